Background: an optimization exercise with open tools, aiming at small area and a short achievable clock period. Do not read the settings as production practice. Function was checked by simulation only, so behaviour that the tests miss may differ from the original. Order is by start time. A run may have started before the one above it ended, and the first run may already hold edits. The series may have gaps, and a smaller design here may also do less where the tests do not look. The clock port is modelled as an ideal driver; clocking choices that lean on that would not hold on a real chip. Power and IR drop assume default switching activity.

--- flow/config.mk ---
export PLATFORM = sky130hd
export DESIGN_NAME = param_dual_port_ram
export DESIGN_NICKNAME = param_dual_port_ram
export VERILOG_FILES = /design/flow/design.v
export SDC_FILE = /design/flow/constraint.sdc
export NUM_CORES = 4
export LEC_CHECK = 0
export CAP_MARGIN = 20
export CORE_MARGIN = 2
export CORE_UTILIZATION = 40
export SETUP_SLACK_MARGIN = 1.5
export SLEW_MARGIN = 20
--- flow/constraint.sdc ---
create_clock -name core_clock -period 4.0 [get_ports {clk}]
set_input_delay 0.8000 -clock core_clock [delete_from_list [all_inputs] [get_ports {clk}]]
set_output_delay 0.8000 -clock core_clock [all_outputs]
set_load 0.01 [all_outputs]
--- flow/design.v ---
module param_dual_port_ram #(
  parameter int DATA_WIDTH = 8,
  parameter int ADDR_WIDTH = 8,
  parameter int RDW_MODE   = 0,
  parameter int OUT_REG    = 0
) (
  input  logic                  clk,
  input  logic                  rst,
  input  logic                  wr,
  input  logic [ADDR_WIDTH-1:0] wr_addr,
  input  logic [DATA_WIDTH-1:0] d_in,
  input  logic                  rd,
  input  logic [ADDR_WIDTH-1:0] rd_addr,
  output logic [DATA_WIDTH-1:0] d_out,
  output logic                  rd_valid,
  output logic                  busy
);
  localparam int DEPTH = 1 << ADDR_WIDTH;
  localparam int W = DATA_WIDTH;
  typedef enum logic {CLEAR, READY} state_t;
  state_t                state, state_nx;
  logic [ADDR_WIDTH-1:0] clr_cnt;
  logic [W-1:0]          mem [DEPTH];
  logic [W-1:0]          w_word, r1, r2, r3;
  logic                  v1, v2, v3, rd_ok, wr_ok;
  assign w_word = d_in;
  always_ff @(posedge clk)
    if (rst) state <= CLEAR;
    else state <= state_nx;
  always_comb state_nx = (state == CLEAR && &clr_cnt) ? READY : state;
  always_comb begin
    busy  = state == CLEAR;
    rd_ok = state == READY && rd;
    wr_ok = state == READY && wr;
  end
  always_ff @(posedge clk)
    if (rst) clr_cnt <= '0;
    else if (state == CLEAR) clr_cnt <= clr_cnt + 1'b1;
  always_ff @(posedge clk)
    if (!rst) begin
      if (state == CLEAR) mem[clr_cnt] <= '0;
      else if (wr_ok) mem[wr_addr] <= w_word;
    end
  always_ff @(posedge clk)
    if (rst) begin
      v1 <= 1'b0;
      r1 <= '0;
      v2 <= 1'b0;
      r2 <= '0;
    end else begin
      v1 <= rd_ok;
      if (rd_ok) r1 <= (RDW_MODE != 0 && wr_ok && wr_addr == rd_addr) ? w_word : mem[rd_addr];
      v2 <= v1;
      if (v1) r2 <= r1;
    end
  if (OUT_REG != 0) begin : g_oreg
    always_ff @(posedge clk)
      if (rst) begin
        v3 <= 1'b0;
        r3 <= '0;
      end else begin
        v3 <= v2;
        if (v2) r3 <= r2;
      end
  end else begin : g_noreg
    assign v3 = v2;
    assign r3 = r2;
  end
  assign d_out    = r3[DATA_WIDTH-1:0];
  assign rd_valid = v3;
endmodule
--- flow/run.sh ---
#!/bin/bash
# synth_recipe.tcl (not shown) runs the flow's synth.tcl, then flattens the netlist and writes it again
# the make line also repeats each setting of config.mk as NAME=value (left out here)
make -C /OpenROAD-flow-scripts/flow DESIGN_CONFIG=/design/flow/config.mk WORK_HOME=/design/flow/orfs CLKGATE_MAP_FILE= SYNTH_SCRIPT=/design/flow/synth_recipe.tcl finish
==> run summary, run 1 <==
The tools report the post-route clock skew as 0.0608 ns. The average wire length per cell after detail routing was 30.9 microns; the number of endpoints with negative hold slack in the final report was 0. The final period demand of the worst path is 2.60 ns, and the final non-filler cell total is 7472.

The highest net fanout along the worst path was 33. The DRC violations left was 0; the overflow left after global routing was 0. In this run the power density over the cells is 453 mW/mm^2. The worst hold path startpoint is r2[2]. For the DRC marker count from the first detailed-route iteration, the log shows 5435. The wire length of the first global-routing pass came out at 319000 microns. In this run the critical register-to-register path is launched from state.

The final max-slew violation count was 0. The H-tree generated during clock tree synthesis spans 4 levels. The number of nets in the synthesized netlist is 4053.

In the detailed route, the total length drawn on met2 is 111000 microns. Beginning of the critical path: rd_addr[4]. The floorplan step defined a core boundary enclosing 0.202 sq mm.

The worst setup path is captured at a register. Yosys mapped a number of flops with a built-in enable equal to 2048. After routing the design area is 0.0978 sq mm. The tools report the starting density of the core as 40.3%. Among all cell types in the netlist, the one instantiated most often is edfxtp_1. For this run, the share of the core covered by cells in the final layout is 48.4%.

The tools report the capture instance of the worst register-to-register path as mem[21][4]. The die covers 0.207 sq mm. The hold buffer count at CTS is 0. The congestion estimate from routability-driven global placement came to 0.878. Compared with the post-synthesis result, the final layout area differs by 20.1%. Portion of the post-synthesis area used by sequential elements: 76.2%. The commonest cells after synthesis are edfxtp_1 (2048), mux2i_1 (297), mux4_2 (295), nor2_1 (295), nand2_1 (124). Yosys mapped the design onto 69 distinct sky130hd cell types.

Setup violations remaining at the end of the flow were counted as 0. The critical path in this run is classified as input port to register. After detailed routing, the number of vias per cell comes to 5.86.

The worst register-to-register path has a setup slack of 1.53 ns. The routed metal-1 wirelength is 93200 microns, and the height of the die is 455 microns. After synthesis, the cell types taking the most area are edfxtp_1 (76%), mux4_2 (8.2%), mux2i_1 (3.7%).

Along the worst hold path, the cell count comes to 2. The flow ran to the end and the layout has no timing, DRC or antenna violations. Synthesis handed over a netlist of 4024 instances. For the total met3 wirelength after detailed routing, the log shows 19600 microns.

For this run, the total global-route usage over all layers was measured as 21.7%. In this run the remaining antenna-violating nets after routing total 0. The async set-reset flop share out of synthesis is 0%.

Via total after detailed routing: 43797. The logs give 38 for the number of top-level design ports and 3.38 ns for the data arrival time of the worst path. Data on the critical path is required at its endpoint by 4.78 ns.

Derived from the worst setup path, the maximum achievable clock frequency is 385 MHz. The cell with the largest stage delay on the worst path was a2111oi_4. The run gives 38.0% as the worst max-slew margin expressed relative to the limit. The total number of placement rows is 165, and the number of storage elements in the synthesis netlist is 2075. Count of nets after finishing: 4655. TritonCTS built the clock tree. Number of antenna violations at the first check in global routing: 4. Die width: 455 microns.

Top routing layer in use: met4. In this run, placement finished with an instance count of 7007. The routed design has 231000 microns of wire.

The final hold slack was 0.497 ns; the clock input transition at the sequential cells of the worst setup and hold paths was 0.07 ns. The post-synthesis average cell area came out at 20.2 sq um. The tools report the maximum count of clock buffers along a single path as 3. The tree built by TritonCTS fans out to 2075 sinks.

The maximum resistive drop on vdd was 0.411 mV; the leakage power was 35.9 nW. Setup repair after global routing could not meet its margin everywhere. Clock latency on the worst-skew pair, taken at its later pin, is 0.85 ns. In this run, CTS created clock tree buffers numbering 205.

The first detailed-routing pass took 5 iterations. The max capacitance violation total is 0. Counting stages on the worst path, the most repeated cell is buf_6. The HPWL after detailed placement is 148000 microns. The critical path goes through buf_6, buf_6, clkinv_2, buf_12, o221ai_4, a21oi_2, a311oi_4, nand4_1, a2111oi_4, a211o_1. The tools report the startpoint type of the worst setup path as an input port. The path with the worst hold slack has its endpoint at r2[2]. The share of cells above drive strength 1 works out to 30.4%.

Entering global routing, the biggest net connects 125 pins. Summing all placed instances gives a cell area of 0.0885 sq mm. In this run the cell area of the synthesized design comes to 0.0814 sq mm. After layout, the worst path uses 64.9% of the clock period.

The tightest min-delay check is of the register to register type. Clock tree synthesis selected as its root buffer the cell clkbuf_16. The number of cells on the worst reg-to-reg path is 11.

Among all flip-flop cells after synthesis, the most frequent one is edfxtp_1. Via count of the first global-routing pass: 42418. The most area-hungry cell type in the Yosys netlist is edfxtp_1. At the pin with the least slew margin, the transition time is 0.922 ns. On the worst path, the slowest cell contributes a delay of 0.64 ns. Buffers placed on the I/O ports in this run total 37. The fraction of synthesized cell area taken by the top area cell type is 75.6%, and the number of warnings issued by yosys is 1.
[registers in the layout, indices dropped and copies added, names as in the netlist]
register / cells
r2: 8
v2: 1
r1: 8
mem: 2048
state: 1
v1: 1
clr_cnt: 8
[through the flow]
stage               setup TNS (ns)  setup WS, ns  power, mW
floorplan                        0          1.05       24.9
global placement             -1.21        -0.812       25.6
detailed placement          -0.473        -0.290       25.6
CTS                              0          1.35       44.4
global route                     0          1.40       45.4
finish                           0          1.40       44.3
[cells in the final DEF (no fill, tap or decap), types with 9 or more instances in the layout]
master           count
clkinv_2            35
clkbuf_1            48
nor2_2              46
buf_4              447
a21oi_1             32
nor2_1             166
nand2_2             11
dlygate4sd2_1       11
buf_6               45
a211oi_1            40
o22ai_1            103
nand4_1              9
mux4_1              77
bufinv_16           17
clkinv_1            50
a211oi_2            11
edfxtp_1          2048
o21ai_0             25
nand3b_1            22
nand2_1            109
o221ai_2            14
clkbuf_16          220
nor3_1              17
clkdlybuf4s50_1     19
buf_12              70
a22oi_1             61
nand3_2              9
clkinv_16            9
o221ai_1            36
nand3_1             44
dfxtp_1             26
mux4_2             304
mux2i_1            293
buf_16              15
nor2_4              83
[worst max-delay path, delay by kind of cell]
family                 cells  cell delay [ns]
AO/OA/AOI/OAI              5             1.43
buffers and inverters      4             0.78
AND/OR/NAND/NOR            1             0.22
[metal layers]
metal	vias up	track usage [%]
li1	17976	-
met3	359	4.02
met2	2170	34.5
met4	0	6.75
met5	-	0
met1	23292	30.4
[power by group]
group	switching (mW)	internal (mW)	total, mW
clock	8.32	10.6	18.9
sequential	0.00810	23.5	23.5
combinational	1.07	0.747	1.81
total	9.39	34.9	44.3
[worst max-delay path by stage]
stage / slack [ns] / cells after the start / to
finish: 1.40 / 10 / r1[2]
global placement: -0.81 / 13 / r1[1]
detailed placement: -0.29 / 14 / r1[2]
CTS: 1.35 / 11 / r1[2]
global route: 1.40 / 12 / mem[245][5]
floorplan: 1.05 / 8 / mem[218][0]
[cells by family after synthesis]
kind of cell / synth area share [%]
DFF: 76.2
muxes: 14.6
and+or+nand+nor: 3.14
AOI/OAI and AO/OA: 3.81
buffers and inverters: 2.11
xor gates and xnor gates: 0.0753
adders and majority gates: 0.0154
[layout make-up]
type                            instances  area [sq um]
Antenna cell                            2          5.00
Clock buffer                          254          5340
Clock inverter                        125          1300
Fill cell                           16309        104000
Inverter                                5          20.0
Multi-Input combinational cell       1703         19100
Sequential cell                      2075         62000
Tap cell                             2672          3340
Timing Repair Buffer                  636          6600
[what timing repair did]
item                       in CTS  in global routing
setup endpoints to repair    2026                677
gates cloned                    5                 14
setup buffers                  35                 30
pin swaps                      30                 31
gates resized for setup       207                150
==> run 2: changes to the inputs <==
==> flow/design.v (replaced) <==
module param_dual_port_ram #(
  parameter int DATA_WIDTH = 8,
  parameter int ADDR_WIDTH = 8,
  parameter int RDW_MODE   = 0,
  parameter int OUT_REG    = 0
) (
  input  logic                  clk,
  input  logic                  rst,
  input  logic                  wr,
  input  logic [ADDR_WIDTH-1:0] wr_addr,
  input  logic [DATA_WIDTH-1:0] d_in,
  input  logic                  rd,
  input  logic [ADDR_WIDTH-1:0] rd_addr,
  output logic [DATA_WIDTH-1:0] d_out,
  output logic                  rd_valid,
  output logic                  busy
);
  localparam int DEPTH = 1 << ADDR_WIDTH;
  localparam int W = DATA_WIDTH;
  logic [W-1:0]          mem [DEPTH];
  logic                  busy_q;
  logic [ADDR_WIDTH-1:0] wa_q;
  logic [W-1:0]          wd_q, r2;
  logic                  wv_q, v1, v2;
  always_ff @(posedge clk)
    if (rst) begin
      busy_q <= 1'b1;
      wa_q   <= '0;
      wd_q   <= '0;
      wv_q   <= 1'b1;
    end else if (busy_q) begin
      busy_q <= ~&wa_q;
      wa_q   <= wa_q + 1'b1;
      wd_q   <= '0;
      wv_q   <= 1'b1;
    end else begin
      wa_q   <= wr_addr;
      wd_q   <= d_in;
      wv_q   <= wr;
    end
  always_ff @(posedge clk)
    if (wv_q) mem[wa_q] <= wd_q;
  logic [15:0]    sel_hi, sel_lo;
  logic [DEPTH-1:0] sel;
  logic [W-1:0]   rdata;
  always_comb begin
    for (int i = 0; i < DEPTH; i++) sel[i] = sel_hi[i >> 4] & sel_lo[i & 15];
    rdata = '0;
    for (int i = 0; i < DEPTH; i++) rdata = rdata | (mem[i] & {W{sel[i]}});
  end
  always_ff @(posedge clk) begin
    sel_hi <= 16'b1 << rd_addr[7:4];
    sel_lo <= 16'b1 << rd_addr[3:0];
  end
  always_ff @(posedge clk)
    if (rst) begin
      v1 <= 1'b0;
      v2 <= 1'b0;
      r2 <= '0;
    end else begin
      v1 <= rd & ~busy_q;
      v2 <= v1;
      if (v1) r2 <= rdata;
    end
  assign busy     = busy_q;
  assign d_out    = r2;
  assign rd_valid = v2;
endmodule
--- a/flow/config.mk
+++ b/flow/config.mk
@@ -8,5 +8,7 @@
 export CAP_MARGIN = 20
 export CORE_MARGIN = 2
-export CORE_UTILIZATION = 40
-export SETUP_SLACK_MARGIN = 1.5
+export CORE_UTILIZATION = 60
+export CTS_BUF_LIST = sky130_fd_sc_hd__clkbuf_4 sky130_fd_sc_hd__clkbuf_8
+export CTS_CLUSTER_SIZE = 30
+export SETUP_SLACK_MARGIN = 2.8
 export SLEW_MARGIN = 20
==> run 2 against run 1 <==
Net effect:
- the run now fails in global routing (5_1_grt)
- area after synthesis down 2.5%
- synthesized cell count rose by 27%
==> run summary, run 2 <==
The count of flip-flops with a built-in enable after synthesis was 2048 (unchanged). The all-layer global routing usage came out at 87.2%. The portion of the post-synthesis area used by sequential elements is 79.0% (was 76.2%). Count of unique library cells instantiated by Yosys: 48 (was 69). Maximum count of clock buffers along a single path: 4 (was 3). Clock root buffer: clkbuf_8 (was clkbuf_16). The starting density of the core is 60.4% (was 40.3%), and the hold buffer count at CTS is 0 (unchanged). The logs give 343 (was 205) for the number of buffers created by CTS and 108 for the pin count of the biggest net entering global routing.

The run gives 5143 (was 4053) as the number of nets in the synthesized netlist. The number of sinks handled by clock tree synthesis was 2108 (was 2075). The number of storage elements in the synthesis netlist was 2108 (was 2075); the number of warnings issued by yosys was 1 (unchanged). For the number of top-level design ports, the log shows 38 (unchanged).

The overflow left after global routing was 598; the standard cell area after detailed placement was 0.0865 sq mm (was 0.0885 sq mm). The placed cell count was 7142 (was 7007); the total number of placement rows was 133 (was 165). Fraction of synthesized cell area taken by the top area cell type: 77.5% (was 75.6%). The run stopped with a tool error. The die width works out to 368 microns (was 455 microns).

Total number of H-tree levels: 5 (was 4). The first error in the log reads "[ERROR GRT-0116] Global routing finished with congestion. Check the congestion regions in the DRC Viewer". The routability-driven placement congestion ratio was 1.20 (was 0.878).

The minimum setup slack after placement was 0.165 ns (was -0.290 ns). The logs give 316000 microns (was 148000 microns) for the placed wire-length estimate after detailed placement and 78253 for the via count of the first global-routing pass. Most instantiated library cell after synthesis: edfxtp_1 (unchanged). Number of I/O port buffers: 37 (unchanged). Dominant cells by area after synthesis: edfxtp_1 (77%), nand3_1 (5.9%), a22oi_1 (3.8%) (was edfxtp_1 (76%), mux4_2 (8.2%), mux2i_1 (3.7%)).

Async set-reset flop share out of synthesis: 0% (unchanged). Number of standard cells after synthesis: 5111 (was 4024). Cell area after synthesis: 0.0794 sq mm (was 0.0814 sq mm). The last stage reached is global routing (5_1_grt). The most area-hungry cell type in the Yosys netlist is edfxtp_1 (unchanged). The tools report the wire length of the first global-routing pass as 786000 microns.

The dominant register cell in the synthesized netlist was edfxtp_1 (unchanged). Cell types with the highest counts after synthesis: edfxtp_1 (2048), nand3_1 (942), a22oi_1 (400), nor2_1 (299), clkbuf_1 (277) (was edfxtp_1 (2048), mux2i_1 (297), mux4_2 (295), nor2_1 (295), nand2_1 (124)). The post-synthesis average cell area works out to 15.5 sq um (was 20.2 sq um). The height of the die is 368 microns (was 455 microns).
run 2: changes by cell type after synthesis, moves of 72 or more:
cell,before,now
nand4_1,9,232
a222oi_1,0,72
mux4_1,86,0
nor4_1,6,83
mux4_2,295,0
mux2i_1,297,2
clkbuf_1,99,277
a22oi_1,65,400
nand3_1,53,942
buf_1,6,110
run 2: logic make-up after synthesis:
family | Yosys count | synth area share (%)
AND/OR/NAND/NOR | 1737 | 11.0
AO/OA/AOI/OAI | 811 | 7.68
buffers and inverters | 443 | 2.13
flip-flops | 2108 | 79.0
multiplexers | 2 | 0.0252
XOR/XNOR | 6 | 0.0662
adder cells (fa/ha/maj) | 4 | 0.0631
run 2: worst max path at each step:
stage	slack, ns	cells past startpoint	to	start
after floorplan	1.95	6	mem[236][0]	wa_q[2]
after global placement	-0.71	8	r2[5]	sel_lo[4]
after detailed placement	0.16	7	r2[7]	sel_lo[15]
after CTS	1.11	8	r2[5]	sel_hi[13]
run 2: timing repair:
action,CTS
setup buffers,556
setup endpoints to repair,4050
resized for setup,1859
cloned,28
endpoints found under the hold margin,0
pin swaps,292
run 2: metrics by stage:
step	utilization (%)	total power [mW]	hold WS, ns
after floorplan	-	24.8	0.498
after global placement	65.8	25.5	0.617
after detailed placement	65.9	25.5	0.591
after CTS	81.6	43.5	0.267
run 2: power groups by stage:
stage	combinational (mW)	clock, mW	sequential, mW
2_1_floorplan	0.406	0	24.4
3_3_place_gp	0.976	0	24.5
3_5_place_dp	0.983	0	24.5
4_1_cts	1.64	17.9	23.9
run 2: routing by layer:
layer	GRT overflow	GRT usage, %
met1	52	90.0
met2	274	94.0
met3	58	81.7
met4	209	80.8
met5	5	61.5
==> run 3: changes to the inputs <==
--- a/flow/design.v
+++ b/flow/design.v
@@ -18,9 +18,17 @@
   localparam int DEPTH = 1 << ADDR_WIDTH;
   localparam int W = DATA_WIDTH;
+  localparam int LB = 4;             
+  localparam int NC = 1 << LB;       
   logic [W-1:0]          mem [DEPTH];
   logic                  busy_q;
   logic [ADDR_WIDTH-1:0] wa_q;
-  logic [W-1:0]          wd_q, r2;
-  logic                  wv_q, v1, v2;
+  logic [W-1:0]          wd_q;
+  logic                  wv_q;
+  logic [W-1:0]          cand [NC];
+  logic [LB-1:0]         ra_lo;
+  logic                  hit;
+  logic [W-1:0]          byp;
+  logic [W-1:0]          r2;
+  logic                  v1, v2;
   always_ff @(posedge clk)
     if (rst) begin
@@ -41,15 +49,9 @@
   always_ff @(posedge clk)
     if (wv_q) mem[wa_q] <= wd_q;
-  logic [15:0]    sel_hi, sel_lo;
-  logic [DEPTH-1:0] sel;
-  logic [W-1:0]   rdata;
-  always_comb begin
-    for (int i = 0; i < DEPTH; i++) sel[i] = sel_hi[i >> 4] & sel_lo[i & 15];
-    rdata = '0;
-    for (int i = 0; i < DEPTH; i++) rdata = rdata | (mem[i] & {W{sel[i]}});
-  end
   always_ff @(posedge clk) begin
-    sel_hi <= 16'b1 << rd_addr[7:4];
-    sel_lo <= 16'b1 << rd_addr[3:0];
+    for (int k = 0; k < NC; k++) cand[k] <= mem[{rd_addr[ADDR_WIDTH-1:LB], LB'(k)}];
+    ra_lo <= rd_addr[LB-1:0];
+    hit   <= wv_q && wa_q == rd_addr;
+    byp   <= wd_q;
   end
   always_ff @(posedge clk)
@@ -61,5 +63,5 @@
       v1 <= rd & ~busy_q;
       v2 <= v1;
-      if (v1) r2 <= rdata;
+      if (v1) r2 <= hit ? byp : cand[ra_lo];
     end
   assign busy     = busy_q;
--- a/flow/config.mk
+++ b/flow/config.mk
@@ -8,7 +8,7 @@
 export CAP_MARGIN = 20
 export CORE_MARGIN = 2
-export CORE_UTILIZATION = 60
-export CTS_BUF_LIST = sky130_fd_sc_hd__clkbuf_4 sky130_fd_sc_hd__clkbuf_8
+export CORE_UTILIZATION = 45
+export CTS_CLUSTER_DIAMETER = 100
 export CTS_CLUSTER_SIZE = 30
-export SETUP_SLACK_MARGIN = 2.8
+export SETUP_SLACK_MARGIN = 1.7
 export SLEW_MARGIN = 20
==> run 3 against run 2 <==
Net effect:
- now clean on timing, DRC and antenna
- area after synthesis rose by 5.6%
- synthesized cell count down 25%
==> run summary, run 3 <==
For the final max-slew violation count, the log shows 0. The later pin in the worst-skew pair is clocked with a latency of 0.77 ns. The flow ran to the end and the layout has no timing, DRC or antenna violations.

The number of I/O port buffers was 37 (unchanged); the vias per cell was 5.91. In the final layout, the registers with the most flip-flops are mem x2048, cand x128. The run gives 2 (was 1) as the number of warnings issued by yosys. Setup violations remaining at the end of the flow were counted as 0.

Of the total power, the share spent switching nets is 20.8%. The number of top-level design ports was 38 (unchanged). The clock network is responsible for 29.1% of the overall power. In this run the remaining antenna-violating nets after routing total 0.

The die covers 0.190 sq mm. The path depth of the worst reg2reg path works out to 5. The clock input transition at the sequential cells of the worst setup and hold paths came out at 0.11 ns. Ranked by flip-flop count, first place goes to mem.

The tools report the clock root buffer as clkbuf_16 (was clkbuf_8). The number of cells on the critical path is 5, and the worst hold path depth is 2. The number of nets in the synthesized netlist was 3840 (was 5143); the overflow left after global routing was 0. The all-layer global routing usage is 22.0%. Layout filler cell count: 14812. The finished cells cover 0.0927 sq mm. Grouping stages by cell kind, the critical path spends the most delay in simple AND/OR/NAND/NOR gates.

The routed design has 209000 microns of wire. The average wire length per cell after detail routing works out to 31.5 microns. For the combinational share of power, the log shows 4.2%. The startpoint of the most critical register-to-register path was ra_lo[2]. The transition time of the tightest slew-check pin was 1.03 ns; the total number of H-tree levels was 3 (was 5). For this design the static power due to leakage is 31.0 nW. The starting density of the core is 45.2% (was 60.4%), and the number of antenna violations at the first check in global routing is 7. Traced cell by cell, the critical path runs through buf_4, or4_1, o311ai_0, a21o_1, a41oi_1.

Data arrives at the worst endpoint at 2.93 ns. The library cells used most frequently in the layout, excluding fill and tap cells, are edfxtp_1 (2048), mux4_2 (599), buf_4 (337). Most instantiated library cell after synthesis: edfxtp_1 (unchanged). After detailed routing, the number of remaining DRC violations is 0.

The largest individual stage delay along the critical path comes from the cell or4_1. Beginning of the critical path: ra_lo[2]. The tools report the number of buffers created by CTS as 84 (was 343). The tools report the internal power as 30.0 mW. The largest single stage delay on the critical path is 0.69 ns. The maximum frequency from static timing analysis was 440 MHz.

Sequential cells account for 66.7% of the total power. The via count of the first global-routing pass was 39545; the placed wire-length estimate after detailed placement was 133000 microns (was 316000 microns). Share of cells above drive strength 1: 29.5%. The leading cell type in the layout, fill and taps excluded was edfxtp_1. Max-cap violations in this run came to 0. The portion of the post-synthesis area used by sequential elements is 77.4% (was 79.0%), and the post-route clock skew is 0.0431 ns. The die width was 436 microns (was 368 microns); the final period demand of the worst path was 2.27 ns. The number of standard cells after synthesis is 3808 (was 5111). The finished layout holds 6631 standard cells, fillers aside.

Along the worst path, the maximum fanout reaches 30. The count of flip-flops with a built-in enable after synthesis was 2048 (unchanged); the worst max-slew margin expressed relative to the limit was 31.5%. The hold buffer count at CTS came out at 0 (unchanged). The tools report the number of endpoints with negative hold slack in the final report as 0. The critical path buffer and inverter count was 1; the number of storage elements in the synthesis netlist was 2217 (was 2108). The standard cell area after detailed placement was 0.0896 sq mm (was 0.0865 sq mm).

The total number of placement rows came out at 158 (was 133). The worst setup path is captured at a register. The height of the die was 436 microns (was 368 microns); the cell area after synthesis was 0.0838 sq mm (was 0.0794 sq mm). Most area-hungry cell type in the Yosys netlist: edfxtp_1 (unchanged). Cell types with the highest counts after synthesis: edfxtp_1 (2048), mux4_2 (599), nor2_1 (273), dfxtp_1 (169), clkbuf_1 (126) (was edfxtp_1 (2048), nand3_1 (942), a22oi_1 (400), nor2_1 (299), clkbuf_1 (277)). Across the VDD grid, the largest voltage drop is 0.297 mV.

Power spread over the standard cell area amounts to 408 mW/mm^2. The dominant register cell in the synthesized netlist is edfxtp_1 (unchanged). In this run the worst hold path is classified as input port to register. From synthesis to final layout, the design area changed by 10.6%. The placed cell count came out at 6465 (was 7142). STA classifies the critical path startpoint as a register. The tools report the number of sinks handled by clock tree synthesis as 2217 (was 2108).

Dominant cells by area after synthesis: edfxtp_1 (73%), mux4_2 (16%), dfxtp_1 (4.0%) (was edfxtp_1 (77%), nand3_1 (5.9%), a22oi_1 (3.8%)). The async set-reset flop share out of synthesis is 0% (unchanged), and the count of nets after finishing is 4109. TritonCTS built the clock tree.

For this run, the detailed router's first-pass iteration total came to 5. The critical path in this run is classified as register to register. Across all layers, the routed design uses 39170 vias. Setup repair after global routing could not meet its margin everywhere. Entering global routing, the biggest net connects 148 pins. In this run the most critical hold path is launched from d_in[5].

The register with the most flip-flops in the layout has 2048 of them. The fraction of synthesized cell area taken by the top area cell type was 73.4% (was 77.5%); the maximum count of clock buffers along a single path was 3 (was 4). The tools report the aggregate negative setup slack as 0 ns.

For the required time of the worst setup path, the log shows 4.66 ns. The period utilization was 56.8%; the total core area was 0.185 sq mm. In this run the power spent charging and discharging nets is 7.87 mW.

The tools report the DRC marker count from the first detailed-route iteration as 4893. The count of unique library cells instantiated by Yosys is 67 (was 48), and the routability-driven placement congestion ratio is 0.913 (was 1.20). The wire length of the first global-routing pass was 299000 microns; the post-synthesis average cell area was 22.0 sq um (was 15.5 sq um).
## run 3: cell count changes after synthesis, sizes merged, moves of 57 or more
cell,change
nand4,-223
clkbuf,-150
dfxtp,+109
nand3,-906
a22oi,-399
mux2i,+57
mux4,+599
a222oi,-72
o22ai,-119
nor4,-80
## run 3: routing by layer
layer / up-vias / global-route usage [%] / part of all wire, %
li1: 16241 / - / -
met1: 21329 / 31.3 / 41
met2: 1365 / 36.0 / 49
met3: 235 / 3.14 / 6.5
met4: 0 / 5.62 / 3.0
met5: - / 0 / 0
## run 3: what timing repair did
item,in CTS,in global routing
endpoints found under the setup margin,1679,426
pin swaps,1,0
gates resized for setup,159,32
setup buffers,5,1
cloned,0,0
endpoints found under the hold margin,0,0
## run 3: final cells by class
type                            instances  area [sq um]  area share, %
Multi-Input combinational cell       1348         18400           19.8
Tap cell                             2480          3100           3.35
Clock buffer                          148          2390           2.58
Timing Repair Buffer                  416          3730           4.03
Sequential cell                      2217         65000           70.1
Inverter                               10          37.5         0.0405
Clock inverter                          8          86.3         0.0931
Antenna cell                            4          10.0         0.0108
## run 3: through the flow
stage | total power [mW] | hold slack, ns | setup WS, ns | util [%]
CTS | 38.1 | 0.523 | 1.70 | 50.0
finish | 37.9 | 0.582 | 1.73 | 50.0
floorplan | 26.7 | 0.493 | 1.52 | -
global placement | 27.4 | 0.594 | 0.782 | 48.4
detailed placement | 27.4 | 0.591 | 0.757 | 48.4
global route | 38.9 | 0.531 | 1.68 | 50.0
## run 3: path summary, 6_finish.rpt
kind,endpoint,slack (ns)
worst min register to register,r2[2],0.62
worst max register to register,r2[5],1.73
worst min-delay path,wd_q[5],0.58
worst max-delay path,r2[5],1.73
## run 3: kinds of logic after synthesis
group | count (synthesis) | synth area share [%]
AOI/OAI and AO/OA | 182 | 1.49
adders and majority gates | 4 | 0.0597
muxes | 663 | 16.9
DFF | 2217 | 77.4
xor gates and xnor gates | 14 | 0.146
and+or+nand+nor | 485 | 2.69
buffers and inverters | 243 | 1.31
## run 3: power by group through the flow
stage               clock network [mW]  logic [mW]  registers [mW]
finish                            11.0        1.59            25.3
global route                      12.0        1.68            25.3
CTS                               11.3        1.61            25.3
detailed placement                   0        1.60            25.8
global placement                     0        1.59            25.8
floorplan                            0        1.11            25.6
## run 3: worst register-to-register path: stages, from the launching register on
cell	delay, ns
dfxtp_4	0.49
buf_4	0.30
or4_1	0.70
o311ai_0	0.45
a21o_1	0.19
a41oi_1	0.04
==> run 4: changes to the inputs <==
--- a/flow/config.mk
+++ b/flow/config.mk
@@ -11,4 +11,4 @@
 export CTS_CLUSTER_DIAMETER = 100
 export CTS_CLUSTER_SIZE = 30
-export SETUP_SLACK_MARGIN = 1.7
+export SETUP_SLACK_MARGIN = 2.0
 export SLEW_MARGIN = 20
==> run 4 against run 3 <==
Net effect:
- area after synthesis stayed put
- first-iteration DRC count fell by 1.7%
- global-route usage is 0.26 points higher
- hold slack got worse by 0.0074 ns
- power is 0.31% higher
- largest power group unchanged
==> run summary, run 4 <==
The worst hold path startpoint is d_in[5] (unchanged). The number of endpoints with negative hold slack in the final report came out at 0 (unchanged). The register with the most flip-flops is mem (unchanged).

Top library cells by usage in the layout, fill and taps aside: edfxtp_1 (2048), mux4_2 (599), buf_4 (353) (was edfxtp_1 (2048), mux4_2 (599), buf_4 (337)). Critical path buffer and inverter count: 1 (unchanged). The layout overhead on the synthesized area was 12.3% (was 10.6%); the total number of H-tree levels was 3 (unchanged). Number of flip-flops in the largest register: 2048 (unchanged). The tools report the startpoint of the most critical register-to-register path as wa_q[6] (was ra_lo[2]). Number of detailed-routing iterations run before antenna repair: 5 (unchanged).

The starting density of the core was 45.2% (unchanged). The tools report the global routing usage on met1 as 31.8% (was 31.3%). The area of the die came out at 0.190 sq mm (unchanged). Fraction of synthesized cell area taken by the top area cell type: 73.4% (unchanged). Dominant cells by area after synthesis: edfxtp_1 (73%), mux4_2 (16%), dfxtp_1 (4.0%) (unchanged).

The average wire length per cell after detail routing came out at 31.9 microns (was 31.5 microns). Worst setup path category: register to primary output (was register to register). Path class of the lowest-slack min-delay path: input port to register (unchanged). Period utilization: 53.5% (was 56.8%).

The DRC marker count from the first detailed-route iteration is 4808 (was 4893). Regs by FF count: mem x2048, cand x128 (unchanged). The tools report the post-route clock skew as 0.0455 ns (was 0.0431 ns). The number of antenna violations at the first check in global routing was 6 (was 7). The highest net fanout along the worst path is 2 (was 30), and the total core area is 0.185 sq mm (unchanged). Ordered cell list for the critical path: buf_6 (was buf_4, or4_1, o311ai_0, a21o_1, a41oi_1).

Clock input transition at the sequential cells of the worst setup and hold paths: 0.12 ns (was 0.11 ns). The run finished with no timing, DRC or antenna violations. The global-route layer with the greatest usage is met2 (unchanged). The height of the die works out to 436 microns (unchanged).

The tools report the worst max-slew margin expressed relative to the limit as 30.3% (was 31.5%). Most area-hungry cell type in the Yosys netlist: edfxtp_1 (unchanged). Family with the most delay on the worst path: flip-flops (was simple AND/OR/NAND/NOR gates). The via count of the first global-routing pass was 39849 (was 39545); the aggregate negative setup slack was 0 ns (unchanged). The combinational share of power is 4.4% (was 4.2%). The number of storage elements in the synthesis netlist was 2217 (unchanged).

The post-synthesis average cell area is 22.0 sq um (unchanged). The run gives 133000 microns (unchanged) as the placed wire-length estimate after detailed placement. The internal power was 30.0 mW (about the same); the count of flip-flops with a built-in enable after synthesis was 2048 (unchanged).

The DRC violations left came out at 0 (unchanged). The startpoint type of the worst setup path is a register (unchanged). The final period demand of the worst path was 2.14 ns (was 2.27 ns); the post-layout worst setup margin was 1.86 ns (was 1.73 ns). The minimum setup slack after placement is 0.757 ns (unchanged), and the count of unique library cells instantiated by Yosys is 67 (unchanged). The logs give 0 (unchanged) for the overflow left after global routing and 1.99 ns (was 1.73 ns) for the register-to-register setup slack. For the total length of routed wires, the log shows 214000 microns (was 209000 microns). The switching power share of the total works out to 20.9% (was 20.8%).

The vias per cell is 5.94 (was 5.91), and the maximum count of clock buffers along a single path is 3 (unchanged). The number of nets in the synthesized netlist was 3840 (unchanged). The clock share of power was 29.1% (about the same); the all-layer global routing usage was 22.3% (was 22.0%).

Transition time of the tightest slew-check pin: 1.05 ns (was 1.03 ns). The via total after detailed routing is 39801 (was 39170), and the number of buffers created by CTS is 84 (unchanged). The insertion delay of the later-clocked pin in the worst-skew pair was 0.78 ns (was 0.77 ns).

Setup repair after global routing could not meet its margin everywhere. TritonCTS built the clock tree. The number of warnings issued by yosys came out at 2 (unchanged). The run gives 14654 (was 14812) as the layout filler cell count. The most instantiated library cell after synthesis is edfxtp_1 (unchanged). The run gives 66.5% (was 66.7%) as the sequential power share. The final total power was 38.0 mW (was 37.9 mW). Critical path endpoint category: a primary output (was a register). For the total net switching power, the log shows 7.94 mW (was 7.87 mW). The clock root buffer is clkbuf_16 (unchanged).

The tools report the post-route cell area as 0.0941 sq mm (was 0.0927 sq mm). Max capacitance violation total: 0 (unchanged). The number of sinks handled by clock tree synthesis was 2217 (unchanged). The share of cells above drive strength 1 was 31.4% (was 29.5%); the required time of the worst setup path was 3.20 ns (was 4.66 ns). The portion of the post-synthesis area used by sequential elements came out at 77.4% (unchanged). The run gives 0 (unchanged) as the final max-slew violation count.

Dominant register cell in the synthesized netlist: edfxtp_1 (unchanged). The count of nets after finishing came out at 4175 (was 4109). The delay of the slowest cell on the worst path works out to 0.44 ns (was 0.69 ns).

Cell types with the highest counts after synthesis: edfxtp_1 (2048), mux4_2 (599), nor2_1 (273), dfxtp_1 (169), clkbuf_1 (126) (unchanged). The capture instance of the worst register-to-register path was mem[130][4] (was r2[5]). The pin count of the biggest net entering global routing was 148 (unchanged); the total of endpoints with negative setup slack in the final report was 0 (unchanged).

The die width was 436 microns (unchanged); the standard cell area after detailed placement was 0.0896 sq mm (unchanged). The routability-driven placement congestion ratio is 0.913 (unchanged). The leading cell type in the layout, fill and taps excluded is edfxtp_1 (unchanged). For the data arrival time of the worst path, the log shows 1.34 ns (was 2.93 ns). The wire length of the first global-routing pass was 302000 microns (was 299000 microns).

The run gives 158 (unchanged) as the total number of placement rows. The hold buffer count at CTS is 0 (unchanged). The async set-reset flop share out of synthesis is 0% (unchanged). Destination of the worst hold path: wd_q[5] (unchanged). The cell area power density is 404 mW/mm^2 (was 408 mW/mm^2), and the path depth of the worst reg2reg path is 5 (unchanged). The worst hold path depth was 2 (unchanged). The met3 demand-to-capacity share in global routing was 2.89% (was 3.14%). The maximum resistive drop on vdd is 0.370 mV (was 0.297 mV). The global-route met2 utilization was 36.7% (was 36.0%).

Cell with the largest stage delay on the worst path: dfxtp_4 (was or4_1). The run gives 0.0650 sq mm (about the same) as the combined flip-flop and latch cell area. The number of I/O port buffers was 37 (unchanged). The cell area after synthesis was 0.0838 sq mm (unchanged). For the remaining antenna violation count after routing, the log shows 0 (unchanged). For the final hold slack, the log shows 0.575 ns (was 0.582 ns). The area occupied by multi-input gates was 0.0187 sq mm (was 0.0184 sq mm); the number of top-level design ports was 38 (unchanged). The tools report the maximum frequency from static timing analysis as 467 MHz (was 440 MHz). For the number of standard cells after synthesis, the log shows 3808 (unchanged).

The leakage power was 31.5 nW (was 31.0 nW).
run 4: cell types whose count changed in the layout (fill, tap and decap cells not counted), sizes merged:
cell,change
clkbuf,+4
diode,-2
and2,+1
clkdlybuf4s15,-5
dlygate4sd2,-4
bufbuf,+3
buf,+66
nand3,+1
run 4: worst max path at each step:
stage | cells after the start | from | to
global placement | 3 | wa_q[3] | mem[235][1]
global route | 1 | r2[1] | d_out[1]
floorplan | 5 | rd_addr[5] | cand[4][5]
CTS | 1 | r2[1] | d_out[1]
detailed placement | 4 | wa_q[4] | mem[211][6]
finish | 1 | r2[1] | d_out[1]
run 4: metrics by stage:
step	std cells	utilization, %
after CTS	6661	50.5
after global routing	6693	50.8
after floorplan	3808	-
final	6695	50.8
after detailed placement	6465	48.4
after global placement	6465	48.4
run 4: what timing repair did:
action / 4_1_cts / 5_1_grt
pin swaps: 11 / 6
gates cloned: 3 / 6
setup endpoints to repair: 2118 / 510
gates resized for setup: 297 / 46
setup buffers: 37 / 26
run 4: per-layer routing:
layer  share of wire [%]  vias to the layer above
met4                 2.7                        0
met5                   0                        -
met1                  41                    21723
li1                    -                    16393
met2                  50                     1460
met3                 6.5                      225
run 4: layout make-up:
class,instances,share of cell area (%)
sequential,2217,69.1
multi-input combinational,1350,19.9
timing repair buffer,480,5.04
tap,2480,3.30
clock buffer,148,2.55
clock inverter,8,0.0918
inverter,10,0.0412
antenna,2,0.00532
run 4: logic make-up (layout without fill, tap and decap cells):
family | after synthesis | in the layout | share of synthesized area (%)
AND/OR/NAND/NOR | 485 | 487 | 2.69
AO/OA/AOI/OAI | 182 | 182 | 1.49
flip-flops | 2217 | 2217 | 77.4
buffers and inverters | 243 | 646 | 1.31
XOR/XNOR | 14 | 14 | 0.146
multiplexers | 663 | 663 | 16.9
other | 0 | 2 | 0
adder cells (fa/ha/maj) | 4 | 4 | 0.0597
run 4: power by group through the flow:
stage,clock [mW],sequential [mW],combinational (mW)
after floorplan,0,25.6,1.11
after global placement,0,25.8,1.59
after detailed placement,0,25.8,1.60
after CTS,11.3,25.2,1.67
after global routing,12.0,25.2,1.77
final,11.0,25.2,1.68
==> run 5: changes to the inputs <==
==> flow/flow/run.sh (new file) <==
#!/bin/bash
# The standard layout, except that the end of the CTS step runs
# flow/post_cts.tcl, which rebuilds the top of the clock tree with fewer
# buffer levels. make's full output goes to make.log in the work folder;
# ORFS keeps each step's log under orfs/logs/.
set -euo pipefail
work=$(pwd)
bash standard.sh POST_CTS_TCL="$work/flow/post_cts.tcl" finish > "$work/make.log" 2>&1
==> flow/flow/flatten_tree.tcl (new file) <==
# Rebuilds the top of the clock tree that clock_tree_synthesis made: the
# root buffer and the level below it are replaced by NQ buffers, each driven
# straight from the clock port and driving the leaf buffers of one region
# of the die. Every register still sees the same two buffer levels.
proc flatten_clock_tree { {nq 4} } {
  set block [ord::get_db_block]
  set port [$block findBTerm clk]
  set n0 [$port getNet]

  # root buffer(s) on the port net
  set roots {}
  foreach it [$n0 getITerms] {
    if { [$it isInputSignal] } { lappend roots [$it getInst] }
  }
  if { [llength $roots] != 1 } { error "expected one root buffer, found [llength $roots]" }
  set root [lindex $roots 0]
  set n1 [[$root findITerm X] getNet]

  # mid buffers below the root, and the leaf buffers below them
  set mids {}
  foreach it [$n1 getITerms] {
    if { [$it isInputSignal] } { lappend mids [$it getInst] }
  }
  set leaves {}
  foreach m $mids {
    set mn [[$m findITerm X] getNet]
    foreach it [$mn getITerms] {
      if { [$it isInputSignal] } {
        lappend leaves $it
      }
    }
  }
  puts "flatten_clock_tree: root [$root getName], [llength $mids] mid buffers, [llength $leaves] leaf buffers"
  if { [llength $mids] < $nq } { error "fewer mid buffers than $nq" }

  # split the leaves into nq regions: first by x halves, then each by y halves
  set pts {}
  foreach it $leaves {
    set bb [[$it getInst] getBBox]
    lappend pts [list $it [expr {([$bb xMin] + [$bb xMax]) / 2}] [expr {([$bb yMin] + [$bb yMax]) / 2}]]
  }
  set groups [list $pts]
  while { [llength $groups] < $nq } {
    # split the largest group along its longer side
    set gi 0
    set best -1
    for {set i 0} {$i < [llength $groups]} {incr i} {
      if { [llength [lindex $groups $i]] > $best } { set best [llength [lindex $groups $i]]; set gi $i }
    }
    set g [lindex $groups $gi]
    set xs [lsort -integer [lmap p $g {lindex $p 1}]]
    set ys [lsort -integer [lmap p $g {lindex $p 2}]]
    set ax [expr {[lindex $xs end] - [lindex $xs 0] >= [lindex $ys end] - [lindex $ys 0] ? 1 : 2}]
    set s [lsort -integer -index $ax $g]
    set h [expr {[llength $s] / 2}]
    set groups [lreplace $groups $gi $gi [lrange $s 0 [expr {$h - 1}]] [lrange $s $h end]]
  }

  # keep nq of the mid buffers, one per group; delete the rest and the root
  set keep [lrange $mids 0 [expr {$nq - 1}]]
  set drop [lrange $mids $nq end]
  foreach it $leaves { $it disconnect }
  foreach m $mids {
    set mn [[$m findITerm X] getNet]
    [$m findITerm X] disconnect
    [$m findITerm A] disconnect
    if { $m in $drop } {
      odb::dbInst_destroy $m
      odb::dbNet_destroy $mn
    } else {
      set outnet($m) $mn
    }
  }
  [$root findITerm A] disconnect
  [$root findITerm X] disconnect
  odb::dbInst_destroy $root
  odb::dbNet_destroy $n1

  for {set i 0} {$i < $nq} {incr i} {
    set m [lindex $keep $i]
    set mn $outnet($m)
    [$m findITerm A] connect $n0
    [$m findITerm X] connect $mn
    set sx 0
    set sy 0
    set g [lindex $groups $i]
    foreach p $g {
      [lindex $p 0] connect $mn
      set sx [expr {$sx + [lindex $p 1]}]
      set sy [expr {$sy + [lindex $p 2]}]
    }
    set cx [expr {$sx / [llength $g]}]
    set cy [expr {$sy / [llength $g]}]
    $m setPlacementStatus PLACED
    $m setLocation $cx $cy
    puts "flatten_clock_tree: [$m getName] drives [llength $g] leaf buffers from ([expr {$cx / 1000.0}], [expr {$cy / 1000.0}])"
  }
}
==> flow/flow/post_cts.tcl (new file) <==
# Runs at the end of ORFS's CTS step (POST_CTS_TCL): replaces the top two
# levels of the clock tree by four buffers driven from the clock port (see
# flatten_tree.tcl), legalizes them and repairs timing for the new tree.
source [file join [file dirname [info script]] flatten_tree.tcl]
flatten_clock_tree 4
estimate_parasitics -placement
set result [catch { detailed_placement } msg]
if { $result != 0 } { error "Detailed placement failed after flattening the clock tree: $msg" }
estimate_parasitics -placement
report_clock_latency
repair_timing_helper
set result [catch { detailed_placement } msg]
if { $result != 0 } { error "Detailed placement failed after repair: $msg" }
check_placement -verbose
estimate_parasitics -placement
report_clock_latency
report_worst_slack
==> flow/standard.sh (new file) <==
#!/bin/bash
# synth_recipe.tcl (not shown) runs the flow's synth.tcl, then flattens the netlist and writes it again
# the make line also repeats each setting of config.mk as NAME=value (left out here)
make -C /OpenROAD-flow-scripts/flow DESIGN_CONFIG=/design/flow/config.mk WORK_HOME=/design/flow/orfs CLKGATE_MAP_FILE= SYNTH_SCRIPT=/design/flow/synth_recipe.tcl "${@:-finish}"
removed: flow/run.sh
==> run 5 against run 4 <==
Net effect:
- via count grew 0.88%
- power shrank 0.74%
- worst setup slack improved by 0.11 ns
- sequential cell count is the same
- design area increased by 0.73%
- combinational power rose by 8%
- clock power fell by 4%
- hold slack improved by 0.016 ns
- register-to-register slack about the same
- maximum frequency grew 5.4%
- area after synthesis did not move
- cell count increased by 0.46%
- critical path type is now input port to register
==> run summary, run 5 <==
The flow ran to the end and the layout has no timing, DRC or antenna violations. The DRC marker count from the first detailed-route iteration is 5200 (was 4808), and the vias per cell is 5.97 (was 5.94). Register with the most flip-flops: mem (unchanged). Setup repair after global routing could not meet its margin everywhere.

Pin count of the biggest net entering global routing: 148 (unchanged). The number of antenna diodes came out at 0 (was 2). The count of unique library cells instantiated by Yosys is 67 (unchanged). The run gives 2.49 ns (was 1.34 ns) as the data arrival time of the worst path. The worst hold path startpoint is byp[2] (was d_in[5]). The tools report the total of endpoints with negative setup slack in the final report as 0 (unchanged). For the combined flip-flop and latch cell area, the log shows 0.0650 sq mm (unchanged). The number of storage elements in the synthesis netlist is 2217 (unchanged), and the post-route clock skew is 0.0628 ns (was 0.0455 ns). The clock input transition at the sequential cells of the worst setup and hold paths came out at 0.12 ns (about the same). The starting density of the core is 45.2% (unchanged), and the number of standard cells after synthesis is 3808 (unchanged). The register-to-register setup slack was 2.00 ns (was 1.99 ns); the layout filler cell count was 14627 (was 14654).

The switching power share of the total came out at 20.9% (about the same). The standard cell area after detailed placement is 0.0896 sq mm (unchanged), and the number of I/O port buffers is 37 (unchanged). The run gives 6726 (was 6695) as the final non-filler cell total.

Leakage power: 31.9 nW (was 31.5 nW). The average wire length per cell after detail routing came out at 32.5 microns (was 31.9 microns). The internal power was 29.8 mW (was 30.0 mW). The clock share of power is 28.2% (was 29.1%). Placed cell count: 6465 (unchanged).

The total length of routed wires is 219000 microns (was 214000 microns), and the share of cells above drive strength 1 is 32.2% (was 31.4%). For the sequential power share, the log shows 67.0% (was 66.5%). The final hold slack came out at 0.591 ns (was 0.575 ns). For the number of top-level design ports, the log shows 38 (unchanged). Startpoint of the most critical register-to-register path: wa_q[0] (was wa_q[6]). The die width is 436 microns (unchanged). Most instantiated library cell after synthesis: edfxtp_1 (unchanged).

Cell types with the highest counts after synthesis: edfxtp_1 (2048), mux4_2 (599), nor2_1 (273), dfxtp_1 (169), clkbuf_1 (126) (unchanged). The logs give 2217 (unchanged) for the number of sinks handled by clock tree synthesis and 0 (unchanged) for the number of endpoints with negative hold slack in the final report. The tools report the remaining antenna violation count after routing as 0 (unchanged). Layout overhead on the synthesized area: 13.1% (was 12.3%). The final period demand of the worst path was 2.03 ns (was 2.14 ns).

The logs give 0.913 (unchanged) for the routability-driven placement congestion ratio and 0 (unchanged) for the overflow left after global routing. The via total after detailed routing came out at 40152 (was 39801). The aggregate negative setup slack was 0 ns (unchanged). The cell area power density came out at 398 mW/mm^2 (was 404 mW/mm^2).

Path depth of the worst reg2reg path: 7 (was 5). Regs by FF count: mem x2048, cand x128 (unchanged). The tools report the capture instance of the worst register-to-register path as mem[190][6] (was mem[130][4]). The count of flip-flops with a built-in enable after synthesis came out at 2048 (unchanged). The most area-hungry cell type in the Yosys netlist is edfxtp_1 (unchanged). Area occupied by multi-input gates: 0.0188 sq mm (was 0.0187 sq mm). TritonCTS built the clock tree. The combinational share of power came out at 4.8% (was 4.4%).

Top library cells by usage in the layout, fill and taps aside: edfxtp_1 (2048), mux4_2 (599), buf_4 (361) (was edfxtp_1 (2048), mux4_2 (599), buf_4 (353)). The dominant register cell in the synthesized netlist is edfxtp_1 (unchanged). For the all-layer global routing usage, the log shows 22.6% (was 22.3%). The logs give 0.0838 sq mm (unchanged) for the cell area after synthesis and 0 (unchanged) for the DRC violations left. The run gives 0.190 sq mm (unchanged) as the area of the die. The height of the die works out to 436 microns (unchanged). The async set-reset flop share out of synthesis was 0% (unchanged); the placed wire-length estimate after detailed placement was 133000 microns (unchanged).

For the worst max-slew margin expressed relative to the limit, the log shows 31.5% (was 30.3%). The maximum resistive drop on vdd is 0.467 mV (was 0.370 mV), and the via count of the first global-routing pass is 40007 (was 39849). Worst hold path depth: 3 (was 2).

The number of flip-flops in the largest register was 2048 (unchanged); the total core area was 0.185 sq mm (unchanged). The post-synthesis average cell area is 22.0 sq um (unchanged). The max capacitance violation total came out at 0 (unchanged).

The wire length of the first global-routing pass is 307000 microns (was 302000 microns). Leading cell type in the layout, fill and taps excluded: edfxtp_1 (unchanged). Destination of the worst hold path: r2[2] (was wd_q[5]). The transition time of the tightest slew-check pin is 1.03 ns (was 1.05 ns). The path class of the lowest-slack min-delay path is register to register (was input port to register).

Post-route cell area: 0.0948 sq mm (was 0.0941 sq mm). For the count of nets after finishing, the log shows 4208 (was 4175). Number of detailed-routing iterations run before antenna repair: 5 (unchanged). The final max-slew violation count was 0 (unchanged); the fraction of synthesized cell area taken by the top area cell type was 73.4% (unchanged).

Dominant cells by area after synthesis: edfxtp_1 (73%), mux4_2 (16%), dfxtp_1 (4.0%) (unchanged). The tools report the total net switching power as 7.86 mW (was 7.94 mW). Startpoint type of the worst setup path: an input port (was a register). The period utilization is 50.7% (was 53.5%). Maximum frequency from static timing analysis: 493 MHz (was 467 MHz). Worst setup path category: input port to register (was register to primary output). For the insertion delay of the later-clocked pin in the worst-skew pair, the log shows 0.62 ns (was 0.78 ns). The number of antenna violations at the first check in global routing came out at 6 (unchanged). Total number of placement rows: 158 (unchanged).

The critical path endpoint category is a register (was a primary output). The number of warnings issued by yosys came out at 2 (unchanged). The logs give 3840 (unchanged) for the number of nets in the synthesized netlist and 77.4% (unchanged) for the portion of the post-synthesis area used by sequential elements. The highest net fanout along the worst path was 11 (was 2). Required time of the worst setup path: 4.46 ns (was 3.20 ns).
[run 5: cell counts after synthesis]
Identical to the previous run, type by type.
[run 5: per-stage QoR]
step	setup slack, ns	util [%]	total power [mW]
after floorplan	1.52	-	26.7
after global placement	0.782	48.4	27.4
after detailed placement	0.757	48.4	27.4
after global routing	1.97	51.2	38.7
final	1.97	51.2	37.7
[run 5: metal layers]
layer | GRT usage (%) | vias up | wire [microns] | part of all wire (%)
met3 | 2.32 | 256 | 15000 | 6.9
met1 | 32.3 | 21884 | 89400 | 41
met4 | 5.81 | 2 | 6720 | 3.1
li1 | - | 16445 | - | -
met2 | 37.4 | 1565 | 108000 | 49
met5 | 0 | - | 13 | 0.0059
[run 5: final cells by class]
class                   instances  area share, %
inverters                      10         0.0409
flip-flops and latches       2217           68.6
clock inverters                 8         0.0911
repair buffers                519           5.83
clock buffers                 143           2.39
well taps                    2480           3.27
multi-input cells            1349           19.8
[run 5: how the worst max path moves through the flow]
| stage | from | to |
|---|---|---|
| 5_1_grt | wa_q[1] | mem[1][5] |
| 6_report | rd_addr[4] | cand[4][5] |
| 3_5_place_dp | wa_q[4] | mem[211][6] |
| 2_1_floorplan | rd_addr[5] | cand[4][5] |
| 3_3_place_gp | wa_q[3] | mem[235][1] |
[run 5: worst max-delay path, cell delays in order]
cell       delay (ns)
buf_16           0.16
bufbuf_16        0.31
buf_16           0.16
mux4_2           0.55
mux4_2           0.48
[run 5: power by group through the flow]
stage	Sequential [mW]	Combinational (mW)	Clock, mW
after detailed placement	25.8	1.60	0
after global placement	25.8	1.59	0
after global routing	25.2	1.89	11.5
final	25.2	1.81	10.6
after floorplan	25.6	1.11	0
[run 5: logic make-up after synthesis]
kind of cell / Yosys count / share of synthesized area [%]
AOI/OAI and AO/OA: 182 / 1.49
xor gates and xnor gates: 14 / 0.146
adders and majority gates: 4 / 0.0597
buffers and inverters: 243 / 1.31
DFF: 2217 / 77.4
muxes: 663 / 16.9
and+or+nand+nor: 485 / 2.69
==> run 6: changes to the inputs <==
==> flow/flow/run.sh (replaced) <==
#!/bin/bash
# The standard layout, except at the CTS step: flow/pre_cts.tcl first moves
# the output registers beside their output buffers, and flow/post_cts.tcl
# then rebuilds the top of the clock tree with fewer, faster levels and
# repairs timing (the CTS step's own repair, made for the old tree, is
# skipped). make's full output goes to make.log in the work folder; ORFS keeps each step's
# log under orfs/logs/.
set -euo pipefail
work=$(pwd)
bash standard.sh SKIP_CTS_REPAIR_TIMING=1 PRE_CTS_TCL="$work/flow/pre_cts.tcl" POST_CTS_TCL="$work/flow/post_cts.tcl" finish > "$work/make.log" 2>&1
--- a/flow/flow/flatten_tree.tcl
+++ b/flow/flow/flatten_tree.tcl
@@ -2,6 +2,27 @@
 # root buffer and the level below it are replaced by NQ buffers, each driven
 # straight from the clock port and driving the leaf buffers of one region
-# of the die. Every register still sees the same two buffer levels.
-proc flatten_clock_tree { {nq 4} } {
+# of the die. Every register still sees the same two levels. With qmaster
+# and lmaster given, the region drivers and the leaf buffers are then
+# rebuilt as those cells (an inverter on top and an inverting buffer at the
+# leaves keep the clock's polarity), and the dummy loads CTS added to
+# balance the old levels are removed.
+proc replace_clock_cell { inst master } {
+  set block [ord::get_db_block]
+  set name [$inst getName]
+  set loc [$inst getLocation]
+  set in [[$inst findITerm A] getNet]
+  set out [[$inst findITerm X] getNet]
+  odb::dbInst_destroy $inst
+  set ni [odb::dbInst_create $block $master $name]
+  [$ni findITerm A] connect $in
+  set o [$ni findITerm X]
+  if { $o == "NULL" } { set o [$ni findITerm Y] }
+  $o connect $out
+  $ni setLocation [lindex $loc 0] [lindex $loc 1]
+  $ni setPlacementStatus PLACED
+  return $ni
+}
+
+proc flatten_clock_tree { {nq 4} {qmaster ""} {lmaster ""} } {
   set block [ord::get_db_block]
   set port [$block findBTerm clk]
@@ -96,3 +117,31 @@
     puts "flatten_clock_tree: [$m getName] drives [llength $g] leaf buffers from ([expr {$cx / 1000.0}], [expr {$cy / 1000.0}])"
   }
+
+  if { $qmaster eq "" } { return }
+  set db [ord::get_db]
+  set qm [$db findMaster $qmaster]
+  set lm [$db findMaster $lmaster]
+  set nleaf 0
+  set ndummy 0
+  foreach m $keep {
+    foreach it [$outnet($m) getITerms] {
+      if { ![$it isInputSignal] } { continue }
+      set li [$it getInst]
+      set out [$li findITerm X]
+      if { $out == "NULL" } { set out [$li findITerm Y] }
+      if { $out == "NULL" || [$out getNet] == "NULL" } {
+        $it disconnect
+        odb::dbInst_destroy $li
+        incr ndummy
+      } elseif { [[$li getMaster] getName] eq "sky130_fd_sc_hd__clkbuf_16" } {
+        replace_clock_cell $li $lm
+        incr nleaf
+      } else {
+        error "flatten_clock_tree: unexpected clock cell [$li getName] ([[$li getMaster] getName])"
+      }
+    }
+    replace_clock_cell $m $qm
+  }
+  global_connect
+  puts "flatten_clock_tree: $nq region drivers as $qmaster, $nleaf leaf buffers as $lmaster, $ndummy dummy loads removed"
 }
==> flow/flow/pre_cts.tcl (new file) <==
# Runs at the start of ORFS's CTS step (PRE_CTS_TCL): puts each register that
# drives an output port's buffer right beside that buffer, together with the
# other cells its output feeds (its hold logic), so the register's output
# wire is short, then legalizes the placement. CTS then clusters those
# registers where they now are.
proc place_output_registers { } {
  set block [ord::get_db_block]
  set moved 0
  foreach bt [$block getBTerms] {
    if { [$bt getIoType] ne "OUTPUT" } { continue }
    set net [$bt getNet]
    if { $net == "NULL" } { continue }
    set buf ""
    foreach it [$net getITerms] {
      if { [$it isOutputSignal] } { set buf [$it getInst] }
    }
    if { $buf eq "" } { continue }
    set in [[$buf findITerm A] getNet]
    if { $in == "NULL" } { continue }
    foreach it [$in getITerms] {
      if { ![$it isOutputSignal] } { continue }
      set reg [$it getInst]
      if { ![string match "sky130_fd_sc_hd__df*" [[$reg getMaster] getName]] } { continue }
      set bl [$buf getLocation]
      set bb [$buf getBBox]
      # one row in from the buffer, towards the core's centre
      set die [$block getDieArea]
      set cy [expr {([$die yMin] + [$die yMax]) / 2}]
      set cx [expr {([$die xMin] + [$die xMax]) / 2}]
      set h [expr {[$bb yMax] - [$bb yMin]}]
      set w [expr {[$bb xMax] - [$bb xMin]}]
      set x [lindex $bl 0]
      set y [lindex $bl 1]
      set dx [expr {abs($x - $cx)}]
      set dy [expr {abs($y - $cy)}]
      if { $dy >= $dx } {
        set y [expr {$y < $cy ? $y + $h : $y - $h}]
      } else {
        set x [expr {$x < $cx ? $x + $w : $x - $w}]
      }
      $reg setLocation $x $y
      foreach it2 [[[$reg findITerm Q] getNet] getITerms] {
        set c [$it2 getInst]
        if { $c ne $reg && $c ne $buf && [$it2 isInputSignal] } { $c setLocation $x $y }
      }
      incr moved
      puts "place_output_registers: [$reg getName] next to [$buf getName] ([$bt getName])"
    }
  }
  puts "place_output_registers: moved $moved registers"
}

place_output_registers
set result [catch { detailed_placement } msg]
if { $result != 0 } { error "Detailed placement failed after moving the output registers: $msg" }
estimate_parasitics -placement
--- a/flow/config.mk
+++ b/flow/config.mk
@@ -10,5 +10,6 @@
 export CORE_UTILIZATION = 45
 export CTS_CLUSTER_DIAMETER = 100
-export CTS_CLUSTER_SIZE = 30
-export SETUP_SLACK_MARGIN = 2.0
+export CTS_CLUSTER_SIZE = 26
+export SETUP_SLACK_MARGIN = 2.1
 export SLEW_MARGIN = 20
+export TNS_END_PERCENT = 5
==> run 6 against run 5 <==
Net effect:
- die area did not move
- cell count rose by 0.10%
- first-iteration DRC count fell by 5.8%
- critical path type unchanged
- highest routed layer is now met4
==> run summary, run 6 <==
The run finished with no timing, DRC or antenna violations. The path depth of the worst reg2reg path came out at 6 (was 7). Number of storage elements in the synthesis netlist: 2217 (unchanged). Number of flip-flops in the largest register: 2048 (unchanged).

The minimum setup slack after placement was 0.757 ns (unchanged); the worst max-slew margin expressed relative to the limit was 31.4% (was 31.5%). For the number of endpoints with negative hold slack in the final report, the log shows 0 (unchanged). The post-synthesis average cell area is 22.0 sq um (unchanged). By instance count, the cell type seen most on the critical path is nor4_1. The number of I/O port buffers was 37 (unchanged).

Combinational share of power: 4.6% (was 4.8%). The transition time of the tightest slew-check pin came out at 1.03 ns (about the same). The wire length of the first global-routing pass came out at 307000 microns (about the same). The period utilization was 51.7% (was 50.7%). Top library cells by usage in the layout, fill and taps aside: edfxtp_1 (2048), mux4_2 (599), buf_4 (358) (was edfxtp_1 (2048), mux4_2 (599), buf_4 (361)).

The capture instance of the worst register-to-register path was r2[4] (was mem[190][6]). Cell types with the highest counts after synthesis: edfxtp_1 (2048), mux4_2 (599), nor2_1 (273), dfxtp_1 (169), clkbuf_1 (126) (unchanged). The final total power was 38.4 mW (was 37.7 mW). Beginning of the critical path: rd_addr[1] (was rd_addr[4]).

Final period demand of the worst path: 2.07 ns (was 2.03 ns). For the count of unique library cells instantiated by Yosys, the log shows 67 (unchanged). The number of nets in the synthesized netlist is 3840 (unchanged), and the switching power share of the total is 20.9% (about the same). The data arrival time of the worst path came out at 2.56 ns (was 2.49 ns). The count of flip-flops with a built-in enable after synthesis was 2048 (unchanged).

TritonCTS built the clock tree. The average wire length per cell after detail routing was 32.2 microns (was 32.5 microns). The critical path endpoint category was a register (unchanged). The via count of the first global-routing pass came out at 40096 (was 40007). The placed cell count is 6465 (unchanged).

The remaining antenna violation count after routing is 0 (unchanged), and the starting density of the core is 45.2% (unchanged). The startpoint of the most critical register-to-register path is ra_lo[0] (was wa_q[0]). The clock input transition at the sequential cells of the worst setup and hold paths was 0.11 ns (was 0.12 ns). The vias per cell works out to 5.96 (was 5.97).

For the total length of routed wires, the log shows 217000 microns (was 219000 microns). The register with the most flip-flops was mem (unchanged). Number of detailed-routing iterations run before antenna repair: 6 (was 5). For the pin count of the biggest net entering global routing, the log shows 148 (unchanged).

Regs by FF count: mem x2048, cand x128 (unchanged). The maximum resistive drop on vdd was 0.473 mV (was 0.467 mV); the number of sinks handled by clock tree synthesis was 2217 (unchanged). Leading cell type in the layout, fill and taps excluded: edfxtp_1 (unchanged). The number of warnings issued by yosys was 2 (unchanged); the number of top-level design ports was 38 (unchanged). Setup repair after global routing could not meet its margin everywhere. The DRC violations left is 0 (unchanged), and the worst hold path depth is 2 (was 3).

The tools report the via total after detailed routing as 40119 (was 40152). The post-layout worst setup margin came out at 1.93 ns (was 1.97 ns). The most instantiated library cell after synthesis was edfxtp_1 (unchanged). The total core area was 0.185 sq mm (unchanged). The run gives 0 (unchanged) as the final max-slew violation count.

The overflow left after global routing came out at 0 (unchanged). The max capacitance violation total is 0 (unchanged). The DRC marker count from the first detailed-route iteration came out at 4901 (was 5200). The number of antenna violations at the first check in global routing is 6 (unchanged). For the insertion delay of the later-clocked pin in the worst-skew pair, the log shows 0.65 ns (was 0.62 ns).

The highest net fanout along the worst path works out to 2 (was 11). Dominant cells by area after synthesis: edfxtp_1 (73%), mux4_2 (16%), dfxtp_1 (4.0%) (unchanged). Worst setup path category: input port to register (unchanged).

Count of nets after finishing: 4203 (was 4208). Ordered cell list for the critical path: clkdlybuf4s50_1, xor2_1, nor4_1, nand3_1, nor4_1 (was buf_16, bufbuf_16, buf_16, mux4_2, mux4_2). The final core area utilization came out at 51.2% (about the same). Placed wire-length estimate after detailed placement: 133000 microns (unchanged). The most area-hungry cell type in the Yosys netlist was edfxtp_1 (unchanged).

The final non-filler cell total was 6733 (was 6726). The logs give 483 MHz (was 493 MHz) for the maximum frequency from static timing analysis and 8.01 mW (was 7.86 mW) for the total net switching power. The die width is 436 microns (unchanged), and the internal power is 30.4 mW (was 29.8 mW). Portion of the post-synthesis area used by sequential elements: 77.4% (unchanged). The run gives 4.49 ns (was 4.46 ns) as the required time of the worst setup path. The cell area power density came out at 405 mW/mm^2 (was 398 mW/mm^2). The tools report the worst hold path startpoint as wa_q[6] (was byp[2]).

The tools report the area of the die as 0.190 sq mm (unchanged). The sequential power share came out at 65.7% (was 67.0%). The delay of the slowest cell on the worst path was 0.66 ns (was 0.55 ns). Total number of placement rows: 158 (unchanged). The fraction of synthesized cell area taken by the top area cell type was 73.4% (unchanged); the clock share of power was 29.7% (was 28.2%). The dominant register cell in the synthesized netlist was edfxtp_1 (unchanged). The all-layer global routing usage is 22.6% (about the same), and the layout filler cell count is 14589 (was 14627). The leakage power came out at 31.9 nW (about the same).

The async set-reset flop share out of synthesis came out at 0% (unchanged). The startpoint type of the worst setup path is an input port (unchanged). The path class of the lowest-slack min-delay path was register to register (unchanged).

The share of cells above drive strength 1 is 32.2% (about the same). The height of the die was 436 microns (unchanged). Cell area after synthesis: 0.0838 sq mm (unchanged).

Cell with the largest stage delay on the worst path: clkdlybuf4s50_1 (was mux4_2). The layout overhead on the synthesized area was 13.2% (was 13.1%). The tools report the destination of the worst hold path as wa_q[6] (was r2[2]). The register-to-register setup slack was 1.95 ns (was 2.00 ns). The post-route clock skew was 0.0632 ns (was 0.0628 ns). Number of standard cells after synthesis: 3808 (unchanged). The total of endpoints with negative setup slack in the final report came out at 0 (unchanged). The aggregate negative setup slack was 0 ns (unchanged). The routability-driven placement congestion ratio was 0.913 (unchanged).
## run 6: changes by cell type in the layout (fill, tap and decap cells not counted), sizes merged, moves of 2 or more
cell / previous run / this run
inv: 15 / 18
clkinv: 2 / 4
clkbuf: 149 / 165
clkdlybuf4s15: 0 / 9
buf: 480 / 457
## run 6: cells by family (layout without fill, tap and decap cells)
| logic type | after synthesis | in the layout | synth area share (%) |
|---|---|---|---|
| other cells | 0 | 1 | 0 |
| simple gates | 485 | 486 | 2.69 |
| mux | 663 | 663 | 16.9 |
| xor+xnor | 14 | 14 | 0.146 |
| flops | 2217 | 2217 | 77.4 |
| buf+inv | 243 | 686 | 1.31 |
| compound gates | 182 | 182 | 1.49 |
| fa+ha+maj | 4 | 4 | 0.0597 |
## run 6: layout make-up, clock buffers not listed
class                   instances  area [sq um]  area share, %
inverters                      10          38.8         0.0409
repair buffers                501          5120           5.40
clock inverters                13           183          0.193
diodes                          1          2.50        0.00264
multi-input cells            1349         18900           19.9
well taps                    2480          3100           3.27
flip-flops and latches       2217         65000           68.5
## run 6: how the worst max path moves through the flow
stage / to / slack, ns / cells past startpoint
floorplan: cand[4][5] / 1.52 / 5
global placement: mem[235][1] / 0.78 / 3
detailed placement: mem[211][6] / 0.76 / 4
global route: cand[10][1] / 1.92 / 7
finish: hit / 1.93 / 5
## run 6: worst max-delay path: cells and delay by family
family,cells,cell delay (ns)
AND/OR/NAND/NOR,3,0.85
buffers and inverters,1,0.66
XOR/XNOR,1,0.25
## run 6: layer usage
metal,share of wire [%],GRT usage [%],up-vias
met3,6.6,2.62,281
met2,49,37.0,1508
met5,0,0,-
met4,3.6,6.89,0
met1,41,32.0,21871
li1,-,-,16459
## run 6: power by group through the flow
stage	registers, mW	clock network [mW]	logic (mW)
detailed placement	25.8	0	1.60
floorplan	25.6	0	1.11
finish	25.2	11.4	1.77
global route	25.2	12.3	1.86
global placement	25.8	0	1.59
## run 6: metrics by stage
stage	instance area, sq um	hold slack (ns)
final	94900	0.671
after global routing	94900	0.693
after detailed placement	89600	0.591
after global placement	89600	0.594
after floorplan	83800	0.493
==> run 7: changes to the inputs <==
==> flow/flow/run.sh (replaced) <==
#!/bin/bash
# The standard layout, except that the end of the CTS step runs
# flow/post_cts.tcl, which rebuilds the top of the clock tree with fewer
# buffer levels. make's full output goes to make.log in the work folder;
# ORFS keeps each step's log under orfs/logs/.
set -euo pipefail
work=$(pwd)
bash standard.sh POST_CTS_TCL="$work/flow/post_cts.tcl" finish > "$work/make.log" 2>&1
--- a/flow/config.mk
+++ b/flow/config.mk
@@ -13,3 +13,3 @@
 export SETUP_SLACK_MARGIN = 2.1
 export SLEW_MARGIN = 20
-export TNS_END_PERCENT = 5
+export TNS_END_PERCENT = 0
removed: flow/flow/pre_cts.tcl
==> run 7 against run 6 <==
Net effect:
- highest routed layer is now met5
- critical path depth stayed put
- power is 0.37% higher
- global-route usage is 0.24 points lower
- largest power group unchanged
- still clean on timing, DRC and antenna
- area after synthesis stayed put
- register-to-register slack worse by 0.05 ns
- first-iteration DRC count is 6.8% higher
- sequential cell count stayed put
- die area stayed put
- maximum frequency is 1.3% lower
- largest cell class unchanged
- synthesized cell count stayed put
- utilization hardly changed
==> run summary, run 7 <==
The portion of the post-synthesis area used by sequential elements was 77.4% (unchanged); the count of unique library cells instantiated by Yosys was 67 (unchanged). The startpoint type of the worst setup path was a register (was an input port). The layout overhead on the synthesized area is 13.3% (was 13.2%), and the data arrival time of the worst path is 2.44 ns (was 2.56 ns).

The run gives 3808 (unchanged) as the number of standard cells after synthesis. The leading cell type in the layout, fill and taps excluded is edfxtp_1 (unchanged). The tools report the number of warnings issued by yosys as 2 (unchanged). The run gives 22.3% (was 22.6%) as the all-layer global routing usage. The tools report the final total power as 38.5 mW (was 38.4 mW). The run gives 131000 microns (was 133000 microns) as the placed wire-length estimate after detailed placement. Dominant cells by area after synthesis: edfxtp_1 (73%), mux4_2 (16%), dfxtp_1 (4.0%) (unchanged). The critical path endpoint category was a register (unchanged). The number of I/O port buffers is 37 (unchanged), and the worst max-slew margin expressed relative to the limit is 27.8% (was 31.4%). The aggregate negative setup slack is 0 ns (unchanged). The global routing usage on met1 was 32.4% (was 32.0%); the vias per cell was 5.93 (was 5.96).

The die width was 436 microns (unchanged); the starting density of the core was 45.2% (unchanged). The pin count of the biggest net entering global routing was 157 (was 148). Clock input transition at the sequential cells of the worst setup and hold paths: 0.11 ns (about the same). The run gives 6458 (was 6465) as the placed cell count. TritonCTS built the clock tree. The tools report the final non-filler cell total as 6727 (was 6733). The worst setup path category was register to register (was input port to register). The critical path buffer and inverter count came out at 2 (was 1).

The run gives 39511 (was 40096) as the via count of the first global-routing pass. For the number of antenna violations at the first check in global routing, the log shows 4 (was 6). The DRC marker count from the first detailed-route iteration is 5236 (was 4901).

The register with the most flip-flops was mem (unchanged). The number of detailed-routing iterations run before antenna repair is 5 (was 6). Setup repair after global routing could not meet its margin everywhere. The highest net fanout along the worst path was 13 (was 2); the final period demand of the worst path was 2.10 ns (was 2.07 ns). The async set-reset flop share out of synthesis came out at 0% (unchanged). The post-synthesis average cell area works out to 22.0 sq um (unchanged). The height of the die is 436 microns (unchanged), and the total of endpoints with negative setup slack in the final report is 0 (unchanged). The insertion delay of the later-clocked pin in the worst-skew pair was 0.64 ns (was 0.65 ns); the transition time of the tightest slew-check pin was 1.08 ns (was 1.03 ns). The logs give 35.9% (was 37.0%) for the global-route met2 utilization and 3840 (unchanged) for the number of nets in the synthesized netlist. The share of cells above drive strength 1 was 32.5% (was 32.2%). Regs by FF count: mem x2048, cand x128 (unchanged). For the area of the die, the log shows 0.190 sq mm (unchanged). The path class of the lowest-slack min-delay path is register to register (unchanged).

Most instantiated library cell after synthesis: edfxtp_1 (unchanged). The overflow left after global routing is 0 (unchanged), and the maximum resistive drop on vdd is 0.517 mV (was 0.473 mV). The cell area after synthesis is 0.0838 sq mm (unchanged). The logs give 0.185 sq mm (unchanged) for the total core area and 304000 microns (was 307000 microns) for the wire length of the first global-routing pass.

The run gives 2.47% (was 2.62%) as the met3 demand-to-capacity share in global routing. Critical path's most frequent cell: buf_4 (was nor4_1). Cell types with the highest counts after synthesis: edfxtp_1 (2048), mux4_2 (599), nor2_1 (273), dfxtp_1 (169), clkbuf_1 (126) (unchanged).

The period utilization was 52.4% (was 51.7%); the number of top-level design ports was 38 (unchanged). The number of flip-flops in the largest register came out at 2048 (unchanged). The run finished with no timing, DRC or antenna violations. The delay of the slowest cell on the worst path was 0.43 ns (was 0.66 ns); the post-route cell area was 0.0949 sq mm (about the same). For the required time of the worst setup path, the log shows 4.35 ns (was 4.49 ns). The DRC violations left was 0 (unchanged); the layout filler cell count was 14555 (was 14589).

The number of endpoints with negative hold slack in the final report was 0 (unchanged); the fraction of synthesized cell area taken by the top area cell type was 73.4% (unchanged). Number of storage elements in the synthesis netlist: 2217 (unchanged). The family with the most delay on the worst path is simple AND/OR/NAND/NOR gates (unchanged).

The most area-hungry cell type in the Yosys netlist is edfxtp_1 (unchanged). For the number of sinks handled by clock tree synthesis, the log shows 2217 (unchanged). The tools report the standard cell area after detailed placement as 0.0896 sq mm (about the same).

The global-route layer with the greatest usage is met2 (unchanged). The via total after detailed routing is 39865 (was 40119), and the post-route clock skew is 0.0609 ns (was 0.0632 ns). The run gives 477 MHz (was 483 MHz) as the maximum frequency from static timing analysis. The final max-slew violation count is 0 (unchanged), and the average wire length per cell after detail routing is 32.0 microns (was 32.2 microns). The remaining antenna violation count after routing is 0 (unchanged). The dominant register cell in the synthesized netlist was edfxtp_1 (unchanged).

The count of nets after finishing was 4199 (was 4203). Top library cells by usage in the layout, fill and taps aside: edfxtp_1 (2048), mux4_2 (599), buf_4 (357) (was edfxtp_1 (2048), mux4_2 (599), buf_4 (358)). The run gives 0.903 (was 0.913) as the routability-driven placement congestion ratio. The cell area power density is 406 mW/mm^2 (was 405 mW/mm^2).

Ordered cell list for the critical path: nor2b_2, nand3_1, buf_4, nor2_2, buf_4 (was clkdlybuf4s50_1, xor2_1, nor4_1, nand3_1, nor4_1). Total number of placement rows: 158 (unchanged). The total length of routed wires came out at 215000 microns (was 217000 microns). The max capacitance violation total was 0 (unchanged). The cell with the largest stage delay on the worst path is dfxtp_4 (was clkdlybuf4s50_1). The leakage power was 31.9 nW (about the same); the count of flip-flops with a built-in enable after synthesis was 2048 (unchanged).
-- run 7: where the power goes --
group          internal [mW]  total [mW]  switching, mW
combinational          0.911        1.81          0.904
sequential              25.0        25.2          0.209
clock                   4.56        11.5           6.94
-- run 7: logic make-up (layout without fill, tap and decap cells) --
logic type | after synthesis | after routing | share of synthesized area, %
other cells | 0 | 3 | 0
compound gates | 182 | 182 | 1.49
mux | 663 | 663 | 16.9
flops | 2217 | 2217 | 77.4
buf+inv | 243 | 679 | 1.31
xor+xnor | 14 | 14 | 0.146
fa+ha+maj | 4 | 4 | 0.0597
simple gates | 485 | 485 | 2.69
-- run 7: path summary, 6_finish.rpt --
check                from           to  slack, ns  depth (start not counted)
hold reg to reg   wd_q[7]  mem[186][7]       0.56                          0
setup reg to reg  wa_q[3]  mem[247][4]       1.90                          5
hold / removal    wd_q[7]  mem[186][7]       0.56                          0
setup / recovery  wa_q[3]  mem[247][4]       1.90                          5
-- run 7: final cells by class, clock buffers not listed --
type | instances | area [sq um] | area share [%]
Timing Repair Buffer | 498 | 5190 | 5.46
Multi-Input combinational cell | 1348 | 18800 | 19.8
Antenna cell | 3 | 7.51 | 0.00791
Sequential cell | 2217 | 65000 | 68.5
Clock inverter | 11 | 175 | 0.185
Tap cell | 2480 | 3100 | 3.27
Inverter | 10 | 37.5 | 0.0396
-- run 7: metal layers --
| metal | up-vias | share of wire, % |
|---|---|---|
| met1 | 21660 | 42 |
| met5 | - | 0.0037 |
| met3 | 280 | 6.5 |
| li1 | 16462 | - |
| met2 | 1461 | 48 |
| met4 | 2 | 3.6 |
-- run 7: metrics by stage --
stage	hold WS, ns	util, %	worst slack [ns]
after floorplan	0.493	-	1.51
after global placement	0.538	48.4	0.719
after detailed placement	0.550	48.4	0.706
after global routing	0.589	51.2	1.95
final	0.561	51.2	1.90
==> run 8: changes to the inputs <==
==> flow/flow/run.sh (replaced) <==
#!/bin/bash
# The standard layout, except at the CTS step: flow/pre_cts.tcl first moves
# the output registers beside their output buffers, and flow/post_cts.tcl
# then rebuilds the top of the clock tree with fewer, faster levels and
# repairs timing (the CTS step's own repair, made for the old tree, is
# skipped). make's full output goes to make.log in the work folder; ORFS keeps each step's
# log under orfs/logs/.
set -euo pipefail
work=$(pwd)
bash standard.sh SKIP_CTS_REPAIR_TIMING=1 PRE_CTS_TCL="$work/flow/pre_cts.tcl" POST_CTS_TCL="$work/flow/post_cts.tcl" finish > "$work/make.log" 2>&1
==> flow/flow/pre_cts.tcl (new file) <==
# Runs at the start of ORFS's CTS step (PRE_CTS_TCL): puts each register that
# drives an output port's buffer right beside that buffer, together with the
# other cells its output feeds (its hold logic), so the register's output
# wire is short, then legalizes the placement. CTS then clusters those
# registers where they now are.
proc place_output_registers { } {
  set block [ord::get_db_block]
  set moved 0
  foreach bt [$block getBTerms] {
    if { [$bt getIoType] ne "OUTPUT" } { continue }
    set net [$bt getNet]
    if { $net == "NULL" } { continue }
    set buf ""
    foreach it [$net getITerms] {
      if { [$it isOutputSignal] } { set buf [$it getInst] }
    }
    if { $buf eq "" } { continue }
    set in [[$buf findITerm A] getNet]
    if { $in == "NULL" } { continue }
    foreach it [$in getITerms] {
      if { ![$it isOutputSignal] } { continue }
      set reg [$it getInst]
      if { ![string match "sky130_fd_sc_hd__df*" [[$reg getMaster] getName]] } { continue }
      set bl [$buf getLocation]
      set bb [$buf getBBox]
      # one row in from the buffer, towards the core's centre
      set die [$block getDieArea]
      set cy [expr {([$die yMin] + [$die yMax]) / 2}]
      set cx [expr {([$die xMin] + [$die xMax]) / 2}]
      set h [expr {[$bb yMax] - [$bb yMin]}]
      set w [expr {[$bb xMax] - [$bb xMin]}]
      set x [lindex $bl 0]
      set y [lindex $bl 1]
      set dx [expr {abs($x - $cx)}]
      set dy [expr {abs($y - $cy)}]
      if { $dy >= $dx } {
        set y [expr {$y < $cy ? $y + $h : $y - $h}]
      } else {
        set x [expr {$x < $cx ? $x + $w : $x - $w}]
      }
      $reg setLocation $x $y
      foreach it2 [[[$reg findITerm Q] getNet] getITerms] {
        set c [$it2 getInst]
        if { $c ne $reg && $c ne $buf && [$it2 isInputSignal] } { $c setLocation $x $y }
      }
      incr moved
      puts "place_output_registers: [$reg getName] next to [$buf getName] ([$bt getName])"
    }
  }
  puts "place_output_registers: moved $moved registers"
}

place_output_registers
set result [catch { detailed_placement } msg]
if { $result != 0 } { error "Detailed placement failed after moving the output registers: $msg" }
estimate_parasitics -placement
==> run 8 against run 7 <==
Net effect:
- still clean on timing, DRC and antenna
- synthesized cell count is the same
- sequential share of layout area increased by 0.22 points
- clock skew decreased by 0.015 ns
- clock power about the same
- area after synthesis unchanged
- worst setup slack lost 0.029 ns
- largest cell class unchanged
- largest power group unchanged
==> run summary, run 8 <==
The data arrival time of the worst path came out at 2.62 ns (was 2.44 ns). The number of nets in the synthesized netlist is 3840 (unchanged). Path class of the lowest-slack min-delay path: register to register (unchanged). The most instantiated library cell after synthesis is edfxtp_1 (unchanged).

Destination of the worst hold path: mem[138][7] (was mem[186][7]). The DRC violations left came out at 0 (unchanged). The cell area power density came out at 408 mW/mm^2 (was 406 mW/mm^2). Placed wire-length estimate after detailed placement: 131000 microns (unchanged). The number of antenna violations at the first check in global routing was 3 (was 4).

For the leakage power, the log shows 31.7 nW (was 31.9 nW). The total core area came out at 0.185 sq mm (unchanged). The height of the die came out at 436 microns (unchanged).

The tools report the critical path endpoint category as a register (unchanged). The tools report the cell area after synthesis as 0.0838 sq mm (unchanged). The top routing layer in use is met5 (unchanged).

The run gives 0.0454 ns (was 0.0609 ns) as the post-route clock skew. Count of nets after finishing: 4162 (was 4199). The run gives 0 ns (unchanged) as the aggregate negative setup slack. Most area-hungry cell type in the Yosys netlist: edfxtp_1 (unchanged).

The tools report the total of endpoints with negative setup slack in the final report as 0 (unchanged). The tools report the capture instance of the worst register-to-register path as r2[5] (was mem[247][4]). The worst hold path depth was 0 (unchanged).

For the wire length of the first global-routing pass, the log shows 305000 microns (was 304000 microns). The tools report the routed metal-1 wirelength as 89200 microns (was 89500 microns). Maximum frequency from static timing analysis: 470 MHz (was 477 MHz). The tools report the startpoint of the most critical register-to-register path as ra_lo[2] (was wa_q[3]). The tools report the number of standard cells after synthesis as 3808 (unchanged). The share of cells above drive strength 1 was 31.7% (was 32.5%); the path depth of the worst reg2reg path was 5 (unchanged). The transition time of the tightest slew-check pin is 1.11 ns (was 1.08 ns). The period utilization was 53.1% (was 52.4%).

The tools report the worst hold path startpoint as wd_q[7] (unchanged). For the via count of the first global-routing pass, the log shows 39549 (was 39511). The starting density of the core is 45.2% (unchanged), and the final non-filler cell total is 6695 (was 6727). The number of top-level design ports was 38 (unchanged); the required time of the worst setup path was 4.49 ns (was 4.35 ns). The number of warnings issued by yosys is 2 (unchanged), and the layout overhead on the synthesized area is 12.8% (was 13.3%). The routability-driven placement congestion ratio was 0.903 (unchanged); the area of the die was 0.190 sq mm (unchanged). The count of unique library cells instantiated by Yosys is 67 (unchanged), and the register-to-register setup slack is 1.87 ns (was 1.90 ns). Fraction of synthesized cell area taken by the top area cell type: 73.4% (unchanged). Number of detailed-routing iterations run before antenna repair: 6 (was 5).

The routed length on met2 was 104000 microns (about the same). The number of endpoints with negative hold slack in the final report is 0 (unchanged), and the final period demand of the worst path is 2.13 ns (was 2.10 ns). The insertion delay of the later-clocked pin in the worst-skew pair is 0.62 ns (was 0.64 ns), and the overflow left after global routing is 0 (unchanged). The tools report the total met3 wirelength after detailed routing as 14400 microns (was 13900 microns).

Register with the most flip-flops: mem (unchanged). The highest net fanout along the worst path was 13 (unchanged). The number of I/O port buffers is 37 (unchanged), and the remaining antenna violation count after routing is 0 (unchanged).

Dominant cells by area after synthesis: edfxtp_1 (73%), mux4_2 (16%), dfxtp_1 (4.0%) (unchanged). The worst setup path category was register to register (unchanged). For the maximum resistive drop on vdd, the log shows 0.497 mV (was 0.517 mV).

The portion of the post-synthesis area used by sequential elements is 77.4% (unchanged). For the pin count of the biggest net entering global routing, the log shows 157 (unchanged). The run finished with no timing, DRC or antenna violations. The average wire length per cell after detail routing was 32.2 microns (was 32.0 microns).

The run gives 158 (unchanged) as the total number of placement rows. Top library cells by usage in the layout, fill and taps aside: edfxtp_1 (2048), mux4_2 (599), buf_4 (335) (was edfxtp_1 (2048), mux4_2 (599), buf_4 (357)). The count of flip-flops with a built-in enable after synthesis was 2048 (unchanged); the number of sinks handled by clock tree synthesis was 2217 (unchanged). Setup repair after global routing could not meet its margin everywhere. Regs by FF count: mem x2048, cand x128 (unchanged). Startpoint type of the worst setup path: a register (unchanged). The final core area utilization was 51.0% (was 51.2%); the final max-slew violation count was 0 (unchanged).

The number of storage elements in the synthesis netlist was 2217 (unchanged); the clock input transition at the sequential cells of the worst setup and hold paths was 0.11 ns (about the same). The post-synthesis average cell area works out to 22.0 sq um (unchanged). The via total after detailed routing was 39828 (was 39865).

The vias per cell is 5.95 (was 5.93), and the DRC marker count from the first detailed-route iteration is 4977 (was 5236). The dominant register cell in the synthesized netlist is edfxtp_1 (unchanged). The die width is 436 microns (unchanged). Cell types with the highest counts after synthesis: edfxtp_1 (2048), mux4_2 (599), nor2_1 (273), dfxtp_1 (169), clkbuf_1 (126) (unchanged). Leading cell type in the layout, fill and taps excluded: edfxtp_1 (unchanged). The logs give 22.5% (was 22.3%) for the all-layer global routing usage and 26.0% (was 27.8%) for the worst max-slew margin expressed relative to the limit.

TritonCTS built the clock tree. Async set-reset flop share out of synthesis: 0% (unchanged). The max capacitance violation total was 0 (unchanged); the placed cell count was 6458 (unchanged).

The number of flip-flops in the largest register came out at 2048 (unchanged). Total length of routed wires: 215000 microns (about the same).
## run 8: per-stage QoR
stage	power, mW	area (sq um)	setup slack, ns	hold slack [ns]
after floorplan	26.7	83800	1.51	0.493
after global placement	27.4	89600	0.719	0.538
after detailed placement	27.4	89600	0.706	0.550
after global routing	39.6	94500	1.83	0.591
final	38.6	94600	1.87	0.570
## run 8: cell families (layout without fill, tap and decap cells)
kind of cell | Yosys count | in the layout | synth area share (%)
buffers and inverters | 243 | 647 | 1.31
other | 0 | 3 | 0
XOR/XNOR | 14 | 14 | 0.146
multiplexers | 663 | 663 | 16.9
adder cells (fa/ha/maj) | 4 | 4 | 0.0597
AO/OA/AOI/OAI | 182 | 182 | 1.49
AND/OR/NAND/NOR | 485 | 485 | 2.69
flip-flops | 2217 | 2217 | 77.4
## run 8: worst max-delay path by stage
| stage | start | to | slack [ns] | cells past startpoint |
|---|---|---|---|---|
| after floorplan | wd_q[1] | mem[0][1] | 1.51 | 0 |
| after global placement | rd_addr[4] | cand[15][2] | 0.72 | 6 |
| after detailed placement | rd_addr[4] | cand[15][2] | 0.71 | 6 |
| after global routing | ra_lo[2] | r2[5] | 1.83 | 5 |
| final | ra_lo[2] | r2[5] | 1.87 | 5 |
## run 8: worst max-delay path: stages (launching register included)
cell,delay (ns)
dfxtp_4,0.59
buf_4,0.28
nand2b_1,0.13
o311ai_0,0.40
a31oi_1,0.17
a41oi_4,0.43
## run 8: final cells by class, clock buffers not listed
| class | instances | area (sq um) |
|---|---|---|
| Inverter | 10 | 37.5 |
| Tap cell | 2480 | 3100 |
| Sequential cell | 2217 | 65000 |
| Antenna cell | 3 | 7.51 |
| Fill cell | 14554 | 90700 |
| Multi-Input combinational cell | 1348 | 18900 |
| Timing Repair Buffer | 460 | 4680 |
| Clock inverter | 10 | 158 |
## run 8: layer usage
metal	vias to the layer above	track usage, %
li1	16395	-
met1	21625	32.3
met2	1496	36.0
met3	310	2.66
met4	2	7.66
met5	-	0
## run 8: report_power, final
part	internal (mW)	leakage, nW	switching (mW)
clock	4.71	1.36	6.89
sequential	25.0	22.2	0.206
combinational	0.863	8.09	0.895
total	30.6	31.7	7.99
==> run 9: changes to the inputs <==
--- a/flow/design.v
+++ b/flow/design.v
@@ -25,5 +25,5 @@
   logic [W-1:0]          wd_q;
   logic                  wv_q;
-  logic [W-1:0]          cand [NC];
+  logic [W-1:0]          cand_n [NC];     
   logic [LB-1:0]         ra_lo;
   logic                  hit;
@@ -49,6 +49,26 @@
   always_ff @(posedge clk)
     if (wv_q) mem[wa_q] <= wd_q;
+  localparam int NG = DEPTH / NC;
+  logic [NG-1:0] gsel;
+  logic [W-1:0]  cand_nd [NC];
+  always_comb
+    for (int g = 0; g < NG; g++) gsel[g] = rd_addr[ADDR_WIDTH-1:LB] == (ADDR_WIDTH-LB)'(g);
+  for (genvar k = 0; k < NC; k++) begin : g_cand
+    for (genvar b = 0; b < W; b++) begin : g_bit
+      logic [NG/2-1:0] n1;
+      logic [NG/8-1:0] n2;
+      for (genvar p = 0; p < NG / 2; p++) begin : g_p
+        param_dual_port_ram_aoi22 u_aoi (
+          .a(gsel[2*p]), .b(mem[(2*p)*NC + k][b]),
+          .c(gsel[2*p+1]), .d(mem[(2*p+1)*NC + k][b]), .y(n1[p]));
+      end
+      for (genvar q = 0; q < NG / 8; q++) begin : g_q
+        param_dual_port_ram_nand4 u_nand (.a(n1[4*q +: 4]), .y(n2[q]));
+      end
+      param_dual_port_ram_nor2 u_nor (.a(n2), .y(cand_nd[k][b]));
+    end
+  end
   always_ff @(posedge clk) begin
-    for (int k = 0; k < NC; k++) cand[k] <= mem[{rd_addr[ADDR_WIDTH-1:LB], LB'(k)}];
+    for (int k = 0; k < NC; k++) cand_n[k] <= cand_nd[k];
     ra_lo <= rd_addr[LB-1:0];
     hit   <= wv_q && wa_q == rd_addr;
@@ -63,5 +83,5 @@
       v1 <= rd & ~busy_q;
       v2 <= v1;
-      if (v1) r2 <= hit ? byp : cand[ra_lo];
+      if (v1) r2 <= hit ? byp : ~cand_n[ra_lo];
     end
   assign busy     = busy_q;
@@ -69,2 +89,20 @@
   assign rd_valid = v2;
 endmodule
+module param_dual_port_ram_aoi22 (
+  input  logic a, b, c, d,
+  output logic y
+);
+  assign y = ~(a & b | c & d);
+endmodule
+module param_dual_port_ram_nand4 (
+  input  logic [3:0] a,
+  output logic       y
+);
+  assign y = ~&a;
+endmodule
+module param_dual_port_ram_nor2 (
+  input  logic [1:0] a,
+  output logic       y
+);
+  assign y = ~|a;
+endmodule
==> flow/flow/run.sh (replaced) <==
#!/bin/bash
# The standard layout, with two hooks: at the end of the floorplan step
# flow/post_floorplan.tcl sets the read mux's AOI cells to their smallest
# drive, and at the end of the CTS step flow/post_cts.tcl rebuilds the top of
# the clock tree with fewer buffer levels. make's full output goes to
# make.log in the work folder; ORFS keeps each step's log under orfs/logs/.
set -euo pipefail
work=$(pwd)
bash standard.sh POST_FLOORPLAN_TCL="$work/flow/post_floorplan.tcl" POST_CTS_TCL="$work/flow/post_cts.tcl" finish > "$work/make.log" 2>&1
==> flow/flow/post_floorplan.tcl (new file) <==
# Runs at the end of ORFS's floorplan step (POST_FLOORPLAN_TCL): synthesis
# maps the read mux's two-pair AOI cells at drive 2; set them to drive 1
# (same cell, same pins, smaller). Timing repair later in the flow sizes up
# the ones that need it.
set db [ord::get_db]
set small [$db findMaster sky130_fd_sc_hd__a22oi_1]
set n 0
foreach inst [[ord::get_db_block] getInsts] {
  if { [[$inst getMaster] getName] eq "sky130_fd_sc_hd__a22oi_2" } {
    if { ![$inst swapMaster $small] } { error "could not resize [$inst getName]" }
    incr n
  }
}
puts "post_floorplan: $n a22oi_2 cells set to a22oi_1"
--- a/flow/config.mk
+++ b/flow/config.mk
@@ -11,5 +11,6 @@
 export CTS_CLUSTER_DIAMETER = 100
 export CTS_CLUSTER_SIZE = 26
-export SETUP_SLACK_MARGIN = 2.1
+export SETUP_SLACK_MARGIN = 2.0
 export SLEW_MARGIN = 20
-export TNS_END_PERCENT = 0
+export SYNTH_HIERARCHICAL = 1
+export SYNTH_MINIMUM_KEEP_SIZE = 0
removed: flow/flow/pre_cts.tcl
==> run 9 against run 8 <==
Net effect:
- hold slack worse by 0.052 ns
- clock skew is 0.012 ns lower
- cell count is 9.5% higher
- register-to-register slack worse by 0.21 ns
- die area is 0.74% lower
- worst setup slack worse by 0.21 ns
- utilization is 0.88 points lower
- area after synthesis is 0.75% lower
- maximum frequency is 8.8% lower
- sequential cell count stayed put
- wire length is 9.6% higher
- via count is 14% higher
==> run summary, run 9 <==
TritonCTS built the clock tree. The final non-filler cell total came out at 7331 (was 6695). Async set-reset flop share out of synthesis: 0% (unchanged). The run gives 0 (unchanged) as the final max-slew violation count. The vias per cell is 6.17 (was 5.95). Ordered cell list for the critical path: buf_12, buf_4, mux2_4, a221oi_4, a31oi_1, nor4_2, buf_4, o21a_1 (was buf_4, nand2b_1, o311ai_0, a31oi_1, a41oi_4). The total length of routed wires was 236000 microns (was 215000 microns).

The tools report the number of standard cells after synthesis as 4270 (was 3808). Most area-hungry cell type in the Yosys netlist: edfxtp_1 (unchanged). The worst max-slew margin expressed relative to the limit came out at 24.9% (was 26.0%). The combinational share of power is 3.6% (was 4.6%), and the count of flip-flops with a built-in enable after synthesis is 2048 (unchanged).

Dominant cells by area after synthesis: edfxtp_1 (74%), a22oi_2 (15%), dfxtp_1 (4.1%) (was edfxtp_1 (73%), mux4_2 (16%), dfxtp_1 (4.0%)). The dominant register cell in the synthesized netlist was edfxtp_1 (unchanged). The final total power is 37.7 mW (was 38.6 mW), and the via total after detailed routing is 45217 (was 39828).

The sequential power share is 66.9% (was 65.4%), and the path depth of the worst reg2reg path is 8 (was 5). The worst setup path category was register to register (unchanged). The post-route clock skew came out at 0.0333 ns (was 0.0454 ns). The period utilization was 58.3% (was 53.1%); the area occupied by multi-input gates was 0.0150 sq mm (was 0.0189 sq mm). Top library cells by usage in the layout, fill and taps aside: edfxtp_1 (2048), a22oi_1 (1004), buf_4 (279) (was edfxtp_1 (2048), mux4_2 (599), buf_4 (335)). The leading cell type in the layout, fill and taps excluded was edfxtp_1 (unchanged).

Combined flip-flop and latch cell area: 0.0650 sq mm (about the same). The area of the die was 0.188 sq mm (was 0.190 sq mm). The total net switching power is 7.83 mW (was 7.99 mW), and the all-layer global routing usage is 24.1% (was 22.5%). Setup repair after global routing could not meet its margin everywhere. The final period demand of the worst path is 2.33 ns (was 2.13 ns), and the number of detailed-routing iterations run before antenna repair is 6 (unchanged). The logs give 130000 microns (was 131000 microns) for the placed wire-length estimate after detailed placement and 326000 microns (was 305000 microns) for the wire length of the first global-routing pass.

The logs give 0 (unchanged) for the number of endpoints with negative hold slack in the final report and 14718 (was 14554) for the layout filler cell count. The overflow left after global routing is 0 (unchanged), and the share of cells above drive strength 1 is 18.8% (was 31.7%). The clock input transition at the sequential cells of the worst setup and hold paths works out to 0.11 ns (about the same). Starting density of the core: 45.4% (was 45.2%). The flow ran to the end and the layout has no timing, DRC or antenna violations.

Worst hold path startpoint: byp[5] (was wd_q[7]). The critical path buffer and inverter count is 3 (was 1), and the max capacitance violation total is 0 (unchanged). The run gives 0 (unchanged) as the remaining antenna violation count after routing. The transition time of the tightest slew-check pin was 1.13 ns (was 1.11 ns).

Average wire length per cell after detail routing: 32.2 microns (about the same). The post-route cell area came out at 0.0919 sq mm (was 0.0946 sq mm). The delay of the slowest cell on the worst path was 0.44 ns (was 0.59 ns).

The tools report the maximum frequency from static timing analysis as 429 MHz (was 470 MHz). Startpoint type of the worst setup path: a register (unchanged). The register-to-register setup slack was 1.67 ns (was 1.87 ns). The number of warnings issued by yosys is 10 (was 2), and the count of nets after finishing is 4820 (was 4162).

The path class of the lowest-slack min-delay path was register to register (unchanged). The DRC marker count from the first detailed-route iteration was 6501 (was 4977). The placed cell count is 6955 (was 6458).

The cell area after synthesis is 0.0832 sq mm (was 0.0838 sq mm), and the worst hold path depth is 2 (was 0). The portion of the post-synthesis area used by sequential elements came out at 78.0% (was 77.4%). The register with the most flip-flops is mem (unchanged). The tools report the internal power as 29.9 mW (was 30.6 mW). The startpoint of the most critical register-to-register path was ra_lo[0] (was ra_lo[2]). The tools report the total core area as 0.183 sq mm (was 0.185 sq mm). The number of storage elements in the synthesis netlist was 2217 (unchanged); the minimum setup slack after placement was 0.641 ns (was 0.706 ns).

The required time of the worst setup path came out at 4.57 ns (was 4.49 ns). The tools report the capture instance of the worst register-to-register path as r2[4] (was r2[5]). The insertion delay of the later-clocked pin in the worst-skew pair is 0.62 ns (about the same), and the via count of the first global-routing pass is 43345 (was 39549).

Cell with the largest stage delay on the worst path: dfxtp_4 (unchanged). The number of nets in the synthesized netlist is 4302 (was 3840), and the final hold slack is 0.518 ns (was 0.570 ns). The critical path's most frequent cell is buf_4. The family with the most delay on the worst path was compound AO/OA/AOI/OAI gates (unchanged).

The post-layout worst setup margin is 1.67 ns (was 1.87 ns), and the number of flip-flops in the largest register is 2048 (unchanged). The tools report the number of top-level design ports as 38 (unchanged). For the routability-driven placement congestion ratio, the log shows 0.913 (was 0.903). Cell types with the highest counts after synthesis: edfxtp_1 (2048), a22oi_2 (1024), nor2_1 (415), nand4_1 (259), dfxtp_1 (169) (was edfxtp_1 (2048), mux4_2 (599), nor2_1 (273), dfxtp_1 (169), clkbuf_1 (126)). Most instantiated library cell after synthesis: edfxtp_1 (unchanged). The standard cell area after detailed placement was 0.0840 sq mm (was 0.0896 sq mm). The destination of the worst hold path is r2[5] (was mem[138][7]).

The layout overhead on the synthesized area works out to 10.5% (was 12.8%). Regs by FF count: mem x2048, cand_n x128 (was mem x2048, cand x128). The run gives 2217 (unchanged) as the number of sinks handled by clock tree synthesis. Height of the die: 434 microns (was 436 microns). The clock share of power is 29.5% (was 30.1%). The tools report the leakage power as 30.0 nW (was 31.7 nW). The number of cells on the critical path works out to 8 (was 5). The switching power share of the total is 20.8% (was 20.7%). The total number of placement rows is 157 (was 158).

The cell area power density was 410 mW/mm^2 (was 408 mW/mm^2); the pin count of the biggest net entering global routing was 146 (was 157). The tools report the DRC violations left as 0 (unchanged). The highest net fanout along the worst path works out to 5 (was 13).

The critical path endpoint category was a register (unchanged). The total of endpoints with negative setup slack in the final report was 0 (unchanged); the die width was 434 microns (was 436 microns). The fraction of synthesized cell area taken by the top area cell type works out to 73.9% (was 73.4%).

The post-synthesis average cell area is 19.5 sq um (was 22.0 sq um), and the count of unique library cells instantiated by Yosys is 55 (was 67). Data arrival time of the worst path: 2.90 ns (was 2.62 ns). The tools report the number of antenna violations at the first check in global routing as 7 (was 3). Maximum resistive drop on vdd: 0.532 mV (was 0.497 mV). Number of I/O port buffers: 37 (unchanged).
## run 9: changes by cell type after synthesis, sizes merged, moves of 11 or more
cell    delta
nor2     +142
nor2b     -48
a21oi     -50
clkbuf    -79
nand4    +250
mux2i     -32
a211oi    -41
a22oi   +1024
mux4     -599
o22ai     +11
buf       -81
## run 9: routing by layer
| layer | wire, microns | vias to the layer above | share of wire, % | global-route usage [%] |
|---|---|---|---|---|
| met5 | 37 | - | 0.016 | 0 |
| met4 | 9770 | 6 | 4.1 | 8.43 |
| met3 | 21500 | 429 | 9.1 | 3.85 |
| met2 | 111000 | 2330 | 47 | 38.4 |
| met1 | 93300 | 23542 | 40 | 33.9 |
| li1 | - | 18910 | - | - |
## run 9: how the worst max path moves through the flow
stage / from / end / slack (ns)
2_1_floorplan: rd_addr[5] / cand_n[0][1] / -2.86
3_3_place_gp: rd_addr[7] / cand_n[10][6] / 0.62
3_5_place_dp: rd_addr[7] / cand_n[10][1] / 0.64
5_1_grt: ra_lo[0] / r2[2] / 1.73
6_report: ra_lo[0] / r2[4] / 1.67
## run 9: final cells by class, clock buffers not listed
cell class              instances  share of cell area (%)
diodes                          2                 0.00544
clock inverters                11                   0.122
inverters                       4                  0.0163
multi-input cells            1976                    16.3
flip-flops and latches       2217                    70.7
well taps                    2464                    3.35
repair buffers                499                    6.76
## run 9: power by group through the flow
| stage | combinational (mW) | sequential, mW | clock, mW |
|---|---|---|---|
| 2_1_floorplan | 0.720 | 25.6 | 0 |
| 3_3_place_gp | 1.01 | 25.7 | 0 |
| 3_5_place_dp | 1.01 | 25.7 | 0 |
| 5_1_grt | 1.40 | 25.2 | 11.9 |
| 6_report | 1.36 | 25.2 | 11.1 |
## run 9: modules after synthesis, one instance, submodules excluded
module | times used | area, sq um
param_dual_port_ram | 1 | 68300
param_dual_port_ram_aoi22 | 1024 | 12.5
param_dual_port_ram_nand4 | 256 | 6.26
param_dual_port_ram_nor2 | 128 | 3.75
## run 9: per-stage QoR
| stage | utilization (%) | TNS [ns] |
|---|---|---|
| 5_1_grt | 50.2 | 0 |
| 2_1_floorplan | - | -362.54 |
| 3_3_place_gp | 45.8 | 0 |
| 3_5_place_dp | 45.8 | 0 |
| 6_report | 50.2 | 0 |
## run 9: logic make-up (layout without fill, tap and decap cells)
logic type	after synthesis	after routing	share of synthesized area, %
XOR/XNOR	14	14	0.147
AND/OR/NAND/NOR	810	810	4.74
other	0	2	0
multiplexers	36	36	0.465
flip-flops	2217	2217	78.0
adder cells (fa/ha/maj)	4	4	0.0602
buffers and inverters	77	672	0.412
AO/OA/AOI/OAI	1112	1112	16.2
## run 9: worst register-to-register path, delay by kind of cell, from the launching register on
kind                   cells  cell delay, ns
AO/OA/AOI/OAI              3            0.65
flip-flops                 1            0.44
AND/OR/NAND/NOR            1            0.34
buffers and inverters      3            0.52
multiplexers               1            0.34
==> run 10: changes to the inputs <==
--- a/flow/design.v
+++ b/flow/design.v
@@ -26,5 +26,5 @@
   logic                  wv_q;
   logic [W-1:0]          cand_n [NC];     
-  logic [LB-1:0]         ra_lo;
+  logic [NC-1:0]         rl_n;             
   logic                  hit;
   logic [W-1:0]          byp;
@@ -69,8 +69,22 @@
     end
   end
+  logic hit_d;
+  always_comb hit_d = wv_q && wa_q == rd_addr;
+  logic [W-1:0] rsel;
+  for (genvar b = 0; b < W; b++) begin : g_sel
+    logic [NC-1:0]   t;
+    logic [NC/4-1:0] u;
+    for (genvar k = 0; k < NC; k++) begin : g_t
+      param_dual_port_ram_nor2 u_t (.a({rl_n[k], cand_n[k][b]}), .y(t[k]));
+    end
+    for (genvar q = 0; q < NC / 4; q++) begin : g_u
+      param_dual_port_ram_nor4 u_u (.a(t[4*q +: 4]), .y(u[q]));
+    end
+    param_dual_port_ram_nand4 u_s (.a(u), .y(rsel[b]));
+  end
   always_ff @(posedge clk) begin
     for (int k = 0; k < NC; k++) cand_n[k] <= cand_nd[k];
-    ra_lo <= rd_addr[LB-1:0];
-    hit   <= wv_q && wa_q == rd_addr;
+    for (int k = 0; k < NC; k++) rl_n[k] <= hit_d || rd_addr[LB-1:0] != LB'(k);
+    hit   <= hit_d;
     byp   <= wd_q;
   end
@@ -83,5 +97,5 @@
       v1 <= rd & ~busy_q;
       v2 <= v1;
-      if (v1) r2 <= hit ? byp : ~cand_n[ra_lo];
+      if (v1) r2 <= rsel | (byp & {W{hit}});
     end
   assign busy     = busy_q;
@@ -107,2 +121,8 @@
   assign y = ~|a;
 endmodule
+module param_dual_port_ram_nor4 (
+  input  logic [3:0] a,
+  output logic       y
+);
+  assign y = ~|a;
+endmodule
==> run 10 against run 9 <==
Net effect:
- maximum frequency grew 15%
- die area about the same
- combinational power down 22%
- clock power hardly changed
- largest power group unchanged
==> run summary, run 10 <==
The number of standard cells after synthesis was 4301 (was 4270); the count of flip-flops with a built-in enable after synthesis was 2048 (unchanged). The total core area was 0.183 sq mm (about the same); the placed cell count was 7005 (was 6955). The logs give 1.97 ns (was 1.67 ns) for the register-to-register setup slack and 315000 microns (was 326000 microns) for the wire length of the first global-routing pass. Number of endpoints with negative hold slack in the final report: 0 (unchanged). The tools report the all-layer global routing usage as 23.2% (was 24.1%).

The register with the most flip-flops is mem (unchanged). The number of warnings issued by yosys is 10 (unchanged), and the final hold slack is 0.505 ns (was 0.518 ns). For the DRC marker count from the first detailed-route iteration, the log shows 5794 (was 6501). The number of flip-flops in the largest register is 2048 (unchanged).

Number of I/O port buffers: 37 (unchanged). The final max-slew violation count was 0 (unchanged). The path class of the lowest-slack min-delay path was register to register (unchanged). Final non-filler cell total: 7266 (was 7331).

The pin count of the biggest net entering global routing is 100 (was 146), and the total of endpoints with negative setup slack in the final report is 0 (unchanged). The leading cell type in the layout, fill and taps excluded was edfxtp_1 (unchanged). TritonCTS built the clock tree. The tools report the total number of placement rows as 157 (unchanged).

The run finished with no timing, DRC or antenna violations. The total length of routed wires came out at 221000 microns (was 236000 microns). Critical path endpoint category: a register (unchanged).

The post-synthesis average cell area is 19.4 sq um (was 19.5 sq um), and the placed wire-length estimate after detailed placement is 128000 microns (was 130000 microns). The DRC violations left was 0 (unchanged); the count of nets after finishing was 4752 (was 4820). For the final core area utilization, the log shows 49.1% (was 50.2%). The via count of the first global-routing pass was 42611 (was 43345).

The dominant register cell in the synthesized netlist is edfxtp_1 (unchanged). Period utilization: 50.8% (was 58.3%). The worst setup path category is register to register (unchanged). The vias per cell was 6.07 (was 6.17); the number of sinks handled by clock tree synthesis was 2229 (was 2217). For the portion of the post-synthesis area used by sequential elements, the log shows 78.2% (was 78.0%).

The number of nets in the synthesized netlist came out at 4333 (was 4302). Setup repair after global routing could not meet its margin everywhere. Remaining antenna violation count after routing: 0 (unchanged).

Layout overhead on the synthesized area: 8.30% (was 10.5%). The number of top-level design ports is 38 (unchanged), and the starting density of the core is 45.4% (about the same). The run gives 0.0841 sq mm (was 0.0840 sq mm) as the standard cell area after detailed placement.

The required time of the worst setup path was 4.47 ns (was 4.57 ns). The most instantiated library cell after synthesis was edfxtp_1 (unchanged). Most area-hungry cell type in the Yosys netlist: edfxtp_1 (unchanged). The clock input transition at the sequential cells of the worst setup and hold paths was 0.11 ns (about the same); the die width was 434 microns (about the same). The insertion delay of the later-clocked pin in the worst-skew pair was 0.63 ns (was 0.62 ns). The routability-driven placement congestion ratio is 0.920 (was 0.913), and the average wire length per cell after detail routing is 30.4 microns (was 32.2 microns).

The final total power came out at 37.5 mW (was 37.7 mW). The run gives 0 (unchanged) as the overflow left after global routing. Cell types with the highest counts after synthesis: edfxtp_1 (2048), a22oi_2 (1024), nor2_1 (538), nand4_1 (274), dfxtp_1 (181) (was edfxtp_1 (2048), a22oi_2 (1024), nor2_1 (415), nand4_1 (259), dfxtp_1 (169)). Startpoint type of the worst setup path: a register (unchanged).

The async set-reset flop share out of synthesis works out to 0% (unchanged). The tools report the worst max-slew margin expressed relative to the limit as 31.1% (was 24.9%). Dominant cells by area after synthesis: edfxtp_1 (74%), a22oi_2 (15%), dfxtp_1 (4.4%) (was edfxtp_1 (74%), a22oi_2 (15%), dfxtp_1 (4.1%)). The transition time of the tightest slew-check pin is 1.03 ns (was 1.13 ns).

For the count of unique library cells instantiated by Yosys, the log shows 36 (was 55). The number of storage elements in the synthesis netlist was 2229 (was 2217). The area of the die came out at 0.188 sq mm (about the same).

The maximum frequency from static timing analysis was 493 MHz (was 429 MHz). Post-route clock skew: 0.0312 ns (was 0.0333 ns). The highest net fanout along the worst path is 1 (was 5). The number of antenna violations at the first check in global routing is 5 (was 7), and the max capacitance violation total is 0 (unchanged). The final period demand of the worst path was 2.03 ns (was 2.33 ns).

Top library cells by usage in the layout, fill and taps aside: edfxtp_1 (2048), a22oi_1 (1017), nor2_1 (350) (was edfxtp_1 (2048), a22oi_1 (1004), buf_4 (279)). The logs give 29.2 nW (was 30.0 nW) for the leakage power and 6 (unchanged) for the number of detailed-routing iterations run before antenna repair. Cell area after synthesis: 0.0832 sq mm (about the same). The logs give 1.97 ns (was 1.67 ns) for the post-layout worst setup margin and 0.656 ns (was 0.641 ns) for the minimum setup slack after placement.

The cell area power density is 416 mW/mm^2 (was 410 mW/mm^2), and the data arrival time of the worst path is 2.50 ns (was 2.90 ns). The share of cells above drive strength 1 was 16.3% (was 18.8%). The aggregate negative setup slack came out at 0 ns (unchanged). The height of the die works out to 434 microns (about the same). Regs by FF count: mem x2048, cand_n x128, rl_n x16 (was mem x2048, cand_n x128).

Maximum resistive drop on vdd: 0.515 mV (was 0.532 mV). The fraction of synthesized cell area taken by the top area cell type was 73.9% (about the same); the via total after detailed routing was 44101 (was 45217). The post-route cell area came out at 0.0901 sq mm (was 0.0919 sq mm).
## run 10: changes by cell type in the layout (fill, tap and decap cells not counted), sizes merged, moves of 9 or more
cell / delta
o22ai: -15
buf: -104
a31oi: -18
o21ai: -10
dfxtp: +12
nor2: +123
nor4: +25
nand2: -14
nand4: +16
mux2: -9
mux2i: -25
## run 10: worst max-delay path: stages, from the launching register on
cell and delay, ns:
dfxtp_1 0.47, nor2_1 0.13, nor4_4 0.56, nand4_1 0.28, a21oi_2 0.32, a211oi_1 0.12
## run 10: final timing paths
| path | cells past startpoint | from | endpoint |
|---|---|---|---|
| setup / recovery | 5 | cand_n[7][6] | r2[6] |
| hold / removal | 2 | r2[5] | r2[5] |
| setup reg to reg | 5 | cand_n[7][6] | r2[6] |
| hold reg to reg | 2 | r2[5] | r2[5] |
## run 10: report_power, final
group	switching (mW)	total (mW)	internal (mW)
logic	0.705	1.06	0.351
clock network	6.79	11.2	4.39
registers	0.145	25.3	25.1
## run 10: metal layers
layer	share of wire, %	global-route usage (%)	routed length, microns
met3	7.7	3.25	16900
met5	0.0059	0	13
met1	42	33.3	92400
met2	47	36.5	103000
met4	3.8	7.84	8470
## run 10: final cells by class, clock buffers not listed
cell class	instances	area, sq um
Fill cell	15095	93300
Sequential cell	2229	65200
Multi-Input combinational cell	2011	14700
Timing Repair Buffer	384	4520
Tap cell	2464	3080
Clock inverter	8	118
Inverter	4	15.0
Antenna cell	2	5.00
## run 10: cells by family after synthesis
kind of cell             after synthesis  share of synthesized area, %
buffers and inverters                 61                         0.308
multiplexers                           2                        0.0241
AND/OR/NAND/NOR                      944                          5.63
AO/OA/AOI/OAI                       1047                          15.6
flip-flops                          2229                          78.2
adder cells (fa/ha/maj)                4                        0.0601
XOR/XNOR                              14                         0.147
## run 10: per-module statistics from Yosys, one instance, submodules excluded
module | times used | cell area, sq um | flip-flops and latches
param_dual_port_ram_nand4 | 264 | 6.26 | 0
param_dual_port_ram | 1 | 67400 | 2229
param_dual_port_ram_aoi22 | 1024 | 12.5 | 0
param_dual_port_ram_nor2 | 256 | 3.75 | 0
param_dual_port_ram_nor4 | 32 | 12.5 | 0
==> run 11: changes to the inputs <==
--- a/flow/design.v
+++ b/flow/design.v
@@ -22,7 +22,9 @@
   logic [W-1:0]          mem [DEPTH];
   logic                  busy_q;
-  logic [ADDR_WIDTH-1:0] wa_q;
-  logic [W-1:0]          wd_q;
-  logic                  wv_q;
+  localparam int HB = ADDR_WIDTH - LB;   
+  localparam int NGW = 1 << HB;
+  logic [NGW-1:0]        wh_q;             
+  logic [NC-1:0]         wl_q;             
+  logic [W-1:0]          wd_q;             
   logic [W-1:0]          cand_n [NC];     
   logic [NC-1:0]         rl_n;             
@@ -34,19 +36,20 @@
     if (rst) begin
       busy_q <= 1'b1;
-      wa_q   <= '0;
+      wh_q   <= NGW'(1);
+      wl_q   <= NC'(1);
       wd_q   <= '0;
-      wv_q   <= 1'b1;
     end else if (busy_q) begin
-      busy_q <= ~&wa_q;
-      wa_q   <= wa_q + 1'b1;
+      busy_q <= ~(wh_q[NGW-1] & wl_q[NC-1]);
+      wl_q   <= {wl_q[NC-2:0], wl_q[NC-1]};
+      if (wl_q[NC-1]) wh_q <= {wh_q[NGW-2:0], wh_q[NGW-1]};
       wd_q   <= '0;
-      wv_q   <= 1'b1;
     end else begin
-      wa_q   <= wr_addr;
+      for (int g = 0; g < NGW; g++) wh_q[g] <= wr && wr_addr[ADDR_WIDTH-1:LB] == HB'(g);
+      for (int k = 0; k < NC; k++) wl_q[k] <= wr_addr[LB-1:0] == LB'(k);
       wd_q   <= d_in;
-      wv_q   <= wr;
     end
   always_ff @(posedge clk)
-    if (wv_q) mem[wa_q] <= wd_q;
+    for (int i = 0; i < DEPTH; i++)
+      if (wh_q[i / NC] && wl_q[i % NC]) mem[i] <= wd_q;
   localparam int NG = DEPTH / NC;
   logic [NG-1:0] gsel;
@@ -70,5 +73,5 @@
   end
   logic hit_d;
-  always_comb hit_d = wv_q && wa_q == rd_addr;
+  always_comb hit_d = wh_q[rd_addr[ADDR_WIDTH-1:LB]] && wl_q[rd_addr[LB-1:0]];
   logic [W-1:0] rsel;
   for (genvar b = 0; b < W; b++) begin : g_sel
==> run 11 against run 10 <==
Net effect:
- still clean on timing, DRC and antenna
- maximum frequency hardly changed
- register-to-register slack hardly changed
- cell count is 1.4% lower
- clock skew is 0.0026 ns higher
- power is 2.0% higher
==> run summary, run 11 <==
The final period demand of the worst path works out to 2.03 ns (about the same). The leakage power was 25.7 nW (was 29.2 nW). The post-route cell area was 0.0881 sq mm (was 0.0901 sq mm). The final max-slew violation count is 0 (unchanged).

The tools report the total of endpoints with negative setup slack in the final report as 0 (unchanged). The all-layer global routing usage was 21.8% (was 23.2%). The most instantiated library cell after synthesis is edfxtp_1 (unchanged). The maximum resistive drop on vdd is 0.505 mV (was 0.515 mV). The tools report the placed wire-length estimate after detailed placement as 126000 microns (was 128000 microns). The capture instance of the worst register-to-register path was r2[5] (was r2[6]).

The area of the die was 0.192 sq mm (was 0.188 sq mm); the die width was 438 microns (was 434 microns). The adder-cell share of the synthesized area is 0% (was 0.0601%). Setup repair after global routing could not meet its margin everywhere. The aggregate negative setup slack was 0 ns (unchanged).

The insertion delay of the later-clocked pin in the worst-skew pair came out at 0.62 ns (was 0.63 ns). The standard cell area after detailed placement was 0.0846 sq mm (was 0.0841 sq mm). The maximum frequency from static timing analysis is 492 MHz (was 493 MHz), and the number of endpoints with negative hold slack in the final report is 0 (unchanged). The tools report the routability-driven placement congestion ratio as 0.843 (was 0.920). Path class of the lowest-slack min-delay path: register to register (unchanged).

TritonCTS built the clock tree. The tools report the startpoint of the most critical register-to-register path as rl_n[5] (was cand_n[7][6]). DRC marker count from the first detailed-route iteration: 5177 (was 5794). Most area-hungry cell type in the Yosys netlist: edfxtp_1 (unchanged). The fraction of the mapped netlist area in simple logic gates was 6.16% (was 5.63%).

The worst setup path category was register to register (unchanged). For the cell area after synthesis, the log shows 0.0847 sq mm (was 0.0832 sq mm). The transition time of the tightest slew-check pin is 0.993 ns (was 1.03 ns). The register-to-register setup slack was 1.97 ns (about the same); the DRC violations left was 0 (unchanged). Top library cells by usage in the layout, fill and taps aside: edfxtp_1 (2048), a22oi_1 (1033), nor2_1 (289) (was edfxtp_1 (2048), a22oi_1 (1017), nor2_1 (350)). The clock input transition at the sequential cells of the worst setup and hold paths is 0.10 ns (was 0.11 ns). The layout overhead on the synthesized area works out to 4.09% (was 8.30%). The tools report the startpoint type of the worst setup path as a register (unchanged). Cell types with the highest counts after synthesis: edfxtp_1 (2048), a22oi_2 (1024), nor2_1 (308), and2_1 (264), nand4_1 (264) (was edfxtp_1 (2048), a22oi_2 (1024), nor2_1 (538), nand4_1 (274), dfxtp_1 (181)). The minimum setup slack after placement came out at 0.524 ns (was 0.656 ns). Destination of the worst hold path: r2[0] (was r2[5]). The cell area power density is 434 mW/mm^2 (was 416 mW/mm^2). The tools report the via total after detailed routing as 43141 (was 44101).

Vias per cell: 6.02 (was 6.07). The overflow left after global routing is 0 (unchanged), and the max capacitance violation total is 0 (unchanged). The final hold slack was 0.504 ns (was 0.505 ns). The portion of the post-synthesis area used by sequential elements was 77.5% (was 78.2%). The via count of the first global-routing pass was 41658 (was 42611); the share of synthesized area spent on multiplexers was 0.417% (was 0.0241%).

The count of flip-flops with a built-in enable after synthesis was 2048 (unchanged). For the count of nets after finishing, the log shows 4602 (was 4752). Dominant cells by area after synthesis: edfxtp_1 (73%), a22oi_2 (15%), dfxtp_1 (4.8%) (was edfxtp_1 (74%), a22oi_2 (15%), dfxtp_1 (4.4%)). The synthesized-area fraction occupied by ao, oa, aoi and oai cells works out to 15.7% (was 15.6%). The number of nets in the synthesized netlist is 4381 (was 4333), and the number of top-level design ports is 38 (unchanged). The count of unique library cells instantiated by Yosys was 39 (was 36); the highest net fanout along the worst path was 8 (was 1). The flow ran to the end and the layout has no timing, DRC or antenna violations. The combined flip-flop and latch cell area was 0.0657 sq mm (was 0.0652 sq mm). The tools report the number of warnings issued by yosys as 12 (was 10).

The number of flip-flops in the largest register came out at 2048 (unchanged). Regs by FF count: mem x2048, cand_n x128 (was mem x2048, cand_n x128, rl_n x16). The critical path endpoint category was a register (unchanged). The logs give 33.8% (was 31.1%) for the worst max-slew margin expressed relative to the limit and 0.0141 sq mm (was 0.0147 sq mm) for the area occupied by multi-input gates. Pin count of the biggest net entering global routing: 130 (was 100). The remaining antenna violation count after routing is 0 (unchanged). Leading cell type in the layout, fill and taps excluded: edfxtp_1 (unchanged). The total number of placement rows is 159 (was 157). For the required time of the worst setup path, the log shows 4.47 ns (about the same). The number of sinks handled by clock tree synthesis is 2252 (was 2229). The period utilization came out at 50.8% (about the same).

For the data arrival time of the worst path, the log shows 2.50 ns (about the same). The height of the die was 438 microns (was 434 microns); the post-layout worst setup margin was 1.97 ns (about the same). The tools report the beginning of the critical path as rl_n[5] (was cand_n[7][6]). The starting density of the core was 45.2% (was 45.4%). The number of I/O port buffers works out to 37 (unchanged). The main combinational cell family by area after synthesis is compound AO/OA/AOI/OAI gates (unchanged). The run gives 15676 (was 15095) as the layout filler cell count. The fraction of synthesized cell area taken by the top area cell type came out at 72.6% (was 73.9%). The run gives 0.187 sq mm (was 0.183 sq mm) as the total core area.

Async set-reset flop share out of synthesis: 0% (unchanged). For the post-route clock skew, the log shows 0.0338 ns (was 0.0312 ns). The worst hold path startpoint was r2[0] (was r2[5]).

The share of cells above drive strength 1 is 9.04% (was 16.3%). The path depth of the worst reg2reg path is 5 (unchanged), and the number of detailed-routing iterations run before antenna repair is 6 (unchanged). The post-synthesis xor/xnor area fraction came out at 0% (was 0.147%). The number of storage elements in the synthesis netlist works out to 2252 (was 2229). The number of standard cells after synthesis is 4353 (was 4301), and the average wire length per cell after detail routing is 29.9 microns (was 30.4 microns). The logs give 15 (was 5) for the number of antenna violations at the first check in global routing and 215000 microns (was 221000 microns) for the total length of routed wires. The dominant register cell in the synthesized netlist is edfxtp_1 (unchanged). The post-synthesis average cell area came out at 19.5 sq um (was 19.4 sq um).

The worst hold path depth is 2 (unchanged). The wire length of the first global-routing pass was 305000 microns (was 315000 microns). The register with the most flip-flops was mem (unchanged).
-- run 11: changes by cell type after synthesis, moves of 12 or more --
cell / before / now
mux2_2: 0 / 15
nand2_1: 21 / 7
dfxtp_1: 181 / 204
nor2_1: 538 / 308
a22oi_1: 0 / 12
a21oi_1: 8 / 24
and2_1: 11 / 264
nand3_1: 27 / 1
-- run 11: critical path, stage by stage (launching register included) --
cell      delay (ns)
dfxtp_2         0.50
nor2_1          0.16
nor4_4          0.48
nand4_1         0.29
a21oi_2         0.32
a211oi_1        0.12
-- run 11: worst max path at each step --
| stage | to | slack (ns) | cells past startpoint |
|---|---|---|---|
| 6_report | r2[5] | 1.97 | 5 |
| 5_1_grt | rl_n[12] | 1.97 | 6 |
| 3_5_place_dp | cand_n[8][6] | 0.52 | 7 |
| 3_3_place_gp | cand_n[0][1] | 0.48 | 7 |
| 2_1_floorplan | cand_n[0][1] | -2.82 | 5 |
-- run 11: cells by family (layout without fill, tap and decap cells) --
| logic type | count (synthesis) | in the layout |
|---|---|---|
| AOI/OAI and AO/OA | 1092 | 1092 |
| muxes | 23 | 23 |
| buffers and inverters | 61 | 366 |
| and+or+nand+nor | 925 | 925 |
| other | 0 | 14 |
| DFF | 2252 | 2252 |
-- run 11: area by class of cell, clock buffers not listed --
type | count | area share [%]
tap | 2495 | 3.54
timing repair buffer | 184 | 2.67
clock inverter | 4 | 0.0610
inverter | 4 | 0.0170
multi-input combinational | 2040 | 16.0
antenna | 14 | 0.0398
sequential | 2252 | 74.5
-- run 11: metrics by stage --
stage	total power, mW	cells	util (%)
global placement	27.2	6947	45.1
global route	39.2	7160	47.0
finish	38.3	7167	47.0
floorplan	26.9	4353	-
detailed placement	27.2	6947	45.1
-- run 11: modules after synthesis, one instance, submodules excluded --
module | times used | cells | flip-flops and latches
param_dual_port_ram_aoi22 | 1024 | 1 | 0
param_dual_port_ram_nor4 | 32 | 1 | 0
param_dual_port_ram | 1 | 2777 | 2252
param_dual_port_ram_nor2 | 256 | 1 | 0
param_dual_port_ram_nand4 | 264 | 1 | 0
-- run 11: metal layers --
layer | vias to the layer above | GRT usage, % | wire length (microns) | part of all wire (%)
met5 | - | 0 | 0 | 0
met4 | 0 | 6.55 | 6030 | 2.8
met3 | 257 | 2.35 | 14700 | 6.8
met2 | 1710 | 36.5 | 106000 | 49
met1 | 22618 | 30.2 | 87800 | 41
li1 | 18556 | - | - | -
-- run 11: power by group --
group / switching (mW) / internal (mW) / total [mW] / leakage (nW)
clock network: 6.87 / 4.64 / 11.5 / 1.32
registers: 0.163 / 25.4 / 25.6 / 19.3
logic: 0.778 / 0.434 / 1.21 / 5.08
==> run 12: changes to the inputs <==
--- a/flow/design.v
+++ b/flow/design.v
@@ -22,9 +22,7 @@
   logic [W-1:0]          mem [DEPTH];
   logic                  busy_q;
-  localparam int HB = ADDR_WIDTH - LB;   
-  localparam int NGW = 1 << HB;
-  logic [NGW-1:0]        wh_q;             
-  logic [NC-1:0]         wl_q;             
-  logic [W-1:0]          wd_q;             
+  logic [ADDR_WIDTH-1:0] wa_q;
+  logic [W-1:0]          wd_q;
+  logic                  wv_q;
   logic [W-1:0]          cand_n [NC];     
   logic [NC-1:0]         rl_n;             
@@ -36,20 +34,19 @@
     if (rst) begin
       busy_q <= 1'b1;
-      wh_q   <= NGW'(1);
-      wl_q   <= NC'(1);
+      wa_q   <= '0;
       wd_q   <= '0;
+      wv_q   <= 1'b1;
     end else if (busy_q) begin
-      busy_q <= ~(wh_q[NGW-1] & wl_q[NC-1]);
-      wl_q   <= {wl_q[NC-2:0], wl_q[NC-1]};
-      if (wl_q[NC-1]) wh_q <= {wh_q[NGW-2:0], wh_q[NGW-1]};
+      busy_q <= ~&wa_q;
+      wa_q   <= wa_q + 1'b1;
       wd_q   <= '0;
+      wv_q   <= 1'b1;
     end else begin
-      for (int g = 0; g < NGW; g++) wh_q[g] <= wr && wr_addr[ADDR_WIDTH-1:LB] == HB'(g);
-      for (int k = 0; k < NC; k++) wl_q[k] <= wr_addr[LB-1:0] == LB'(k);
+      wa_q   <= wr_addr;
       wd_q   <= d_in;
+      wv_q   <= wr;
     end
   always_ff @(posedge clk)
-    for (int i = 0; i < DEPTH; i++)
-      if (wh_q[i / NC] && wl_q[i % NC]) mem[i] <= wd_q;
+    if (wv_q) mem[wa_q] <= wd_q;
   localparam int NG = DEPTH / NC;
   logic [NG-1:0] gsel;
@@ -73,5 +70,5 @@
   end
   logic hit_d;
-  always_comb hit_d = wh_q[rd_addr[ADDR_WIDTH-1:LB]] && wl_q[rd_addr[LB-1:0]];
+  always_comb hit_d = wv_q && wa_q == rd_addr;
   logic [W-1:0] rsel;
   for (genvar b = 0; b < W; b++) begin : g_sel
==> flow/flow/run.sh (replaced) <==
#!/bin/bash
# The standard layout, with three hooks: at the end of the floorplan step
# flow/post_floorplan.tcl sets the read mux's AOI cells to their smallest
# drive; at the start of the CTS step flow/pre_cts.tcl moves the output
# registers beside their output buffers; at the end of the CTS step
# flow/post_cts.tcl rebuilds the top of the clock tree with fewer buffer
# levels. make's full output goes to make.log in the work folder; ORFS keeps
# each step's log under orfs/logs/.
set -euo pipefail
work=$(pwd)
bash standard.sh POST_FLOORPLAN_TCL="$work/flow/post_floorplan.tcl" PRE_CTS_TCL="$work/flow/pre_cts.tcl" POST_CTS_TCL="$work/flow/post_cts.tcl" finish > "$work/make.log" 2>&1
==> flow/flow/pre_cts.tcl (new file) <==
# Runs at the start of ORFS's CTS step (PRE_CTS_TCL): puts each register that
# drives an output port's buffer right beside that buffer, together with the
# other cells its output feeds (its hold logic), so the register's output
# wire is short, then legalizes the placement. CTS then clusters those
# registers where they now are.
proc place_output_registers { } {
  set block [ord::get_db_block]
  set moved 0
  foreach bt [$block getBTerms] {
    if { [$bt getIoType] ne "OUTPUT" } { continue }
    set net [$bt getNet]
    if { $net == "NULL" } { continue }
    set buf ""
    foreach it [$net getITerms] {
      if { [$it isOutputSignal] } { set buf [$it getInst] }
    }
    if { $buf eq "" } { continue }
    set in [[$buf findITerm A] getNet]
    if { $in == "NULL" } { continue }
    foreach it [$in getITerms] {
      if { ![$it isOutputSignal] } { continue }
      set reg [$it getInst]
      if { ![string match "sky130_fd_sc_hd__df*" [[$reg getMaster] getName]] } { continue }
      set bl [$buf getLocation]
      set bb [$buf getBBox]
      # one row in from the buffer, towards the core's centre
      set die [$block getDieArea]
      set cy [expr {([$die yMin] + [$die yMax]) / 2}]
      set cx [expr {([$die xMin] + [$die xMax]) / 2}]
      set h [expr {[$bb yMax] - [$bb yMin]}]
      set w [expr {[$bb xMax] - [$bb xMin]}]
      set x [lindex $bl 0]
      set y [lindex $bl 1]
      set dx [expr {abs($x - $cx)}]
      set dy [expr {abs($y - $cy)}]
      if { $dy >= $dx } {
        set y [expr {$y < $cy ? $y + $h : $y - $h}]
      } else {
        set x [expr {$x < $cx ? $x + $w : $x - $w}]
      }
      $reg setLocation $x $y
      foreach it2 [[[$reg findITerm Q] getNet] getITerms] {
        set c [$it2 getInst]
        if { $c ne $reg && $c ne $buf && [$it2 isInputSignal] } { $c setLocation $x $y }
      }
      incr moved
      puts "place_output_registers: [$reg getName] next to [$buf getName] ([$bt getName])"
    }
  }
  puts "place_output_registers: moved $moved registers"
}

place_output_registers
set result [catch { detailed_placement } msg]
if { $result != 0 } { error "Detailed placement failed after moving the output registers: $msg" }
estimate_parasitics -placement
==> run 12 against run 11 <==
Net effect:
- first-iteration DRC count rose by 21%
- area after synthesis fell by 1.7%
- synthesized cell count fell by 1.2%
- largest cell class unchanged
- highest routed layer is now met5
- die area fell by 1.7%
- sequential share of layout area fell by 2.7 points
- sequential cell count fell by 23
- global-route usage rose by 1.7 points
- critical path type unchanged
- clock power barely moved
- sequential power barely moved
==> run summary, run 12 <==
The height of the die was 434 microns (was 438 microns); the total net switching power was 7.67 mW (was 7.81 mW). Standard cell area after detailed placement: 0.0841 sq mm (was 0.0846 sq mm). TritonCTS built the clock tree.

The die width is 434 microns (was 438 microns), and the count of nets after finishing is 4788 (was 4602). Dominant cells by area after synthesis: edfxtp_1 (74%), a22oi_2 (15%), dfxtp_1 (4.4%) (was edfxtp_1 (73%), a22oi_2 (15%), dfxtp_1 (4.8%)). Final hold slack: 0.521 ns (was 0.504 ns).

The post-route clock skew came out at 0.0417 ns (was 0.0338 ns). The run gives 4.31 ns (was 4.47 ns) as the required time of the worst setup path. The run gives 7300 (was 7167) as the final non-filler cell total. The area occupied by multi-input gates was 0.0147 sq mm (was 0.0141 sq mm); the cell area power density was 414 mW/mm^2 (was 434 mW/mm^2).

Switching power share of the total: 20.4% (about the same). The tools report the placed wire-length estimate after detailed placement as 128000 microns (was 126000 microns). The internal power was 29.9 mW (was 30.5 mW).

The tools report the number of standard cells after synthesis as 4301 (was 4353). The run gives 2.36 ns (was 2.50 ns) as the data arrival time of the worst path. The tools report the via total after detailed routing as 44543 (was 43141). The leading cell type in the layout, fill and taps excluded is edfxtp_1 (unchanged). The fraction of synthesized cell area taken by the top area cell type was 73.9% (was 72.6%). The most area-hungry cell type in the Yosys netlist is edfxtp_1 (unchanged).

The most instantiated library cell after synthesis is edfxtp_1 (unchanged). The family with the most delay on the worst path was simple AND/OR/NAND/NOR gates (unchanged). The total number of placement rows came out at 157 (was 159). The number of detailed-routing iterations run before antenna repair was 6 (unchanged); the area of the die was 0.188 sq mm (was 0.192 sq mm).

The vias per cell is 6.10 (was 6.02), and the critical path buffer and inverter count is 1 (was 0). The number of flip-flops in the largest register came out at 2048 (unchanged). The layout overhead on the synthesized area was 9.06% (was 4.09%); the total core area was 0.183 sq mm (was 0.187 sq mm).

The clock input transition at the sequential cells of the worst setup and hold paths is 0.11 ns (was 0.10 ns). The layout filler cell count is 15024 (was 15676), and the portion of the post-synthesis area used by sequential elements is 78.2% (was 77.5%). The delay of the slowest cell on the worst path is 0.45 ns (was 0.50 ns). The register with the most flip-flops is mem (unchanged). Startpoint type of the worst setup path: a register (unchanged).

The max capacitance violation total is 0 (unchanged), and the count of unique library cells instantiated by Yosys is 36 (was 39). The wire length of the first global-routing pass was 318000 microns (was 305000 microns). The DRC violations left is 0 (unchanged). The number of endpoints with negative hold slack in the final report is 0 (unchanged). Placed cell count: 7005 (was 6947). The flow ran to the end and the layout has no timing, DRC or antenna violations. The final max-slew violation count was 0 (unchanged).

The tools report the number of antenna violations at the first check in global routing as 4 (was 15). Top library cells by usage in the layout, fill and taps aside: edfxtp_1 (2048), a22oi_1 (1021), nor2_1 (353) (was edfxtp_1 (2048), a22oi_1 (1033), nor2_1 (289)). The final period demand of the worst path works out to 2.05 ns (was 2.03 ns).

The number of I/O port buffers was 37 (unchanged); the maximum frequency from static timing analysis was 488 MHz (was 492 MHz). The number of storage elements in the synthesis netlist was 2229 (was 2252); the combinational share of power was 2.9% (was 3.2%). Async set-reset flop share out of synthesis: 0% (unchanged). Dominant register cell in the synthesized netlist: edfxtp_1 (unchanged). The routability-driven placement congestion ratio is 0.920 (was 0.843), and the number of warnings issued by yosys is 10 (was 12).

The overflow left after global routing was 0 (unchanged). Count of flip-flops with a built-in enable after synthesis: 2048 (unchanged). The tools report the worst max-slew margin expressed relative to the limit as 31.2% (was 33.8%). The number of top-level design ports was 38 (unchanged).

The pin count of the biggest net entering global routing was 100 (was 130); the transition time of the tightest slew-check pin was 1.03 ns (was 0.993 ns). For the insertion delay of the later-clocked pin in the worst-skew pair, the log shows 0.63 ns (was 0.62 ns). The run gives 0 (unchanged) as the remaining antenna violation count after routing. The final core area utilization was 49.5% (was 47.0%). The share of cells above drive strength 1 came out at 16.9% (was 9.04%).

The logs give 0.0908 sq mm (was 0.0881 sq mm) for the post-route cell area and 4333 (was 4381) for the number of nets in the synthesized netlist. The final total power is 37.6 mW (was 38.3 mW), and the post-synthesis average cell area is 19.4 sq um (was 19.5 sq um). The tools report the critical path endpoint category as a register (unchanged). The cell with the largest stage delay on the worst path was dfxtp_4 (was dfxtp_2). The total of endpoints with negative setup slack in the final report is 0 (unchanged), and the number of sinks handled by clock tree synthesis is 2229 (was 2252).

The tools report the sequential power share as 67.3% (was 66.8%). The DRC marker count from the first detailed-route iteration was 6270 (was 5177). The worst setup path category is register to register (unchanged). The total length of routed wires was 224000 microns (was 215000 microns). Ordered cell list for the critical path: and2_4, and3_2, nand2_2, nor3_4, buf_4 (was nor2_1, nor4_4, nand4_1, a21oi_2, a211oi_1). The period utilization is 51.3% (was 50.8%). The path class of the lowest-slack min-delay path was register to register (unchanged).

The clock share of power was 29.8% (was 30.1%); the average wire length per cell after detail routing was 30.7 microns (was 29.9 microns). The maximum resistive drop on vdd was 0.524 mV (was 0.505 mV). The leakage power came out at 29.4 nW (was 25.7 nW).

The highest net fanout along the worst path came out at 8 (unchanged). The logs give 42795 (was 41658) for the via count of the first global-routing pass and 0.0652 sq mm (was 0.0657 sq mm) for the combined flip-flop and latch cell area. The tools report the starting density of the core as 45.4% (was 45.2%). Cell types with the highest counts after synthesis: edfxtp_1 (2048), a22oi_2 (1024), nor2_1 (538), nand4_1 (274), dfxtp_1 (181) (was edfxtp_1 (2048), a22oi_2 (1024), nor2_1 (308), and2_1 (264), nand4_1 (264)). Setup repair after global routing could not meet its margin everywhere. Regs by FF count: mem x2048, cand_n x128, rl_n x16 (was mem x2048, cand_n x128). The all-layer global routing usage is 23.5% (was 21.8%). The cell area after synthesis was 0.0832 sq mm (was 0.0847 sq mm).
==> run 12: area by class of cell, clock buffers not listed <==
type / count / share of cell area [%]
repair buffers: 419 / 5.59
diodes: 2 / 0.00551
well taps: 2464 / 3.40
multi-input cells: 2011 / 16.2
flip-flops and latches: 2229 / 71.8
inverters: 4 / 0.0165
clock inverters: 9 / 0.127
==> run 12: per-stage QoR <==
stage               setup slack (ns)  setup TNS [ns]
floorplan                      -2.86         -362.54
global placement               0.650               0
detailed placement             0.656               0
global route                    1.93               0
finish                          1.95               0
==> run 12: path summary, 6_finish.rpt <==
| path | endpoint | depth (start not counted) | slack, ns | start |
|---|---|---|---|---|
| worst max-delay path | mem[177][7] | 5 | 1.95 | wa_q[5] |
| worst min-delay path | cand_n[12][6] | 3 | 0.52 | mem[60][6] |
| worst max register to register | mem[177][7] | 5 | 1.95 | wa_q[5] |
| worst min register to register | cand_n[12][6] | 3 | 0.52 | mem[60][6] |
==> run 12: cell families (layout without fill, tap and decap cells) <==
family / count (synthesis) / in the layout / share of synthesized area (%)
flip-flops: 2229 / 2229 / 78.2
AO/OA/AOI/OAI: 1047 / 1047 / 15.6
AND/OR/NAND/NOR: 944 / 944 / 5.63
buffers and inverters: 61 / 594 / 0.308
XOR/XNOR: 14 / 14 / 0.147
adder cells (fa/ha/maj): 4 / 4 / 0.0601
multiplexers: 2 / 2 / 0.0241
other: 0 / 2 / 0
==> run 12: routing by layer <==
layer / share of wire (%) / GRT usage [%] / vias up
li1: - / - / 18798
met1: 41 / 33.6 / 23352
met2: 47 / 37.0 / 2063
met3: 8.0 / 3.09 / 328
met4: 4.0 / 8.42 / 2
met5: 0.0062 / 0 / -
==> run 12: worst reg2reg max path, delay by kind of cell (launching register included) <==
kind	cells	cell delay, ns
DFF	1	0.45
and+or+nand+nor	4	1.02
buffers and inverters	1	0.26
==> run 12: power groups by stage <==
stage	combinational, mW	sequential, mW	clock (mW)
finish	1.10	25.3	11.2
global route	1.15	25.3	12.1
detailed placement	0.886	25.8	0
global placement	0.882	25.8	0
floorplan	0.649	25.7	0
==> run 12: per-module statistics from Yosys, one instance, submodules excluded <==
module,area [sq um],copies in the design
param_dual_port_ram,67400,1
param_dual_port_ram_aoi22,12.5,1024
param_dual_port_ram_nand4,6.26,264
param_dual_port_ram_nor2,3.75,256
param_dual_port_ram_nor4,12.5,32
==> run 13: changes to the inputs <==
--- a/flow/design.v
+++ b/flow/design.v
@@ -22,7 +22,9 @@
   logic [W-1:0]          mem [DEPTH];
   logic                  busy_q;
-  logic [ADDR_WIDTH-1:0] wa_q;
-  logic [W-1:0]          wd_q;
-  logic                  wv_q;
+  localparam int HB = ADDR_WIDTH - LB;   
+  localparam int NGW = 1 << HB;
+  logic [NGW-1:0]        wh_q;             
+  logic [NC-1:0]         wl_q;             
+  logic [W-1:0]          wd_q;             
   logic [W-1:0]          cand_n [NC];     
   logic [NC-1:0]         rl_n;             
@@ -34,19 +36,20 @@
     if (rst) begin
       busy_q <= 1'b1;
-      wa_q   <= '0;
+      wh_q   <= NGW'(1);
+      wl_q   <= NC'(1);
       wd_q   <= '0;
-      wv_q   <= 1'b1;
     end else if (busy_q) begin
-      busy_q <= ~&wa_q;
-      wa_q   <= wa_q + 1'b1;
+      busy_q <= ~(wh_q[NGW-1] & wl_q[NC-1]);
+      wl_q   <= {wl_q[NC-2:0], wl_q[NC-1]};
+      if (wl_q[NC-1]) wh_q <= {wh_q[NGW-2:0], wh_q[NGW-1]};
       wd_q   <= '0;
-      wv_q   <= 1'b1;
     end else begin
-      wa_q   <= wr_addr;
+      for (int g = 0; g < NGW; g++) wh_q[g] <= wr && wr_addr[ADDR_WIDTH-1:LB] == HB'(g);
+      for (int k = 0; k < NC; k++) wl_q[k] <= wr_addr[LB-1:0] == LB'(k);
       wd_q   <= d_in;
-      wv_q   <= wr;
     end
   always_ff @(posedge clk)
-    if (wv_q) mem[wa_q] <= wd_q;
+    for (int i = 0; i < DEPTH; i++)
+      if (wh_q[i / NC] && wl_q[i % NC]) mem[i] <= wd_q;
   localparam int NG = DEPTH / NC;
   logic [NG-1:0] gsel;
@@ -70,5 +73,5 @@
   end
   logic hit_d;
-  always_comb hit_d = wv_q && wa_q == rd_addr;
+  always_comb hit_d = wh_q[rd_addr[ADDR_WIDTH-1:LB]] && wl_q[rd_addr[LB-1:0]];
   logic [W-1:0] rsel;
   for (genvar b = 0; b < W; b++) begin : g_sel
==> flow/flow/run.sh (replaced) <==
#!/bin/bash
# The standard layout, with two hooks: at the end of the floorplan step
# flow/post_floorplan.tcl sets the read mux's AOI cells to their smallest
# drive, and at the end of the CTS step flow/post_cts.tcl rebuilds the top of
# the clock tree with fewer buffer levels. make's full output goes to
# make.log in the work folder; ORFS keeps each step's log under orfs/logs/.
set -euo pipefail
work=$(pwd)
bash standard.sh POST_FLOORPLAN_TCL="$work/flow/post_floorplan.tcl" POST_CTS_TCL="$work/flow/post_cts.tcl" finish > "$work/make.log" 2>&1
--- a/flow/config.mk
+++ b/flow/config.mk
@@ -11,5 +11,5 @@
 export CTS_CLUSTER_DIAMETER = 100
 export CTS_CLUSTER_SIZE = 26
-export SETUP_SLACK_MARGIN = 2.0
+export SETUP_SLACK_MARGIN = 2.1
 export SLEW_MARGIN = 20
 export SYNTH_HIERARCHICAL = 1
removed: flow/flow/pre_cts.tcl
==> run 13 against run 12 <==
Net effect:
- maximum frequency up 4.5%
- die area up 1.7%
- via count down 2.7%
- wire length down 3.0%
- critical path depth up 1
- global-route usage down 1.6 points
- sequential cell count up 23
- utilization down 2.2 points
- register-to-register slack better by 0.09 ns
- combinational power up 12%
- sequential share of layout area up 2.3 points
- cell count down 1.6%
- largest power group unchanged
==> run summary, run 13 <==
The share of synthesized area spent on multiplexers is 0.417% (was 0.0241%), and the count of nets after finishing is 4620 (was 4788). Final max-slew violation count: 0 (unchanged). Worst setup path category: register to register (unchanged). The flow ran to the end and the layout has no timing, DRC or antenna violations. The fraction of synthesized cell area taken by the top area cell type was 72.6% (was 73.9%); the fraction of the mapped netlist area in simple logic gates was 6.16% (was 5.63%).

The share of cells above drive strength 1 works out to 9.71% (was 16.9%). The path depth of the worst reg2reg path was 6 (was 5); the total core area was 0.187 sq mm (was 0.183 sq mm). Vias per cell: 6.03 (was 6.10). The async set-reset flop share out of synthesis is 0% (unchanged). Top library cells by usage in the layout, fill and taps aside: edfxtp_1 (2048), a22oi_1 (1028), nor2_1 (281) (was edfxtp_1 (2048), a22oi_1 (1021), nor2_1 (353)). The average wire length per cell after detail routing was 30.2 microns (was 30.7 microns). The via count of the first global-routing pass is 41769 (was 42795). The height of the die was 438 microns (was 434 microns).

The overflow left after global routing is 0 (unchanged), and the max capacitance violation total is 0 (unchanged). The minimum setup slack after placement is 0.524 ns (was 0.656 ns). The destination of the worst hold path is r2[5] (was cand_n[12][6]).

Number of storage elements in the synthesis netlist: 2252 (was 2229). The dominant register cell in the synthesized netlist was edfxtp_1 (unchanged). The DRC marker count from the first detailed-route iteration is 5390 (was 6270). TritonCTS built the clock tree.

The count of flip-flops with a built-in enable after synthesis works out to 2048 (unchanged). The period utilization is 49.1% (was 51.3%). Dominant cells by area after synthesis: edfxtp_1 (73%), a22oi_2 (15%), dfxtp_1 (4.8%) (was edfxtp_1 (74%), a22oi_2 (15%), dfxtp_1 (4.4%)). The cell area after synthesis is 0.0847 sq mm (was 0.0832 sq mm). The final core area utilization was 47.3% (was 49.5%).

The remaining antenna violation count after routing is 0 (unchanged), and the final period demand of the worst path is 1.96 ns (was 2.05 ns). Regs by FF count: mem x2048, cand_n x128 (was mem x2048, cand_n x128, rl_n x16). The main combinational cell family by area after synthesis is compound AO/OA/AOI/OAI gates (unchanged). The startpoint type of the worst setup path was a register (unchanged). Worst hold path depth: 2 (was 3). For the total number of placement rows, the log shows 159 (was 157).

Cell types with the highest counts after synthesis: edfxtp_1 (2048), a22oi_2 (1024), nor2_1 (308), and2_1 (264), nand4_1 (264) (was edfxtp_1 (2048), a22oi_2 (1024), nor2_1 (538), nand4_1 (274), dfxtp_1 (181)). Post-route clock skew: 0.0339 ns (was 0.0417 ns). The tools report the total length of routed wires as 217000 microns (was 224000 microns). Path class of the lowest-slack min-delay path: register to register (unchanged). The pin count of the biggest net entering global routing is 130 (was 100), and the worst max-slew margin expressed relative to the limit is 39.7% (was 31.2%). The wire length of the first global-routing pass is 306000 microns (was 318000 microns), and the layout overhead on the synthesized area is 4.60% (was 9.06%). The area of the die was 0.192 sq mm (was 0.188 sq mm). Setup repair after global routing could not meet its margin everywhere.

Synthesized-area fraction occupied by ao, oa, aoi and oai cells: 15.7% (was 15.6%). For the total of endpoints with negative setup slack in the final report, the log shows 0 (unchanged). The all-layer global routing usage was 21.8% (was 23.5%); the routability-driven placement congestion ratio was 0.843 (was 0.920). The number of nets in the synthesized netlist was 4381 (was 4333); the aggregate negative setup slack was 0 ns (unchanged). The tools report the number of endpoints with negative hold slack in the final report as 0 (unchanged). The tools report the DRC violations left as 0 (unchanged). Startpoint of the most critical register-to-register path: rl_n[7] (was wa_q[5]).

The most area-hungry cell type in the Yosys netlist was edfxtp_1 (unchanged). The tools report the register-to-register setup slack as 2.04 ns (was 1.95 ns). The cell area power density was 433 mW/mm^2 (was 414 mW/mm^2). Register with the most flip-flops: mem (unchanged).

Post-synthesis xor/xnor area fraction: 0% (was 0.147%). The number of I/O port buffers works out to 37 (unchanged). The logs give 43359 (was 44543) for the via total after detailed routing and 0.506 mV (was 0.524 mV) for the maximum resistive drop on vdd. The die width is 438 microns (was 434 microns). The number of top-level design ports was 38 (unchanged); the number of sinks handled by clock tree synthesis was 2252 (was 2229).

The portion of the post-synthesis area used by sequential elements came out at 77.5% (was 78.2%). The critical path endpoint category was a register (unchanged). The number of flip-flops in the largest register works out to 2048 (unchanged).

The transition time of the tightest slew-check pin came out at 0.905 ns (was 1.03 ns). The number of standard cells after synthesis is 4353 (was 4301), and the leakage power is 25.9 nW (was 29.4 nW). Data arrival time of the worst path: 2.44 ns (was 2.36 ns).

The run gives 18 (was 4) as the number of antenna violations at the first check in global routing. The most instantiated library cell after synthesis was edfxtp_1 (unchanged). The capture instance of the worst register-to-register path is r2[4] (was mem[177][7]). Starting density of the core: 45.2% (was 45.4%).

The insertion delay of the later-clocked pin in the worst-skew pair is 0.62 ns (was 0.63 ns). Adder-cell share of the synthesized area: 0% (was 0.0601%). The tools report the number of warnings issued by yosys as 12 (was 10).

Post-synthesis average cell area: 19.5 sq um (was 19.4 sq um). The clock input transition at the sequential cells of the worst setup and hold paths is 0.10 ns (was 0.11 ns). Leading cell type in the layout, fill and taps excluded: edfxtp_1 (unchanged). The highest net fanout along the worst path works out to 8 (unchanged). The run gives 5 (was 6) as the number of detailed-routing iterations run before antenna repair.

The maximum frequency from static timing analysis is 510 MHz (was 488 MHz), and the post-layout worst setup margin is 2.04 ns (was 1.95 ns). The worst hold path startpoint was r2[5] (was mem[60][6]). The placed wire-length estimate after detailed placement was 126000 microns (was 128000 microns). For the count of unique library cells instantiated by Yosys, the log shows 39 (was 36).

The tools report the required time of the worst setup path as 4.47 ns (was 4.31 ns).
[run 13: layout make-up, clock buffers not listed]
class                   count  area, sq um
well taps                2495         3120
diodes                     14         35.0
flip-flops and latches   2252        65700
inverters                   4         15.0
clock inverters             4         53.8
multi-input cells        2040        14300
repair buffers            202         2650
fillers                 15622        98800
[run 13: worst max-delay path by stage]
stage | startpoint | endpoint | slack (ns) | depth (start not counted)
2_1_floorplan | rd_addr[4] | cand_n[0][1] | -2.82 | 5
3_3_place_gp | rd_addr[7] | cand_n[0][1] | 0.48 | 7
3_5_place_dp | rd_addr[7] | cand_n[8][6] | 0.52 | 7
5_1_grt | rd_addr[6] | cand_n[1][1] | 2.07 | 8
6_report | rl_n[7] | r2[4] | 2.04 | 6
[run 13: cell families (layout without fill, tap and decap cells)]
kind of cell           Yosys count  in the layout
multiplexers                    23             23
buffers and inverters           61            384
flip-flops                    2252           2252
other                            0             14
AO/OA/AOI/OAI                 1092           1092
AND/OR/NAND/NOR                925            925
[run 13: metrics by stage]
stage | total power [mW] | cell area [sq um] | cells | hold slack [ns]
detailed placement | 27.2 | 84600 | 6947 | 0.484
finish | 38.3 | 88600 | 7185 | 0.503
floorplan | 26.9 | 84800 | 4353 | 0.501
global route | 39.3 | 88500 | 7178 | 0.518
global placement | 27.2 | 84600 | 6947 | 0.481
[run 13: routing by layer]
| layer | global-route usage, % | wire (microns) |
|---|---|---|
| met1 | 30.3 | 88600 |
| met2 | 36.4 | 107000 |
| met3 | 2.29 | 15300 |
| met4 | 6.87 | 6760 |
| met5 | 0 | 0 |
[run 13: report_power, final]
| part | total [mW] | switching (mW) | leakage, nW | internal (mW) |
|---|---|---|---|---|
| clock | 11.5 | 6.88 | 1.32 | 4.64 |
| sequential | 25.6 | 0.165 | 19.3 | 25.4 |
| combinational | 1.23 | 0.786 | 5.25 | 0.448 |
| total | 38.3 | 7.83 | 25.9 | 30.5 |
[run 13: critical path: stages, from the launching register on]
cell and delay (ns):
dfxtp_4 0.48, buf_4 0.15, nor2_1 0.06, nor4_4 0.46
nand4_1 0.26, a21oi_2 0.28, a211oi_1 0.11
[run 13: per-module statistics from Yosys, one instance, submodules excluded]
module	cell area [sq um]	flip-flops and latches
param_dual_port_ram	68800	2252
param_dual_port_ram_aoi22	12.5	0
param_dual_port_ram_nor4	12.5	0
param_dual_port_ram_nand4	6.26	0
param_dual_port_ram_nor2	3.75	0
==> run 14: changes to the inputs <==
--- a/flow/config.mk
+++ b/flow/config.mk
@@ -8,8 +8,8 @@
 export CAP_MARGIN = 20
 export CORE_MARGIN = 2
-export CORE_UTILIZATION = 45
+export CORE_UTILIZATION = 50
 export CTS_CLUSTER_DIAMETER = 100
 export CTS_CLUSTER_SIZE = 26
-export SETUP_SLACK_MARGIN = 2.1
+export SETUP_SLACK_MARGIN = 2.0
 export SLEW_MARGIN = 20
 export SYNTH_HIERARCHICAL = 1
==> run 14 against run 13 <==
Net effect:
- clock power is essentially flat
- first-iteration DRC count increased by 5.0%
- maximum frequency decreased by 4.9%
- utilization rose by 5.2 points
- synthesized cell count stayed put
- via count grew 1.5%
- highest routed layer is now met5
- still clean
- largest power group unchanged
- sequential power barely moved
- die area decreased by 9.9%
==> run summary, run 14 <==
Cell types with the highest counts after synthesis: edfxtp_1 (2048), a22oi_2 (1024), nor2_1 (308), and2_1 (264), nand4_1 (264) (unchanged). The height of the die is 416 microns (was 438 microns), and the number of nets in the synthesized netlist is 4381 (unchanged). The run gives 2252 (unchanged) as the number of sinks handled by clock tree synthesis. The register with the most flip-flops is mem (unchanged). The number of warnings issued by yosys was 12 (unchanged); the post-route clock skew was 0.0354 ns (was 0.0339 ns). The async set-reset flop share out of synthesis was 0% (unchanged); the period utilization was 51.6% (was 49.1%). The portion of the post-synthesis area used by sequential elements came out at 77.5% (unchanged). The tools report the startpoint of the most critical register-to-register path as rl_n[7] (unchanged).

The transition time of the tightest slew-check pin works out to 0.973 ns (was 0.905 ns). The tools report the count of unique library cells instantiated by Yosys as 39 (unchanged). The logs give 13358 (was 15622) for the layout filler cell count and 0 (unchanged) for the DRC violations left. The number of flip-flops in the largest register works out to 2048 (unchanged).

The worst setup path category is register to register (unchanged). The tools report the all-layer global routing usage as 25.0% (was 21.8%). Setup repair after global routing could not meet its margin everywhere. The routability-driven placement congestion ratio is 0.820 (was 0.843). Number of top-level design ports: 38 (unchanged). The placed wire-length estimate after detailed placement is 124000 microns (was 126000 microns).

The worst hold path startpoint is mem[25][5] (was r2[5]). The path depth of the worst reg2reg path works out to 5 (was 6). The run finished with no timing, DRC or antenna violations. TritonCTS built the clock tree.

For the minimum setup slack after placement, the log shows 0.592 ns (was 0.524 ns). Layout overhead on the synthesized area: 4.46% (was 4.60%). For the max capacitance violation total, the log shows 0 (unchanged). The cell area after synthesis is 0.0847 sq mm (unchanged).

Leading cell type in the layout, fill and taps excluded: edfxtp_1 (unchanged). The average wire length per cell after detail routing is 32.4 microns (was 30.2 microns), and the cell area power density is 431 mW/mm^2 (was 433 mW/mm^2). The number of endpoints with negative hold slack in the final report is 0 (unchanged), and the wire length of the first global-routing pass is 312000 microns (was 306000 microns). The startpoint type of the worst setup path is a register (unchanged).

The final non-filler cell total was 6911 (was 7185); the highest net fanout along the worst path was 6 (was 8). The run gives 26.0 nW (was 25.9 nW) as the leakage power. The logs give 0.169 sq mm (was 0.187 sq mm) for the total core area and 35.2% (was 39.7%) for the worst max-slew margin expressed relative to the limit.

The count of flip-flops with a built-in enable after synthesis was 2048 (unchanged). The share of cells above drive strength 1 was 9.70% (was 9.71%); the number of antenna violations at the first check in global routing was 23 (was 18). Dominant cells by area after synthesis: edfxtp_1 (73%), a22oi_2 (15%), dfxtp_1 (4.8%) (unchanged). The final max-slew violation count was 0 (unchanged); the total length of routed wires was 224000 microns (was 217000 microns). The remaining antenna violation count after routing was 0 (unchanged); the post-layout worst setup margin was 1.94 ns (was 2.04 ns).

The dominant register cell in the synthesized netlist was edfxtp_1 (unchanged). The tools report the insertion delay of the later-clocked pin in the worst-skew pair as 0.62 ns (about the same). The tools report the overflow left after global routing as 0 (unchanged).

The number of I/O port buffers is 37 (unchanged). The destination of the worst hold path was cand_n[9][5] (was r2[5]). The clock input transition at the sequential cells of the worst setup and hold paths works out to 0.11 ns (was 0.10 ns). The required time of the worst setup path is 4.47 ns (about the same). Regs by FF count: mem x2048, cand_n x128 (unchanged). The run gives 485 MHz (was 510 MHz) as the maximum frequency from static timing analysis. The run gives 4353 (unchanged) as the number of standard cells after synthesis. The final period demand of the worst path was 2.06 ns (was 1.96 ns). The number of storage elements in the synthesis netlist came out at 2252 (unchanged). The run gives 6654 (was 6947) as the placed cell count.

The count of nets after finishing is 4630 (was 4620), and the final hold slack is 0.496 ns (was 0.503 ns). The worst hold path depth is 3 (was 2). The tools report the final total power as 38.1 mW (was 38.3 mW). The most area-hungry cell type in the Yosys netlist was edfxtp_1 (unchanged). For the total of endpoints with negative setup slack in the final report, the log shows 0 (unchanged). The post-synthesis average cell area came out at 19.5 sq um (unchanged). The capture instance of the worst register-to-register path is r2[6] (was r2[4]).

The die width is 416 microns (was 438 microns). Most instantiated library cell after synthesis: edfxtp_1 (unchanged). The area of the die is 0.173 sq mm (was 0.192 sq mm), and the total number of placement rows is 151 (was 159). The run gives 6 (was 5) as the number of detailed-routing iterations run before antenna repair. The tools report the critical path endpoint category as a register (unchanged).

Maximum resistive drop on vdd: 0.495 mV (was 0.506 mV). The fraction of synthesized cell area taken by the top area cell type is 72.6% (unchanged), and the DRC marker count from the first detailed-route iteration is 5660 (was 5390). For the via total after detailed routing, the log shows 44021 (was 43359).

The path class of the lowest-slack min-delay path is register to register (unchanged). The starting density of the core was 50.2% (was 45.2%); the pin count of the biggest net entering global routing was 119 (was 130). Top library cells by usage in the layout, fill and taps aside: edfxtp_1 (2048), a22oi_1 (1031), nor2_1 (287) (was edfxtp_1 (2048), a22oi_1 (1028), nor2_1 (281)).

The vias per cell was 6.37 (was 6.03). The tools report the data arrival time of the worst path as 2.53 ns (was 2.44 ns). The tools report the register-to-register setup slack as 1.94 ns (was 2.04 ns). The run gives 41912 (was 41769) as the via count of the first global-routing pass.
==> run 14: kinds of logic (layout without fill, tap and decap cells) <==
logic type,Yosys count,after routing,synth area share [%]
DFF,2252,2252,77.5
AOI/OAI and AO/OA,1092,1092,15.7
and+or+nand+nor,925,925,6.16
buffers and inverters,61,390,0.293
muxes,23,23,0.417
other,0,11,0
==> run 14: power by group <==
part,switching (mW),total [mW],internal (mW)
clock network,6.85,11.2,4.40
logic,0.829,1.30,0.474
registers,0.140,25.5,25.4
total,7.82,38.1,30.3
==> run 14: area by class of cell, clock buffers not listed <==
cell class / count / area (sq um) / share of cell area, %
antenna: 11 / 27.5 / 0.0311
clock inverter: 4 / 48.8 / 0.0552
inverter: 4 / 15.0 / 0.0170
multi-input combinational: 2040 / 14200 / 16.1
sequential: 2252 / 65700 / 74.3
tap: 2218 / 2780 / 3.14
timing repair buffer: 213 / 3080 / 3.48
==> run 14: modules after synthesis (local to each module, per instance) <==
| module | copies in the design | area, sq um | flops+latches |
|---|---|---|---|
| param_dual_port_ram_aoi22 | 1024 | 12.5 | 0 |
| param_dual_port_ram_nor4 | 32 | 12.5 | 0 |
| param_dual_port_ram_nor2 | 256 | 3.75 | 0 |
| param_dual_port_ram | 1 | 68800 | 2252 |
| param_dual_port_ram_nand4 | 264 | 6.26 | 0 |
==> run 14: how the worst max path moves through the flow <==
| stage | slack [ns] | to | cells after the start | from |
|---|---|---|---|---|
| 2_1_floorplan | -2.82 | cand_n[0][1] | 5 | rd_addr[4] |
| 3_3_place_gp | 0.66 | rl_n[7] | 5 | rd_addr[0] |
| 3_5_place_dp | 0.59 | rl_n[12] | 5 | rd_addr[0] |
| 5_1_grt | 1.97 | cand_n[14][0] | 9 | rd_addr[5] |
| 6_report | 1.94 | r2[6] | 5 | rl_n[7] |
==> run 14: worst max-delay path: stages (launching register included) <==
cell	delay, ns
dfxtp_4	0.47
nor2_2	0.09
nor4_4	0.57
nand4_1	0.31
a21oi_2	0.33
a211oi_1	0.12
==> run 14: metal layers <==
layer / global-route usage, % / part of all wire, % / vias to the layer above
met5: 0 / 0.021 / -
met4: 6.67 / 3.0 / 8
met3: 3.15 / 7.5 / 293
met2: 41.3 / 49 / 1921
met1: 35.2 / 40 / 23173
li1: - / - / 18626
==> run 14: through the flow <==
step | setup TNS (ns) | instance area, sq um | utilization (%)
final | 0 | 88400 | 52.4
after global routing | 0 | 88400 | 52.4
after detailed placement | 0 | 84100 | 49.8
after global placement | 0 | 84100 | 49.8
after floorplan | -357.18 | 84800 | -
==> run 15: changes to the inputs <==
--- a/flow/design.v
+++ b/flow/design.v
@@ -18,12 +18,12 @@
   localparam int DEPTH = 1 << ADDR_WIDTH;
   localparam int W = DATA_WIDTH;
-  localparam int LB = 4;             
-  localparam int NC = 1 << LB;       
+  localparam int LB = 4;                 
+  localparam int NC = 1 << LB;           
+  localparam int HB = ADDR_WIDTH - LB;   
+  localparam int NGW = 1 << HB;          
   logic [W-1:0]          mem [DEPTH];
   logic                  busy_q;
-  localparam int HB = ADDR_WIDTH - LB;   
-  localparam int NGW = 1 << HB;
-  logic [NGW-1:0]        wh_q;             
-  logic [NC-1:0]         wl_q;             
+  logic [NGW-1:0]        wh_n;             
+  logic [NC-1:0]         wl_n;             
   logic [W-1:0]          wd_q;             
   logic [W-1:0]          cand_n [NC];     
@@ -36,20 +36,20 @@
     if (rst) begin
       busy_q <= 1'b1;
-      wh_q   <= NGW'(1);
-      wl_q   <= NC'(1);
+      wh_n   <= {{(NGW-1){1'b1}}, 1'b0};
+      wl_n   <= {{(NC-1){1'b1}}, 1'b0};
       wd_q   <= '0;
     end else if (busy_q) begin
-      busy_q <= ~(wh_q[NGW-1] & wl_q[NC-1]);
-      wl_q   <= {wl_q[NC-2:0], wl_q[NC-1]};
-      if (wl_q[NC-1]) wh_q <= {wh_q[NGW-2:0], wh_q[NGW-1]};
+      busy_q <= wh_n[NGW-1] | wl_n[NC-1];
+      wl_n   <= {wl_n[NC-2:0], wl_n[NC-1]};
+      if (!wl_n[NC-1]) wh_n <= {wh_n[NGW-2:0], wh_n[NGW-1]};
       wd_q   <= '0;
     end else begin
-      for (int g = 0; g < NGW; g++) wh_q[g] <= wr && wr_addr[ADDR_WIDTH-1:LB] == HB'(g);
-      for (int k = 0; k < NC; k++) wl_q[k] <= wr_addr[LB-1:0] == LB'(k);
+      for (int g = 0; g < NGW; g++) wh_n[g] <= !wr || wr_addr[ADDR_WIDTH-1:LB] != HB'(g);
+      for (int k = 0; k < NC; k++) wl_n[k] <= wr_addr[LB-1:0] != LB'(k);
       wd_q   <= d_in;
     end
   always_ff @(posedge clk)
     for (int i = 0; i < DEPTH; i++)
-      if (wh_q[i / NC] && wl_q[i % NC]) mem[i] <= wd_q;
+      if (!(wh_n[i / NC] || wl_n[i % NC])) mem[i] <= wd_q;
   localparam int NG = DEPTH / NC;
   logic [NG-1:0] gsel;
@@ -73,16 +73,24 @@
   end
   logic hit_d;
-  always_comb hit_d = wh_q[rd_addr[ADDR_WIDTH-1:LB]] && wl_q[rd_addr[LB-1:0]];
+  always_comb hit_d = !(wh_n[rd_addr[ADDR_WIDTH-1:LB]] || wl_n[rd_addr[LB-1:0]]);
   logic [W-1:0] rsel;
   for (genvar b = 0; b < W; b++) begin : g_sel
-    logic [NC-1:0]   t;
-    logic [NC/4-1:0] u;
+    logic [NC-1:0]   t;      
+    logic [NC/2-1:0] u1;     
+    logic [NC/4-1:0] u2;     
+    logic [NC/8-1:0] u3;     
     for (genvar k = 0; k < NC; k++) begin : g_t
       param_dual_port_ram_nor2 u_t (.a({rl_n[k], cand_n[k][b]}), .y(t[k]));
     end
-    for (genvar q = 0; q < NC / 4; q++) begin : g_u
-      param_dual_port_ram_nor4 u_u (.a(t[4*q +: 4]), .y(u[q]));
+    for (genvar j = 0; j < NC / 2; j++) begin : g_u1
+      param_dual_port_ram_nor2 u_u1 (.a(t[2*j +: 2]), .y(u1[j]));
     end
-    param_dual_port_ram_nand4 u_s (.a(u), .y(rsel[b]));
+    for (genvar j = 0; j < NC / 4; j++) begin : g_u2
+      param_dual_port_ram_nand2 u_u2 (.a(u1[2*j +: 2]), .y(u2[j]));
+    end
+    for (genvar j = 0; j < NC / 8; j++) begin : g_u3
+      param_dual_port_ram_nor2 u_u3 (.a(u2[2*j +: 2]), .y(u3[j]));
+    end
+    param_dual_port_ram_nand2 u_s (.a(u3), .y(rsel[b]));
   end
   always_ff @(posedge clk) begin
@@ -124,8 +132,8 @@
   assign y = ~|a;
 endmodule
-module param_dual_port_ram_nor4 (
-  input  logic [3:0] a,
+module param_dual_port_ram_nand2 (
+  input  logic [1:0] a,
   output logic       y
 );
-  assign y = ~|a;
+  assign y = ~&a;
 endmodule
--- a/flow/config.mk
+++ b/flow/config.mk
@@ -8,8 +8,8 @@
 export CAP_MARGIN = 20
 export CORE_MARGIN = 2
-export CORE_UTILIZATION = 50
+export CORE_UTILIZATION = 45
 export CTS_CLUSTER_DIAMETER = 100
 export CTS_CLUSTER_SIZE = 26
-export SETUP_SLACK_MARGIN = 2.0
+export SETUP_SLACK_MARGIN = 2.1
 export SLEW_MARGIN = 20
 export SYNTH_HIERARCHICAL = 1
==> run 15 against run 14 <==
Net effect:
- critical path type is now register to primary output
- first-iteration DRC count is 7.2% higher
- die area is 10% higher
- area after synthesis is 0.46% lower
- global-route usage is 1.8 points lower
- register-to-register slack better by 0.06 ns
- highest routed layer unchanged
- sequential share of layout area is 0.062 points lower
- wire length is 1.8% higher
- design area is 0.10% higher
- sequential cell count stayed put
- clock power hardly changed
- still clean on timing, DRC and antenna
- worst setup slack better by 0.064 ns
==> run summary, run 15 <==
The flow ran to the end and the layout has no timing, DRC or antenna violations. The register with the most flip-flops is mem (unchanged). Dominant cells by area after synthesis: edfxtp_1 (73%), a22oi_2 (15%), dfxtp_1 (4.8%) (unchanged).

The number of warnings issued by yosys came out at 12 (unchanged). The adder-cell share of the synthesized area is 0% (unchanged). The global routing usage on met1 is 33.6% (was 35.2%), and the number of antenna violations at the first check in global routing is 11 (was 23).

The share of cells above drive strength 1 was 10.1% (was 9.70%); the required time of the worst setup path was 3.20 ns (was 4.47 ns). Cell area power density: 431 mW/mm^2 (about the same). The tools report the placed cell count as 6987 (was 6654). The count of flip-flops with a built-in enable after synthesis works out to 2048 (unchanged). Most area-hungry cell type in the Yosys netlist: edfxtp_1 (unchanged). The worst max-slew margin expressed relative to the limit is 31.1% (was 35.2%). The maximum frequency from static timing analysis is 500 MHz (was 485 MHz). The number of standard cells after synthesis is 4468 (was 4353), and the insertion delay of the later-clocked pin in the worst-skew pair is 0.65 ns (was 0.62 ns). The synthesized-area fraction occupied by ao, oa, aoi and oai cells was 15.8% (was 15.7%). The fraction of synthesized cell area taken by the top area cell type is 73.0% (was 72.6%), and the final non-filler cell total is 7273 (was 6911). Cell types with the highest counts after synthesis: edfxtp_1 (2048), a22oi_2 (1024), nor2_1 (618), nand4_1 (256), dfxtp_1 (204) (was edfxtp_1 (2048), a22oi_2 (1024), nor2_1 (308), and2_1 (264), nand4_1 (264)).

The layout overhead on the synthesized area is 5.05% (was 4.46%). For the number of nets in the synthesized netlist, the log shows 4496 (was 4381). The met3 demand-to-capacity share in global routing is 2.66% (was 3.15%), and the transition time of the tightest slew-check pin is 1.03 ns (was 0.973 ns). The leakage power is 24.8 nW (was 26.0 nW).

The vias per cell is 6.14 (was 6.37). The critical path endpoint category is a primary output (was a register). Number of storage elements in the synthesis netlist: 2252 (unchanged). The cell area after synthesis was 0.0843 sq mm (was 0.0847 sq mm); the DRC marker count from the first detailed-route iteration was 6069 (was 5660). The tools report the worst setup path endpoint as d_out[0] (was r2[6]). The final max-slew violation count is 0 (unchanged), and the final period demand of the worst path is 2.00 ns (was 2.06 ns). Worst setup path category: register to primary output (was register to register).

Startpoint type of the worst setup path: a register (unchanged). The remaining antenna violation count after routing is 0 (unchanged), and the via count of the first global-routing pass is 42562 (was 41912). The main combinational cell family by area after synthesis was compound AO/OA/AOI/OAI gates (unchanged).

Family with the most delay on the worst path: flip-flops (was simple AND/OR/NAND/NOR gates). For the all-layer global routing usage, the log shows 23.2% (was 25.0%). The global-route layer with the greatest usage was met2 (unchanged). The fraction of the mapped netlist area in simple logic gates works out to 5.46% (was 6.16%).

The total core area is 0.186 sq mm (was 0.169 sq mm), and the area occupied by multi-input gates is 0.0137 sq mm (was 0.0142 sq mm). The number of detailed-routing iterations run before antenna repair is 6 (unchanged). Capture instance of the worst register-to-register path: rl_n[8] (was r2[6]).

The count of unique library cells instantiated by Yosys is 37 (was 39). The register-to-register setup slack was 2.00 ns (was 1.94 ns); the height of the die was 437 microns (was 416 microns). The total length of routed wires is 228000 microns (was 224000 microns). TritonCTS built the clock tree.

The global-route met2 utilization came out at 36.4% (was 41.3%). The delay of the slowest cell on the worst path came out at 0.43 ns (was 0.57 ns). Number of I/O port buffers: 37 (unchanged). The pin count of the biggest net entering global routing was 142 (was 119); the path depth of the worst reg2reg path was 5 (unchanged). The number of top-level design ports came out at 38 (unchanged). Max capacitance violation total: 0 (unchanged). Routability-driven placement congestion ratio: 0.862 (was 0.820). The wire length of the first global-routing pass is 320000 microns (was 312000 microns).

The post-synthesis xor/xnor area fraction is 0% (unchanged), and the overflow left after global routing is 0 (unchanged). The layout filler cell count was 15509 (was 13358). The dominant register cell in the synthesized netlist is edfxtp_1 (unchanged). The data arrival time of the worst path was 1.20 ns (was 2.53 ns); the number of endpoints with negative hold slack in the final report was 0 (unchanged). Setup repair after global routing could not meet its margin everywhere.

The placed wire-length estimate after detailed placement was 125000 microns (was 124000 microns). The path class of the lowest-slack min-delay path is input port to register (was register to register). The tools report the DRC violations left as 0 (unchanged). The via total after detailed routing is 44622 (was 44021). The period utilization was 50.0% (was 51.6%); the critical path buffer and inverter count was 1 (was 0).

Top library cells by usage in the layout, fill and taps aside: edfxtp_1 (2048), a22oi_1 (1029), nor2_1 (572) (was edfxtp_1 (2048), a22oi_1 (1031), nor2_1 (287)). The post-synthesis average cell area is 18.9 sq um (was 19.5 sq um). For the total of endpoints with negative setup slack in the final report, the log shows 0 (unchanged).

Beginning of the critical path: r2[0] (was rl_n[7]). The die width works out to 437 microns (was 416 microns). Regs by FF count: mem x2048, cand_n x128 (unchanged).

The clock input transition at the sequential cells of the worst setup and hold paths is 0.11 ns (about the same). The number of flip-flops in the largest register is 2048 (unchanged), and the number of cells on the critical path is 1 (was 5). Ordered cell list for the critical path: buf_6 (was nor2_2, nor4_4, nand4_1, a21oi_2, a211oi_1).

The count of nets after finishing was 4735 (was 4630). The maximum resistive drop on vdd came out at 0.530 mV (was 0.495 mV). The highest net fanout along the worst path works out to 2 (was 6). For the total number of placement rows, the log shows 158 (was 151).

The portion of the post-synthesis area used by sequential elements is 77.8% (was 77.5%). The leading cell type in the layout, fill and taps excluded is edfxtp_1 (unchanged). For the post-route clock skew, the log shows 0.0488 ns (was 0.0354 ns).

Number of sinks handled by clock tree synthesis: 2252 (unchanged). For the area of the die, the log shows 0.191 sq mm (was 0.173 sq mm). The cell with the largest stage delay on the worst path is dfxtp_4 (was nor4_4).

For the final core area utilization, the log shows 47.6% (was 52.4%). The run gives 45.4% (was 50.2%) as the starting density of the core. The most instantiated library cell after synthesis is edfxtp_1 (unchanged). The tools report the aggregate negative setup slack as 0 ns (unchanged). Combined flip-flop and latch cell area: 0.0657 sq mm (about the same). The share of synthesized area spent on multiplexers was 0.413% (was 0.417%); the async set-reset flop share out of synthesis was 0% (unchanged).

The startpoint of the most critical register-to-register path is wl_n[11] (was rl_n[7]). The average wire length per cell after detail routing is 31.4 microns (was 32.4 microns), and the final total power is 38.2 mW (was 38.1 mW).
[run 15: cell types whose count changed in the layout (fill, tap and decap cells not counted), moves of 14 or more]
| cell | delta |
|---|---|
| or2_2 | +15 |
| a21oi_1 | -14 |
| nor2_1 | +285 |
| nor2b_1 | +15 |
| nor4_4 | -20 |
| nor2_2 | +29 |
| and2_1 | -253 |
| o21bai_1 | +15 |
| nand2_1 | +37 |
| buf_4 | +20 |
| mux2i_1 | +15 |
[run 15: cells by family (layout without fill, tap and decap cells)]
group,count (synthesis),in the layout
compound gates,1097,1099
buf+inv,90,410
flops,2252,2252
mux,27,27
other cells,0,3
simple gates,1002,1002
[run 15: worst min path at each step]
stage,endpoint,cells past startpoint,start
after floorplan,cand_n[0][0],3,mem[16][0]
after global placement,r2[2],2,r2[2]
after detailed placement,r2[3],2,r2[3]
after global routing,rl_n[7],2,rd_addr[0]
final,rl_n[7],2,rd_addr[1]
[run 15: per-stage QoR]
step / worst slack (ns) / hold slack, ns / cell area [sq um]
floorplan: -2.87 / 0.501 / 84400
global placement: 0.443 / 0.480 / 83700
detailed placement: 0.381 / 0.482 / 83700
global route: 1.99 / 0.481 / 88500
finish: 2.00 / 0.480 / 88500
[run 15: area by class of cell, clock buffers not listed]
cell class,count,area share [%]
Clock inverter,7,0.0989
Tap cell,2480,3.50
Multi-Input combinational cell,2128,15.5
Timing Repair Buffer,232,3.72
Sequential cell,2252,74.2
Inverter,2,0.0127
Antenna cell,3,0.00848
[run 15: power by group]
group / leakage (nW) / internal (mW) / switching (mW)
Clock: 1.27 / 4.43 / 6.86
Combinational: 5.24 / 0.512 / 0.859
Sequential: 18.3 / 25.4 / 0.147
Total: 24.8 / 30.3 / 7.86
[run 15: Yosys stat by module, one instance, submodules excluded]
module                     copies in the design  area, sq um  flip-flops and latches  cells
param_dual_port_ram_aoi22                  1024         12.5                       0      1
param_dual_port_ram                           1        68500                    2252   2812
param_dual_port_ram_nand4                   256         6.26                       0      1
param_dual_port_ram_nand2                    40         3.75                       0      1
param_dual_port_ram_nor2                    336         3.75                       0      1
[run 15: layer usage]
layer	vias up	share of wire, %
li1	18834	-
met1	23182	41
met2	2233	46
met3	369	8.8
met4	4	4.2
met5	-	0.012
==> run 16: changes to the inputs <==
--- a/flow/config.mk
+++ b/flow/config.mk
@@ -11,5 +11,5 @@
 export CTS_CLUSTER_DIAMETER = 100
 export CTS_CLUSTER_SIZE = 26
-export SETUP_SLACK_MARGIN = 2.1
+export SETUP_SLACK_MARGIN = 2.2
 export SLEW_MARGIN = 20
 export SYNTH_HIERARCHICAL = 1
==> run 16 against run 15 <==
Net effect:
- clock power about the same
- hold slack got worse by 0.030 ns
- highest routed layer unchanged
- via count increased by 4.8%
- largest cell class unchanged
- sequential cell count unchanged
- power increased by 1.1%
- sequential power about the same
- still clean on timing, DRC and antenna
- largest power group unchanged
==> run summary, run 16 <==
The number of flip-flops in the largest register came out at 2048 (unchanged). The placed cell count is 6987 (unchanged), and the number of standard cells after synthesis is 4468 (unchanged). The area of the die was 0.191 sq mm (unchanged). The flow ran to the end and the layout has no timing, DRC or antenna violations. The average wire length per cell after detail routing came out at 34.8 microns (was 31.4 microns). The worst setup path category was input port to register (was register to primary output). The number of nets in the synthesized netlist was 4496 (unchanged); the period utilization was 53.0% (was 50.0%). The number of sinks handled by clock tree synthesis is 2252 (unchanged), and the final non-filler cell total is 7390 (was 7273).

The tools report the via total after detailed routing as 46782 (was 44622). The path class of the lowest-slack min-delay path is input port to register (unchanged). The final period demand of the worst path was 2.12 ns (was 2.00 ns); the worst max-slew margin expressed relative to the limit was 37.5% (was 31.1%). The leakage power is 26.0 nW (was 24.8 nW). The logs give 77.8% (unchanged) for the portion of the post-synthesis area used by sequential elements and 257000 microns (was 228000 microns) for the total length of routed wires. For the via count of the first global-routing pass, the log shows 44040 (was 42562).

The async set-reset flop share out of synthesis is 0% (unchanged), and the standard cell area after detailed placement is 0.0837 sq mm (unchanged). The tools report the pin count of the biggest net entering global routing as 142 (unchanged). Share of cells above drive strength 1: 18.8% (was 10.1%). The transition time of the tightest slew-check pin works out to 0.934 ns (was 1.03 ns). The logs give 30.5 mW (was 30.3 mW) for the internal power and 0 ns (unchanged) for the aggregate negative setup slack. The required time of the worst setup path is 4.47 ns (was 3.20 ns). Top library cells by usage in the layout, fill and taps aside: edfxtp_1 (2048), a22oi_1 (801), nor2_1 (482) (was edfxtp_1 (2048), a22oi_1 (1029), nor2_1 (572)).

Vias per cell: 6.33 (was 6.14). Ordered cell list for the critical path: buf_4, mux4_2, a22oi_2, o21ai_4, o211ai_1 (was buf_6). The fraction of synthesized cell area taken by the top area cell type works out to 73.0% (unchanged). The all-layer global routing usage was 25.2% (was 23.2%). The tools report the number of warnings issued by yosys as 12 (unchanged). The number of antenna violations at the first check in global routing was 14 (was 11). Regs by FF count: mem x2048, cand_n x128 (unchanged). The synthesized-area fraction occupied by ao, oa, aoi and oai cells works out to 15.8% (unchanged). The maximum frequency from static timing analysis came out at 472 MHz (was 500 MHz). The most area-hungry cell type in the Yosys netlist was edfxtp_1 (unchanged). The final total power was 38.6 mW (was 38.2 mW). Dominant cells by area after synthesis: edfxtp_1 (73%), a22oi_2 (15%), dfxtp_1 (4.8%) (unchanged).

The height of the die is 437 microns (unchanged), and the data arrival time of the worst path is 2.59 ns (was 1.20 ns). The routability-driven placement congestion ratio was 0.862 (unchanged). The post-synthesis average cell area was 18.9 sq um (unchanged).

The overflow left after global routing is 0 (unchanged). The tools report the startpoint of the most critical register-to-register path as wl_n[11] (unchanged). The tools report the final max-slew violation count as 0 (unchanged). The maximum resistive drop on vdd was 0.532 mV (was 0.530 mV). The die width is 437 microns (unchanged).

Highest net fanout along the worst path: 10 (was 2). The count of unique library cells instantiated by Yosys is 37 (unchanged), and the number of storage elements in the synthesis netlist is 2252 (unchanged). The max capacitance violation total was 0 (unchanged); the total net switching power was 8.10 mW (was 7.86 mW). The layout filler cell count is 15040 (was 15509).

The most instantiated library cell after synthesis was edfxtp_1 (unchanged). Cell types with the highest counts after synthesis: edfxtp_1 (2048), a22oi_2 (1024), nor2_1 (618), nand4_1 (256), dfxtp_1 (204) (unchanged). The adder-cell share of the synthesized area came out at 0% (unchanged). The startpoint type of the worst setup path was an input port (was a register).

Total of endpoints with negative setup slack in the final report: 0 (unchanged). The cell with the largest stage delay on the worst path is o211ai_1 (was dfxtp_4). The switching power share of the total came out at 21.0% (was 20.6%).

The final core area utilization is 49.8% (was 47.6%), and the DRC marker count from the first detailed-route iteration is 6706 (was 6069). The run gives 125000 microns (unchanged) as the placed wire-length estimate after detailed placement. The number of detailed-routing iterations run before antenna repair is 5 (was 6), and the cell area after synthesis is 0.0843 sq mm (unchanged). The share of synthesized area spent on multiplexers was 0.413% (unchanged).

The leading cell type in the layout, fill and taps excluded is edfxtp_1 (unchanged). The layout overhead on the synthesized area is 9.79% (was 5.05%), and the count of nets after finishing is 4852 (was 4735). The register with the most flip-flops was mem (unchanged). The post-route clock skew was 0.0489 ns (was 0.0488 ns). The number of endpoints with negative hold slack in the final report was 0 (unchanged).

The clock share of power came out at 29.4% (was 29.6%). TritonCTS built the clock tree. The delay of the slowest cell on the worst path was 0.57 ns (was 0.43 ns). Combinational share of power: 4.4% (was 3.6%). The post-route cell area came out at 0.0925 sq mm (was 0.0885 sq mm). The tools report the sequential power share as 66.1% (was 66.8%). The number of top-level design ports is 38 (unchanged).

The dominant register cell in the synthesized netlist was edfxtp_1 (unchanged). The worst hold path startpoint was rd_addr[1] (unchanged). The run gives 0 (unchanged) as the remaining antenna violation count after routing. The count of flip-flops with a built-in enable after synthesis was 2048 (unchanged); the wire length of the first global-routing pass was 343000 microns (was 320000 microns).

The logs give 45.4% (unchanged) for the starting density of the core and 0.186 sq mm (unchanged) for the total core area. The fraction of the mapped netlist area in simple logic gates was 5.46% (unchanged); the total number of placement rows was 158 (unchanged). The critical path endpoint category is a register (was a primary output). Setup repair after global routing could not meet its margin everywhere. For the insertion delay of the later-clocked pin in the worst-skew pair, the log shows 0.65 ns (about the same). Post-synthesis xor/xnor area fraction: 0% (unchanged). Beginning of the critical path: rd_addr[0] (was r2[0]). The number of I/O port buffers was 37 (unchanged). The clock input transition at the sequential cells of the worst setup and hold paths came out at 0.11 ns (about the same).

The main combinational cell family by area after synthesis was compound AO/OA/AOI/OAI gates (unchanged). The DRC violations left was 0 (unchanged). The cell area power density is 417 mW/mm^2 (was 431 mW/mm^2).
[run 16: metrics by stage]
stage	setup WS [ns]	hold slack, ns
after global routing	1.98	0.444
final	1.88	0.449
after floorplan	-2.87	0.501
after detailed placement	0.381	0.482
after global placement	0.443	0.480
[run 16: metal layers]
layer	wire, microns	vias to the layer above	track usage [%]
li1	-	19104	-
met1	97500	24284	35.5
met2	117000	2826	39.1
met3	27900	558	3.80
met4	14700	10	11.3
met5	66	-	0
[run 16: modules after synthesis (local to each module, per instance)]
module,copies in the design,flip-flops and latches,cell area (sq um),cells
param_dual_port_ram_aoi22,1024,0,12.5,1
param_dual_port_ram_nand2,40,0,3.75,1
param_dual_port_ram_nand4,256,0,6.26,1
param_dual_port_ram_nor2,336,0,3.75,1
param_dual_port_ram,1,2252,68500,2812
[run 16: cell families (layout without fill, tap and decap cells)]
logic type | Yosys count | in the layout
other | 0 | 3
multiplexers | 27 | 27
AO/OA/AOI/OAI | 1097 | 1099
buffers and inverters | 90 | 527
flip-flops | 2252 | 2252
AND/OR/NAND/NOR | 1002 | 1002
[run 16: final cells by class, clock buffers not listed]
type | instances | area (sq um) | share of cell area (%)
Sequential cell | 2252 | 65700 | 71.0
Multi-Input combinational cell | 2128 | 15200 | 16.4
Timing Repair Buffer | 349 | 5790 | 6.26
Tap cell | 2480 | 3100 | 3.35
Clock inverter | 7 | 87.6 | 0.0947
Inverter | 2 | 11.3 | 0.0122
Antenna cell | 3 | 7.51 | 0.00811
[run 16: final timing paths]
path,end,slack (ns),cells past startpoint
max reg2reg,rl_n[8],1.90,5
max,rl_n[8],1.88,5
min,rl_n[7],0.45,2
min reg2reg,r2[3],0.50,2
[run 16: power groups by stage]
stage | combinational [mW] | sequential [mW] | clock, mW
2_1_floorplan | 1.01 | 25.9 | 0
6_report | 1.71 | 25.5 | 11.3
5_1_grt | 1.76 | 25.5 | 12.2
3_5_place_dp | 1.17 | 26.0 | 0
3_3_place_gp | 1.16 | 26.1 | 0
[run 16: critical path: cells and delay by family]
kind            cells  cell delay, ns
mux                 1            0.54
compound gates      3            0.98
buf+inv             1            0.23
==> run 17: changes to the inputs <==
==> flow/design.v: back to that of run 11 <==
==> run 17 against run 16 <==
Net effect:
- still clean
- clock skew fell by 0.011 ns
- worst setup slack better by 0.13 ns
- register-to-register slack improved by 0.11 ns
- critical path depth stayed put
- cell count fell by 2.3%
- sequential cell count did not move
- largest cell class unchanged
==> run summary, run 17 <==
The run gives 2.01 ns (was 1.88 ns) as the post-layout worst setup margin. For the all-layer global routing usage, the log shows 22.6% (was 25.2%). The final max-slew violation count is 0 (unchanged), and the area of the die is 0.192 sq mm (was 0.191 sq mm). Dominant register cell in the synthesized netlist: edfxtp_1 (unchanged). Dominant cells by area after synthesis: edfxtp_1 (73%), a22oi_2 (15%), dfxtp_1 (4.8%) (unchanged). The wire length of the first global-routing pass came out at 314000 microns (was 343000 microns). The number of I/O port buffers was 37 (unchanged); the pin count of the biggest net entering global routing was 130 (was 142).

The run gives 3.5% (was 4.4%) as the combinational share of power. The sequential power share was 66.5% (was 66.1%); the final non-filler cell total was 7219 (was 7390). The minimum setup slack after placement came out at 0.524 ns (was 0.381 ns).

The register with the most flip-flops is mem (unchanged). Top library cells by usage in the layout, fill and taps aside: edfxtp_1 (2048), a22oi_1 (1004), nand4_1 (264) (was edfxtp_1 (2048), a22oi_1 (801), nor2_1 (482)). The insertion delay of the later-clocked pin in the worst-skew pair was 0.62 ns (was 0.65 ns); the total core area was 0.187 sq mm (was 0.186 sq mm). The number of standard cells after synthesis is 4353 (was 4468). The worst setup path category is register to register (was input port to register).

The startpoint type of the worst setup path was a register (was an input port). The number of storage elements in the synthesis netlist came out at 2252 (unchanged). The post-synthesis average cell area came out at 19.5 sq um (was 18.9 sq um).

TritonCTS built the clock tree. The run gives 6947 (was 6987) as the placed cell count. Path class of the lowest-slack min-delay path: register to register (was input port to register). The final total power came out at 38.4 mW (was 38.6 mW). The internal power was 30.5 mW (about the same); the number of flip-flops in the largest register was 2048 (unchanged). The height of the die was 438 microns (was 437 microns).

The routability-driven placement congestion ratio was 0.843 (was 0.862); the aggregate negative setup slack was 0 ns (unchanged). The period utilization works out to 49.6% (was 53.0%). The tools report the combined flip-flop and latch cell area as 0.0657 sq mm (about the same). The number of endpoints with negative hold slack in the final report is 0 (unchanged), and the maximum resistive drop on vdd is 0.511 mV (was 0.532 mV).

The number of sinks handled by clock tree synthesis was 2252 (unchanged); the die width was 438 microns (was 437 microns). Via total after detailed routing: 44005 (was 46782). The most instantiated library cell after synthesis was edfxtp_1 (unchanged). The count of nets after finishing came out at 4654 (was 4852). The run gives 0.0146 sq mm (was 0.0152 sq mm) as the area occupied by multi-input gates. The portion of the post-synthesis area used by sequential elements is 77.5% (was 77.8%). The average wire length per cell after detail routing was 31.3 microns (was 34.8 microns). The clock share of power came out at 30.0% (was 29.4%). Setup repair after global routing could not meet its margin everywhere. The count of flip-flops with a built-in enable after synthesis works out to 2048 (unchanged).

The data arrival time of the worst path was 2.46 ns (was 2.59 ns). The number of warnings issued by yosys is 12 (unchanged), and the vias per cell is 6.10 (was 6.33). The DRC marker count from the first detailed-route iteration is 5674 (was 6706), and the count of unique library cells instantiated by Yosys is 39 (was 37). The maximum frequency from static timing analysis is 504 MHz (was 472 MHz), and the via count of the first global-routing pass is 42079 (was 44040).

The logs give 0 (unchanged) for the max capacitance violation total and 6 (was 5) for the number of detailed-routing iterations run before antenna repair. The highest net fanout along the worst path was 8 (was 10). The leading cell type in the layout, fill and taps excluded is edfxtp_1 (unchanged). Worst max-slew margin expressed relative to the limit: 42.4% (was 37.5%). The share of cells above drive strength 1 is 11.9% (was 18.8%).

The starting density of the core was 45.2% (was 45.4%); the number of nets in the synthesized netlist was 4381 (was 4496). For the layout filler cell count, the log shows 15506 (was 15040). For the total length of routed wires, the log shows 226000 microns (was 257000 microns). The cell area power density was 428 mW/mm^2 (was 417 mW/mm^2). The logs give 0 (unchanged) for the overflow left after global routing and 7.90 mW (was 8.10 mW) for the total net switching power. The switching power share of the total was 20.6% (was 21.0%); the async set-reset flop share out of synthesis was 0% (unchanged). The transition time of the tightest slew-check pin works out to 0.864 ns (was 0.934 ns). The clock input transition at the sequential cells of the worst setup and hold paths came out at 0.10 ns (was 0.11 ns). The total number of placement rows was 159 (was 158); the cell area after synthesis was 0.0847 sq mm (was 0.0843 sq mm). The fraction of synthesized cell area taken by the top area cell type works out to 72.6% (was 73.0%). The number of top-level design ports came out at 38 (unchanged).

Most area-hungry cell type in the Yosys netlist: edfxtp_1 (unchanged). The total of endpoints with negative setup slack in the final report was 0 (unchanged). The placed wire-length estimate after detailed placement was 126000 microns (was 125000 microns). The remaining antenna violation count after routing is 0 (unchanged). For the number of antenna violations at the first check in global routing, the log shows 17 (was 14). Critical path endpoint category: a register (unchanged). The leakage power was 26.3 nW (was 26.0 nW); the final period demand of the worst path was 1.99 ns (was 2.12 ns). Regs by FF count: mem x2048, cand_n x128 (unchanged).

Cell types with the highest counts after synthesis: edfxtp_1 (2048), a22oi_2 (1024), nor2_1 (308), and2_1 (264), nand4_1 (264) (was edfxtp_1 (2048), a22oi_2 (1024), nor2_1 (618), nand4_1 (256), dfxtp_1 (204)). The run finished with no timing, DRC or antenna violations. DRC violations left: 0 (unchanged). The layout overhead on the synthesized area came out at 5.97% (was 9.79%).

The logs give 4.47 ns (about the same) for the required time of the worst setup path and 0.0377 ns (was 0.0489 ns) for the post-route clock skew.
run 17: cell count changes after synthesis, sizes merged, moves of 16 or more:
cell	change
nand2	-38
nor4	+32
buf	-33
mux2i	-16
nor2	-310
and2	+254
run 17: worst paths after layout:
check | from | to | slack (ns) | depth (start not counted)
worst max-delay path | rl_n[4] | r2[3] | 2.01 | 5
worst min-delay path | r2[5] | r2[5] | 0.50 | 2
worst max register to register | rl_n[4] | r2[3] | 2.01 | 5
worst min register to register | r2[5] | r2[5] | 0.50 | 2
run 17: cells by family after synthesis:
group | Yosys count | share of synthesized area (%)
buffers and inverters | 61 | 0.293
and+or+nand+nor | 925 | 6.16
muxes | 23 | 0.417
DFF | 2252 | 77.5
AOI/OAI and AO/OA | 1092 | 15.7
run 17: layer usage:
layer,vias up,wire [microns],global-route usage [%]
li1,18673,-,-
met1,23121,89900,31.3
met2,1904,112000,37.8
met3,301,17100,2.52
met4,6,7410,7.10
met5,-,36,0
run 17: critical path: stages, from the launching register on:
cell and delay, ns:
dfxtp_4 0.49, nor2_1 0.12, nor4_4 0.57, nand4_1 0.26
a21oi_4 0.27, a211oi_2 0.10
run 17: modules after synthesis (local to each module, per instance):
| module | area, sq um | times used | cells inside |
|---|---|---|---|
| param_dual_port_ram_nor4 | 12.5 | 32 | 1 |
| param_dual_port_ram_nor2 | 3.75 | 256 | 1 |
| param_dual_port_ram_aoi22 | 12.5 | 1024 | 1 |
| param_dual_port_ram_nand4 | 6.26 | 264 | 1 |
| param_dual_port_ram | 68800 | 1 | 2777 |
run 17: area by class of cell, clock buffers not listed:
type,instances,share of cell area [%]
Clock inverter,4,0.0600
Tap cell,2495,3.48
Antenna cell,14,0.0390
Sequential cell,2252,73.2
Timing Repair Buffer,236,3.83
Inverter,4,0.0167
Multi-Input combinational cell,2040,16.3
run 17: through the flow:
stage | hold WS (ns) | area (sq um) | utilization (%)
finish | 0.505 | 89700 | 47.9
detailed placement | 0.484 | 84600 | 45.1
global route | 0.529 | 89700 | 47.9
floorplan | 0.501 | 84800 | -
global placement | 0.481 | 84600 | 45.1
run 17: power by group through the flow:
stage	clock [mW]	sequential, mW	combinational (mW)
3_3_place_gp	0	26.1	1.13
6_report	11.5	25.6	1.34
3_5_place_dp	0	26.1	1.14
5_1_grt	12.4	25.6	1.40
2_1_floorplan	0	26.0	0.918

-- re-timing with driven ports --
How much do the figures lean on ideal ports? The routed layouts below were timed once more, with nothing changed but the port constraints. Step 1, drivers: a clkbuf_16 drives clk and a buf_2 each remaining input, both assumed. Step 2, shift: input delay + t, output delay - t, t = (earliest + latest rising clock arrival at the registers) / 2. This alone moves slack from input paths to output paths. Three values: ideal ports, drivers, drivers and shift; two values: the first two.
run	t (ns)	setup WS [ns]	hold slack, ns	worst register clock-pin slew, ns	cell pins on the clock port's net
run 1	0.910	1.403 / 1.227 / 0.317	0.497 / 0.497 / 0.497	0.07 / 0.07	1
run 3	0.843	1.727 / 1.670 / 1.012	0.582 / 0.518 / 0.617	0.12 / 0.12	1
run 4	0.849	1.861 / 1.771 / 1.086	0.575 / 0.511 / 0.617	0.12 / 0.12	1
run 5	0.757	1.971 / 1.808 / 1.051	0.591 / 0.563 / 0.592	0.12 / 0.12	4
run 6	0.785	1.931 / 1.818 / 1.074	0.671 / 0.568 / 0.671	0.11 / 0.11	4
run 7	0.787	1.903 / 1.815 / 1.143	0.561 / 0.555 / 0.561	0.12 / 0.12	4
run 8	0.774	1.874 / 1.798 / 1.034	0.570 / 0.570 / 0.570	0.11 / 0.11	4
run 9	0.783	1.669 / 1.669 / 1.343	0.518 / 0.514 / 0.518	0.11 / 0.11	4
run 10	0.801	1.970 / 1.925 / 1.338	0.505 / 0.505 / 0.505	0.11 / 0.11	4
run 11	0.779	1.968 / 1.953 / 1.318	0.504 / 0.504 / 0.504	0.11 / 0.11	4
run 12	0.780	1.950 / 1.930 / 1.368	0.521 / 0.521 / 0.521	0.11 / 0.11	4
run 13	0.775	2.038 / 1.958 / 1.414	0.503 / 0.497 / 0.503	0.11 / 0.11	4
run 14	0.788	1.938 / 1.937 / 1.355	0.496 / 0.423 / 0.496	0.11 / 0.11	4
run 15	0.796	2.001 / 1.825 / 1.264	0.480 / 0.387 / 0.497	0.11 / 0.11	4
run 16	0.800	1.881 / 1.822 / 1.102	0.449 / 0.352 / 0.497	0.11 / 0.11	4
run 17	0.783	2.015 / 1.947 / 1.486	0.505 / 0.433 / 0.505	0.11 / 0.11	4
After both steps setup and hold are still met in every run listed. For run 1, which loses most, drivers alone change the setup slack by -0.176 ns; drivers and shift together by -1.086 ns.
